Background: an optimization exercise with open tools, aiming at small area, a short achievable clock period and few clock cycles per item. Do not read the settings as production practice.
At most, simulation tests tie the RTL to the original design; equivalence was not proved.
Order is by start time. A run may have started before the one above it ended, and the first run may already hold edits.
The series may have gaps, and a smaller design here may also do less where the tests do not look.
No functional check of the RTL was part of runs 3 to 8.

<file path="flow/design.v">
package srsc_pkg;
    localparam int ADDR_W      = 32;
    localparam int PROTO_W     = 8;
    localparam int THR_W       = 16;
    localparam int RPT_CNT_W   = 16;
    localparam int APB_ADDR_W  = 3;
    localparam int APB_DATA_W  = 32;
    localparam logic REG_SCAN_THRESHOLD = 1'b0;
    localparam logic [PROTO_W-1:0]   PROTO_TCP  = 8'd6;
    localparam logic [THR_W-1:0]     THR_RESET  = 16'd100;
    localparam logic [RPT_CNT_W-1:0] RPT_CNT_MAX = 16'hFFFF;
    typedef struct packed {
        logic accept;      
        logic key_dst;     
        logic rd;          
        logic idx_inc;     
        logic wr_new;      
        logic wr_upd;      
        logic set_ovf;     
        logic load_pend;   
        logic push_mid;    
        logic push_end;    
    } t_cmd;
    typedef struct packed {
        logic in_valid;    
        logic in_rpt;      
        logic in_src_ev;   
        logic in_rst_ev;   
        logic at_end;      
        logic full;        
        logic hit;         
        logic qual;        
        logic pend_vld;    
        logic out_free;    
    } t_sts;
endpackage
module srsc_ram #(
    parameter int WIDTH = 48,
    parameter int DEPTH = 64
) (
    input  logic                     i_clk,
    input  logic                     i_we,
    input  logic [$clog2(DEPTH)-1:0] i_waddr,
    input  logic [WIDTH-1:0]         i_wdata,
    input  logic                     i_re,
    input  logic [$clog2(DEPTH)-1:0] i_raddr,
    output logic [WIDTH-1:0]         o_rdata
);
    logic [WIDTH-1:0] r_mem [0:DEPTH-1];
    logic [WIDTH-1:0] r_rdata;
    always_ff @(posedge i_clk) begin
        if (i_we) begin
            r_mem[i_waddr] <= i_wdata;
        end
    end
    always_ff @(posedge i_clk) begin
        if (i_re) begin
            r_rdata <= r_mem[i_raddr];
        end
    end
    assign o_rdata = r_rdata;
endmodule
import srsc_pkg::*;
module srsc_ctrl (
    input  logic           i_clk,
    input  logic           i_rst_n,
    input  srsc_pkg::t_sts i_sts,
    output srsc_pkg::t_cmd o_cmd,
    output logic           o_in_ready
);
    typedef enum logic [2:0] {
        S_IDLE,
        S_LK_RD,
        S_LK_CMP,
        S_RPT_RD,
        S_RPT_CMP,
        S_RPT_END
    } t_state;
    t_state r_state, n_state;
    logic   r_dst_pend, n_dst_pend;
    srsc_pkg::t_cmd cmd;
    always_comb begin
        n_state    = r_state;
        n_dst_pend = r_dst_pend;
        cmd        = '0;
        case (r_state)
            S_IDLE: begin
                cmd.accept = i_sts.in_valid;
                if (i_sts.in_valid) begin
                    if (i_sts.in_rpt) begin
                        n_state = S_RPT_RD;
                    end else if (i_sts.in_src_ev) begin
                        n_state    = S_LK_RD;
                        n_dst_pend = i_sts.in_rst_ev;
                    end else if (i_sts.in_rst_ev) begin
                        n_state    = S_LK_RD;
                        n_dst_pend = 1'b0;
                    end
                end
            end
            S_LK_RD: begin
                if (i_sts.at_end) begin
                    cmd.wr_new  = !i_sts.full;
                    cmd.set_ovf = i_sts.full;
                    if (r_dst_pend) begin
                        cmd.key_dst = 1'b1;
                        n_dst_pend  = 1'b0;
                    end else begin
                        n_state = S_IDLE;
                    end
                end else begin
                    cmd.rd  = 1'b1;
                    n_state = S_LK_CMP;
                end
            end
            S_LK_CMP: begin
                if (i_sts.hit) begin
                    cmd.wr_upd = 1'b1;
                    if (r_dst_pend) begin
                        cmd.key_dst = 1'b1;
                        n_dst_pend  = 1'b0;
                        n_state     = S_LK_RD;
                    end else begin
                        n_state = S_IDLE;
                    end
                end else begin
                    cmd.idx_inc = 1'b1;
                    n_state     = S_LK_RD;
                end
            end
            S_RPT_RD: begin
                if (i_sts.at_end) begin
                    n_state = S_RPT_END;
                end else begin
                    cmd.rd  = 1'b1;
                    n_state = S_RPT_CMP;
                end
            end
            S_RPT_CMP: begin
                if (!i_sts.qual) begin
                    cmd.idx_inc = 1'b1;
                    n_state     = S_RPT_RD;
                end else if (!i_sts.pend_vld || i_sts.out_free) begin
                    cmd.push_mid  = i_sts.pend_vld;
                    cmd.load_pend = 1'b1;
                    cmd.idx_inc   = 1'b1;
                    n_state       = S_RPT_RD;
                end
            end
            S_RPT_END: begin
                if (i_sts.out_free) begin
                    cmd.push_end = 1'b1;
                    n_state      = S_IDLE;
                end
            end
            default: begin
                n_state = S_IDLE;
            end
        endcase
    end
    always_ff @(posedge i_clk) begin
        if (!i_rst_n) begin
            r_state    <= S_IDLE;
            r_dst_pend <= 1'b0;
        end else begin
            r_state    <= n_state;
            r_dst_pend <= n_dst_pend;
        end
    end
    assign o_cmd      = cmd;
    assign o_in_ready = (r_state == S_IDLE);
endmodule
import srsc_pkg::*;
module srsc_dpath #(
    parameter int TABLE_DEPTH = 64,
    parameter int COUNT_WIDTH = 16
) (
    input  logic                               i_clk,
    input  logic                               i_rst_n,
    input  srsc_pkg::t_cmd                     i_cmd,
    output srsc_pkg::t_sts                     o_sts,
    input  logic [srsc_pkg::THR_W-1:0]         i_thr,
    input  logic                               i_in_valid,
    input  logic                               i_action,
    input  logic [srsc_pkg::PROTO_W-1:0]       i_ip_protocol,
    input  logic [srsc_pkg::ADDR_W-1:0]        i_source_address,
    input  logic [srsc_pkg::ADDR_W-1:0]        i_dest_address,
    input  logic                               i_flag_syn,
    input  logic                               i_flag_ack,
    input  logic                               i_flag_rst,
    input  logic                               i_out_ready,
    output logic                               o_out_valid,
    output logic [srsc_pkg::ADDR_W-1:0]        o_reported_address,
    output logic [srsc_pkg::RPT_CNT_W-1:0]     o_reported_count,
    output logic                               o_entry_valid,
    output logic                               o_table_overflowed,
    output logic                               o_last_of_report
);
    localparam int IDX_W  = $clog2(TABLE_DEPTH);
    localparam int FILL_W = $clog2(TABLE_DEPTH + 1);
    localparam int ENT_W  = ADDR_W + COUNT_WIDTH;
    localparam int CMP_W  = (COUNT_WIDTH > THR_W) ? COUNT_WIDTH : THR_W;
    logic [FILL_W-1:0] r_idx;
    logic [FILL_W-1:0] r_filled;
    logic              r_ovf;
    logic              r_pend_vld;
    logic              r_out_vld;
    logic [ADDR_W-1:0]    r_key;
    logic [ADDR_W-1:0]    r_dst;
    logic [ADDR_W-1:0]    r_pend_addr;
    logic [RPT_CNT_W-1:0] r_pend_cnt;
    logic [ADDR_W-1:0]    r_out_addr;
    logic [RPT_CNT_W-1:0] r_out_cnt;
    logic                 r_out_ent;
    logic                 r_out_ovf;
    logic                 r_out_last;
    logic [ENT_W-1:0]       rd_ent;
    logic [ADDR_W-1:0]      rd_addr;
    logic [COUNT_WIDTH-1:0] rd_cnt;
    logic [CMP_W-1:0]       rd_cnt_ext;
    logic [COUNT_WIDTH-1:0] bump_cnt;
    logic [RPT_CNT_W-1:0]   sat_cnt;
    logic                   we;
    logic [IDX_W-1:0]       waddr;
    logic [ENT_W-1:0]       wdata;
    logic                   tcp;
    logic                   out_free;
    srsc_ram #(
        .WIDTH (ENT_W),
        .DEPTH (TABLE_DEPTH)
    ) u_table (
        .i_clk   (i_clk),
        .i_we    (we),
        .i_waddr (waddr),
        .i_wdata (wdata),
        .i_re    (i_cmd.rd),
        .i_raddr (r_idx[IDX_W-1:0]),
        .o_rdata (rd_ent)
    );
    assign rd_addr    = rd_ent[ENT_W-1:COUNT_WIDTH];
    assign rd_cnt     = rd_ent[COUNT_WIDTH-1:0];
    assign rd_cnt_ext = CMP_W'(rd_cnt);
    assign bump_cnt   = (rd_cnt == '1) ? rd_cnt : rd_cnt + 1'b1;
    assign sat_cnt    = (rd_cnt_ext > CMP_W'(RPT_CNT_MAX)) ? RPT_CNT_MAX
                                                          : rd_cnt_ext[RPT_CNT_W-1:0];
    assign we    = i_cmd.wr_new | i_cmd.wr_upd;
    assign waddr = i_cmd.wr_new ? r_filled[IDX_W-1:0] : r_idx[IDX_W-1:0];
    assign wdata = i_cmd.wr_new ? {r_key, COUNT_WIDTH'(1)} : {r_key, bump_cnt};
    assign tcp      = (i_ip_protocol == PROTO_TCP);
    assign out_free = !r_out_vld || i_out_ready;
    always_comb begin
        o_sts           = '0;
        o_sts.in_valid  = i_in_valid;
        o_sts.in_rpt    = i_action;
        o_sts.in_src_ev = tcp && i_flag_syn && !i_flag_ack;
        o_sts.in_rst_ev = tcp && i_flag_rst;
        o_sts.at_end    = (r_idx == r_filled);
        o_sts.full      = (r_filled == FILL_W'(TABLE_DEPTH));
        o_sts.hit       = (rd_addr == r_key);
        o_sts.qual      = (rd_cnt_ext > CMP_W'(i_thr));
        o_sts.pend_vld  = r_pend_vld;
        o_sts.out_free  = out_free;
    end
    always_ff @(posedge i_clk) begin
        if (!i_rst_n) begin
            r_idx      <= '0;
            r_filled   <= '0;
            r_ovf      <= 1'b0;
            r_pend_vld <= 1'b0;
            r_out_vld  <= 1'b0;
        end else begin
            if (i_cmd.accept || i_cmd.key_dst) begin
                r_idx <= '0;
            end else if (i_cmd.idx_inc) begin
                r_idx <= r_idx + 1'b1;
            end
            if (i_cmd.wr_new) begin
                r_filled <= r_filled + 1'b1;
            end
            if (i_cmd.set_ovf) begin
                r_ovf <= 1'b1;
            end
            if (i_cmd.accept) begin
                r_pend_vld <= 1'b0;
            end else if (i_cmd.load_pend) begin
                r_pend_vld <= 1'b1;
            end
            if (i_cmd.push_mid || i_cmd.push_end) begin
                r_out_vld <= 1'b1;
            end else if (i_out_ready) begin
                r_out_vld <= 1'b0;
            end
        end
    end
    always_ff @(posedge i_clk) begin
        if (i_cmd.accept) begin
            r_key <= o_sts.in_src_ev ? i_source_address : i_dest_address;
            r_dst <= i_dest_address;
        end else if (i_cmd.key_dst) begin
            r_key <= r_dst;
        end
        if (i_cmd.load_pend) begin
            r_pend_addr <= rd_addr;
            r_pend_cnt  <= sat_cnt;
        end
    end
    always_ff @(posedge i_clk) begin
        if (i_cmd.push_mid || i_cmd.push_end) begin
            r_out_ovf  <= r_ovf;
            r_out_last <= i_cmd.push_end;
            if (i_cmd.push_end && !r_pend_vld) begin
                r_out_addr <= '0;
                r_out_cnt  <= '0;
                r_out_ent  <= 1'b0;
            end else begin
                r_out_addr <= r_pend_addr;
                r_out_cnt  <= r_pend_cnt;
                r_out_ent  <= 1'b1;
            end
        end
    end
    assign o_out_valid        = r_out_vld;
    assign o_reported_address = r_out_addr;
    assign o_reported_count   = r_out_cnt;
    assign o_entry_valid      = r_out_ent;
    assign o_table_overflowed = r_out_ovf;
    assign o_last_of_report   = r_out_last;
endmodule
import srsc_pkg::*;
module syn_rst_scan_counter #(
    parameter int TABLE_DEPTH = 64,
    parameter int COUNT_WIDTH = 16
) (
    input  logic                              i_clk,
    input  logic                              i_rst_n,
    input  logic                              req_valid,
    output logic                              req_ready,
    input  logic                              req_action,
    input  logic [srsc_pkg::PROTO_W-1:0]      req_ip_protocol,
    input  logic [srsc_pkg::ADDR_W-1:0]       req_source_address,
    input  logic [srsc_pkg::ADDR_W-1:0]       req_dest_address,
    input  logic                              req_flag_syn,
    input  logic                              req_flag_ack,
    input  logic                              req_flag_rst,
    output logic                              rsp_valid,
    input  logic                              rsp_ready,
    output logic [srsc_pkg::ADDR_W-1:0]       rsp_reported_address,
    output logic [srsc_pkg::RPT_CNT_W-1:0]    rsp_reported_count,
    output logic                              rsp_entry_valid,
    output logic                              rsp_table_overflowed,
    output logic                              rsp_last_of_report,
    input  logic                              psel,
    input  logic                              penable,
    input  logic                              pwrite,
    input  logic [srsc_pkg::APB_ADDR_W-1:0]   paddr,
    input  logic [srsc_pkg::APB_DATA_W-1:0]   pwdata,
    output logic [srsc_pkg::APB_DATA_W-1:0]   prdata,
    output logic                              pready
);
    srsc_pkg::t_cmd   cmd;
    srsc_pkg::t_sts   sts;
    logic [THR_W-1:0] r_thr;
    logic             reg_sel;
    assign reg_sel = (paddr[2] == REG_SCAN_THRESHOLD);
    assign pready  = 1'b1;
    assign prdata  = reg_sel ? APB_DATA_W'(r_thr) : '0;
    always_ff @(posedge i_clk) begin
        if (!i_rst_n) begin
            r_thr <= THR_RESET;
        end else if (psel && penable && pwrite && reg_sel) begin
            r_thr <= pwdata[THR_W-1:0];
        end
    end
    srsc_ctrl u_ctrl (
        .i_clk      (i_clk),
        .i_rst_n    (i_rst_n),
        .i_sts      (sts),
        .o_cmd      (cmd),
        .o_in_ready (req_ready)
    );
    srsc_dpath #(
        .TABLE_DEPTH (TABLE_DEPTH),
        .COUNT_WIDTH (COUNT_WIDTH)
    ) u_dpath (
        .i_clk              (i_clk),
        .i_rst_n            (i_rst_n),
        .i_cmd              (cmd),
        .o_sts              (sts),
        .i_thr              (r_thr),
        .i_in_valid         (req_valid),
        .i_action           (req_action),
        .i_ip_protocol      (req_ip_protocol),
        .i_source_address   (req_source_address),
        .i_dest_address     (req_dest_address),
        .i_flag_syn         (req_flag_syn),
        .i_flag_ack         (req_flag_ack),
        .i_flag_rst         (req_flag_rst),
        .i_out_ready        (rsp_ready),
        .o_out_valid        (rsp_valid),
        .o_reported_address (rsp_reported_address),
        .o_reported_count   (rsp_reported_count),
        .o_entry_valid      (rsp_entry_valid),
        .o_table_overflowed (rsp_table_overflowed),
        .o_last_of_report   (rsp_last_of_report)
    );
endmodule
</file>
<file path="flow/run.sh">
#!/bin/bash
# synth_recipe.tcl (not shown) runs the flow's synth.tcl, then flattens the netlist and writes it again
# the make line also repeats each setting of config.mk as NAME=value (left out here)
make -C /OpenROAD-flow-scripts/flow DESIGN_CONFIG=/design/flow/config.mk WORK_HOME=/design/flow/orfs CLKGATE_MAP_FILE= SYNTH_SCRIPT=/design/flow/synth_recipe.tcl finish
</file>
<file path="flow/config.mk">
export PLATFORM = sky130hd
export DESIGN_NAME = syn_rst_scan_counter
export DESIGN_NICKNAME = syn_rst_scan_counter
export VERILOG_FILES = /design/flow/design.v
export SDC_FILE = /design/flow/constraint.sdc
export NUM_CORES = 4
export LEC_CHECK = 0
export CAP_MARGIN = 20
export CORE_MARGIN = 2
export CORE_UTILIZATION = 40
export PLACE_DENSITY = 0.6
export SLEW_MARGIN = 20
</file>
<file path="flow/constraint.sdc">
create_clock -name core_clock -period 8.0 [get_ports {i_clk}]
set_input_delay 1.6000 -clock core_clock [delete_from_list [all_inputs] [get_ports {i_clk}]]
set_output_delay 1.6000 -clock core_clock [all_outputs]
set_load 0.01 [all_outputs]
</file>
==> results of run 1 <==
layer usage:
layer  routed length [µm]  vias to the layer above  track usage
met5                   72                        -            0
met2               157000                     2892       0.3200
met4                 8393                       12      0.05262
li1                     -                    23360            -
met3                28640                      455      0.03311
met1               138600                    32580       0.3000
cells by family (layout without fill, tap and decap cells):
kind of cell,Yosys count,count (layout)
buf+inv,313,1014
other cells,2,30
mux,1046,1046
xor+xnor,54,54
fa+ha+maj,20,20
compound gates,102,102
simple gates,360,360
flops,3320,3320
worst max-delay path by stage:
stage | startpoint | end | slack, ps | cells after the start
global placement | u_dpath.r_key[12]$_DFFE_PP_ | u_dpath.u_table.r_mem[33][43]$_DFFE_PP_ | 1720 | 9
CTS | u_dpath.r_key[12]$_DFFE_PP_ | u_dpath.u_table.r_mem[46][4]$_DFFE_PP_ | 2060 | 9
floorplan | rsp_ready | u_dpath.r_out_addr[0]$_SDFFCE_PP0P_ | 2230 | 2
finish | u_dpath.r_key[12]$_DFFE_PP_ | u_dpath.u_table.r_mem[46][38]$_DFFE_PP_ | 1920 | 9
detailed placement | u_dpath.r_key[12]$_DFFE_PP_ | u_dpath.u_table.r_mem[46][7]$_DFFE_PP_ | 2100 | 9
global route | u_dpath.r_key[12]$_DFFE_PP_ | u_dpath.u_table.r_mem[46][38]$_DFFE_PP_ | 1720 | 9
worst register-to-register path, stage by stage, from the launching register on:
cell                       delay [ps]
sky130_fd_sc_hd__edfxtp_1         320
sky130_fd_sc_hd__buf_4            500
sky130_fd_sc_hd__xor2_1           340
sky130_fd_sc_hd__nor4_1           730
sky130_fd_sc_hd__nand4_1          730
sky130_fd_sc_hd__nor4b_1          670
sky130_fd_sc_hd__or2_2            390
sky130_fd_sc_hd__nand3_1          790
sky130_fd_sc_hd__nor2_4           660
sky130_fd_sc_hd__buf_12           450
registers in the layout, summed over array words and instances, names as in the netlist, 3 cells and up:
signal                   flops
u_dpath.u_table.r_rdata     48
u_dpath.r_pend_addr         32
u_dpath.r_out_cnt           16
u_dpath.r_idx                7
u_dpath.r_filled             7
u_dpath.r_out_addr          32
u_dpath.r_key               32
u_dpath.r_dst               32
u_dpath.u_table.r_mem     3072
r_thr                       16
u_dpath.r_pend_cnt          16
u_ctrl.r_state               3
through the flow:
| step | cell area [µm²] | std cells | hold slack, ps | worst slack [ps] | utilization |
|---|---|---|---|---|---|
| final | 145900 | 10110 | 461.0 | 1919 | 0.4627 |
| after global routing | 145800 | 10090 | 481.7 | 1721 | 0.4626 |
| after CTS | 145800 | 10090 | 460.6 | 2064 | 0.4626 |
| after detailed placement | 135400 | 9494 | 453.8 | 2098 | 0.4295 |
| after global placement | 135400 | 9491 | 453.8 | 1717 | 0.4294 |
| after floorplan | 127000 | 5232 | 409.0 | 2227 | - |
area by class of cell:
cell class                      instances  area, µm²  area share
Timing Repair Buffer                  384       3824     0.02621
Inverter                               31      123.9   0.0008492
Multi-Input combinational cell       1599      26900      0.1844
Clock buffer                          428       8964     0.06145
Sequential cell                      3320      99340      0.6811
Tap cell                             4160       5205     0.03568
Antenna cell                           13      32.53   0.0002230
Clock inverter                        171       1474     0.01010
Yosys cell counts (all sizes together) (31+ instances only):
| cell type | instances | area (µm²) |
|---|---|---|
| nand2 | 91 | 341.6 |
| dfxtp | 37 | 740.7 |
| inv | 31 | 116.4 |
| edfxtp | 3283 | 98580 |
| o21ai | 42 | 210.2 |
| nor2 | 109 | 409.1 |
| xor2 | 38 | 332.8 |
| clkbuf | 143 | 536.8 |
| mux4 | 1008 | 22700 |
| buf | 139 | 750.7 |
| mux2i | 38 | 380.4 |
| and2 | 57 | 356.6 |
==> Implementation_results.wiki, run 1 <==
{| class="wikitable"
! Metric !! Value
|-
| Quantity of gates resized following cts || 0
|-
| Launch point of the worst hold path || u_dpath.u_table.r_rdata[31]$_DFFE_PP_
|-
| X dimension of the die || approximately 570 µm
|-
| GRT Residual Overflow || 0
|-
| Pin count of the biggest net entering global routing || approximately 120
|-
| Worst setup SP type || flop
|-
| Remaining antenna violation count after routing || 0
|-
| Via total after detailed routing || slightly below 60000
|-
| Half-perimeter wire length of the detailed placement result || 180500 µm
|-
| Clock-pin transition on the worst setup and hold timing paths || 70 ps
|-
| Die Height || around 570 µm
|-
| Final max-slew violation count || 0
|-
| Synth async-reset ratio || 0
|-
| Minimum clock period after layout || a little over 6000 ps
|-
| Port-buffer cells || approximately 170
|-
| Top FF cell, synth || sky130_fd_sc_hd__edfxtp_1
|-
| CP required || around 8500 ps
|-
| Unrepaired setup endpoints after global routing || no
|-
| Hold worst-path end || u_dpath.r_pend_addr[15]$_DFFE_PP_
|-
| Clock Skew || 88.14 ps
|-
| R2r endpoint || u_dpath.u_table.r_mem[46][38]$_DFFE_PP_
|-
| Highest fanout seen on the critical path || 65
|-
| Setup Viol. Count Final || 0
|-
| # H-tree levels || 5
|-
| Dominant combinational cell family by area after synthesis || multiplexers
|-
| Library cell contributing the largest single delay on the critical path || sky130_fd_sc_hd__nand3_1
|-
| Clock network latency to the later pin of the worst-skew pair || between 800 and 900 ps
|-
| GRT Overall Usage || 0.2044
|-
| Standard-cell row count || 206
|-
| Most common cell after layout, fill and taps aside || sky130_fd_sc_hd__edfxtp_1
|-
| Number of hold buffers added after CTS || 0
|-
| TritonCTS clock tree || built
|-
| Initial Util || 0.4026
|-
| Tightest Hold Check Type || flop to flop
|-
| Final hold vios || 0
|-
| Per-cell routed wire length || 32.92 µm
|-
| Worst-margin pin slew || between 1000 and 1500 ps
|-
| R2R Setup Slk || 1920 ps
|-
| Number of fillers in the final layout || 25530
|-
| Max-slew headroom at the worst pin || 0.1690
|-
| Die Outline Area || 321800 µm²
|-
| Detailed-route wire length || approximately 330000 µm
|-
| Synthesized-area fraction occupied by ao, oa, aoi and oai cells || 0.004860
|-
| Clock buffers created by TritonCTS || 340
|-
| Fraction of final layout cells with drive strength greater than 1 || 0.3010
|-
| Setup TNS || 0 ps
|-
| Share of cell area taken by muxes after synthesis || 0.1819
|-
| Nets || just under 6000
|-
| Family with the most delay on the worst path || simple AND/OR/NAND/NOR gates
|-
| Maximum frequency from static timing analysis || 0.1644 GHz
|-
| Result of the run || complete, no violations
|-
| Antenna violations before repair || 29
|-
| Worst R2R Path Depth || 9
|-
| First-pass iteration count of the detailed router || 5
|-
| WP buf/inv || 2
|-
| CORE AREA || about 320000 µm²
|-
| Layout Area Growth over Synthesis || 14.93%
|-
| Vias in the first global route || 59170
|-
| Global-route wire length before repair || ~460000 µm
|-
| Global placer's final weighted congestion || 0.7908
|-
| Arithmetic-cell share of the synthesized area counting full adders, half adders and majority gates || 0.001972
|-
| Share of the synthesized netlist area taken by xor and xnor gates || 0.003726
|-
| Hold Path Cell Cnt || 0
|-
| Crit path cell chain || buf_4, xor2_1, nor4_1, nand4_1, nor4b_1, or2_2, nand3_1, nor2_4, buf_12
|-
| Highest-count cells in the layout ignoring fill and taps || 3283 x sky130_fd_sc_hd__edfxtp_1, 1008 x sky130_fd_sc_hd__mux4_2, 344 x sky130_fd_sc_hd__clkbuf_16
|-
| Initial DRC Count || roughly 8300
|-
| Number of warnings issued by yosys || 4
|-
| Number of ports placed on the die boundary || between 200 and 250
|-
| Number of synthesized flops with an enable pin || ~3300
|-
| Sequential share of the synthesized area || 0.7826
|-
| Critical setup path kind || flop to flop
|-
| Master cell of the clock root buffer || sky130_fd_sc_hd__clkbuf_16
|-
| Count of mapped cells out of synthesis || between 5000 and 6000
|-
| Via-per-instance ratio || between 5 and 6
|-
| Max-Cap Viols || 0
|-
| Simple-Gate Fraction of Synth Area || 0.01386
|-
| Sink Count || 3320
|-
| Post-CTS setup buffer count || 0
|-
| Number of design rule violations left after detail routing || 0
|-
| Maximum root-to-sink buffer count || 4
|-
| Post-route clock period utilization || 0.7602
|-
| Mapped cell area || roughly 130000 µm²
|-
| Critical Path Max Stage Delay || between 700 and 800 ps
|-
| Number of distinct library cell variants in the gate-level netlist after synthesis || 51
|-
| Data arrival time of the worst path || ~6600 ps
|-
| Endpoint class of the critical path || flop
|-
| Mean area per synthesized cell || 24.33 µm²
|-
| FF+latch count, synth || around 3300
|-
| Startpoint of the lowest-slack register-to-register path || u_dpath.r_key[12]$_DFFE_PP_
|}
Testbench counts, summed over its fixed seeds: cycles 247,814, items 3,200.
Power of run 1 is not shown: the default activity estimate is doubtful for this run.
==> inputs of run 2 (changes only) <==
==> flow/design.v (replaced) <==
package srsc_pkg;
    localparam int ADDR_W      = 32;
    localparam int PROTO_W     = 8;
    localparam int THR_W       = 16;
    localparam int RPT_CNT_W   = 16;
    localparam int APB_ADDR_W  = 3;
    localparam int APB_DATA_W  = 32;
    localparam logic REG_SCAN_THRESHOLD = 1'b0;
    localparam logic [PROTO_W-1:0]   PROTO_TCP  = 8'd6;
    localparam logic [THR_W-1:0]     THR_RESET  = 16'd100;
    localparam logic [RPT_CNT_W-1:0] RPT_CNT_MAX = 16'hFFFF;
    typedef struct packed {
        logic accept;      
        logic key_dst;     
        logic rd;          
        logic idx_inc;     
        logic wr_new;      
        logic wr_upd;      
        logic set_ovf;     
        logic load_pend;   
        logic push_mid;    
        logic push_end;    
    } t_cmd;
    typedef struct packed {
        logic in_valid;    
        logic in_rpt;      
        logic in_src_ev;   
        logic in_rst_ev;   
        logic at_end;      
        logic full;        
        logic hit;         
        logic qual;        
        logic pend_vld;    
        logic out_free;    
    } t_sts;
endpackage
import srsc_pkg::*;
module syn_rst_scan_counter #(
    parameter int TABLE_DEPTH = 64,
    parameter int COUNT_WIDTH = 16
) (
    input  logic                              i_clk,
    input  logic                              i_rst_n,
    input  logic                              req_valid,
    output logic                              req_ready,
    input  logic                              req_action,
    input  logic [srsc_pkg::PROTO_W-1:0]      req_ip_protocol,
    input  logic [srsc_pkg::ADDR_W-1:0]       req_source_address,
    input  logic [srsc_pkg::ADDR_W-1:0]       req_dest_address,
    input  logic                              req_flag_syn,
    input  logic                              req_flag_ack,
    input  logic                              req_flag_rst,
    output logic                              rsp_valid,
    input  logic                              rsp_ready,
    output logic [srsc_pkg::ADDR_W-1:0]       rsp_reported_address,
    output logic [srsc_pkg::RPT_CNT_W-1:0]    rsp_reported_count,
    output logic                              rsp_entry_valid,
    output logic                              rsp_table_overflowed,
    output logic                              rsp_last_of_report,
    input  logic                              psel,
    input  logic                              penable,
    input  logic                              pwrite,
    input  logic [srsc_pkg::APB_ADDR_W-1:0]   paddr,
    input  logic [srsc_pkg::APB_DATA_W-1:0]   pwdata,
    output logic [srsc_pkg::APB_DATA_W-1:0]   prdata,
    output logic                              pready
);
    localparam int N = TABLE_DEPTH;
    localparam int W = COUNT_WIDTH;
    logic [THR_W-1:0] r_thr;
    logic             reg_sel;
    assign reg_sel = (paddr[2] == REG_SCAN_THRESHOLD);
    assign pready  = 1'b1;
    assign prdata  = reg_sel ? APB_DATA_W'(r_thr) : '0;
    always_ff @(posedge i_clk) begin
        if (!i_rst_n) r_thr <= THR_RESET;
        else if (psel && penable && pwrite && reg_sel) r_thr <= pwdata[THR_W-1:0];
    end
    logic [ADDR_W-1:0] t_addr [0:N-1];
    logic [W-1:0]      t_cnt  [0:N-1];
    logic [N-1:0]      t_vld;
    logic              r_ovf;
    logic              e_vld;        
    logic [ADDR_W-1:0] e_key;
    logic [ADDR_W-1:0] e_dst;
    logic              e_dst_pend;   
    logic              rpt_busy;     
    logic              accept;
    logic              src_ev, dst_ev;
    assign req_ready = !e_dst_pend && !rpt_busy;
    assign accept    = req_valid && req_ready;
    assign src_ev    = (req_ip_protocol == PROTO_TCP) && req_flag_syn && !req_flag_ack;
    assign dst_ev    = (req_ip_protocol == PROTO_TCP) && req_flag_rst;
    always_ff @(posedge i_clk) begin
        if (!i_rst_n) begin
            e_vld      <= 1'b0;
            e_dst_pend <= 1'b0;
        end else if (accept) begin
            e_vld      <= !req_action && (src_ev || dst_ev);
            e_dst_pend <= !req_action && src_ev && dst_ev;
        end else begin
            e_vld      <= e_dst_pend;
            e_dst_pend <= 1'b0;
        end
    end
    always_ff @(posedge i_clk) begin
        if (accept) begin
            e_key <= src_ev ? req_source_address : req_dest_address;
            e_dst <= req_dest_address;
        end else if (e_dst_pend) begin
            e_key <= e_dst;
        end
    end
    logic [N-1:0] hit, free, alloc, bump, sat;
    logic         any_hit;
    always_comb begin
        for (int i = 0; i < N; i++) begin
            hit[i]  = t_vld[i] && (t_addr[i] == e_key);
            free[i] = !t_vld[i] && ((i == 0) ? 1'b1 : t_vld[(i == 0) ? 0 : i-1]);
            sat[i]  = &t_cnt[i];
        end
    end
    assign any_hit = |hit;
    assign alloc   = (e_vld && !any_hit) ? free : '0;
    assign bump    = ((e_vld ? hit : '0) | alloc) & ~sat;
    always_ff @(posedge i_clk) begin
        if (!i_rst_n) begin
            t_vld <= '0;
            r_ovf <= 1'b0;
        end else begin
            t_vld <= t_vld | alloc;
            if (e_vld && !any_hit && t_vld[N-1]) r_ovf <= 1'b1;
        end
    end
    for (genvar i = 0; i < N; i++) begin : g_slot
        always_ff @(posedge i_clk) begin
            if (!i_rst_n) t_cnt[i] <= '0;
            else          t_cnt[i] <= t_cnt[i] + W'(bump[i]);
        end
        always_ff @(posedge i_clk) begin
            if (alloc[i]) t_addr[i] <= e_key;
        end
    end
    logic         rpt_snap;      
    logic         rpt_scan;      
    logic [N-1:0] rpt_mask;      
    logic         rpt_ovf;
    logic [N-1:0] qual, pick, rest;
    logic         out_free, load;
    logic         r_out_vld;
    logic [ADDR_W-1:0]    r_out_addr;
    logic [RPT_CNT_W-1:0] r_out_cnt;
    logic                 r_out_ent;
    logic                 r_out_ovf;
    logic                 r_out_last;
    logic [ADDR_W-1:0]    mux_addr;
    logic [W-1:0]         mux_cnt;
    always_comb begin
        for (int i = 0; i < N; i++) qual[i] = t_vld[i] && (t_cnt[i] > W'(r_thr));
    end
    assign pick     = rpt_mask & (~rpt_mask + 1'b1);
    assign rest     = rpt_mask & ~pick;
    assign out_free = !r_out_vld || rsp_ready;
    assign load     = rpt_scan && out_free;
    always_comb begin
        mux_addr = '0;
        mux_cnt  = '0;
        for (int i = 0; i < N; i++) begin
            mux_addr = mux_addr | (pick[i] ? t_addr[i] : '0);
            mux_cnt  = mux_cnt  | (pick[i] ? t_cnt[i]  : '0);
        end
    end
    always_ff @(posedge i_clk) begin
        if (!i_rst_n) begin
            rpt_busy  <= 1'b0;
            rpt_snap  <= 1'b0;
            rpt_scan  <= 1'b0;
            r_out_vld <= 1'b0;
        end else begin
            rpt_snap <= accept && req_action;
            if (accept && req_action) rpt_busy <= 1'b1;
            else if (load && rest == '0) rpt_busy <= 1'b0;
            if (rpt_snap) rpt_scan <= 1'b1;
            else if (load && rest == '0) rpt_scan <= 1'b0;
            if (load) r_out_vld <= 1'b1;
            else if (rsp_ready) r_out_vld <= 1'b0;
        end
    end
    always_ff @(posedge i_clk) begin
        if (rpt_snap) begin
            rpt_mask <= qual;
            rpt_ovf  <= r_ovf;
        end else if (load) begin
            rpt_mask <= rest;
        end
        if (load) begin
            r_out_addr <= mux_addr;
            r_out_cnt  <= mux_cnt;
            r_out_ent  <= (rpt_mask != '0);
            r_out_ovf  <= rpt_ovf;
            r_out_last <= (rest == '0);
        end
    end
    assign rsp_valid            = r_out_vld;
    assign rsp_reported_address = r_out_addr;
    assign rsp_reported_count   = r_out_cnt;
    assign rsp_entry_valid      = r_out_ent;
    assign rsp_table_overflowed = r_out_ovf;
    assign rsp_last_of_report   = r_out_last;
endmodule
==> run 2 against run 1 <==
Net effect:
- sequential share of layout area is 26 points lower
- clock skew grew 26 ps
- synthesized area rose by 45%
- register-to-register slack worse by 1500 ps
- clock-buffer cell count grew 86
==> Implementation_results.wiki, run 2 <==
{| class="wikitable"
! Metric !! Value
|-
| Launch point of the worst hold path || r_ovf$_SDFFE_PN0P_ (was u_dpath.u_table.r_rdata[31]$_DFFE_PP_)
|-
| Clock Skew || 114.4 ps (was 88.14 ps)
|-
| Hold Path Cell Cnt || 0 (unchanged)
|-
| Leading post-synthesis cells by cell area || sky130_fd_sc_hd__edfxtp_1 36%, sky130_fd_sc_hd__dfxtp_1 12%, sky130_fd_sc_hd__ha_1 7.8% (was sky130_fd_sc_hd__edfxtp_1 78%, sky130_fd_sc_hd__mux4_2 18%, sky130_fd_sc_hd__dfxtp_1 0.58%)
|-
| Final hold vios || 0 (unchanged)
|-
| Library cell contributing the largest single delay on the critical path || sky130_fd_sc_hd__edfxtp_1 (was sky130_fd_sc_hd__nand3_1)
|-
| Quantity of gates resized following cts || 0 (unchanged)
|-
| Number of distinct library cell variants in the gate-level netlist after synthesis || 87 (was 51)
|-
| Placed Area || 196600 µm² (was 135400 µm²)
|-
| Registers with the highest flip-flop counts || t_addr (2048), t_cnt (1024) (was u_dpath.u_table.r_mem (3072), u_dpath.u_table.r_rdata (48))
|-
| Final max-slew violation count || 0 (unchanged)
|-
| # H-tree levels || 5 (unchanged)
|-
| First-pass iteration count of the detailed router || 9 (was 5)
|-
| Master cell of the clock root buffer || sky130_fd_sc_hd__clkbuf_16 (unchanged)
|-
| Startpoint of the lowest-slack register-to-register path || e_key[25]$_DFFE_PP_ (was u_dpath.r_key[12]$_DFFE_PP_)
|-
| Highest fanout seen on the critical path || 39 (was 65)
|-
| Mean area per synthesized cell || 10.84 µm² (was 24.33 µm²)
|-
| Clock network latency to the later pin of the worst-skew pair || 1090 ps (was 890 ps)
|-
| Remaining antenna violation count after routing || 0 (unchanged)
|-
| Standard-cell row count || 249 (was 206)
|-
| Worst R2R Path Depth || 16 (was 9)
|-
| Data arrival time of the worst path || 8450 ps (was 6580 ps)
|-
| Top FF cell, synth || sky130_fd_sc_hd__edfxtp_1 (unchanged)
|-
| Die Outline Area || 465800 µm² (was 321800 µm²)
|-
| Minimum clock period after layout || 7605 ps (was 6082 ps)
|-
| Number of warnings issued by yosys || 3 (was 4)
|-
| Post-route clock period utilization || 0.9506 (was 0.7602)
|-
| Mapped cell area || 184200 µm² (was 126900 µm²)
|-
| CORE AREA || 459200 µm² (was 315200 µm²)
|-
| FF+latch count, synth || 3339 (was 3320)
|-
| Crit path cell chain || buf_4, xor2_1, nor3_1, nand4_1, o2111ai_1, nor4_2, nand3_4, buf_12, buf_4, o41ai_2, ha_1, ha_1, and3_1, nand4_1, xor2_1, nor2_1 (was buf_4, xor2_1, nor4_1, nand4_1, nor4b_1, or2_2, nand3_1, nor2_4, buf_12)
|-
| Count of mapped cells out of synthesis || 17000 (was 5217)
|-
| Arithmetic-cell share of the synthesized area counting full adders, half adders and majority gates || 0.07838 (was 0.001972)
|-
| Most common cell after layout, fill and taps aside || sky130_fd_sc_hd__edfxtp_1 (unchanged)
|-
| Post-CTS setup buffer count || 0 (unchanged)
|-
| Top register by number of flip-flops || t_addr (was u_dpath.u_table.r_mem)
|-
| Clock buffers created by TritonCTS || 381 (was 340)
|-
| Commonest cells post-synth || 2228 x sky130_fd_sc_hd__edfxtp_1, 1578 x sky130_fd_sc_hd__xnor2_1, 1152 x sky130_fd_sc_hd__ha_1 (was 3283 x sky130_fd_sc_hd__edfxtp_1, 1008 x sky130_fd_sc_hd__mux4_2, 143 x sky130_fd_sc_hd__clkbuf_1)
|-
| Sequential share of the synthesized area || 0.4841 (was 0.7826)
|-
| Detailed-route wire length || 840500 µm (was 332700 µm)
|-
| Vias in the first global route || 140000 (was 59170)
|-
| X dimension of the die || 682.5 µm (was 567.3 µm)
|-
| CP required || 8840 ps (was 8500 ps)
|-
| Half-perimeter wire length of the detailed placement result || 626000 µm (was 180500 µm)
|-
| Global-route wire length before repair || 1144000 µm (was 463500 µm)
|-
| Per-cell routed wire length || 35.20 µm (was 32.92 µm)
|-
| Initial DRC Count || 27360 (was 8332)
|-
| Minimum hold slack || 435.3 ps (was 461.0 ps)
|-
| Share of the synthesized netlist area taken by xor and xnor gates || 0.1273 (was 0.003726)
|-
| Pin count of the biggest net entering global routing || 191 (was 121)
|-
| Via-per-instance ratio || 6.506 (was 5.867)
|-
| Global placer's final weighted congestion || 1.045 (was 0.7908)
|-
| Clock-pin transition on the worst setup and hold timing paths || 60 ps (was 70 ps)
|-
| Tightest Hold Check Type || flop to flop (unchanged)
|-
| Number of hold buffers added after CTS || 0 (unchanged)
|-
| TritonCTS clock tree || built (unchanged)
|-
| Die Height || 682.5 µm (was 567.3 µm)
|-
| Max-Cap Viols || 0 (unchanged)
|-
| Max-slew headroom at the worst pin || 0.1103 (was 0.1690)
|-
| Highest-count cells in the layout ignoring fill and taps || 2228 x sky130_fd_sc_hd__edfxtp_1, 1578 x sky130_fd_sc_hd__xnor2_1, 1152 x sky130_fd_sc_hd__ha_1 (was 3283 x sky130_fd_sc_hd__edfxtp_1, 1008 x sky130_fd_sc_hd__mux4_2, 344 x sky130_fd_sc_hd__clkbuf_16)
|-
| Critical setup path kind || flop to flop (unchanged)
|-
| Maximum root-to-sink buffer count || 4 (unchanged)
|-
| Worst-margin pin slew || 1323 ps (was 1234 ps)
|-
| Hold worst-path end || rpt_ovf$_DFFE_PP_ (was u_dpath.r_pend_addr[15]$_DFFE_PP_)
|-
| WP buf/inv || 3 (was 2)
|-
| R2R Setup Slk || 400 ps (was 1920 ps)
|-
| Final cell area excluding filler cells || 209400 µm² (was 145900 µm²)
|-
| Port-buffer cells || 168 (unchanged)
|-
| Endpoint class of the critical path || flop (unchanged)
|-
| Top cell type's share of synthesized area || 0.3633 (was 0.7768)
|-
| Most used standard cell by instance count after synthesis || sky130_fd_sc_hd__edfxtp_1 (unchanged)
|-
| Share of cell area taken by muxes after synthesis || 0.001739 (was 0.1819)
|-
| Nets || 18640 (was 5814)
|-
| Maximum frequency from static timing analysis || 0.1315 GHz (was 0.1644 GHz)
|-
| Initial Util || 0.4010 (was 0.4026)
|-
| Number of flip-flops under the largest register name || 2048 (was 3072)
|-
| Synthesized-area fraction occupied by ao, oa, aoi and oai cells || 0.1190 (was 0.004860)
|-
| Sink Count || 3339 (was 3320)
|-
| Unrepaired setup endpoints after global routing || no (unchanged)
|-
| GRT Residual Overflow || 0 (unchanged)
|-
| Simple-Gate Fraction of Synth Area || 0.1655 (was 0.01386)
|-
| Family with the most delay on the worst path || simple AND/OR/NAND/NOR gates (unchanged)
|-
| Critical Path Max Stage Delay || 1170 ps (was 780 ps)
|-
| GRT Overall Usage || 0.3477 (was 0.2044)
|-
| Worst setup SP type || flop (unchanged)
|-
| Cell type with the highest aggregate area in the netlist || sky130_fd_sc_hd__edfxtp_1 (unchanged)
|-
| Layout Area Growth over Synthesis || 13.68% (was 14.93%)
|-
| Fraction of final layout cells with drive strength greater than 1 || 0.07889 (was 0.3010)
|-
| Number of ports placed on the die boundary || 204 (unchanged)
|-
| Setup Viol. Count Final || 0 (unchanged)
|-
| Antenna violations before repair || 93 (was 29)
|-
| Synth async-reset ratio || 0 (unchanged)
|-
| Setup TNS || 0 ps (unchanged)
|-
| Via total after detailed routing || 155400 (was 59300)
|-
| Result of the run || complete, no violations (unchanged)
|-
| Number of design rule violations left after detail routing || 0 (unchanged)
|-
| Dominant combinational cell family by area after synthesis || simple AND/OR/NAND/NOR gates (was multiplexers)
|-
| Number of synthesized flops with an enable pin || 2228 (was 3283)
|-
| R2r endpoint || t_cnt[13][14]$_SDFF_PN0_ (was u_dpath.u_table.r_mem[46][38]$_DFFE_PP_)
|}
[run 2: routing by layer]
layer | share of wire | track usage | up-vias
li1 | - | - | 65140
met1 | 0.39 | 0.4725 | 77340
met2 | 0.40 | 0.4886 | 10860
met3 | 0.14 | 0.1039 | 1974
met4 | 0.069 | 0.1992 | 52
met5 | 0.00051 | 0.001340 | -
[run 2: cell type report]
class                   instances  area, µm²
clock inverters               183       2028
diodes                         45      112.6
inverters                     171      688.2
clock buffers                 514      10470
well taps                    6149       7694
flip-flops and latches       3339      89150
repair buffers                788       7542
multi-input cells           12690      91670
fillers                     42870     249900
[run 2: worst max-delay path by stage]
stage | startpoint | to | slack, ps | cells after the start
after CTS | e_key[25]$_DFFE_PP_ | t_cnt[13][14]$_SDFF_PN0_ | 900 | 16
after floorplan | e_key[24]$_DFFE_PP_ | t_cnt[9][14]$_SDFF_PN0_ | -310 | 20
after global routing | e_key[25]$_DFFE_PP_ | t_cnt[13][14]$_SDFF_PN0_ | 590 | 16
after detailed placement | e_key[25]$_DFFE_PP_ | t_cnt[13][14]$_SDFF_PN0_ | 970 | 16
final | e_key[25]$_DFFE_PP_ | t_cnt[13][14]$_SDFF_PN0_ | 400 | 16
after global placement | e_key[25]$_DFFE_PP_ | t_cnt[11][14]$_SDFF_PN0_ | 470 | 16
[run 2: logic make-up after synthesis]
family / count (synthesis)
muxes: 32
other: 2
adders and majority gates: 1154
DFF: 3339
xor gates and xnor gates: 2677
AOI/OAI and AO/OA: 3062
buffers and inverters: 984
and+or+nand+nor: 5746
[run 2: through the flow]
step                      utilization  std cells  setup WS [ps]
final                          0.4559      23880          395.3
after global routing           0.4557      23850          587.2
after CTS                      0.4554      23820          896.9
after detailed placement       0.4282      23130          967.8
after floorplan                     -      17010         -310.8
after global placement         0.4277      23110          471.9
Testbench counts for the RTL of run 2, summed over its fixed seeds: cycles 5,402, items 3,200.
Power of run 2 is not shown: the default activity estimate is doubtful for this run.
==> inputs of run 3 (changes only) <==
--- a/flow/design.v
+++ b/flow/design.v
@@ -68,4 +68,6 @@
     localparam int N = TABLE_DEPTH;
     localparam int W = COUNT_WIDTH;
+    localparam int D = 3;            
+    localparam int QW = $clog2(D + 1);
     logic [THR_W-1:0] r_thr;
     logic             reg_sel;
@@ -80,41 +82,29 @@
     logic [W-1:0]      t_cnt  [0:N-1];
     logic [N-1:0]      t_vld;
+    logic [N-1:0]      t_pend;       
     logic              r_ovf;
-    logic              e_vld;        
-    logic [ADDR_W-1:0] e_key;
-    logic [ADDR_W-1:0] e_dst;
-    logic              e_dst_pend;   
-    logic              rpt_busy;     
-    logic              accept;
-    logic              src_ev, dst_ev;
-    assign req_ready = !e_dst_pend && !rpt_busy;
-    assign accept    = req_valid && req_ready;
+    logic              q_rpt  [0:D-1];
+    logic              q_two  [0:D-1];
+    logic [ADDR_W-1:0] q_key  [0:D-1];
+    logic [ADDR_W-1:0] q_key2 [0:D-1];
+    logic [QW-1:0]     r_qn;
+    logic              r_ready;
+    logic              accept, push, pop, src_ev, dst_ev;
+    logic [QW-1:0]     qn_next;
+    assign req_ready = r_ready;
+    assign accept    = req_valid && r_ready;
     assign src_ev    = (req_ip_protocol == PROTO_TCP) && req_flag_syn && !req_flag_ack;
     assign dst_ev    = (req_ip_protocol == PROTO_TCP) && req_flag_rst;
-    always_ff @(posedge i_clk) begin
-        if (!i_rst_n) begin
-            e_vld      <= 1'b0;
-            e_dst_pend <= 1'b0;
-        end else if (accept) begin
-            e_vld      <= !req_action && (src_ev || dst_ev);
-            e_dst_pend <= !req_action && src_ev && dst_ev;
-        end else begin
-            e_vld      <= e_dst_pend;
-            e_dst_pend <= 1'b0;
-        end
-    end
-    always_ff @(posedge i_clk) begin
-        if (accept) begin
-            e_key <= src_ev ? req_source_address : req_dest_address;
-            e_dst <= req_dest_address;
-        end else if (e_dst_pend) begin
-            e_key <= e_dst;
-        end
-    end
-    logic [N-1:0] hit, free, alloc, bump, sat;
+    assign push      = accept && (req_action || src_ev || dst_ev);
+    logic         h_vld, h_acct, h_rpt, stall, rpt_go, step2;
+    logic [N-1:0] hit, free, alloc, wr_free, bump, sat;
     logic         any_hit;
+    logic         rpt_free;
+    assign h_vld  = (r_qn != '0);
+    assign h_acct = h_vld && !q_rpt[0];
+    assign h_rpt  = h_vld && q_rpt[0];
     always_comb begin
         for (int i = 0; i < N; i++) begin
-            hit[i]  = t_vld[i] && (t_addr[i] == e_key);
+            hit[i]  = t_vld[i] && (t_addr[i] == q_key[0]);
             free[i] = !t_vld[i] && ((i == 0) ? 1'b1 : t_vld[(i == 0) ? 0 : i-1]);
             sat[i]  = &t_cnt[i];
@@ -122,28 +112,44 @@
     end
     assign any_hit = |hit;
-    assign alloc   = (e_vld && !any_hit) ? free : '0;
-    assign bump    = ((e_vld ? hit : '0) | alloc) & ~sat;
+    assign stall   = |(hit & t_pend);
+    assign alloc   = (h_acct && !any_hit) ? free : '0;
+    assign wr_free = h_acct ? free : '0;
+    assign rpt_go = h_rpt && rpt_free;
+    assign step2  = h_acct && !stall && q_two[0];
+    assign pop    = rpt_go || (h_acct && !stall && !q_two[0]);
+    assign qn_next = r_qn + QW'(push) - QW'(pop);
     always_ff @(posedge i_clk) begin
         if (!i_rst_n) begin
-            t_vld <= '0;
-            r_ovf <= 1'b0;
+            r_qn    <= '0;
+            r_ready <= 1'b0;
         end else begin
-            t_vld <= t_vld | alloc;
-            if (e_vld && !any_hit && t_vld[N-1]) r_ovf <= 1'b1;
-        end
-    end
-    for (genvar i = 0; i < N; i++) begin : g_slot
+            r_qn    <= qn_next;
+            r_ready <= (qn_next != QW'(D));
+        end
+    end
+    for (genvar k = 0; k < D; k++) begin : g_q
         always_ff @(posedge i_clk) begin
-            if (!i_rst_n) t_cnt[i] <= '0;
-            else          t_cnt[i] <= t_cnt[i] + W'(bump[i]);
-        end
-        always_ff @(posedge i_clk) begin
-            if (alloc[i]) t_addr[i] <= e_key;
-        end
-    end
-    logic         rpt_snap;      
+            if (push && ((pop ? r_qn - 1'b1 : r_qn) == QW'(k))) begin
+                q_rpt[k]  <= req_action;
+                q_two[k]  <= src_ev && dst_ev;
+                q_key[k]  <= src_ev ? req_source_address : req_dest_address;
+                q_key2[k] <= req_dest_address;
+            end else if (pop) begin
+                if (k < D - 1) begin
+                    q_rpt[k]  <= q_rpt[(k < D - 1) ? k + 1 : k];
+                    q_two[k]  <= q_two[(k < D - 1) ? k + 1 : k];
+                    q_key[k]  <= q_key[(k < D - 1) ? k + 1 : k];
+                    q_key2[k] <= q_key2[(k < D - 1) ? k + 1 : k];
+                end
+            end else if (k == 0 && step2) begin
+                q_two[k] <= 1'b0;
+                q_key[k] <= q_key2[k];
+            end
+        end
+    end
     logic         rpt_scan;      
     logic [N-1:0] rpt_mask;      
     logic         rpt_ovf;
+    logic         rpt_any;
     logic [N-1:0] qual, pick, rest;
     logic         out_free, load;
@@ -156,9 +162,43 @@
     logic [ADDR_W-1:0]    mux_addr;
     logic [W-1:0]         mux_cnt;
+    assign rpt_free = !rpt_scan && (t_pend == '0);
     always_comb begin
         for (int i = 0; i < N; i++) qual[i] = t_vld[i] && (t_cnt[i] > W'(r_thr));
     end
-    assign pick     = rpt_mask & (~rpt_mask + 1'b1);
-    assign rest     = rpt_mask & ~pick;
+    logic [N-1:0] h_hit;
+    assign h_hit = h_acct ? hit : '0;
+    assign bump  = (t_pend | h_hit) & ~rpt_mask & ~sat;
+    always_ff @(posedge i_clk) begin
+        if (!i_rst_n) begin
+            t_vld  <= '0;
+            t_pend <= '0;
+            r_ovf  <= 1'b0;
+        end else begin
+            t_vld  <= t_vld | alloc;
+            t_pend <= (t_pend | h_hit) & rpt_mask;
+            if (h_acct && !any_hit && t_vld[N-1]) r_ovf <= 1'b1;
+        end
+    end
+    for (genvar i = 0; i < N; i++) begin : g_slot
+        logic [W-1:0] ones;
+        always_comb begin
+            ones[0] = 1'b1;
+            for (int b = 1; b < W; b++) ones[b] = ones[b-1] & t_cnt[i][b-1];
+        end
+        always_ff @(posedge i_clk) begin
+            if (!i_rst_n) t_cnt[i] <= W'(1);
+            else          t_cnt[i] <= t_cnt[i] ^ (bump[i] ? ones : '0);
+        end
+        always_ff @(posedge i_clk) begin
+            if (wr_free[i]) t_addr[i] <= q_key[0];
+        end
+    end
+    logic [N-1:0] below [0:6];
+    assign below[0] = {rpt_mask[N-2:0], 1'b0};
+    for (genvar l = 0; l < 6; l++) begin : g_pfx
+        assign below[l+1] = below[l] | (below[l] << (1 << l));
+    end
+    assign pick     = rpt_mask & ~below[6];
+    assign rest     = rpt_mask & below[6];
     assign out_free = !r_out_vld || rsp_ready;
     assign load     = rpt_scan && out_free;
@@ -173,14 +213,15 @@
     always_ff @(posedge i_clk) begin
         if (!i_rst_n) begin
-            rpt_busy  <= 1'b0;
-            rpt_snap  <= 1'b0;
             rpt_scan  <= 1'b0;
+            rpt_mask  <= '0;
             r_out_vld <= 1'b0;
         end else begin
-            rpt_snap <= accept && req_action;
-            if (accept && req_action) rpt_busy <= 1'b1;
-            else if (load && rest == '0) rpt_busy <= 1'b0;
-            if (rpt_snap) rpt_scan <= 1'b1;
-            else if (load && rest == '0) rpt_scan <= 1'b0;
+            if (rpt_go) begin
+                rpt_scan <= 1'b1;
+                rpt_mask <= qual;
+            end else if (load) begin
+                if (rest == '0) rpt_scan <= 1'b0;
+                rpt_mask <= rest;
+            end
             if (load) r_out_vld <= 1'b1;
             else if (rsp_ready) r_out_vld <= 1'b0;
@@ -188,9 +229,6 @@
     end
     always_ff @(posedge i_clk) begin
-        if (rpt_snap) begin
-            rpt_mask <= qual;
+        if (rpt_go) begin
             rpt_ovf  <= r_ovf;
-        end else if (load) begin
-            rpt_mask <= rest;
         end
         if (load) begin
--- a/flow/config.mk
+++ b/flow/config.mk
@@ -8,5 +8,6 @@
 export CAP_MARGIN = 20
 export CORE_MARGIN = 2
-export CORE_UTILIZATION = 40
-export PLACE_DENSITY = 0.6
+export CORE_UTILIZATION = 55
+export PLACE_DENSITY = 0.65
+export SETUP_SLACK_MARGIN = 4.5
 export SLEW_MARGIN = 20
==> run 3 against run 2 <==
Net effect:
- the run now fails in 5_1_grt
- synthesized cell count down 0.60%
- synthesized area up 3.1%
==> Implementation_results.wiki, run 3 <==
{| class="wikitable"
! Metric !! Value
|-
| Result of the run || stopped before the end (was complete, no violations)
|-
| Last step reached || 5_1_grt
|-
| First Err || [ERROR GRT-0232] Routing congestion too high. Check the congestion heatmap in the GUI.
|-
| Die Height || 591.5 µm (was 682.5 µm)
|-
| Global placer's final weighted congestion || 1.044 (was 1.045)
|-
| Sequential share of the synthesized area || 0.4940 (was 0.4841)
|-
| Master cell of the clock root buffer || sky130_fd_sc_hd__clkbuf_16 (unchanged)
|-
| Number of warnings issued by yosys || 8 (was 3)
|-
| X dimension of the die || 591.5 µm (was 682.5 µm)
|-
| Top cell type's share of synthesized area || 0.3635 (was 0.3633)
|-
| Port-buffer cells || 168 (unchanged)
|-
| # H-tree levels || 5 (unchanged)
|-
| Mean area per synthesized cell || 11.24 µm² (was 10.84 µm²)
|-
| Initial Util || 0.5531 (was 0.4010)
|-
| Placed Area || 201500 µm² (was 196600 µm²)
|-
| Most used standard cell by instance count after synthesis || sky130_fd_sc_hd__edfxtp_1 (unchanged)
|-
| Clock buffers created by TritonCTS || 390 (was 381)
|-
| Number of ports placed on the die boundary || 204 (unchanged)
|-
| Synth async-reset ratio || 0 (unchanged)
|-
| Top FF cell, synth || sky130_fd_sc_hd__edfxtp_1 (unchanged)
|-
| Number of distinct library cell variants in the gate-level netlist after synthesis || 89 (was 87)
|-
| Cell type with the highest aggregate area in the netlist || sky130_fd_sc_hd__edfxtp_1 (unchanged)
|-
| Sink Count || 3536 (was 3339)
|-
| GRT Overall Usage || 0.5745
|-
| Count of mapped cells out of synthesis || 16890 (was 17000)
|-
| Half-perimeter wire length of the detailed placement result || 620100 µm (was 626000 µm)
|-
| Maximum root-to-sink buffer count || 4 (unchanged)
|-
| Standard-cell row count || 215 (was 249)
|-
| FF+latch count, synth || 3536 (was 3339)
|-
| Leading post-synthesis cells by cell area || sky130_fd_sc_hd__edfxtp_1 36%, sky130_fd_sc_hd__dfxtp_1 13%, sky130_fd_sc_hd__xnor2_1 8.4% (was sky130_fd_sc_hd__edfxtp_1 36%, sky130_fd_sc_hd__dfxtp_1 12%, sky130_fd_sc_hd__ha_1 7.8%)
|-
| Commonest cells post-synth || 2298 x sky130_fd_sc_hd__edfxtp_1, 1814 x sky130_fd_sc_hd__xnor2_1, 1238 x sky130_fd_sc_hd__dfxtp_1 (was 2228 x sky130_fd_sc_hd__edfxtp_1, 1578 x sky130_fd_sc_hd__xnor2_1, 1152 x sky130_fd_sc_hd__ha_1)
|-
| Mapped cell area || 189900 µm² (was 184200 µm²)
|-
| Pin count of the biggest net entering global routing || 261
|-
| Number of synthesized flops with an enable pin || 2298 (was 2228)
|-
| GRT Residual Overflow || 1
|-
| Total placed cells including tap cells || 21290 (was 23130)
|}
==> run 3: repair_timing <==
item                                    4_1_cts
gates resized for setup                    2126
hold buffers                                  0
gates cloned                                155
setup buffers                               831
pin swaps                                   648
endpoints found under the setup margin     2110
==> run 3: worst min-delay path by stage <==
stage	start	end	slack (ps)
after floorplan	rpt_ovf$_DFFE_PP_	r_out_ovf$_DFFE_PP_	400
after global placement	rpt_ovf$_DFFE_PP_	r_out_ovf$_DFFE_PP_	400
after detailed placement	rpt_ovf$_DFFE_PP_	r_out_ovf$_DFFE_PP_	410
after CTS	rpt_ovf$_DFFE_PP_	r_out_ovf$_DFFE_PP_	420
==> run 3: cell families after synthesis <==
| logic type | Yosys count | share of synthesized area |
|---|---|---|
| DFF | 3536 | 0.4940 |
| AOI/OAI and AO/OA | 2896 | 0.1124 |
| buffers and inverters | 1118 | 0.02634 |
| adders and majority gates | 1097 | 0.07222 |
| and+or+nand+nor | 5212 | 0.1525 |
| muxes | 195 | 0.01157 |
| xor gates and xnor gates | 2838 | 0.1309 |
| other | 2 | 0.00003956 |
==> run 3: per-stage QoR <==
step,setup WS (ps),utilization
2_1_floorplan,2792,-
3_3_place_gp,1864,0.5870
4_1_cts,3062,0.6866
3_5_place_dp,1829,0.5872
==> run 3: metal layers <==
layer / overflow / GRT usage
met5: 0 / 0.06115
met4: 0 / 0.5109
met3: 0 / 0.3167
met2: 1 / 0.7569
met1: 0 / 0.6578
==> inputs of run 4 (changes only) <==
--- a/flow/design.v
+++ b/flow/design.v
@@ -83,4 +83,5 @@
     logic [N-1:0]      t_vld;
     logic [N-1:0]      t_pend;       
+    logic [N-1:0]      t_pend2;      
     logic              r_ovf;
     logic              q_rpt  [0:D-1];
@@ -97,10 +98,11 @@
     assign dst_ev    = (req_ip_protocol == PROTO_TCP) && req_flag_rst;
     assign push      = accept && (req_action || src_ev || dst_ev);
-    logic         h_vld, h_acct, h_rpt, stall, rpt_go, step2;
+    logic         h_vld, h_acct, h_rpt, stop, rpt_go, step2;
     logic [N-1:0] hit, free, alloc, wr_free, bump, sat;
     logic         any_hit;
     logic         rpt_free;
     assign h_vld  = (r_qn != '0);
-    assign h_acct = h_vld && !q_rpt[0];
+    assign stop   = |t_pend2;
+    assign h_acct = h_vld && !q_rpt[0] && !stop;
     assign h_rpt  = h_vld && q_rpt[0];
     always_comb begin
@@ -112,10 +114,9 @@
     end
     assign any_hit = |hit;
-    assign stall   = |(hit & t_pend);
     assign alloc   = (h_acct && !any_hit) ? free : '0;
     assign wr_free = h_acct ? free : '0;
     assign rpt_go = h_rpt && rpt_free;
-    assign step2  = h_acct && !stall && q_two[0];
-    assign pop    = rpt_go || (h_acct && !stall && !q_two[0]);
+    assign step2  = h_acct && q_two[0];
+    assign pop    = rpt_go || (h_acct && !q_two[0]);
     assign qn_next = r_qn + QW'(push) - QW'(pop);
     always_ff @(posedge i_clk) begin
@@ -150,7 +151,9 @@
     logic         rpt_scan;      
     logic [N-1:0] rpt_mask;      
+    logic [N-1:0] rpt_pick;      
+    logic [N-1:0] frz;           
     logic         rpt_ovf;
     logic         rpt_any;
-    logic [N-1:0] qual, pick, rest;
+    logic [N-1:0] qual, scan_src, pick, rest;
     logic         out_free, load;
     logic         r_out_vld;
@@ -168,13 +171,16 @@
     logic [N-1:0] h_hit;
     assign h_hit = h_acct ? hit : '0;
-    assign bump  = (t_pend | h_hit) & ~rpt_mask & ~sat;
+    assign frz   = rpt_mask | rpt_pick;
+    assign bump  = (t_pend | h_hit) & ~frz & ~sat;
     always_ff @(posedge i_clk) begin
         if (!i_rst_n) begin
-            t_vld  <= '0;
-            t_pend <= '0;
-            r_ovf  <= 1'b0;
+            t_vld   <= '0;
+            t_pend  <= '0;
+            t_pend2 <= '0;
+            r_ovf   <= 1'b0;
         end else begin
-            t_vld  <= t_vld | alloc;
-            t_pend <= (t_pend | h_hit) & rpt_mask;
+            t_vld   <= t_vld | alloc;
+            t_pend  <= (frz & (t_pend | h_hit)) | (~frz & (t_pend2 | (t_pend & h_hit)));
+            t_pend2 <= (frz & (t_pend2 | (t_pend & h_hit))) | (~frz & t_pend2 & h_hit);
             if (h_acct && !any_hit && t_vld[N-1]) r_ovf <= 1'b1;
         end
@@ -195,10 +201,11 @@
     end
     logic [N-1:0] below [0:6];
-    assign below[0] = {rpt_mask[N-2:0], 1'b0};
+    assign scan_src = rpt_go ? qual : rpt_mask;
+    assign below[0] = {scan_src[N-2:0], 1'b0};
     for (genvar l = 0; l < 6; l++) begin : g_pfx
         assign below[l+1] = below[l] | (below[l] << (1 << l));
     end
-    assign pick     = rpt_mask & ~below[6];
-    assign rest     = rpt_mask & below[6];
+    assign pick     = scan_src & ~below[6];
+    assign rest     = scan_src & below[6];
     assign out_free = !r_out_vld || rsp_ready;
     assign load     = rpt_scan && out_free;
@@ -207,6 +214,6 @@
         mux_cnt  = '0;
         for (int i = 0; i < N; i++) begin
-            mux_addr = mux_addr | (pick[i] ? t_addr[i] : '0);
-            mux_cnt  = mux_cnt  | (pick[i] ? t_cnt[i]  : '0);
+            mux_addr = mux_addr | (rpt_pick[i] ? t_addr[i] : '0);
+            mux_cnt  = mux_cnt  | (rpt_pick[i] ? t_cnt[i]  : '0);
         end
     end
@@ -215,12 +222,12 @@
             rpt_scan  <= 1'b0;
             rpt_mask  <= '0;
+            rpt_pick  <= '0;
             r_out_vld <= 1'b0;
         end else begin
-            if (rpt_go) begin
-                rpt_scan <= 1'b1;
-                rpt_mask <= qual;
-            end else if (load) begin
-                if (rest == '0) rpt_scan <= 1'b0;
+            if (rpt_go) rpt_scan <= 1'b1;
+            else if (load && rpt_mask == '0) rpt_scan <= 1'b0;
+            if (rpt_go || load) begin
                 rpt_mask <= rest;
+                rpt_pick <= pick;
             end
             if (load) r_out_vld <= 1'b1;
@@ -235,7 +242,7 @@
             r_out_addr <= mux_addr;
             r_out_cnt  <= mux_cnt;
-            r_out_ent  <= (rpt_mask != '0);
+            r_out_ent  <= (rpt_pick != '0);
             r_out_ovf  <= rpt_ovf;
-            r_out_last <= (rest == '0);
+            r_out_last <= (rpt_mask == '0);
         end
     end
--- a/flow/config.mk
+++ b/flow/config.mk
@@ -8,6 +8,6 @@
 export CAP_MARGIN = 20
 export CORE_MARGIN = 2
-export CORE_UTILIZATION = 55
-export PLACE_DENSITY = 0.65
-export SETUP_SLACK_MARGIN = 4.5
+export CORE_UTILIZATION = 40
+export PLACE_DENSITY = 0.6
+export SETUP_SLACK_MARGIN = 3.6
 export SLEW_MARGIN = 20
==> run 4 against run 3 <==
Net effect:
- the flow again stops in 5_1_grt
- synthesized cell count rose by 2.3%
- synthesized area rose by 0.88%
==> Implementation_results.wiki, run 4 <==
{| class="wikitable"
! Metric !! Value
|-
| Number of warnings issued by yosys || 8 (unchanged)
|-
| Mapped cell area || 191500 µm² (was 189900 µm²)
|-
| Global-route wire length before repair || ~2400000 µm
|-
| Placed Area || 207600 µm² (was 201500 µm²)
|-
| # H-tree levels || 5 (unchanged)
|-
| Pin count of the biggest net entering global routing || around 120
|-
| Total placed cells including tap cells || 23860 (was 21290)
|-
| Clock buffers created by TritonCTS || 433 (was 390)
|-
| Number of hold buffers added after CTS || 0 (unchanged)
|-
| Number of distinct library cell variants in the gate-level netlist after synthesis || 93 (was 89)
|-
| Top FF cell, synth || sky130_fd_sc_hd__edfxtp_1 (unchanged)
|-
| Result of the run || stopped before the end (unchanged)
|-
| Synth async-reset ratio || 0 (unchanged)
|-
| Number of ports placed on the die boundary || 204 (unchanged)
|-
| Number of synthesized flops with an enable pin || 2298 (unchanged)
|-
| Port-buffer cells || 168 (unchanged)
|-
| X dimension of the die || 696.0 µm (was 591.5 µm)
|-
| Most used standard cell by instance count after synthesis || sky130_fd_sc_hd__edfxtp_1 (unchanged)
|-
| Sink Count || 3663 (was 3536)
|-
| First Err || [ERROR GRT-0116] Global routing finished with congestion. Check the congestion regions in the DRC Viewer. (was [ERROR GRT-0232] Routing congestion too high. Check the congestion heatmap in the GUI.)
|-
| Mean area per synthesized cell || 11.08 µm² (was 11.24 µm²)
|-
| Vias in the first global route || around 200k
|-
| Global placer's final weighted congestion || 1.248 (was 1.044)
|-
| Die Height || 696.0 µm (was 591.5 µm)
|-
| Half-perimeter wire length of the detailed placement result || 1177000 µm (was 620100 µm)
|-
| Master cell of the clock root buffer || sky130_fd_sc_hd__clkbuf_16 (unchanged)
|-
| Cell type with the highest aggregate area in the netlist || sky130_fd_sc_hd__edfxtp_1 (unchanged)
|-
| Standard-cell row count || 254 (was 215)
|-
| Maximum root-to-sink buffer count || 4 (unchanged)
|-
| GRT Residual Overflow || approximately 1900
|-
| Initial Util || 0.4010 (was 0.5531)
|-
| Top cell type's share of synthesized area || 0.3603 (was 0.3635)
|-
| GRT Overall Usage || 0.7339
|-
| Commonest cells post-synth || 2298 x sky130_fd_sc_hd__edfxtp_1, 1483 x sky130_fd_sc_hd__xor2_1, 1365 x sky130_fd_sc_hd__dfxtp_1 (was 2298 x sky130_fd_sc_hd__edfxtp_1, 1814 x sky130_fd_sc_hd__xnor2_1, 1238 x sky130_fd_sc_hd__dfxtp_1)
|-
| Sequential share of the synthesized area || 0.5029 (was 0.4940)
|-
| Count of mapped cells out of synthesis || 17290 (was 16890)
|-
| FF+latch count, synth || 3663 (was 3536)
|-
| Last step reached || 5_1_grt (unchanged)
|-
| Leading post-synthesis cells by cell area || sky130_fd_sc_hd__edfxtp_1 36%, sky130_fd_sc_hd__dfxtp_1 14%, sky130_fd_sc_hd__ha_1 7.1% (was sky130_fd_sc_hd__edfxtp_1 36%, sky130_fd_sc_hd__dfxtp_1 13%, sky130_fd_sc_hd__xnor2_1 8.4%)
|}
-- run 4: stage by stage --
stage	setup slack [ps]	hold slack, ps
after floorplan	2664	400.3
after global placement	1543	419.1
after detailed placement	1584	432.2
after CTS	3448	435.2
-- run 4: worst max path at each step --
stage                           startpoint                         to  slack [ps]  depth (start not counted)
floorplan               r_qn[0]$_SDFF_PN0_    t_addr[19][0]$_DFFE_PP_        2660                         13
global placement    r_thr[14]$_SDFFE_PN0P_  rpt_mask[57]$_SDFFE_PN0P_        1540                         12
detailed placement  r_thr[14]$_SDFFE_PN0P_  rpt_mask[57]$_SDFFE_PN0P_        1580                         12
CTS                 r_thr[14]$_SDFFE_PN0P_  rpt_mask[57]$_SDFFE_PN0P_        3450                         16
-- run 4: logic make-up after synthesis --
group | share of synthesized area
adders and majority gates | 0.07127
muxes | 0.007408
DFF | 0.5029
other | 0.00003921
buffers and inverters | 0.02441
and+or+nand+nor | 0.1381
xor gates and xnor gates | 0.1295
AOI/OAI and AO/OA | 0.1264
-- run 4: metal layers --
| metal | GRT overflow | global-route usage |
|---|---|---|
| met1 | 2 | 0.7624 |
| met3 | 10 | 0.5765 |
| met4 | 698 | 0.7046 |
| met2 | 1163 | 0.8783 |
| met5 | 0 | 0.2886 |
-- run 4: timing repair --
action,4_1_cts
gates cloned,28
setup buffers,201
pin swaps,157
resized for setup,711
setup endpoints to repair,3184
==> inputs of run 5 (changes only) <==
--- a/flow/design.v
+++ b/flow/design.v
@@ -150,4 +150,5 @@
     end
     logic         rpt_scan;      
+    logic         rpt_prime;     
     logic [N-1:0] rpt_mask;      
     logic [N-1:0] rpt_pick;      
@@ -165,5 +166,5 @@
     logic [ADDR_W-1:0]    mux_addr;
     logic [W-1:0]         mux_cnt;
-    assign rpt_free = !rpt_scan && (t_pend == '0);
+    assign rpt_free = (!rpt_scan || (load && rpt_mask == '0)) && (t_pend == '0);
     always_comb begin
         for (int i = 0; i < N; i++) qual[i] = t_vld[i] && (t_cnt[i] > W'(r_thr));
@@ -201,5 +202,5 @@
     end
     logic [N-1:0] below [0:6];
-    assign scan_src = rpt_go ? qual : rpt_mask;
+    assign scan_src = rpt_mask;
     assign below[0] = {scan_src[N-2:0], 1'b0};
     for (genvar l = 0; l < 6; l++) begin : g_pfx
@@ -209,5 +210,5 @@
     assign rest     = scan_src & below[6];
     assign out_free = !r_out_vld || rsp_ready;
-    assign load     = rpt_scan && out_free;
+    assign load     = rpt_scan && !rpt_prime && out_free;
     always_comb begin
         mux_addr = '0;
@@ -223,9 +224,13 @@
             rpt_mask  <= '0;
             rpt_pick  <= '0;
+            rpt_prime <= 1'b0;
             r_out_vld <= 1'b0;
         end else begin
             if (rpt_go) rpt_scan <= 1'b1;
             else if (load && rpt_mask == '0) rpt_scan <= 1'b0;
-            if (rpt_go || load) begin
+            rpt_prime <= rpt_go;
+            if (rpt_go) begin
+                rpt_mask <= qual;
+            end else if (rpt_prime || load) begin
                 rpt_mask <= rest;
                 rpt_pick <= pick;
--- a/flow/config.mk
+++ b/flow/config.mk
@@ -8,6 +8,6 @@
 export CAP_MARGIN = 20
 export CORE_MARGIN = 2
-export CORE_UTILIZATION = 40
-export PLACE_DENSITY = 0.6
-export SETUP_SLACK_MARGIN = 3.6
+export CORE_UTILIZATION = 30
+export PLACE_DENSITY = 0.45
+export SETUP_SLACK_MARGIN = 4.3
 export SLEW_MARGIN = 20
==> run 5 against run 4 <==
Net effect:
- the run again fails in 5_1_grt
- synthesized cell count rose by 6.5%
- synthesized area rose by 3.6%
==> Implementation_results.wiki, run 5 <==
{| class="wikitable"
! Metric !! Value
|-
| Result of the run || stopped before the end (unchanged)
|-
| Last step reached || 5_1_grt (unchanged)
|-
| First Err || [ERROR GRT-0116] Global routing finished with congestion. Check the congestion regions in the DRC Viewer. (unchanged)
|-
| Simple-Gate Fraction of Synth Area || 0.1571 (was 0.1381)
|-
| Standard-cell row count || 298 (was 254)
|-
| Commonest cells post-synth || 2298 x sky130_fd_sc_hd__edfxtp_1, 1475 x sky130_fd_sc_hd__xor2_1, 1367 x sky130_fd_sc_hd__dfxtp_1 (was 2298 x sky130_fd_sc_hd__edfxtp_1, 1483 x sky130_fd_sc_hd__xor2_1, 1365 x sky130_fd_sc_hd__dfxtp_1)
|-
| Synthesized-area fraction occupied by ao, oa, aoi and oai cells || 0.1317 (was 0.1264)
|-
| Maximum root-to-sink buffer count || 4 (unchanged)
|-
| Vias in the first global route || just under 200k
|-
| Die Height || 817.3 µm (was 696.0 µm)
|-
| Global placer's final weighted congestion || 1.205 (was 1.248)
|-
| GRT Residual Overflow || 19
|-
| Number of synthesized flops with an enable pin || 2298 (unchanged)
|-
| Share of the synthesized netlist area taken by xor and xnor gates || 0.1190 (was 0.1295)
|-
| Clock buffers created by TritonCTS || 465 (was 433)
|-
| Count of mapped cells out of synthesis || 18420 (was 17290)
|-
| Half-perimeter wire length of the detailed placement result || 1470000 µm (was 1177000 µm)
|-
| Dominant combinational cell family by area after synthesis || simple AND/OR/NAND/NOR gates (unchanged)
|-
| Number of distinct library cell variants in the gate-level netlist after synthesis || 91 (was 93)
|-
| Pin count of the biggest net entering global routing || between 150 and 200
|-
| Arithmetic-cell share of the synthesized area counting full adders, half adders and majority gates || 0.06879 (was 0.07127)
|-
| Master cell of the clock root buffer || sky130_fd_sc_hd__clkbuf_16 (unchanged)
|-
| Leading post-synthesis cells by cell area || sky130_fd_sc_hd__edfxtp_1 35%, sky130_fd_sc_hd__dfxtp_1 14%, sky130_fd_sc_hd__ha_1 6.9% (was sky130_fd_sc_hd__edfxtp_1 36%, sky130_fd_sc_hd__dfxtp_1 14%, sky130_fd_sc_hd__ha_1 7.1%)
|-
| Port-buffer cells || 168 (unchanged)
|-
| Cell type with the highest aggregate area in the netlist || sky130_fd_sc_hd__edfxtp_1 (unchanged)
|-
| Number of ports placed on the die boundary || 204 (unchanged)
|-
| # H-tree levels || 5 (unchanged)
|-
| Global-route wire length before repair || 2605000 µm
|-
| FF+latch count, synth || 3665 (was 3663)
|-
| Number of hold buffers added after CTS || 0 (unchanged)
|-
| Mean area per synthesized cell || 10.77 µm² (was 11.08 µm²)
|-
| Most used standard cell by instance count after synthesis || sky130_fd_sc_hd__edfxtp_1 (unchanged)
|-
| Number of warnings issued by yosys || 8 (unchanged)
|-
| Top FF cell, synth || sky130_fd_sc_hd__edfxtp_1 (unchanged)
|-
| Initial Util || 0.3012 (was 0.4010)
|-
| X dimension of the die || 817.3 µm (was 696.0 µm)
|-
| Sink Count || 3665 (was 3663)
|-
| Top cell type's share of synthesized area || 0.3478 (was 0.3603)
|-
| Synth async-reset ratio || 0 (unchanged)
|-
| GRT Overall Usage || 0.6117
|-
| Sequential share of the synthesized area || 0.4857 (was 0.5029)
|-
| Mapped cell area || 198400 µm² (was 191500 µm²)
|-
| Share of cell area taken by muxes after synthesis || 0.007226 (was 0.007408)
|}
[run 5: changes by cell type after synthesis, moves of 129 or more]
cell | before | now
sky130_fd_sc_hd__or3_1 | 124 | 287
sky130_fd_sc_hd__nor4_1 | 378 | 750
sky130_fd_sc_hd__inv_1 | 267 | 488
sky130_fd_sc_hd__nor3_1 | 281 | 547
sky130_fd_sc_hd__nand3_1 | 617 | 446
sky130_fd_sc_hd__and3_1 | 308 | 136
sky130_fd_sc_hd__o21ai_0 | 313 | 510
sky130_fd_sc_hd__nand4_1 | 780 | 909
sky130_fd_sc_hd__o21a_1 | 38 | 203
sky130_fd_sc_hd__nor2_1 | 1341 | 1181
[run 5: cell families after synthesis]
kind of cell    Yosys count
flops                  3665
simple gates           5847
other cells               2
xor+xnor               2697
fa+ha+maj              1091
mux                     131
buf+inv                1436
compound gates         3548
[run 5: metal layers]
layer / global-route usage / overflow
met5: 0.07037 / 0
met4: 0.6365 / 10
met3: 0.3543 / 0
met2: 0.8213 / 9
met1: 0.6368 / 0
[run 5: through the flow]
stage	cell area, µm²	hold slack, ps	worst slack (ps)	util	std cells
after floorplan	201000	400.3	3748	-	18430
after global placement	217700	452.2	1503	0.3304	27260
after detailed placement	218100	441.3	1540	0.3310	27290
after CTS	256400	468.5	3329	0.3892	29050
[run 5: worst max path at each step]
stage / from / to / slack (ps) / depth (start not counted)
after CTS: q_key[0][20]$_DFFE_PP_ / t_vld[5]$_SDFF_PN0_ / 3330 / 17
after detailed placement: rsp_ready / q_key2[1][16]$_DFFE_PP_ / 1540 / 11
after global placement: rsp_ready / q_key2[1][16]$_DFFE_PP_ / 1500 / 11
after floorplan: rsp_ready / q_key2[2][0]$_DFFE_PP_ / 3750 / 9
[run 5: repair_timing]
action                                  in CTS
gates cloned                               169
endpoints found under the setup margin    3791
setup buffers                              720
pin swaps                                  529
resized for setup                         2307
==> inputs of run 6 (changes only) <==
--- a/flow/config.mk
+++ b/flow/config.mk
@@ -8,6 +8,6 @@
 export CAP_MARGIN = 20
 export CORE_MARGIN = 2
-export CORE_UTILIZATION = 30
-export PLACE_DENSITY = 0.45
-export SETUP_SLACK_MARGIN = 4.3
+export CORE_UTILIZATION = 35
+export PLACE_DENSITY = 0.5
+export SETUP_SLACK_MARGIN = 4.0
 export SLEW_MARGIN = 20
==> run 6 against run 5 <==
Net effect:
- the flow again stops in 5_1_grt
- synthesized area stayed put
- synthesized cell count is the same
==> Implementation_results.wiki, run 6 <==
{| class="wikitable"
! Metric !! Value
|-
| GRT Overall Usage || 0.6968
|-
| Global placer's final weighted congestion || 1.260 (was 1.205)
|-
| Count of mapped cells out of synthesis || 18420 (unchanged)
|-
| First Err || [ERROR GRT-0116] Global routing finished with congestion. Check the congestion regions in the DRC Viewer. (unchanged)
|-
| FF+latch count, synth || 3665 (unchanged)
|-
| Top cell type's share of synthesized area || 0.3478 (unchanged)
|-
| GRT Residual Overflow || 1550
|-
| Result of the run || stopped before the end (unchanged)
|-
| Last step reached || 5_1_grt (unchanged)
|-
| Leading post-synthesis cells by cell area || sky130_fd_sc_hd__edfxtp_1 35%, sky130_fd_sc_hd__dfxtp_1 14%, sky130_fd_sc_hd__ha_1 6.9% (unchanged)
|-
| Initial Util || 0.3512 (was 0.3012)
|-
| Master cell of the clock root buffer || sky130_fd_sc_hd__clkbuf_16 (unchanged)
|-
| Cell type with the highest aggregate area in the netlist || sky130_fd_sc_hd__edfxtp_1 (unchanged)
|-
| Mean area per synthesized cell || 10.77 µm² (unchanged)
|-
| Number of distinct library cell variants in the gate-level netlist after synthesis || 91 (unchanged)
|-
| Global-route wire length before repair || ~2700000 µm
|-
| Standard-cell row count || 276 (was 298)
|-
| Die Height || 757.0 µm (was 817.3 µm)
|-
| X dimension of the die || 757.0 µm (was 817.3 µm)
|-
| Number of ports placed on the die boundary || 204 (unchanged)
|-
| Pin count of the biggest net entering global routing || around 180
|-
| Port-buffer cells || 168 (unchanged)
|-
| Sequential share of the synthesized area || 0.4857 (unchanged)
|-
| Mapped cell area || 198400 µm² (unchanged)
|-
| Clock buffers created by TritonCTS || 444 (was 465)
|-
| # H-tree levels || 5 (unchanged)
|-
| Maximum root-to-sink buffer count || 4 (unchanged)
|-
| Number of warnings issued by yosys || 8 (unchanged)
|-
| Top FF cell, synth || sky130_fd_sc_hd__edfxtp_1 (unchanged)
|-
| Synth async-reset ratio || 0 (unchanged)
|-
| Sink Count || 3665 (unchanged)
|-
| Vias in the first global route || around 210k
|-
| Half-perimeter wire length of the detailed placement result || 1371000 µm (was 1470000 µm)
|-
| Commonest cells post-synth || 2298 x sky130_fd_sc_hd__edfxtp_1, 1475 x sky130_fd_sc_hd__xor2_1, 1367 x sky130_fd_sc_hd__dfxtp_1 (unchanged)
|-
| Number of synthesized flops with an enable pin || 2298 (unchanged)
|-
| Most used standard cell by instance count after synthesis || sky130_fd_sc_hd__edfxtp_1 (unchanged)
|}
==> run 6: cell counts after synthesis <==
No cell type changed its count.
==> run 6: what timing repair did <==
item,4_1_cts
cloned,65
resized for setup,785
hold buffers,0
setup buffers,245
endpoints found under the setup margin,3490
pin swaps,132
==> run 6: cell families after synthesis <==
| kind of cell | after synthesis | share of synthesized area |
|---|---|---|
| AOI/OAI and AO/OA | 3548 | 0.1317 |
| adders and majority gates | 1091 | 0.06879 |
| xor gates and xnor gates | 2697 | 0.1190 |
| DFF | 3665 | 0.4857 |
| other | 2 | 0.00003785 |
| and+or+nand+nor | 5847 | 0.1571 |
| buffers and inverters | 1436 | 0.03047 |
| muxes | 131 | 0.007226 |
==> run 6: layer usage <==
layer  overflow  track usage
met5          1       0.1812
met4        606       0.6690
met3          5       0.5122
met2        934       0.8660
met1          4       0.7274
==> run 6: stage by stage <==
stage / setup WS [ps] / hold slack (ps) / util / cells / instance area (µm²)
floorplan: 3744 / 400.3 / - / 18430 / 199300
global placement: 1798 / 415.0 / 0.3806 / 26060 / 215100
detailed placement: 1776 / 445.0 / 0.3815 / 26090 / 215500
CTS: 3570 / 449.6 / 0.4234 / 27220 / 239200
==> run 6: worst max-delay path by stage <==
| stage | from | to | slack [ps] |
|---|---|---|---|
| 4_1_cts | q_key[0][16]$_DFFE_PP_ | t_vld[31]$_SDFF_PN0_ | 3570 |
| 3_5_place_dp | rsp_ready | q_key2[0][4]$_DFFE_PP_ | 1780 |
| 3_3_place_gp | rsp_ready | q_key2[0][4]$_DFFE_PP_ | 1800 |
| 2_1_floorplan | rsp_ready | q_key2[2][0]$_DFFE_PP_ | 3740 |
==> inputs of run 7 (changes only) <==
--- a/flow/design.v
+++ b/flow/design.v
@@ -66,7 +66,7 @@
     output logic                              pready
 );
-    localparam int N = TABLE_DEPTH;
-    localparam int W = COUNT_WIDTH;
-    localparam int D = 3;            
+    localparam int N  = TABLE_DEPTH;
+    localparam int W  = COUNT_WIDTH;
+    localparam int D  = 3;           
     localparam int QW = $clog2(D + 1);
     logic [THR_W-1:0] r_thr;
@@ -85,4 +85,9 @@
     logic [N-1:0]      t_pend2;      
     logic              r_ovf;
+    logic [N-1:0]      free;         
+    always_comb begin
+        for (int i = 0; i < N; i++)
+            free[i] = !t_vld[i] && ((i == 0) ? 1'b1 : t_vld[(i == 0) ? 0 : i-1]);
+    end
     logic              q_rpt  [0:D-1];
     logic              q_two  [0:D-1];
@@ -98,25 +103,23 @@
     assign dst_ev    = (req_ip_protocol == PROTO_TCP) && req_flag_rst;
     assign push      = accept && (req_action || src_ev || dst_ev);
-    logic         h_vld, h_acct, h_rpt, stop, rpt_go, step2;
-    logic [N-1:0] hit, free, alloc, wr_free, bump, sat;
-    logic         any_hit;
-    logic         rpt_free;
-    assign h_vld  = (r_qn != '0);
-    assign stop   = |t_pend2;
-    assign h_acct = h_vld && !q_rpt[0] && !stop;
-    assign h_rpt  = h_vld && q_rpt[0];
-    always_comb begin
-        for (int i = 0; i < N; i++) begin
-            hit[i]  = t_vld[i] && (t_addr[i] == q_key[0]);
-            free[i] = !t_vld[i] && ((i == 0) ? 1'b1 : t_vld[(i == 0) ? 0 : i-1]);
-            sat[i]  = &t_cnt[i];
-        end
-    end
-    assign any_hit = |hit;
-    assign alloc   = (h_acct && !any_hit) ? free : '0;
-    assign wr_free = h_acct ? free : '0;
-    assign rpt_go = h_rpt && rpt_free;
-    assign step2  = h_acct && q_two[0];
-    assign pop    = rpt_go || (h_acct && !q_two[0]);
+    logic              y_evt;        
+    logic              y_rpt;        
+    logic [ADDR_W-1:0] y_key;
+    logic [N-1:0]      y_hit;        
+    logic              y_any;        
+    logic              y_go;         
+    logic              stop;
+    logic              rpt_free;
+    logic         h_vld, x_adv, step2, fwd;
+    logic [N-1:0] cam, x_hit;
+    assign h_vld = (r_qn != '0);
+    always_comb begin
+        for (int i = 0; i < N; i++) cam[i] = t_vld[i] && (t_addr[i] == q_key[0]);
+    end
+    assign fwd   = y_evt && !y_any && (y_key == q_key[0]);
+    assign x_hit = cam | (fwd ? free : '0);
+    assign x_adv = h_vld && y_go;
+    assign step2 = x_adv && !q_rpt[0] && q_two[0];
+    assign pop   = x_adv && (q_rpt[0] || !q_two[0]);
     assign qn_next = r_qn + QW'(push) - QW'(pop);
     always_ff @(posedge i_clk) begin
@@ -149,12 +152,66 @@
         end
     end
+    always_ff @(posedge i_clk) begin
+        if (!i_rst_n) begin
+            y_evt <= 1'b0;
+            y_rpt <= 1'b0;
+        end else if (y_go) begin
+            y_evt <= h_vld && !q_rpt[0];
+            y_rpt <= h_vld && q_rpt[0];
+        end
+    end
+    always_ff @(posedge i_clk) begin
+        if (y_go) begin
+            y_key <= q_key[0];
+            y_hit <= x_hit;
+            y_any <= |x_hit;
+        end
+    end
+    logic [N-1:0] frz;           
+    logic [N-1:0] h_hit, alloc, bump, sat;
+    logic         y_apply;
+    assign stop    = |t_pend2;
+    assign y_apply = y_evt && !stop;
+    assign y_go    = !(y_evt && stop) && !(y_rpt && !rpt_free);
+    assign h_hit   = y_apply ? y_hit : '0;
+    assign alloc   = (y_apply && !y_any) ? free : '0;
+    always_comb begin
+        for (int i = 0; i < N; i++) sat[i] = &t_cnt[i];
+    end
+    assign bump = (t_pend | h_hit) & ~frz & ~sat;
+    always_ff @(posedge i_clk) begin
+        if (!i_rst_n) begin
+            t_vld   <= '0;
+            t_pend  <= '0;
+            t_pend2 <= '0;
+            r_ovf   <= 1'b0;
+        end else begin
+            t_vld   <= t_vld | alloc;
+            t_pend  <= (frz & (t_pend | h_hit)) | (~frz & (t_pend2 | (t_pend & h_hit)));
+            t_pend2 <= (frz & (t_pend2 | (t_pend & h_hit))) | (~frz & t_pend2 & h_hit);
+            if (y_apply && !y_any && t_vld[N-1]) r_ovf <= 1'b1;
+        end
+    end
+    for (genvar i = 0; i < N; i++) begin : g_slot
+        logic [W-1:0] ones;
+        always_comb begin
+            ones[0] = 1'b1;
+            for (int b = 1; b < W; b++) ones[b] = ones[b-1] & t_cnt[i][b-1];
+        end
+        always_ff @(posedge i_clk) begin
+            if (!i_rst_n) t_cnt[i] <= W'(1);
+            else          t_cnt[i] <= t_cnt[i] ^ (bump[i] ? ones : '0);
+        end
+        always_ff @(posedge i_clk) begin
+            if (alloc[i]) t_addr[i] <= y_key;
+        end
+    end
+    logic         rpt_go;        
     logic         rpt_scan;      
     logic         rpt_prime;     
     logic [N-1:0] rpt_mask;      
     logic [N-1:0] rpt_pick;      
-    logic [N-1:0] frz;           
     logic         rpt_ovf;
-    logic         rpt_any;
-    logic [N-1:0] qual, scan_src, pick, rest;
+    logic [N-1:0] qual, pick, rest;
     logic         out_free, load;
     logic         r_out_vld;
@@ -166,49 +223,19 @@
     logic [ADDR_W-1:0]    mux_addr;
     logic [W-1:0]         mux_cnt;
+    assign out_free = !r_out_vld || rsp_ready;
+    assign load     = rpt_scan && !rpt_prime && out_free;
     assign rpt_free = (!rpt_scan || (load && rpt_mask == '0)) && (t_pend == '0);
+    assign rpt_go   = y_rpt && rpt_free;
+    assign frz      = rpt_mask | rpt_pick;
     always_comb begin
         for (int i = 0; i < N; i++) qual[i] = t_vld[i] && (t_cnt[i] > W'(r_thr));
     end
-    logic [N-1:0] h_hit;
-    assign h_hit = h_acct ? hit : '0;
-    assign frz   = rpt_mask | rpt_pick;
-    assign bump  = (t_pend | h_hit) & ~frz & ~sat;
-    always_ff @(posedge i_clk) begin
-        if (!i_rst_n) begin
-            t_vld   <= '0;
-            t_pend  <= '0;
-            t_pend2 <= '0;
-            r_ovf   <= 1'b0;
-        end else begin
-            t_vld   <= t_vld | alloc;
-            t_pend  <= (frz & (t_pend | h_hit)) | (~frz & (t_pend2 | (t_pend & h_hit)));
-            t_pend2 <= (frz & (t_pend2 | (t_pend & h_hit))) | (~frz & t_pend2 & h_hit);
-            if (h_acct && !any_hit && t_vld[N-1]) r_ovf <= 1'b1;
-        end
-    end
-    for (genvar i = 0; i < N; i++) begin : g_slot
-        logic [W-1:0] ones;
-        always_comb begin
-            ones[0] = 1'b1;
-            for (int b = 1; b < W; b++) ones[b] = ones[b-1] & t_cnt[i][b-1];
-        end
-        always_ff @(posedge i_clk) begin
-            if (!i_rst_n) t_cnt[i] <= W'(1);
-            else          t_cnt[i] <= t_cnt[i] ^ (bump[i] ? ones : '0);
-        end
-        always_ff @(posedge i_clk) begin
-            if (wr_free[i]) t_addr[i] <= q_key[0];
-        end
-    end
     logic [N-1:0] below [0:6];
-    assign scan_src = rpt_mask;
-    assign below[0] = {scan_src[N-2:0], 1'b0};
+    assign below[0] = {rpt_mask[N-2:0], 1'b0};
     for (genvar l = 0; l < 6; l++) begin : g_pfx
         assign below[l+1] = below[l] | (below[l] << (1 << l));
     end
-    assign pick     = scan_src & ~below[6];
-    assign rest     = scan_src & below[6];
-    assign out_free = !r_out_vld || rsp_ready;
-    assign load     = rpt_scan && !rpt_prime && out_free;
+    assign pick = rpt_mask & ~below[6];
+    assign rest = rpt_mask & below[6];
     always_comb begin
         mux_addr = '0;
@@ -222,7 +249,7 @@
         if (!i_rst_n) begin
             rpt_scan  <= 1'b0;
+            rpt_prime <= 1'b0;
             rpt_mask  <= '0;
             rpt_pick  <= '0;
-            rpt_prime <= 1'b0;
             r_out_vld <= 1'b0;
         end else begin
@@ -242,5 +269,5 @@
     always_ff @(posedge i_clk) begin
         if (rpt_go) begin
-            rpt_ovf  <= r_ovf;
+            rpt_ovf <= r_ovf;
         end
         if (load) begin
--- a/flow/config.mk
+++ b/flow/config.mk
@@ -8,6 +8,5 @@
 export CAP_MARGIN = 20
 export CORE_MARGIN = 2
-export CORE_UTILIZATION = 35
-export PLACE_DENSITY = 0.5
-export SETUP_SLACK_MARGIN = 4.0
+export CORE_UTILIZATION = 40
+export PLACE_DENSITY = 0.6
 export SLEW_MARGIN = 20
==> run 7 against run 6 <==
Net effect:
- the flow again stops in 5_1_grt
- synthesized area decreased by 2.3%
- synthesized cell count decreased by 6.9%
==> Implementation_results.wiki, run 7 <==
{| class="wikitable"
! Metric !! Value
|-
| Initial Util || 0.4018 (was 0.3512)
|-
| Quantity of gates resized following cts || 0 (was 785)
|-
| Mapped cell area || 193800 µm² (was 198400 µm²)
|-
| Global placer's final weighted congestion || 1.280 (was 1.260)
|-
| X dimension of the die || 700.1 µm (was 757.0 µm)
|-
| Count of mapped cells out of synthesis || 17140 (was 18420)
|-
| Most used standard cell by instance count after synthesis || sky130_fd_sc_hd__edfxtp_1 (unchanged)
|-
| Number of hold buffers added after CTS || 0 (unchanged)
|-
| Post-CTS setup buffer count || 0 (was 245)
|-
| Top cell type's share of synthesized area || 0.3711 (was 0.3478)
|-
| Placed Area || 208600 µm² (was 215500 µm²)
|-
| Number of warnings issued by yosys || 8 (unchanged)
|-
| Number of ports placed on the die boundary || 204 (unchanged)
|-
| GRT Overall Usage || 0.7371
|-
| Sequential share of the synthesized area || 0.5125 (was 0.4857)
|-
| Last step reached || 5_1_grt (unchanged)
|-
| Pin count of the biggest net entering global routing || between 200 and 250
|-
| Master cell of the clock root buffer || sky130_fd_sc_hd__clkbuf_16 (unchanged)
|-
| Commonest cells post-synth || 2395 x sky130_fd_sc_hd__edfxtp_1, 1571 x sky130_fd_sc_hd__xor2_1, 1369 x sky130_fd_sc_hd__dfxtp_1 (was 2298 x sky130_fd_sc_hd__edfxtp_1, 1475 x sky130_fd_sc_hd__xor2_1, 1367 x sky130_fd_sc_hd__dfxtp_1)
|-
| Maximum root-to-sink buffer count || 4 (unchanged)
|-
| # H-tree levels || 5 (unchanged)
|-
| Leading post-synthesis cells by cell area || sky130_fd_sc_hd__edfxtp_1 37%, sky130_fd_sc_hd__dfxtp_1 14%, sky130_fd_sc_hd__xor2_1 7.1% (was sky130_fd_sc_hd__edfxtp_1 35%, sky130_fd_sc_hd__dfxtp_1 14%, sky130_fd_sc_hd__ha_1 6.9%)
|-
| Clock buffers created by TritonCTS || 437 (was 444)
|-
| Vias in the first global route || between 150k and 200k
|-
| Half-perimeter wire length of the detailed placement result || 1195000 µm (was 1371000 µm)
|-
| Top FF cell, synth || sky130_fd_sc_hd__edfxtp_1 (unchanged)
|-
| Global-route wire length before repair || about 2400000 µm
|-
| Die Height || 700.1 µm (was 757.0 µm)
|-
| Port-buffer cells || 168 (unchanged)
|-
| Standard-cell row count || 255 (was 276)
|-
| Mean area per synthesized cell || 11.31 µm² (was 10.77 µm²)
|-
| Synth async-reset ratio || 0 (unchanged)
|-
| Sink Count || 3764 (was 3665)
|-
| Cell type with the highest aggregate area in the netlist || sky130_fd_sc_hd__edfxtp_1 (unchanged)
|-
| First Err || [ERROR GRT-0116] Global routing finished with congestion. Check the congestion regions in the DRC Viewer. (unchanged)
|-
| GRT Residual Overflow || 2099
|-
| Number of distinct library cell variants in the gate-level netlist after synthesis || 76 (was 91)
|-
| FF+latch count, synth || 3764 (was 3665)
|-
| Result of the run || stopped before the end (unchanged)
|-
| Number of synthesized flops with an enable pin || 2395 (was 2298)
|}
## run 7: cell types whose count changed after synthesis, sizes merged, moves of 170 or more
cell,delta
nor3,-360
or3,-234
clkbuf,+182
nor4,-391
inv,-228
o21ai,-170
nand2,-177
## run 7: how the worst max path moves through the flow
stage,cells after the start,endpoint,startpoint,slack [ps]
floorplan,6,q_key[0][0]$_DFFE_PP_,rsp_ready,20
global placement,8,q_two[1]$_DFFE_PP_,rsp_ready,1890
detailed placement,8,q_two[1]$_DFFE_PP_,rsp_ready,1870
CTS,8,q_key[1][3]$_DFFE_PP_,rpt_mask[33]$_SDFFE_PN0P_,2010
## run 7: stage by stage
| stage | hold slack, ps | instances | worst slack (ps) |
|---|---|---|---|
| floorplan | 400.3 | 17150 | 20.13 |
| global placement | 453.2 | 23540 | 1886 |
| detailed placement | 455.5 | 23560 | 1869 |
| CTS | 463.5 | 24380 | 2007 |
## run 7: metal layers
metal,GRT usage,overflow
met1,0.7600,32
met2,0.8750,1208
met3,0.6031,28
met4,0.6922,828
met5,0.3219,3
## run 7: cell families after synthesis
logic type               share of synthesized area
AO/OA/AOI/OAI                               0.1237
other                                   0.00003875
buffers and inverters                      0.02480
XOR/XNOR                                    0.1317
AND/OR/NAND/NOR                             0.1274
multiplexers                              0.009432
flip-flops                                  0.5125
adder cells (fa/ha/maj)                    0.07043
==> inputs of run 8 (changes only) <==
==> flow/flow/run.sh (new file) <==
#!/bin/bash
# The standard layout (standard.sh: standard synthesis, floorplan, place,
# CTS, route), except that the I/O port buffers that global placement inserts
# are plain sky130_fd_sc_hd__buf_4 cells instead of the delay cells buffer_ports
# picks on its own. Every port still gets its own buffer.
# make's full output goes to standard.log; each ORFS step keeps its own log
# under orfs/logs/.
set -euo pipefail
export BUFFER_PORTS_ARGS="-buffer_cell sky130_fd_sc_hd__buf_4"
bash standard.sh > standard.log 2>&1
==> flow/standard.sh (new file) <==
#!/bin/bash
# synth_recipe.tcl (not shown) runs the flow's synth.tcl, then flattens the netlist and writes it again
# the make line also repeats each setting of config.mk as NAME=value (left out here)
make -C /OpenROAD-flow-scripts/flow DESIGN_CONFIG=/design/flow/config.mk WORK_HOME=/design/flow/orfs CLKGATE_MAP_FILE= SYNTH_SCRIPT=/design/flow/synth_recipe.tcl "${@:-finish}"
--- a/flow/config.mk
+++ b/flow/config.mk
@@ -10,3 +10,4 @@
 export CORE_UTILIZATION = 40
 export PLACE_DENSITY = 0.6
+export SETUP_SLACK_MARGIN = 3.8
 export SLEW_MARGIN = 20
removed: flow/run.sh
==> run 8 against run 7 <==
Net effect:
- the flow again stops in 5_1_grt
- synthesized cell count stayed put
- synthesized area did not move
==> Implementation_results.wiki, run 8 <==
{| class="wikitable"
! Metric !! Value
|-
| Top FF cell, synth || sky130_fd_sc_hd__edfxtp_1 (unchanged)
|-
| Master cell of the clock root buffer || sky130_fd_sc_hd__clkbuf_16 (unchanged)
|-
| Die Height || 700.1 µm (unchanged)
|-
| Commonest cells post-synth || 2395 x sky130_fd_sc_hd__edfxtp_1, 1571 x sky130_fd_sc_hd__xor2_1, 1369 x sky130_fd_sc_hd__dfxtp_1 (unchanged)
|-
| Sequential share of the synthesized area || 0.5125 (unchanged)
|-
| Synth async-reset ratio || 0 (unchanged)
|-
| Global placer's final weighted congestion || 1.267 (was 1.280)
|-
| Global-route wire length before repair || between 2000000 and 3000000 µm
|-
| Sink Count || 3764 (unchanged)
|-
| GRT Overall Usage || 0.7594
|-
| Result of the run || stopped before the end (unchanged)
|-
| Number of distinct library cell variants in the gate-level netlist after synthesis || 76 (unchanged)
|-
| Number of ports placed on the die boundary || 204 (unchanged)
|-
| Mean area per synthesized cell || 11.31 µm² (unchanged)
|-
| Number of synthesized flops with an enable pin || 2395 (unchanged)
|-
| Last step reached || 5_1_grt (unchanged)
|-
| Count of mapped cells out of synthesis || 17140 (unchanged)
|-
| First Err || [ERROR GRT-0116] Global routing finished with congestion. Check the congestion regions in the DRC Viewer. (unchanged)
|-
| Top cell type's share of synthesized area || 0.3711 (unchanged)
|-
| Most used standard cell by instance count after synthesis || sky130_fd_sc_hd__edfxtp_1 (unchanged)
|-
| Standard-cell row count || 255 (unchanged)
|-
| Mapped cell area || 193800 µm² (unchanged)
|-
| Pin count of the biggest net entering global routing || ~170
|-
| Maximum root-to-sink buffer count || 4 (unchanged)
|-
| Cell type with the highest aggregate area in the netlist || sky130_fd_sc_hd__edfxtp_1 (unchanged)
|-
| X dimension of the die || 700.1 µm (unchanged)
|-
| Leading post-synthesis cells by cell area || sky130_fd_sc_hd__edfxtp_1 37%, sky130_fd_sc_hd__dfxtp_1 14%, sky130_fd_sc_hd__xor2_1 7.1% (unchanged)
|-
| Clock buffers created by TritonCTS || 443 (was 437)
|-
| GRT Residual Overflow || between 2000 and 3000
|-
| FF+latch count, synth || 3764 (unchanged)
|-
| Number of warnings issued by yosys || 8 (unchanged)
|-
| Vias in the first global route || between 200k and 250k
|-
| Port-buffer cells || 168 (unchanged)
|-
| Initial Util || 0.4018 (unchanged)
|-
| Half-perimeter wire length of the detailed placement result || 1213000 µm (was 1195000 µm)
|-
| Placed Area || 208800 µm² (was 208600 µm²)
|-
| # H-tree levels || 5 (unchanged)
|}
==> run 8: cell counts after synthesis <==
No cell type changed its count.
==> run 8: metal layers <==
metal  overflow  global-route usage
met5          8              0.3057
met4       1064              0.7075
met3         51              0.6247
met2       1726              0.9004
met1         49              0.7862
==> run 8: stage by stage <==
step	hold WS (ps)	setup slack [ps]	std cells	util
after floorplan	400.3	2894	17150	-
after global placement	433.2	2315	23580	0.4322
after detailed placement	436.6	2290	23600	0.4327
after CTS	440.1	3445	24590	0.4719
==> run 8: timing repair <==
| action | in CTS |
|---|---|
| gates cloned | 41 |
| setup buffers | 115 |
| gates resized for setup | 320 |
| pin swaps | 58 |
| setup endpoints to repair | 3087 |
| hold buffers | 0 |
==> run 8: cell families after synthesis <==
| kind of cell | after synthesis | synth area share |
|---|---|---|
| and+or+nand+nor | 4788 | 0.1274 |
| DFF | 3764 | 0.5125 |
| AOI/OAI and AO/OA | 3199 | 0.1237 |
| xor gates and xnor gates | 2914 | 0.1317 |
| buffers and inverters | 1236 | 0.02480 |
| adders and majority gates | 1091 | 0.07043 |
| muxes | 145 | 0.009432 |
| other | 2 | 0.00003875 |
==> run 8: worst max-delay path by stage <==
stage	start	endpoint	slack, ps	depth (start not counted)
after detailed placement	rsp_ready	q_key2[1][19]$_DFFE_PP_	2290	8
after global placement	rsp_ready	q_key2[1][13]$_DFFE_PP_	2310	9
after floorplan	rpt_mask[27]$_SDFFE_PN0P_	q_key[0][0]$_DFFE_PP_	2890	8
after CTS	rpt_mask[27]$_SDFFE_PN0P_	q_key2[0][6]$_DFFE_PP_	3450	16
==> inputs of run 9 (changes only) <==
--- a/flow/design.v
+++ b/flow/design.v
@@ -171,5 +171,8 @@
     logic [N-1:0] h_hit, alloc, bump, sat;
     logic         y_apply;
-    assign stop    = |t_pend2;
+    logic [N-1:0] pend_nx, pend2_nx;
+    logic         r_stop;        
+    logic         r_pend_any;    
+    assign stop    = r_stop;
     assign y_apply = y_evt && !stop;
     assign y_go    = !(y_evt && stop) && !(y_rpt && !rpt_free);
@@ -179,15 +182,21 @@
         for (int i = 0; i < N; i++) sat[i] = &t_cnt[i];
     end
-    assign bump = (t_pend | h_hit) & ~frz & ~sat;
-    always_ff @(posedge i_clk) begin
-        if (!i_rst_n) begin
-            t_vld   <= '0;
-            t_pend  <= '0;
-            t_pend2 <= '0;
-            r_ovf   <= 1'b0;
+    assign bump     = (t_pend | h_hit) & ~frz & ~sat;
+    assign pend_nx  = (frz & (t_pend | h_hit)) | (~frz & (t_pend2 | (t_pend & h_hit)));
+    assign pend2_nx = (frz & (t_pend2 | (t_pend & h_hit))) | (~frz & t_pend2 & h_hit);
+    always_ff @(posedge i_clk) begin
+        if (!i_rst_n) begin
+            t_vld      <= '0;
+            t_pend     <= '0;
+            t_pend2    <= '0;
+            r_stop     <= 1'b0;
+            r_pend_any <= 1'b0;
+            r_ovf      <= 1'b0;
         end else begin
-            t_vld   <= t_vld | alloc;
-            t_pend  <= (frz & (t_pend | h_hit)) | (~frz & (t_pend2 | (t_pend & h_hit)));
-            t_pend2 <= (frz & (t_pend2 | (t_pend & h_hit))) | (~frz & t_pend2 & h_hit);
+            t_vld      <= t_vld | alloc;
+            t_pend     <= pend_nx;
+            t_pend2    <= pend2_nx;
+            r_stop     <= |pend2_nx;
+            r_pend_any <= |pend_nx;
             if (y_apply && !y_any && t_vld[N-1]) r_ovf <= 1'b1;
         end
@@ -209,10 +218,8 @@
     logic         rpt_go;        
     logic         rpt_scan;      
-    logic         rpt_prime;     
     logic [N-1:0] rpt_mask;      
-    logic [N-1:0] rpt_pick;      
     logic         rpt_ovf;
     logic [N-1:0] qual, pick, rest;
-    logic         out_free, load;
+    logic         out_free, load, last;
     logic         r_out_vld;
     logic [ADDR_W-1:0]    r_out_addr;
@@ -224,8 +231,8 @@
     logic [W-1:0]         mux_cnt;
     assign out_free = !r_out_vld || rsp_ready;
-    assign load     = rpt_scan && !rpt_prime && out_free;
-    assign rpt_free = (!rpt_scan || (load && rpt_mask == '0)) && (t_pend == '0);
+    assign load     = rpt_scan && out_free;
+    assign rpt_free = !rpt_scan && !r_pend_any;
     assign rpt_go   = y_rpt && rpt_free;
-    assign frz      = rpt_mask | rpt_pick;
+    assign frz      = rpt_mask;
     always_comb begin
         for (int i = 0; i < N; i++) qual[i] = t_vld[i] && (t_cnt[i] > W'(r_thr));
@@ -238,10 +245,11 @@
     assign pick = rpt_mask & ~below[6];
     assign rest = rpt_mask & below[6];
+    assign last = (rest == '0);
     always_comb begin
         mux_addr = '0;
         mux_cnt  = '0;
         for (int i = 0; i < N; i++) begin
-            mux_addr = mux_addr | (rpt_pick[i] ? t_addr[i] : '0);
-            mux_cnt  = mux_cnt  | (rpt_pick[i] ? t_cnt[i]  : '0);
+            mux_addr = mux_addr | (pick[i] ? t_addr[i] : '0);
+            mux_cnt  = mux_cnt  | (pick[i] ? t_cnt[i]  : '0);
         end
     end
@@ -249,18 +257,11 @@
         if (!i_rst_n) begin
             rpt_scan  <= 1'b0;
-            rpt_prime <= 1'b0;
             rpt_mask  <= '0;
-            rpt_pick  <= '0;
             r_out_vld <= 1'b0;
         end else begin
             if (rpt_go) rpt_scan <= 1'b1;
-            else if (load && rpt_mask == '0) rpt_scan <= 1'b0;
-            rpt_prime <= rpt_go;
-            if (rpt_go) begin
-                rpt_mask <= qual;
-            end else if (rpt_prime || load) begin
-                rpt_mask <= rest;
-                rpt_pick <= pick;
-            end
+            else if (load && last) rpt_scan <= 1'b0;
+            if (rpt_go) rpt_mask <= qual;
+            else if (load) rpt_mask <= rest;
             if (load) r_out_vld <= 1'b1;
             else if (rsp_ready) r_out_vld <= 1'b0;
@@ -274,7 +275,7 @@
             r_out_addr <= mux_addr;
             r_out_cnt  <= mux_cnt;
-            r_out_ent  <= (rpt_pick != '0);
+            r_out_ent  <= (rpt_mask != '0);
             r_out_ovf  <= rpt_ovf;
-            r_out_last <= (rpt_mask == '0);
+            r_out_last <= last;
         end
     end
==> flow/run.sh (new file) <==
#!/bin/bash
# synth_recipe.tcl (not shown) runs the flow's synth.tcl, then flattens the netlist and writes it again
# the make line also repeats each setting of config.mk as NAME=value (left out here)
make -C /OpenROAD-flow-scripts/flow DESIGN_CONFIG=/design/flow/config.mk WORK_HOME=/design/flow/orfs CLKGATE_MAP_FILE= SYNTH_SCRIPT=/design/flow/synth_recipe.tcl finish
removed: flow/flow/run.sh
removed: flow/standard.sh
==> run 9 against run 8 <==
Net effect:
- synthesized area grew 0.62%
- now clean on timing, DRC and antenna
- synthesized cell count grew 1.4%
==> Implementation_results.wiki, run 9 <==
{| class="wikitable"
! Metric !! Value
|-
| Max-Cap Viols || 0
|-
| Highest-count cells in the layout ignoring fill and taps || 2395 x sky130_fd_sc_hd__edfxtp_1, 1596 x sky130_fd_sc_hd__xnor2_1, 1306 x sky130_fd_sc_hd__xor2_1
|-
| Number of flip-flops under the largest register name || just over 2000
|-
| Post-route clock period utilization || 0.6291
|-
| Vias in the first global route || 148000
|-
| Number of ports placed on the die boundary || 204 (unchanged)
|-
| Top register by number of flip-flops || t_addr
|-
| Global placer's final weighted congestion || 1.074 (was 1.267)
|-
| Mapped cell area || 195000 µm² (was 193800 µm²)
|-
| Master cell of the clock root buffer || sky130_fd_sc_hd__clkbuf_16 (unchanged)
|-
| Clock-pin transition on the worst setup and hold timing paths || ~60 ps
|-
| Initial DRC Count || between 20000 and 30000
|-
| Endpoint class of the critical path || flop
|-
| Timing startpoint of the critical path || rpt_mask[4]$_SDFFE_PN0P_
|-
| Leading post-synthesis cells by cell area || sky130_fd_sc_hd__edfxtp_1 37%, sky130_fd_sc_hd__dfxtp_1 13%, sky130_fd_sc_hd__xnor2_1 7.2% (was sky130_fd_sc_hd__edfxtp_1 37%, sky130_fd_sc_hd__dfxtp_1 14%, sky130_fd_sc_hd__xor2_1 7.1%)
|-
| TritonCTS clock tree || built
|-
| Unrepaired setup endpoints after global routing || yes
|-
| Crit path cell chain || buf_6, and2_4, buf_12, a222oi_1, nand2_1, a221oi_4, nand4_1, a221oi_2, nand4_1, or4_4
|-
| Count of mapped cells out of synthesis || 17380 (was 17140)
|-
| CP required || between 8000 and 9000 ps
|-
| Antenna violations before repair || between 90 and 100
|-
| Clock buffers created by TritonCTS || 409 (was 443)
|-
| # H-tree levels || 5 (unchanged)
|-
| Setup Viol. Count Final || 0
|-
| GRT Overall Usage || 0.3730
|-
| Port-buffer cells || 168 (unchanged)
|-
| Number of fillers in the final layout || around 45000
|-
| Number of design rule violations left after detail routing || 0
|-
| Highest fanout seen on the critical path || 24
|-
| Clock Skew || 151.6 ps
|-
| Half-perimeter wire length of the detailed placement result || 666800 µm (was 1213000 µm)
|-
| Launch point of the worst hold path || r_ovf$_SDFFE_PN0P_
|-
| Per-cell routed wire length || roughly 39 µm
|-
| Sink Count || 3701 (was 3764)
|-
| Final hold vios || 0
|-
| Worst R2R Path Depth || 10
|-
| Number of hold buffers added after CTS || 0 (unchanged)
|-
| Cell type with the highest aggregate area in the netlist || sky130_fd_sc_hd__edfxtp_1 (unchanged)
|-
| Via total after detailed routing || about 160k
|-
| Total placed cells including tap cells || 23620 (was 23600)
|-
| Top FF cell, synth || sky130_fd_sc_hd__edfxtp_1 (unchanged)
|-
| Library cell contributing the largest single delay on the critical path || sky130_fd_sc_hd__nand4_1
|-
| Tightest Hold Check Type || flop to flop
|-
| Top cell type's share of synthesized area || 0.3688 (was 0.3711)
|-
| Pin count of the biggest net entering global routing || around 240
|-
| Worst setup slack after placement || 2046 ps (was 2290 ps)
|-
| Die Height || 702.3 µm (was 700.1 µm)
|-
| Critical setup path kind || flop to flop
|-
| GRT Residual Overflow || 0
|-
| Synth async-reset ratio || 0 (unchanged)
|-
| Fraction of final layout cells with drive strength greater than 1 || 0.1129
|-
| Maximum root-to-sink buffer count || 4 (unchanged)
|-
| Worst-margin pin slew || between 1000 and 1500 ps
|-
| X dimension of the die || 702.3 µm (was 700.1 µm)
|-
| Layout Area Growth over Synthesis || 16.28%
|-
| Number of synthesized flops with an enable pin || 2395 (unchanged)
|-
| Cell with the most instances on the worst path || sky130_fd_sc_hd__nand4_1
|-
| Sequential share of the synthesized area || 0.5028 (was 0.5125)
|-
| Result of the run || complete, no violations (was stopped before the end)
|-
| Detailed-route wire length || 965800 µm
|-
| Critical Path Max Stage Delay || a little over 900 ps
|-
| Nets || approximately 19000
|-
| Commonest cells post-synth || 2395 x sky130_fd_sc_hd__edfxtp_1, 1596 x sky130_fd_sc_hd__xnor2_1, 1313 x sky130_fd_sc_hd__xor2_1 (was 2395 x sky130_fd_sc_hd__edfxtp_1, 1571 x sky130_fd_sc_hd__xor2_1, 1369 x sky130_fd_sc_hd__dfxtp_1)
|-
| Final Non-Filler Cells || 24700
|-
| Final worst-path setup slack || just under 3000 ps
|-
| Most common cell after layout, fill and taps aside || sky130_fd_sc_hd__edfxtp_1
|-
| FF+latch count, synth || 3701 (was 3764)
|-
| Startpoint of the lowest-slack register-to-register path || rpt_mask[4]$_SDFFE_PN0P_
|-
| Final max-slew violation count || 0
|-
| Clock network latency to the later pin of the worst-skew pair || around 1100 ps
|-
| Number of warnings issued by yosys || 8 (unchanged)
|-
| Data arrival time of the worst path || around 5900 ps
|-
| CORE AREA || 485900 µm²
|-
| Initial Util || 0.4014 (was 0.4018)
|-
| First-pass iteration count of the detailed router || 11
|-
| Global-route wire length before repair || 1270000 µm
|-
| Remaining antenna violation count after routing || 0
|-
| Via-per-instance ratio || 6.649
|-
| Max-slew headroom at the worst pin || 0.05875
|-
| Mean area per synthesized cell || 11.22 µm² (was 11.31 µm²)
|-
| Minimum clock period after layout || 5033 ps
|-
| Registers with the highest flip-flop counts || t_addr (2048), t_cnt (1024)
|-
| Hold Path Cell Cnt || 0
|-
| Standard-cell row count || 256 (was 255)
|-
| Maximum frequency from static timing analysis || a little under 0.2 GHz
|-
| Most used standard cell by instance count after synthesis || sky130_fd_sc_hd__edfxtp_1 (unchanged)
|-
| Setup TNS || 0 ps
|-
| Number of distinct library cell variants in the gate-level netlist after synthesis || 87 (was 76)
|-
| Worst setup SP type || flop
|-
| Die Outline Area || between 400000 and 500000 µm²
|}
==> run 9: worst max-delay path, delay by kind of cell (launching register included) <==
kind / cells / cell delay (ps)
and+or+nand+nor: 5 / 2630
AOI/OAI and AO/OA: 3 / 1490
DFF: 1 / 380
buffers and inverters: 2 / 330
==> run 9: through the flow <==
| stage | cell area, µm² | utilization | hold slack [ps] |
|---|---|---|---|
| 2_1_floorplan | 195100 | - | 400.3 |
| 3_3_place_gp | 206300 | 0.4247 | 421.1 |
| 3_5_place_dp | 206500 | 0.4251 | 428.1 |
| 4_1_cts | 223800 | 0.4605 | 442.2 |
| 5_1_grt | 226600 | 0.4664 | 461.5 |
| 6_report | 226800 | 0.4667 | 441.5 |
==> run 9: layout make-up <==
cell class | instances | area (µm²) | share of cell area
multi-input cells | 12610 | 96010 | 0.4234
flip-flops and latches | 3701 | 98150 | 0.4328
clock buffers | 529 | 11190 | 0.04936
well taps | 6450 | 8070 | 0.03559
clock inverters | 237 | 2640 | 0.01164
diodes | 70 | 175.2 | 0.0007725
repair inverters | 1 | 8.758 | 0.00003862
repair buffers | 900 | 9605 | 0.04236
inverters | 202 | 912.1 | 0.004022
==> run 9: logic make-up (layout without fill, tap and decap cells) <==
kind of cell	after synthesis	in the layout	share of synthesized area
adders and majority gates	1093	1093	0.07010
xor gates and xnor gates	2909	2909	0.1306
muxes	101	101	0.005819
AOI/OAI and AO/OA	3052	3052	0.1170
DFF	3701	3701	0.5028
buffers and inverters	1087	1869	0.02188
other	2	87	0.00003851
and+or+nand+nor	5435	5436	0.1517
==> run 9: path summary, 6_finish.rpt <==
path | slack, ps | to
max | 2970 | r_out_addr[22]$_DFFE_PP_
min | 440 | rpt_ovf$_DFFE_PP_
max reg2reg | 2970 | r_out_addr[22]$_DFFE_PP_
min reg2reg | 440 | rpt_ovf$_DFFE_PP_
==> run 9: what timing repair did <==
action                     4_1_cts  5_1_grt
hold endpoints to repair         0        0
resized for setup              416      241
gates cloned                    20       13
setup buffers                   81      109
pin swaps                       98      133
setup endpoints to repair     1497      464
==> run 9: routing by layer <==
| layer | part of all wire | GRT usage | routed length (µm) | vias to the layer above |
|---|---|---|---|---|
| met2 | 0.40 | 0.5267 | 386500 | 13430 |
| met1 | 0.35 | 0.4639 | 342900 | 81100 |
| met4 | 0.097 | 0.2849 | 93990 | 30 |
| met5 | 0.00066 | 0.006275 | 638 | - |
| met3 | 0.15 | 0.1319 | 141800 | 3292 |
| li1 | - | - | - | 66360 |
Testbench counts for the RTL of run 9, summed over its fixed seeds: cycles 4,194, items 3,200.
Power of run 9 is not shown: the default activity estimate is doubtful for this run.
==> inputs of run 10 (changes only) <==
==> flow/flow/run.sh (new file) <==
#!/bin/bash
# The standard layout (standard.sh: standard synthesis, floorplan, place,
# CTS, route), except that the I/O port buffers that global placement inserts
# are plain sky130_fd_sc_hd__buf_4 cells instead of the delay cells buffer_ports
# picks on its own. Every port still gets its own buffer.
# make's full output goes to standard.log; each ORFS step keeps its own log
# under orfs/logs/.
set -euo pipefail
export BUFFER_PORTS_ARGS="-buffer_cell sky130_fd_sc_hd__buf_4"
bash standard.sh > standard.log 2>&1
==> flow/standard.sh (new file) <==
#!/bin/bash
# synth_recipe.tcl (not shown) runs the flow's synth.tcl, then flattens the netlist and writes it again
# the make line also repeats each setting of config.mk as NAME=value (left out here)
make -C /OpenROAD-flow-scripts/flow DESIGN_CONFIG=/design/flow/config.mk WORK_HOME=/design/flow/orfs CLKGATE_MAP_FILE= SYNTH_SCRIPT=/design/flow/synth_recipe.tcl "${@:-finish}"
removed: flow/run.sh
==> run 10 against run 9 <==
Net effect:
- still clean
- sequential share of layout area grew 0.56 points
- synthesized cell count is the same
- flip-flop and latch count is the same
- register-to-register slack is essentially flat
- fmax shrank 0.24%
- clock skew grew 11 ps
- first-iteration DRC count grew 5.2%
- clock-buffer cell count grew 29
- critical path depth is the same
- global-route usage shrank 0.17 points
- utilization shrank 0.60 points
- highest routed layer unchanged
==> Implementation_results.wiki, run 10 <==
{| class="wikitable"
! Metric !! Value
|-
| Result of the run || complete, no violations (unchanged)
|-
| GRT Residual Overflow || 0 (unchanged)
|-
| WP buf/inv || 1 (was 2)
|-
| Global-route wire length before repair || 1266000 µm (was 1270000 µm)
|-
| Sequential share of the synthesized area || 0.5028 (unchanged)
|-
| Most common cell after layout, fill and taps aside || sky130_fd_sc_hd__edfxtp_1 (unchanged)
|-
| Fraction of final layout cells with drive strength greater than 1 || 0.1127 (was 0.1129)
|-
| Via-per-instance ratio || 6.700 (was 6.649)
|-
| Crit path cell chain || or4_4, nor3b_4, clkbuf_16, a222oi_1, nand2_1, a221oi_4, nand4_1, a221oi_2, nand4_1, or4_4 (was buf_6, and2_4, buf_12, a222oi_1, nand2_1, a221oi_4, nand4_1, a221oi_2, nand4_1, or4_4)
|-
| Number of design rule violations left after detail routing || 0 (unchanged)
|-
| FF+latch count, synth || 3701 (unchanged)
|-
| Initial DRC Count || 31220 (was 29670)
|-
| Setup TNS || 0 ps (unchanged)
|-
| Pin count of the biggest net entering global routing || 105 (was 239)
|-
| # H-tree levels || 5 (unchanged)
|-
| Top FF cell, synth || sky130_fd_sc_hd__edfxtp_1 (unchanged)
|-
| Leading post-synthesis cells by cell area || sky130_fd_sc_hd__edfxtp_1 37%, sky130_fd_sc_hd__dfxtp_1 13%, sky130_fd_sc_hd__xnor2_1 7.2% (unchanged)
|-
| Top register by number of flip-flops || t_addr (unchanged)
|-
| Unrepaired setup endpoints after global routing || yes (unchanged)
|-
| Global placer's final weighted congestion || 1.082 (was 1.074)
|-
| Die Outline Area || 493200 µm² (unchanged)
|-
| CORE AREA || 485900 µm² (unchanged)
|-
| Number of fillers in the final layout || 44670 (was 44520)
|-
| Via total after detailed routing || 164800 (was 164200)
|-
| Critical setup path kind || flop to flop (unchanged)
|-
| Maximum frequency from static timing analysis || 0.1982 GHz (was 0.1987 GHz)
|-
| Endpoint class of the critical path || flop (unchanged)
|-
| Clock buffers created by TritonCTS || 407 (was 409)
|-
| Setup Viol. Count Final || 0 (unchanged)
|-
| Die Height || 702.3 µm (unchanged)
|-
| GRT Overall Usage || 0.3713 (was 0.3730)
|-
| Highest-count cells in the layout ignoring fill and taps || 2395 x sky130_fd_sc_hd__edfxtp_1, 1595 x sky130_fd_sc_hd__xnor2_1, 1309 x sky130_fd_sc_hd__xor2_1 (was 2395 x sky130_fd_sc_hd__edfxtp_1, 1596 x sky130_fd_sc_hd__xnor2_1, 1306 x sky130_fd_sc_hd__xor2_1)
|-
| Met2 global-route usage || 0.5236 (was 0.5267)
|-
| Number of ports placed on the die boundary || 204 (unchanged)
|-
| Port-buffer cells || 168 (unchanged)
|-
| Top cell type's share of synthesized area || 0.3688 (unchanged)
|-
| Standard-cell row count || 256 (unchanged)
|-
| Layout Area Growth over Synthesis || 14.79% (was 16.28%)
|-
| Most used standard cell by instance count after synthesis || sky130_fd_sc_hd__edfxtp_1 (unchanged)
|-
| Commonest cells post-synth || 2395 x sky130_fd_sc_hd__edfxtp_1, 1596 x sky130_fd_sc_hd__xnor2_1, 1313 x sky130_fd_sc_hd__xor2_1 (unchanged)
|-
| Number of warnings issued by yosys || 8 (unchanged)
|-
| CP required || 8880 ps (was 8840 ps)
|-
| Antenna violations before repair || 105 (was 91)
|-
| Count of mapped cells out of synthesis || 17380 (unchanged)
|-
| Clock network latency to the later pin of the worst-skew pair || 1160 ps (was 1120 ps)
|-
| Met3 usage in global routing || 0.1373 (was 0.1319)
|-
| Cell type with the highest aggregate area in the netlist || sky130_fd_sc_hd__edfxtp_1 (unchanged)
|-
| Sink Count || 3701 (unchanged)
|-
| Max-Cap Viols || 0 (unchanged)
|-
| Number of hold buffers added after CTS || 0 (unchanged)
|-
| Minimum clock period after layout || 5045 ps (was 5033 ps)
|-
| FF+latch area || 98150 µm² (about the same)
|-
| Worst setup SP type || flop (unchanged)
|-
| Maximum root-to-sink buffer count || 4 (unchanged)
|-
| Detailed-route wire length || 961500 µm (was 965800 µm)
|-
| Mean area per synthesized cell || 11.22 µm² (unchanged)
|-
| Remaining antenna violation count after routing || 0 (unchanged)
|-
| Clock-pin transition on the worst setup and hold timing paths || 60 ps (about the same)
|-
| First-pass iteration count of the detailed router || 14 (was 11)
|-
| Grt met1 use || 0.4622 (was 0.4639)
|-
| Busiest metal layer after global routing || met2 (unchanged)
|-
| Number of flip-flops under the largest register name || 2048 (unchanged)
|-
| Master cell of the clock root buffer || sky130_fd_sc_hd__clkbuf_16 (unchanged)
|-
| Library cell contributing the largest single delay on the critical path || sky130_fd_sc_hd__nand4_1 (unchanged)
|-
| X dimension of the die || 702.3 µm (unchanged)
|-
| Family with the most delay on the worst path || simple AND/OR/NAND/NOR gates (unchanged)
|-
| Multi-input gate area || 95490 µm² (was 96010 µm²)
|-
| Mapped cell area || 195000 µm² (unchanged)
|-
| Post-route clock period utilization || 0.6307 (was 0.6291)
|-
| Vias in the first global route || 148300 (was 148000)
|-
| Half-perimeter wire length of the detailed placement result || 661600 µm (was 666800 µm)
|-
| Data arrival time of the worst path || 5930 ps (was 5870 ps)
|-
| Per-cell routed wire length || 39.09 µm (was 39.10 µm)
|-
| Clock Skew || 162.8 ps (was 151.6 ps)
|-
| Initial Util || 0.4014 (unchanged)
|-
| Tightest Hold Check Type || flop to flop (unchanged)
|-
| Critical Path Max Stage Delay || 920 ps (was 930 ps)
|-
| TritonCTS clock tree || built (unchanged)
|-
| Synth async-reset ratio || 0 (unchanged)
|-
| Worst-margin pin slew || 1381 ps (was 1412 ps)
|-
| Highest fanout seen on the critical path || 6 (was 24)
|-
| Number of synthesized flops with an enable pin || 2395 (unchanged)
|-
| Registers with the highest flip-flop counts || t_addr (2048), t_cnt (1024) (unchanged)
|-
| Final max-slew violation count || 0 (unchanged)
|-
| Final hold vios || 0 (unchanged)
|-
| Nets || 18950 (was 19030)
|-
| Number of distinct library cell variants in the gate-level netlist after synthesis || 87 (unchanged)
|-
| Max-slew headroom at the worst pin || 0.07949 (was 0.05875)
|}
run 10: final timing paths:
check / slack (ps) / startpoint / cells after the start / endpoint
min reg2reg: 450 / r_ovf$_SDFFE_PN0P_ / 0 / rpt_ovf$_DFFE_PP_
max reg2reg: 2950 / rpt_mask[0]$_SDFFE_PN0P_ / 10 / r_out_addr[22]$_DFFE_PP_
min: 450 / r_ovf$_SDFFE_PN0P_ / 0 / rpt_ovf$_DFFE_PP_
max: 2950 / rpt_mask[0]$_SDFFE_PN0P_ / 10 / r_out_addr[22]$_DFFE_PP_
run 10: logic make-up (layout without fill, tap and decap cells):
kind of cell	count (synthesis)	after routing	synth area share
adder cells (fa/ha/maj)	1093	1093	0.07010
buffers and inverters	1087	1765	0.02188
flip-flops	3701	3701	0.5028
AO/OA/AOI/OAI	3052	3052	0.1170
multiplexers	101	101	0.005819
other	2	86	0.00003851
XOR/XNOR	2909	2909	0.1306
AND/OR/NAND/NOR	5435	5436	0.1517
run 10: layout make-up:
type | count | share of cell area
Tap cell | 6450 | 0.03605
Timing Repair Buffer | 821 | 0.03504
Clock inverter | 184 | 0.008876
Antenna cell | 69 | 0.0007713
Clock buffer | 558 | 0.05060
Multi-Input combinational cell | 12610 | 0.4265
Inverter | 202 | 0.003666
Sequential cell | 3701 | 0.4385
run 10: timing repair:
action	4_1_cts	5_1_grt
resized for setup	317	187
cloned	12	15
pin swaps	89	90
setup endpoints to repair	2004	120
setup buffers	43	77
run 10: layer usage:
metal	vias to the layer above	routed length, µm	share of wire
met1	81330	341700	0.36
met5	-	757	0.00079
li1	66170	-	-
met2	13880	385100	0.40
met3	3332	143400	0.15
met4	54	90510	0.094
run 10: per-stage QoR:
step | util | setup WS, ps | area [µm²] | cells | hold WS [ps]
floorplan | - | 3205 | 195100 | 17400 | 400.3
global route | 0.4604 | 3052 | 223700 | 24530 | 459.5
CTS | 0.4561 | 3736 | 221600 | 24410 | 446.5
detailed placement | 0.4240 | 2097 | 206000 | 23620 | 430.2
finish | 0.4607 | 2955 | 223900 | 24590 | 445.2
global placement | 0.4235 | 2188 | 205800 | 23600 | 424.4
Power of run 10 is not shown: the default activity estimate is doubtful for this run.
==> inputs of run 11 (changes only) <==
--- a/flow/design.v
+++ b/flow/design.v
@@ -70,12 +70,19 @@
     localparam int D  = 3;           
     localparam int QW = $clog2(D + 1);
-    logic [THR_W-1:0] r_thr;
+    logic [THR_W-1:0] r_thr, r_thr_n;
     logic             reg_sel;
     assign reg_sel = (paddr[2] == REG_SCAN_THRESHOLD);
     assign pready  = 1'b1;
-    assign prdata  = reg_sel ? APB_DATA_W'(r_thr) : '0;
-    always_ff @(posedge i_clk) begin
-        if (!i_rst_n) r_thr <= THR_RESET;
-        else if (psel && penable && pwrite && reg_sel) r_thr <= pwdata[THR_W-1:0];
+    logic [THR_W-1:0] thr_rd;
+    assign thr_rd  = ~r_thr_n;
+    assign prdata  = reg_sel ? APB_DATA_W'(thr_rd) : '0;
+    always_ff @(posedge i_clk) begin
+        if (!i_rst_n) begin
+            r_thr   <= THR_RESET;
+            r_thr_n <= ~THR_RESET;
+        end else if (psel && penable && pwrite && reg_sel) begin
+            r_thr   <= pwdata[THR_W-1:0];
+            r_thr_n <= ~pwdata[THR_W-1:0];
+        end
     end
     logic [ADDR_W-1:0] t_addr [0:N-1];
@@ -238,12 +245,25 @@
         for (int i = 0; i < N; i++) qual[i] = t_vld[i] && (t_cnt[i] > W'(r_thr));
     end
-    logic [N-1:0] below [0:6];
-    assign below[0] = {rpt_mask[N-2:0], 1'b0};
-    for (genvar l = 0; l < 6; l++) begin : g_pfx
-        assign below[l+1] = below[l] | (below[l] << (1 << l));
-    end
-    assign pick = rpt_mask & ~below[6];
-    assign rest = rpt_mask & below[6];
+    localparam int G  = 8;
+    localparam int NG = N / G;
+    logic [NG-1:0] r_gnz, gnz_nx, glow;
+    logic [N-1:0]  below, mask_nx;
+    always_comb begin
+        for (int g = 0; g < NG; g++) begin
+            glow[g] = 1'b0;
+            for (int h = 0; h < g; h++) glow[g] = glow[g] | r_gnz[h];
+            for (int k = 0; k < G; k++) begin
+                below[g*G+k] = glow[g];
+                for (int j = 0; j < k; j++) below[g*G+k] = below[g*G+k] | rpt_mask[g*G+j];
+            end
+        end
+    end
+    assign pick = rpt_mask & ~below;
+    assign rest = rpt_mask & below;
     assign last = (rest == '0);
+    assign mask_nx = rpt_go ? qual : (load ? rest : rpt_mask);
+    always_comb begin
+        for (int g = 0; g < NG; g++) gnz_nx[g] = |mask_nx[g*G +: G];
+    end
     always_comb begin
         mux_addr = '0;
@@ -258,10 +278,11 @@
             rpt_scan  <= 1'b0;
             rpt_mask  <= '0;
+            r_gnz     <= '0;
             r_out_vld <= 1'b0;
         end else begin
             if (rpt_go) rpt_scan <= 1'b1;
             else if (load && last) rpt_scan <= 1'b0;
-            if (rpt_go) rpt_mask <= qual;
-            else if (load) rpt_mask <= rest;
+            rpt_mask <= mask_nx;
+            r_gnz    <= gnz_nx;
             if (load) r_out_vld <= 1'b1;
             else if (rsp_ready) r_out_vld <= 1'b0;
--- a/flow/config.mk
+++ b/flow/config.mk
@@ -9,5 +9,6 @@
 export CORE_MARGIN = 2
 export CORE_UTILIZATION = 40
+export CTS_BUF_LIST = sky130_fd_sc_hd__clkbuf_4 sky130_fd_sc_hd__clkbuf_8
 export PLACE_DENSITY = 0.6
-export SETUP_SLACK_MARGIN = 3.8
+export SETUP_SLACK_MARGIN = 4.2
 export SLEW_MARGIN = 20
==> run 11 against run 10 <==
Net effect:
- largest cell class unchanged
- clock-buffer cell count rose by 409
- critical path depth rose by 2
- flip-flop and latch count rose by 23
==> Implementation_results.wiki, run 11 <==
{| class="wikitable"
! Metric !! Value
|-
| TritonCTS clock tree || built (unchanged)
|-
| Setup Viol. Count Final || 0 (unchanged)
|-
| Master cell of the clock root buffer || sky130_fd_sc_hd__clkbuf_8 (was sky130_fd_sc_hd__clkbuf_16)
|-
| Number of flip-flops under the largest register name || 2048 (unchanged)
|-
| Timing startpoint of the critical path || r_gnz[0]$_SDFF_PN0_ (was rpt_mask[0]$_SDFFE_PN0P_)
|-
| Remaining antenna violation count after routing || 0 (unchanged)
|-
| Synth async-reset ratio || 0 (unchanged)
|-
| R2r endpoint || r_out_addr[7]$_DFFE_PP_ (was r_out_addr[22]$_DFFE_PP_)
|-
| Startpoint of the lowest-slack register-to-register path || r_gnz[0]$_SDFF_PN0_ (was rpt_mask[0]$_SDFFE_PN0P_)
|-
| Standard-cell row count || 255 (was 256)
|-
| Die Height || 700.0 µm (was 702.3 µm)
|-
| Number of synthesized flops with an enable pin || 2395 (unchanged)
|-
| Final hold vios || 0 (unchanged)
|-
| Sequential share of the synthesized area || 0.5085 (was 0.5028)
|-
| Mean area per synthesized cell || 11.12 µm² (was 11.22 µm²)
|-
| Cell with the most instances on the worst path || sky130_fd_sc_hd__nand4_1
|-
| Fraction of final layout cells with drive strength greater than 1 || 0.1447 (was 0.1127)
|-
| Result of the run || complete, no violations (unchanged)
|-
| Data arrival time of the worst path || 5510 ps (was 5930 ps)
|-
| Vias in the first global route || 151200 (was 148300)
|-
| Global-route wire length before repair || 1330000 µm (was 1266000 µm)
|-
| # H-tree levels || 6 (was 5)
|-
| Number of warnings issued by yosys || 7 (was 8)
|-
| Critical path depth || 12 (was 10)
|-
| Registers with the highest flip-flop counts || t_addr (2048), t_cnt (1024) (unchanged)
|-
| First-pass iteration count of the detailed router || 13 (was 14)
|-
| Max-Cap Viols || 0 (unchanged)
|-
| Leading post-synthesis cells by cell area || sky130_fd_sc_hd__edfxtp_1 37%, sky130_fd_sc_hd__dfxtp_1 14%, sky130_fd_sc_hd__ha_1 7.0% (was sky130_fd_sc_hd__edfxtp_1 37%, sky130_fd_sc_hd__dfxtp_1 13%, sky130_fd_sc_hd__xnor2_1 7.2%)
|-
| Number of hold buffers added after CTS || 0 (unchanged)
|-
| Family with the most delay on the worst path || simple AND/OR/NAND/NOR gates (unchanged)
|-
| R2R Setup Slk || 3630 ps (was 2950 ps)
|-
| Critical setup path kind || flop to flop (unchanged)
|-
| Endpoint class of the critical path || flop (unchanged)
|-
| Antenna violations before repair || 132 (was 105)
|-
| Final max-slew violation count || 0 (unchanged)
|-
| Total placed cells including tap cells || 23630 (was 23620)
|-
| CP required || 9140 ps (was 8880 ps)
|-
| Half-perimeter wire length of the detailed placement result || 689100 µm (was 661600 µm)
|-
| Clock network latency to the later pin of the worst-skew pair || 1460 ps (was 1160 ps)
|-
| Top cell type's share of synthesized area || 0.3712 (was 0.3688)
|-
| Clock buffers created by TritonCTS || 653 (was 407)
|-
| Minimum clock period after layout || 4369 ps (was 5045 ps)
|-
| Unrepaired setup endpoints after global routing || yes (unchanged)
|-
| Commonest cells post-synth || 2395 x sky130_fd_sc_hd__edfxtp_1, 1502 x sky130_fd_sc_hd__xnor2_1, 1403 x sky130_fd_sc_hd__xor2_1 (was 2395 x sky130_fd_sc_hd__edfxtp_1, 1596 x sky130_fd_sc_hd__xnor2_1, 1313 x sky130_fd_sc_hd__xor2_1)
|-
| Crit path cell chain || buf_6, buf_8, nor4_1, and2_4, buf_12, a222oi_1, nand2_1, a2111oi_4, buf_4, nand4_1, nor3_4, nand4_1 (was or4_4, nor3b_4, clkbuf_16, a222oi_1, nand2_1, a221oi_4, nand4_1, a221oi_2, nand4_1, or4_4)
|-
| Initial DRC Count || 32060 (was 31220)
|-
| Maximum root-to-sink buffer count || 4 (unchanged)
|-
| GRT Overall Usage || 0.3954 (was 0.3713)
|-
| Tightest Hold Check Type || primary input to flop (was flop to flop)
|-
| Number of ports placed on the die boundary || 204 (unchanged)
|-
| Pin count of the biggest net entering global routing || 134 (was 105)
|-
| Post-route clock period utilization || 0.5461 (was 0.6307)
|-
| Setup TNS || 0 ps (unchanged)
|-
| Mapped cell area || 193800 µm² (was 195000 µm²)
|-
| GRT Residual Overflow || 0 (unchanged)
|-
| X dimension of the die || 700.0 µm (was 702.3 µm)
|-
| Worst-margin pin slew || 1418 ps (was 1381 ps)
|-
| Count of mapped cells out of synthesis || 17430 (was 17380)
|-
| Maximum frequency from static timing analysis || 0.2289 GHz (was 0.1982 GHz)
|-
| Detailed-route wire length || 1020000 µm (was 961500 µm)
|-
| Per-cell routed wire length || 40.63 µm (was 39.09 µm)
|-
| Port-buffer cells || 168 (unchanged)
|-
| Number of distinct library cell variants in the gate-level netlist after synthesis || 87 (unchanged)
|-
| Top FF cell, synth || sky130_fd_sc_hd__edfxtp_1 (unchanged)
|-
| Initial Util || 0.4016 (was 0.4014)
|-
| WP buf/inv || 4 (was 1)
|-
| Clock-pin transition on the worst setup and hold timing paths || 60 ps (about the same)
|-
| Final Non-Filler Cells || 25100 (was 24590)
|-
| Highest fanout seen on the critical path || 32 (was 6)
|-
| Via-per-instance ratio || 6.698 (was 6.700)
|-
| CORE AREA || 482400 µm² (was 485900 µm²)
|-
| Worst R2R Path Depth || 12 (was 10)
|-
| Top register by number of flip-flops || t_addr (unchanged)
|-
| Most used standard cell by instance count after synthesis || sky130_fd_sc_hd__edfxtp_1 (unchanged)
|-
| Sink Count || 3724 (was 3701)
|-
| Timing endpoint of the critical path || r_out_addr[7]$_DFFE_PP_ (was r_out_addr[22]$_DFFE_PP_)
|-
| Max-slew headroom at the worst pin || 0.05451 (was 0.07949)
|-
| Via total after detailed routing || 168100 (was 164800)
|-
| Highest-count cells in the layout ignoring fill and taps || 2395 x sky130_fd_sc_hd__edfxtp_1, 1498 x sky130_fd_sc_hd__xnor2_1, 1394 x sky130_fd_sc_hd__xor2_1 (was 2395 x sky130_fd_sc_hd__edfxtp_1, 1595 x sky130_fd_sc_hd__xnor2_1, 1309 x sky130_fd_sc_hd__xor2_1)
|-
| Global placer's final weighted congestion || 1.060 (was 1.082)
|-
| Clock Skew || 138.2 ps (was 162.8 ps)
|-
| Layout Area Growth over Synthesis || 16.00% (was 14.79%)
|-
| Nets || 19310 (was 18950)
|-
| Worst setup SP type || flop (unchanged)
|-
| Critical Path Max Stage Delay || 1130 ps (was 920 ps)
|-
| Most common cell after layout, fill and taps aside || sky130_fd_sc_hd__edfxtp_1 (unchanged)
|-
| Cell type with the highest aggregate area in the netlist || sky130_fd_sc_hd__edfxtp_1 (unchanged)
|-
| Die Outline Area || 490000 µm² (was 493200 µm²)
|-
| Number of design rule violations left after detail routing || 0 (unchanged)
|-
| Library cell contributing the largest single delay on the critical path || sky130_fd_sc_hd__a222oi_1 (was sky130_fd_sc_hd__nand4_1)
|-
| FF+latch count, synth || 3724 (was 3701)
|-
| Core occupancy in the finished layout || 0.4659 (was 0.4607)
|}
==> run 11: cell count changes in the layout (fill, tap and decap cells not counted), moves of 104 or more <==
cell	change
sky130_fd_sc_hd__clkbuf_16	-408
sky130_fd_sc_hd__o21a_1	-104
sky130_fd_sc_hd__nand4_1	+123
sky130_fd_sc_hd__a21o_1	+131
sky130_fd_sc_hd__nor2b_1	-121
sky130_fd_sc_hd__nor2_1	+775
sky130_fd_sc_hd__and2_1	-682
sky130_fd_sc_hd__clkbuf_8	+686
sky130_fd_sc_hd__nand2_1	-174
sky130_fd_sc_hd__clkbuf_4	+234
sky130_fd_sc_hd__a21oi_1	+137
==> run 11: logic make-up after synthesis <==
group / Yosys count / synth area share
mux: 164 / 0.009318
xor+xnor: 2905 / 0.1313
compound gates: 3097 / 0.1159
flops: 3724 / 0.5085
simple gates: 5286 / 0.1400
other cells: 2 / 0.00003876
fa+ha+maj: 1096 / 0.07071
buf+inv: 1155 / 0.02424
==> run 11: final cells by class <==
cell class / instances / area (µm²)
Antenna cell: 55 / 137.6
Clock buffer: 967 / 11860
Clock inverter: 200 / 1340
Fill cell: 44740 / 257600
Inverter: 240 / 1006
Multi-Input combinational cell: 12570 / 94280
Sequential cell: 3724 / 98620
Tap cell: 6425 / 8039
Timing Repair Buffer: 913 / 9482
Timing Repair inverter: 1 / 7.507
==> run 11: worst reg2reg max path, stage by stage (launching register included) <==
cell and delay [ps]:
sky130_fd_sc_hd__dfxtp_4 370, sky130_fd_sc_hd__buf_6 130, sky130_fd_sc_hd__buf_8 130, sky130_fd_sc_hd__nor4_1 60, sky130_fd_sc_hd__and2_4 170, sky130_fd_sc_hd__buf_12 160
sky130_fd_sc_hd__a222oi_1 1220, sky130_fd_sc_hd__nand2_1 260, sky130_fd_sc_hd__a2111oi_4 330, sky130_fd_sc_hd__buf_4 190, sky130_fd_sc_hd__nand4_1 420, sky130_fd_sc_hd__nor3_4 500
sky130_fd_sc_hd__nand4_1 210
==> run 11: per-stage QoR <==
step | cell area (µm²) | hold WS, ps | setup slack (ps)
after floorplan | 193800 | 400.3 | 3411
after global placement | 204800 | 418.1 | 1628
after detailed placement | 205000 | 420.0 | 2276
after CTS | 222600 | 359.2 | 3918
after global routing | 224700 | 419.8 | 3938
final | 224800 | 365.9 | 3631
==> run 11: worst min path at each step <==
| stage | start | to | cells past startpoint |
|---|---|---|---|
| floorplan | rpt_ovf$_DFFE_PP_ | r_out_ovf$_DFFE_PP_ | 0 |
| global placement | r_ovf$_SDFFE_PN0P_ | rpt_ovf$_DFFE_PP_ | 0 |
| detailed placement | r_ovf$_SDFFE_PN0P_ | rpt_ovf$_DFFE_PP_ | 0 |
| CTS | req_dest_address[14] | q_key2[2][14]$_DFFE_PP_ | 1 |
| global route | req_dest_address[16] | q_key2[2][16]$_DFFE_PP_ | 1 |
| finish | req_dest_address[9] | q_key2[2][9]$_DFFE_PP_ | 1 |
==> run 11: timing repair <==
action / in CTS / in global routing
setup buffers: 118 / 73
cloned: 30 / 15
gates resized for setup: 522 / 243
pin swaps: 184 / 120
setup endpoints to repair: 1366 / 286
hold endpoints to repair: 0 / 0
==> run 11: metal layers <==
metal	wire, µm	up-vias	part of all wire	global-route usage
met2	404300	14810	0.40	0.5496
met4	93220	68	0.091	0.2889
li1	-	66990	-	-
met1	362100	82830	0.36	0.4907
met3	159600	3398	0.16	0.1621
met5	661	-	0.00065	0
Testbench counts for the RTL of run 11, summed over its fixed seeds: cycles 4,194, items 3,200.
Power of run 11 is not shown: the default activity estimate is doubtful for this run.
==> inputs of run 12 (changes only) <==
==> flow/run.sh (new file) <==
#!/bin/bash
# synth_recipe.tcl (not shown) runs the flow's synth.tcl, then flattens the netlist and writes it again
# the make line also repeats each setting of config.mk as NAME=value (left out here)
make -C /OpenROAD-flow-scripts/flow DESIGN_CONFIG=/design/flow/config.mk WORK_HOME=/design/flow/orfs CLKGATE_MAP_FILE= SYNTH_SCRIPT=/design/flow/synth_recipe.tcl finish
removed: flow/flow/run.sh
removed: flow/standard.sh
==> run 12 against run 11 <==
Net effect:
- still clean
- synthesized cell count is the same
- highest routed layer unchanged
- flip-flop and latch count is the same
- global-route usage shrank 1.9 points
- critical path depth shrank 1
- clock-buffer cell count shrank 23
- routed wire length shrank 4.6%
- critical path type unchanged
- die area is the same
- clock skew grew 24 ps
- via count shrank 0.17%
- synthesized area is the same
==> Implementation_results.wiki, run 12 <==
{| class="wikitable"
! Metric !! Value
|-
| Max-slew headroom at the worst pin || 0.08159 (was 0.05451)
|-
| Maximum frequency from static timing analysis || 0.2128 GHz (was 0.2289 GHz)
|-
| # H-tree levels || 6 (unchanged)
|-
| TritonCTS clock tree || built (unchanged)
|-
| Setup TNS || 0 ps (unchanged)
|-
| Tightest Hold Check Type || flop to flop (was primary input to flop)
|-
| CP required || 9020 ps (was 9140 ps)
|-
| Master cell of the clock root buffer || sky130_fd_sc_hd__clkbuf_8 (unchanged)
|-
| Top register by number of flip-flops || t_addr (unchanged)
|-
| Global placer's final weighted congestion || 1.064 (was 1.060)
|-
| Setup Viol. Count Final || 0 (unchanged)
|-
| Number of hold buffers added after CTS || 0 (unchanged)
|-
| Standard-cell row count || 255 (unchanged)
|-
| Startpoint of the lowest-slack register-to-register path || r_gnz[0]$_SDFF_PN0_ (unchanged)
|-
| Endpoint class of the critical path || flop (unchanged)
|-
| Final max-slew violation count || 0 (unchanged)
|-
| R2r endpoint || r_out_addr[12]$_DFFE_PP_ (was r_out_addr[7]$_DFFE_PP_)
|-
| Most common cell after layout, fill and taps aside || sky130_fd_sc_hd__edfxtp_1 (unchanged)
|-
| Die Height || 700.0 µm (unchanged)
|-
| Count of mapped cells out of synthesis || 17430 (unchanged)
|-
| FF+latch count, synth || 3724 (unchanged)
|-
| Nets || 19220 (was 19310)
|-
| Clock buffers created by TritonCTS || 638 (was 653)
|-
| Die Outline Area || 490000 µm² (unchanged)
|-
| Via-per-instance ratio || 6.713 (was 6.698)
|-
| Half-perimeter wire length of the detailed placement result || 654000 µm (was 689100 µm)
|-
| Critical setup path kind || flop to flop (unchanged)
|-
| Initial Util || 0.4016 (unchanged)
|-
| Highest-count cells in the layout ignoring fill and taps || 2395 x sky130_fd_sc_hd__edfxtp_1, 1502 x sky130_fd_sc_hd__xnor2_1, 1394 x sky130_fd_sc_hd__xor2_1 (was 2395 x sky130_fd_sc_hd__edfxtp_1, 1498 x sky130_fd_sc_hd__xnor2_1, 1394 x sky130_fd_sc_hd__xor2_1)
|-
| Detailed-route wire length || 973300 µm (was 1020000 µm)
|-
| Antenna violations before repair || 101 (was 132)
|-
| Clock network latency to the later pin of the worst-skew pair || 1430 ps (was 1460 ps)
|-
| Number of design rule violations left after detail routing || 0 (unchanged)
|-
| Remaining antenna violation count after routing || 0 (unchanged)
|-
| Port-buffer cells || 168 (unchanged)
|-
| Maximum root-to-sink buffer count || 4 (unchanged)
|-
| Cell type with the highest aggregate area in the netlist || sky130_fd_sc_hd__edfxtp_1 (unchanged)
|-
| First-pass iteration count of the detailed router || 11 (was 13)
|-
| Most used standard cell by instance count after synthesis || sky130_fd_sc_hd__edfxtp_1 (unchanged)
|-
| Max-Cap Viols || 0 (unchanged)
|-
| R2R Setup Slk || 3300 ps (was 3630 ps)
|-
| Final hold vios || 0 (unchanged)
|-
| Global-route wire length before repair || 1280000 µm (was 1330000 µm)
|-
| Worst-margin pin slew || 1378 ps (was 1418 ps)
|-
| Timing endpoint of the critical path || r_out_addr[12]$_DFFE_PP_ (was r_out_addr[7]$_DFFE_PP_)
|-
| CORE AREA || 482400 µm² (unchanged)
|-
| Mapped cell area || 193800 µm² (unchanged)
|-
| Number of distinct library cell variants in the gate-level netlist after synthesis || 87 (unchanged)
|-
| Layout Area Growth over Synthesis || 15.55% (was 16.00%)
|-
| Minimum clock period after layout || 4698 ps (was 4369 ps)
|-
| Result of the run || complete, no violations (unchanged)
|-
| Pin count of the biggest net entering global routing || 192 (was 134)
|-
| Crit path cell chain || buf_8, nor3b_4, buf_12, buf_16, buf_4, a222oi_1, and3_1, nand4_1, or4_4, a2111oi_4, nand3_1 (was buf_6, buf_8, nor4_1, and2_4, buf_12, a222oi_1, nand2_1, a2111oi_4, buf_4, nand4_1, nor3_4, nand4_1)
|-
| Registers with the highest flip-flop counts || t_addr (2048), t_cnt (1024) (unchanged)
|-
| Sequential share of the synthesized area || 0.5085 (unchanged)
|-
| Synth async-reset ratio || 0 (unchanged)
|-
| Worst setup SP type || flop (unchanged)
|-
| GRT Overall Usage || 0.3766 (was 0.3954)
|-
| Via total after detailed routing || 167800 (was 168100)
|-
| Timing startpoint of the critical path || r_gnz[0]$_SDFF_PN0_ (unchanged)
|-
| Vias in the first global route || 150600 (was 151200)
|-
| Clock-pin transition on the worst setup and hold timing paths || 60 ps (about the same)
|-
| Top FF cell, synth || sky130_fd_sc_hd__edfxtp_1 (unchanged)
|-
| Post-route clock period utilization || 0.5873 (was 0.5461)
|-
| Leading post-synthesis cells by cell area || sky130_fd_sc_hd__edfxtp_1 37%, sky130_fd_sc_hd__dfxtp_1 14%, sky130_fd_sc_hd__ha_1 7.0% (unchanged)
|-
| Mean area per synthesized cell || 11.12 µm² (unchanged)
|-
| Worst R2R Path Depth || 11 (was 12)
|-
| Number of warnings issued by yosys || 7 (unchanged)
|-
| Number of flip-flops under the largest register name || 2048 (unchanged)
|-
| Number of ports placed on the die boundary || 204 (unchanged)
|-
| Library cell contributing the largest single delay on the critical path || sky130_fd_sc_hd__a2111oi_4 (was sky130_fd_sc_hd__a222oi_1)
|-
| Number of synthesized flops with an enable pin || 2395 (unchanged)
|-
| Highest fanout seen on the critical path || 6 (was 32)
|-
| Critical Path Max Stage Delay || 770 ps (was 1130 ps)
|-
| Per-cell routed wire length || 38.94 µm (was 40.63 µm)
|-
| X dimension of the die || 700.0 µm (unchanged)
|-
| Top cell type's share of synthesized area || 0.3712 (unchanged)
|-
| GRT Residual Overflow || 0 (unchanged)
|-
| Initial DRC Count || 32650 (was 32060)
|-
| Unrepaired setup endpoints after global routing || yes (unchanged)
|-
| Core occupancy in the finished layout || 0.4641 (was 0.4659)
|-
| Clock Skew || 162.1 ps (was 138.2 ps)
|-
| Minimum hold slack || 429.6 ps (was 365.9 ps)
|-
| Sink Count || 3724 (unchanged)
|-
| Data arrival time of the worst path || 5710 ps (was 5510 ps)
|-
| Fraction of final layout cells with drive strength greater than 1 || 0.1310 (was 0.1447)
|-
| Commonest cells post-synth || 2395 x sky130_fd_sc_hd__edfxtp_1, 1502 x sky130_fd_sc_hd__xnor2_1, 1403 x sky130_fd_sc_hd__xor2_1 (unchanged)
|}
-- run 12: cell type report --
cell class | instances | area, µm²
antenna | 65 | 162.7
clock buffer | 944 | 11500
clock inverter | 188 | 1190
fill | 44540 | 258500
inverter | 240 | 1011
multi-input combinational | 12570 | 94170
sequential | 3724 | 98620
tap | 6425 | 8039
timing repair buffer | 842 | 9204
-- run 12: per-stage QoR --
stage,setup slack [ps],instance area (µm²),instances
after floorplan,3411,193800,17440
after global placement,1819,204700,23560
after detailed placement,2060,204900,23570
after CTS,3940,221500,24830
after global routing,3671,223800,24950
final,3302,223900,25000
-- run 12: layer usage --
metal	up-vias	wire length [µm]	GRT usage
met5	-	1477	0.01608
met4	70	91050	0.2791
met3	3762	161000	0.1650
met2	15110	379900	0.5152
met1	82110	339800	0.4646
li1	66750	-	-
-- run 12: worst min-delay path by stage --
stage,end,cells past startpoint,startpoint,slack [ps]
finish,rpt_ovf$_DFFE_PP_,0,r_ovf$_SDFFE_PN0P_,430
global route,rpt_ovf$_DFFE_PP_,0,r_ovf$_SDFFE_PN0P_,450
global placement,rpt_ovf$_DFFE_PP_,0,r_ovf$_SDFFE_PN0P_,420
floorplan,r_out_ovf$_DFFE_PP_,0,rpt_ovf$_DFFE_PP_,400
detailed placement,rpt_ovf$_DFFE_PP_,0,r_ovf$_SDFFE_PN0P_,410
CTS,rpt_ovf$_DFFE_PP_,0,r_ovf$_SDFFE_PN0P_,430
-- run 12: logic make-up after synthesis --
logic type	synth area share
other	0.00003876
XOR/XNOR	0.1313
flip-flops	0.5085
multiplexers	0.009318
AO/OA/AOI/OAI	0.1159
AND/OR/NAND/NOR	0.1400
adder cells (fa/ha/maj)	0.07071
buffers and inverters	0.02424
-- run 12: timing repair --
item	CTS	global route
pin swaps	159	157
setup buffers	103	76
gates cloned	22	11
resized for setup	590	232
endpoints found under the setup margin	307	298
-- run 12: critical path, delay by kind of cell (launching register included) --
kind / cells / cell delay, ps
compound gates: 2 / 1520
simple gates: 5 / 1920
buf+inv: 4 / 580
flops: 1 / 390
Power of run 12 is not shown: the default activity estimate is doubtful for this run.
==> inputs of run 13 (changes only) <==
--- a/flow/design.v
+++ b/flow/design.v
@@ -126,4 +126,5 @@
     assign fwd   = y_evt && !y_any && (y_key == q_key[0]);
     assign x_hit = cam | (fwd ? free : '0);
+    assign y_any = |y_hit;
     assign x_adv = h_vld && y_go;
     assign step2 = x_adv && !q_rpt[0] && q_two[0];
@@ -172,5 +173,4 @@
             y_key <= q_key[0];
             y_hit <= x_hit;
-            y_any <= |x_hit;
         end
     end
@@ -220,13 +220,20 @@
         end
         always_ff @(posedge i_clk) begin
-            if (alloc[i]) t_addr[i] <= y_key;
+            if (y_evt && free[i]) t_addr[i] <= y_key;
         end
     end
+    localparam int G  = 8;
+    localparam int NG = N / G;
     logic         rpt_go;        
     logic         rpt_scan;      
+    logic         rpt_prime;     
     logic [N-1:0] rpt_mask;      
+    logic [NG-1:0] r_gsel;       
+    logic [G-1:0]  r_kpick;      
+    logic         rpt_pvld;      
+    logic [N-1:0] cur;           
     logic         rpt_ovf;
     logic [N-1:0] qual, pick, rest;
-    logic         out_free, load, last;
+    logic         out_free, load, step;
     logic         r_out_vld;
     logic [ADDR_W-1:0]    r_out_addr;
@@ -237,22 +244,29 @@
     logic [ADDR_W-1:0]    mux_addr;
     logic [W-1:0]         mux_cnt;
+    always_comb begin
+        for (int i = 0; i < N; i++) cur[i] = r_gsel[i / G] && r_kpick[i % G];
+    end
     assign out_free = !r_out_vld || rsp_ready;
-    assign load     = rpt_scan && out_free;
+    assign load     = rpt_scan && !rpt_prime && out_free;
+    assign step     = rpt_prime || load;
     assign rpt_free = !rpt_scan && !r_pend_any;
     assign rpt_go   = y_rpt && rpt_free;
-    assign frz      = rpt_mask;
+    assign frz      = rpt_mask | cur;
     always_comb begin
         for (int i = 0; i < N; i++) qual[i] = t_vld[i] && (t_cnt[i] > W'(r_thr));
     end
-    localparam int G  = 8;
-    localparam int NG = N / G;
-    logic [NG-1:0] r_gnz, gnz_nx, glow;
+    logic [NG-1:0] r_gnz, gnz_nx, r_glow, glow_nx, gsel_nx;
+    logic [G-1:0]  kpick_nx;
     logic [N-1:0]  below, mask_nx;
     always_comb begin
         for (int g = 0; g < NG; g++) begin
-            glow[g] = 1'b0;
-            for (int h = 0; h < g; h++) glow[g] = glow[g] | r_gnz[h];
+            glow_nx[g] = 1'b0;
+            for (int h = 0; h < g; h++) glow_nx[g] = glow_nx[g] | gnz_nx[h];
+        end
+    end
+    always_comb begin
+        for (int g = 0; g < NG; g++) begin
             for (int k = 0; k < G; k++) begin
-                below[g*G+k] = glow[g];
+                below[g*G+k] = r_glow[g];
                 for (int j = 0; j < k; j++) below[g*G+k] = below[g*G+k] | rpt_mask[g*G+j];
             end
@@ -261,28 +275,50 @@
     assign pick = rpt_mask & ~below;
     assign rest = rpt_mask & below;
-    assign last = (rest == '0);
-    assign mask_nx = rpt_go ? qual : (load ? rest : rpt_mask);
+    always_comb begin
+        for (int g = 0; g < NG; g++) gsel_nx[g] = |pick[g*G +: G];
+        for (int k = 0; k < G; k++) begin
+            kpick_nx[k] = 1'b0;
+            for (int g = 0; g < NG; g++) kpick_nx[k] = kpick_nx[k] | pick[g*G+k];
+        end
+    end
+    assign mask_nx = rpt_go ? qual : (step ? rest : rpt_mask);
     always_comb begin
         for (int g = 0; g < NG; g++) gnz_nx[g] = |mask_nx[g*G +: G];
     end
     always_comb begin
-        mux_addr = '0;
-        mux_cnt  = '0;
-        for (int i = 0; i < N; i++) begin
-            mux_addr = mux_addr | (pick[i] ? t_addr[i] : '0);
-            mux_cnt  = mux_cnt  | (pick[i] ? t_cnt[i]  : '0);
+        logic [ADDR_W+W-1:0] gm;
+        logic [ADDR_W+W-1:0] m;
+        m = '0;
+        for (int g = 0; g < NG; g++) begin
+            gm = '0;
+            for (int k = 0; k < G; k++)
+                gm = gm | (r_kpick[k] ? {t_addr[g*G+k], t_cnt[g*G+k]} : '0);
+            m = m | (r_gsel[g] ? gm : '0);
         end
+        {mux_addr, mux_cnt} = m;
     end
     always_ff @(posedge i_clk) begin
         if (!i_rst_n) begin
             rpt_scan  <= 1'b0;
+            rpt_prime <= 1'b0;
             rpt_mask  <= '0;
+            r_gsel    <= '0;
+            r_kpick   <= '0;
+            rpt_pvld  <= 1'b0;
             r_gnz     <= '0;
+            r_glow    <= '0;
             r_out_vld <= 1'b0;
         end else begin
             if (rpt_go) rpt_scan <= 1'b1;
-            else if (load && last) rpt_scan <= 1'b0;
-            rpt_mask <= mask_nx;
-            r_gnz    <= gnz_nx;
+            else if (load && r_gnz == '0) rpt_scan <= 1'b0;
+            rpt_prime <= rpt_go;
+            rpt_mask  <= mask_nx;
+            r_gnz     <= gnz_nx;
+            r_glow    <= glow_nx;
+            if (step) begin
+                r_gsel   <= gsel_nx;
+                r_kpick  <= kpick_nx;
+                rpt_pvld <= (r_gnz != '0);
+            end
             if (load) r_out_vld <= 1'b1;
             else if (rsp_ready) r_out_vld <= 1'b0;
@@ -296,7 +332,7 @@
             r_out_addr <= mux_addr;
             r_out_cnt  <= mux_cnt;
-            r_out_ent  <= (rpt_mask != '0);
+            r_out_ent  <= rpt_pvld;
             r_out_ovf  <= rpt_ovf;
-            r_out_last <= last;
+            r_out_last <= (r_gnz == '0);
         end
     end
==> flow/flow/run.sh (new file) <==
#!/bin/bash
# The standard layout (standard.sh: standard synthesis, floorplan, place,
# CTS, route), except that the I/O port buffers that global placement inserts
# are plain sky130_fd_sc_hd__buf_4 cells instead of the delay cells buffer_ports
# picks on its own. Every port still gets its own buffer.
# make's full output goes to standard.log; each ORFS step keeps its own log
# under orfs/logs/.
set -euo pipefail
export BUFFER_PORTS_ARGS="-buffer_cell sky130_fd_sc_hd__buf_4"
bash standard.sh > standard.log 2>&1
==> flow/standard.sh (new file) <==
#!/bin/bash
# synth_recipe.tcl (not shown) runs the flow's synth.tcl, then flattens the netlist and writes it again
# the make line also repeats each setting of config.mk as NAME=value (left out here)
make -C /OpenROAD-flow-scripts/flow DESIGN_CONFIG=/design/flow/config.mk WORK_HOME=/design/flow/orfs CLKGATE_MAP_FILE= SYNTH_SCRIPT=/design/flow/synth_recipe.tcl "${@:-finish}"
--- a/flow/config.mk
+++ b/flow/config.mk
@@ -11,4 +11,4 @@
 export CTS_BUF_LIST = sky130_fd_sc_hd__clkbuf_4 sky130_fd_sc_hd__clkbuf_8
 export PLACE_DENSITY = 0.6
-export SETUP_SLACK_MARGIN = 4.2
+export SETUP_SLACK_MARGIN = 4.4
 export SLEW_MARGIN = 20
removed: flow/run.sh
==> run 13 against run 12 <==
Net effect:
- clock skew shrank 70 ps
- cell count up 1.0%
- fmax grew 7.3%
- setup slack better by 320 ps
- via count is 3.2% lower
- highest routed layer unchanged
==> Implementation_results.wiki, run 13 <==
{| class="wikitable"
! Metric !! Value
|-
| Result of the run || complete, no violations (unchanged)
|-
| Clock-pin transition on the worst setup and hold timing paths || 60 ps (about the same)
|-
| # H-tree levels || 6 (unchanged)
|-
| Final Non-Filler Cells || 25250 (was 25000)
|-
| Setup TNS || 0 ps (unchanged)
|-
| Synthesized-area fraction occupied by ao, oa, aoi and oai cells || 0.1214 (was 0.1159)
|-
| Port-buffer cells || 168 (unchanged)
|-
| Share of cell area taken by muxes after synthesis || 0.008028 (was 0.009318)
|-
| Number of distinct library cell variants in the gate-level netlist after synthesis || 86 (was 87)
|-
| Initial Util || 0.4013 (was 0.4016)
|-
| Number of hold buffers added after CTS || 0 (unchanged)
|-
| Pin count of the biggest net entering global routing || 166 (was 192)
|-
| GRT Overall Usage || 0.3287 (was 0.3766)
|-
| Global-route wire length before repair || 1157000 µm (was 1280000 µm)
|-
| Via-per-instance ratio || 6.433 (was 6.713)
|-
| Antenna violations before repair || 81 (was 101)
|-
| Clock Skew || 91.90 ps (was 162.1 ps)
|-
| Most common cell after layout, fill and taps aside || sky130_fd_sc_hd__edfxtp_1 (unchanged)
|-
| First-pass iteration count of the detailed router || 10 (was 11)
|-
| Endpoint class of the critical path || flop (unchanged)
|-
| Max-Cap Viols || 0 (unchanged)
|-
| Mapped cell area || 195000 µm² (was 193800 µm²)
|-
| Sequential share of the synthesized area || 0.5077 (was 0.5085)
|-
| Top cell type's share of synthesized area || 0.3687 (was 0.3712)
|-
| Worst-margin pin slew || 1297 ps (was 1378 ps)
|-
| Highest fanout seen on the critical path || 99 (was 6)
|-
| Sink Count || 3748 (was 3724)
|-
| Post-route clock period utilization || 0.5472 (was 0.5873)
|-
| Worst setup SP type || flop (unchanged)
|-
| Standard-cell row count || 256 (was 255)
|-
| Mean area per synthesized cell || 10.94 µm² (was 11.12 µm²)
|-
| GRT Residual Overflow || 0 (unchanged)
|-
| Max-slew headroom at the worst pin || 0.1275 (was 0.08159)
|-
| Count of mapped cells out of synthesis || 17820 (was 17430)
|-
| Number of flip-flops under the largest register name || 2048 (unchanged)
|-
| Per-cell routed wire length || 33.67 µm (was 38.94 µm)
|-
| Dominant combinational cell family by area after synthesis || simple AND/OR/NAND/NOR gates (unchanged)
|-
| Arithmetic-cell share of the synthesized area counting full adders, half adders and majority gates || 0.07001 (was 0.07071)
|-
| Share of the synthesized netlist area taken by xor and xnor gates || 0.1323 (was 0.1313)
|-
| X dimension of the die || 702.2 µm (was 700.0 µm)
|-
| Fraction of final layout cells with drive strength greater than 1 || 0.1198 (was 0.1310)
|-
| Clock buffers created by TritonCTS || 647 (was 638)
|-
| Die Height || 702.2 µm (was 700.0 µm)
|-
| Minimum clock period after layout || 4377 ps (was 4698 ps)
|-
| Critical setup path kind || flop to flop (unchanged)
|-
| Cell type with the highest aggregate area in the netlist || sky130_fd_sc_hd__edfxtp_1 (unchanged)
|-
| Commonest cells post-synth || 2394 x sky130_fd_sc_hd__edfxtp_1, 1743 x sky130_fd_sc_hd__a22oi_1, 1550 x sky130_fd_sc_hd__xnor2_1 (was 2395 x sky130_fd_sc_hd__edfxtp_1, 1502 x sky130_fd_sc_hd__xnor2_1, 1403 x sky130_fd_sc_hd__xor2_1)
|-
| Layout Area Growth over Synthesis || 14.44% (was 15.55%)
|-
| Highest-count cells in the layout ignoring fill and taps || 2394 x sky130_fd_sc_hd__edfxtp_1, 1705 x sky130_fd_sc_hd__a22oi_1, 1550 x sky130_fd_sc_hd__xnor2_1 (was 2395 x sky130_fd_sc_hd__edfxtp_1, 1502 x sky130_fd_sc_hd__xnor2_1, 1394 x sky130_fd_sc_hd__xor2_1)
|-
| Number of ports placed on the die boundary || 204 (unchanged)
|-
| CP required || 8890 ps (was 9020 ps)
|-
| Most used standard cell by instance count after synthesis || sky130_fd_sc_hd__edfxtp_1 (unchanged)
|-
| Master cell of the clock root buffer || sky130_fd_sc_hd__clkbuf_8 (unchanged)
|-
| Final hold vios || 0 (unchanged)
|-
| Vias in the first global route || 150000 (was 150600)
|-
| Clock network latency to the later pin of the worst-skew pair || 1340 ps (was 1430 ps)
|-
| Initial DRC Count || 26960 (was 32650)
|-
| Maximum root-to-sink buffer count || 4 (unchanged)
|-
| Registers with the highest flip-flop counts || t_addr (2048), t_cnt (1024) (unchanged)
|-
| Die Outline Area || 493100 µm² (was 490000 µm²)
|-
| Number of design rule violations left after detail routing || 0 (unchanged)
|-
| Data arrival time of the worst path || 5260 ps (was 5710 ps)
|-
| TritonCTS clock tree || built (unchanged)
|-
| Maximum frequency from static timing analysis || 0.2284 GHz (was 0.2128 GHz)
|-
| Global placer's final weighted congestion || 1.010 (was 1.064)
|-
| Top register by number of flip-flops || t_addr (unchanged)
|-
| Setup Viol. Count Final || 0 (unchanged)
|-
| Simple-Gate Fraction of Synth Area || 0.1396 (was 0.1400)
|-
| Leading post-synthesis cells by cell area || sky130_fd_sc_hd__edfxtp_1 37%, sky130_fd_sc_hd__dfxtp_1 14%, sky130_fd_sc_hd__ha_1 7.0% (unchanged)
|-
| Top FF cell, synth || sky130_fd_sc_hd__edfxtp_1 (unchanged)
|-
| Tightest Hold Check Type || flop to flop (unchanged)
|-
| Unrepaired setup endpoints after global routing || yes (unchanged)
|-
| Via total after detailed routing || 162400 (was 167800)
|-
| Number of warnings issued by yosys || 7 (unchanged)
|-
| Number of synthesized flops with an enable pin || 2394 (was 2395)
|-
| Half-perimeter wire length of the detailed placement result || 570800 µm (was 654000 µm)
|-
| Final max-slew violation count || 0 (unchanged)
|-
| Remaining antenna violation count after routing || 0 (unchanged)
|-
| Nets || 19480 (was 19220)
|-
| CORE AREA || 485900 µm² (was 482400 µm²)
|-
| Total placed cells including tap cells || 23930 (was 23570)
|-
| Detailed-route wire length || 850100 µm (was 973300 µm)
|-
| FF+latch count, synth || 3748 (was 3724)
|-
| Synth async-reset ratio || 0 (unchanged)
|}
run 13: area by class of cell:
type	count	area (µm²)
antenna	25	62.56
clock buffer	940	11540
clock inverter	209	1520
fill	44980	262800
inverter	166	699.4
multi-input combinational	13030	94640
sequential	3748	99080
tap	6450	8070
timing repair buffer	684	7542
run 13: kinds of logic (layout without fill, tap and decap cells):
| kind of cell | Yosys count | after routing |
|---|---|---|
| buffers and inverters | 1062 | 1999 |
| flip-flops | 3748 | 3748 |
| adder cells (fa/ha/maj) | 1091 | 1091 |
| AND/OR/NAND/NOR | 5408 | 5408 |
| multiplexers | 144 | 144 |
| other | 2 | 42 |
| XOR/XNOR | 2946 | 2946 |
| AO/OA/AOI/OAI | 3421 | 3421 |
run 13: final timing paths:
kind / to / depth (start not counted) / slack [ps] / start
worst min-delay path: r_out_ovf$_DFFE_PP_ / 0 / 430 / rpt_ovf$_DFFE_PP_
worst min register to register: r_out_ovf$_DFFE_PP_ / 0 / 430 / rpt_ovf$_DFFE_PP_
worst max-delay path: r_out_addr[8]$_DFFE_PP_ / 5 / 3620 / r_kpick[2]$_SDFFE_PN0N_
worst max register to register: r_out_addr[8]$_DFFE_PP_ / 5 / 3620 / r_kpick[2]$_SDFFE_PN0N_
run 13: critical path, stage by stage, from the launching register on:
cell and delay, ps:
sky130_fd_sc_hd__dfxtp_4 510, sky130_fd_sc_hd__buf_16 290, sky130_fd_sc_hd__a22oi_1 620, sky130_fd_sc_hd__nand4_1 490
sky130_fd_sc_hd__a22oi_1 1070, sky130_fd_sc_hd__nand4_1 600
run 13: stage by stage:
| step | area, µm² | utilization | hold slack, ps | setup WS, ps |
|---|---|---|---|---|
| after floorplan | 195600 | - | 400.3 | 4068 |
| after global placement | 205300 | 0.4226 | 405.5 | 2887 |
| after detailed placement | 205600 | 0.4231 | 420.8 | 2901 |
| after CTS | 221400 | 0.4556 | 398.3 | 4148 |
| after global routing | 223100 | 0.4591 | 435.1 | 4101 |
| final | 223100 | 0.4592 | 432.8 | 3623 |
run 13: what timing repair did:
| item | in CTS | in global routing |
|---|---|---|
| gates resized for setup | 314 | 196 |
| pin swaps | 43 | 44 |
| setup buffers | 80 | 38 |
| cloned | 14 | 7 |
| setup endpoints to repair | 516 | 329 |
run 13: per-layer routing:
| layer | part of all wire | GRT usage |
|---|---|---|
| met4 | 0.078 | 0.2136 |
| met1 | 0.37 | 0.4257 |
| met5 | 0.00060 | 0.002843 |
| met3 | 0.14 | 0.1097 |
| met2 | 0.41 | 0.4667 |
Testbench counts for the RTL of run 13, summed over its fixed seeds: cycles 4,249, items 3,200.
Power of run 13 is not shown: the default activity estimate is doubtful for this run.
==> inputs of run 14 (changes only) <==
--- a/flow/config.mk
+++ b/flow/config.mk
@@ -8,7 +8,6 @@
 export CAP_MARGIN = 20
 export CORE_MARGIN = 2
-export CORE_UTILIZATION = 40
-export CTS_BUF_LIST = sky130_fd_sc_hd__clkbuf_4 sky130_fd_sc_hd__clkbuf_8
+export CORE_UTILIZATION = 44
 export PLACE_DENSITY = 0.6
-export SETUP_SLACK_MARGIN = 4.4
+export SETUP_SLACK_MARGIN = 4.2
 export SLEW_MARGIN = 20
==> run 14 against run 13 <==
Net effect:
- critical path depth grew 1
- clock skew grew 31 ps
- global-route usage grew 3.0 points
- cell count shrank 4.0%
- via count shrank 1.7%
- critical endpoint unchanged
==> Implementation_results.wiki, run 14 <==
{| class="wikitable"
! Metric !! Value
|-
| Final Non-Filler Cells || 24240 (was 25250)
|-
| X dimension of the die || 669.7 µm (was 702.2 µm)
|-
| Registers with the highest flip-flop counts || t_addr (2048), t_cnt (1024) (unchanged)
|-
| Startpoint of the lowest-slack register-to-register path || r_kpick[5]$_SDFFE_PN0N_ (was r_kpick[2]$_SDFFE_PN0N_)
|-
| Maximum root-to-sink buffer count || 4 (unchanged)
|-
| Family with the most delay on the worst path || compound AO/OA/AOI/OAI gates (unchanged)
|-
| # H-tree levels || 5 (was 6)
|-
| R2r endpoint || r_out_addr[8]$_DFFE_PP_ (unchanged)
|-
| Critical setup path kind || flop to flop (unchanged)
|-
| Layout Area Growth over Synthesis || 13.11% (was 14.44%)
|-
| Pin count of the biggest net entering global routing || 161 (was 166)
|-
| Total placed cells including tap cells || 23380 (was 23930)
|-
| Global placer's final weighted congestion || 1.015 (was 1.010)
|-
| Result of the run || complete, no violations (unchanged)
|-
| Number of ports placed on the die boundary || 204 (unchanged)
|-
| Worst setup SP type || flop (unchanged)
|-
| Data arrival time of the worst path || 4750 ps (was 5260 ps)
|-
| Antenna violations before repair || 73 (was 81)
|-
| Endpoint class of the critical path || flop (unchanged)
|-
| Via-per-instance ratio || 6.590 (was 6.433)
|-
| Final hold vios || 0 (unchanged)
|-
| Number of synthesized flops with an enable pin || 2394 (unchanged)
|-
| Post-route clock period utilization || 0.5206 (was 0.5472)
|-
| Most common cell after layout, fill and taps aside || sky130_fd_sc_hd__edfxtp_1 (unchanged)
|-
| Hold Path Cell Cnt || 0 (unchanged)
|-
| Setup Viol. Count Final || 0 (unchanged)
|-
| Initial Util || 0.4417 (was 0.4013)
|-
| Standard-cell row count || 244 (was 256)
|-
| Clock Skew || 122.8 ps (was 91.90 ps)
|-
| Max-Cap Viols || 0 (unchanged)
|-
| Sink Count || 3748 (unchanged)
|-
| GRT Residual Overflow || 0 (unchanged)
|-
| Count of mapped cells out of synthesis || 17820 (unchanged)
|-
| Number of flip-flops under the largest register name || 2048 (unchanged)
|-
| Remaining antenna violation count after routing || 0 (unchanged)
|-
| Highest fanout seen on the critical path || 99 (unchanged)
|-
| Tightest Hold Check Type || flop to flop (unchanged)
|-
| Critical Path Max Stage Delay || 700 ps (was 1070 ps)
|-
| Commonest cells post-synth || 2394 x sky130_fd_sc_hd__edfxtp_1, 1743 x sky130_fd_sc_hd__a22oi_1, 1550 x sky130_fd_sc_hd__xnor2_1 (unchanged)
|-
| Crit path cell chain || buf_16, buf_4, a22oi_1, nand4_1, a22oi_1, nand4_1 (was buf_16, a22oi_1, nand4_1, a22oi_1, nand4_1)
|-
| Master cell of the clock root buffer || sky130_fd_sc_hd__clkbuf_16 (was sky130_fd_sc_hd__clkbuf_8)
|-
| Final max-slew violation count || 0 (unchanged)
|-
| Library cell contributing the largest single delay on the critical path || sky130_fd_sc_hd__a22oi_1 (unchanged)
|-
| Clock network latency to the later pin of the worst-skew pair || 1070 ps (was 1340 ps)
|-
| Minimum clock period after layout || 4165 ps (was 4377 ps)
|-
| Half-perimeter wire length of the detailed placement result || 576600 µm (was 570800 µm)
|-
| Initial DRC Count || 26510 (was 26960)
|-
| R2R Setup Slk || 3840 ps (was 3620 ps)
|-
| Maximum frequency from static timing analysis || 0.2401 GHz (was 0.2284 GHz)
|-
| Most used standard cell by instance count after synthesis || sky130_fd_sc_hd__edfxtp_1 (unchanged)
|-
| Number of fillers in the final layout || 39920 (was 44980)
|-
| Launch point of the worst hold path || rpt_ovf$_DFFE_PP_ (unchanged)
|-
| Die Outline Area || 448500 µm² (was 493100 µm²)
|-
| Mapped cell area || 195000 µm² (unchanged)
|-
| GRT Overall Usage || 0.3589 (was 0.3287)
|-
| Top register by number of flip-flops || t_addr (unchanged)
|-
| Detailed-route wire length || 842000 µm (was 850100 µm)
|-
| Highest-count cells in the layout ignoring fill and taps || 2394 x sky130_fd_sc_hd__edfxtp_1, 1726 x sky130_fd_sc_hd__a22oi_1, 1550 x sky130_fd_sc_hd__xnor2_1 (was 2394 x sky130_fd_sc_hd__edfxtp_1, 1705 x sky130_fd_sc_hd__a22oi_1, 1550 x sky130_fd_sc_hd__xnor2_1)
|-
| CP required || 8580 ps (was 8890 ps)
|-
| Die Height || 669.7 µm (was 702.2 µm)
|-
| Number of distinct library cell variants in the gate-level netlist after synthesis || 86 (unchanged)
|-
| Sequential share of the synthesized area || 0.5077 (unchanged)
|-
| Hold worst-path end || r_out_ovf$_DFFE_PP_ (unchanged)
|-
| First-pass iteration count of the detailed router || 9 (was 10)
|-
| Port-buffer cells || 168 (unchanged)
|-
| Max-slew headroom at the worst pin || 0.1281 (was 0.1275)
|-
| Top FF cell, synth || sky130_fd_sc_hd__edfxtp_1 (unchanged)
|-
| Clock-pin transition on the worst setup and hold timing paths || 60 ps (about the same)
|-
| Per-cell routed wire length || 34.73 µm (was 33.67 µm)
|-
| Worst-margin pin slew || 1308 ps (was 1297 ps)
|-
| Setup TNS || 0 ps (unchanged)
|-
| Clock buffers created by TritonCTS || 410 (was 647)
|-
| Leading post-synthesis cells by cell area || sky130_fd_sc_hd__edfxtp_1 37%, sky130_fd_sc_hd__dfxtp_1 14%, sky130_fd_sc_hd__ha_1 7.0% (unchanged)
|-
| Global-route wire length before repair || 1152000 µm (was 1157000 µm)
|-
| Top cell type's share of synthesized area || 0.3687 (unchanged)
|-
| Fraction of final layout cells with drive strength greater than 1 || 0.08859 (was 0.1198)
|-
| Via total after detailed routing || 159700 (was 162400)
|-
| Number of design rule violations left after detail routing || 0 (unchanged)
|-
| Synth async-reset ratio || 0 (unchanged)
|-
| Vias in the first global route || 146800 (was 150000)
|-
| Unrepaired setup endpoints after global routing || yes (unchanged)
|-
| CORE AREA || 441500 µm² (was 485900 µm²)
|-
| Nets || 19180 (was 19480)
|-
| Worst R2R Path Depth || 6 (was 5)
|-
| TritonCTS clock tree || built (unchanged)
|-
| FF+latch count, synth || 3748 (unchanged)
|-
| Number of warnings issued by yosys || 7 (unchanged)
|-
| Cell type with the highest aggregate area in the netlist || sky130_fd_sc_hd__edfxtp_1 (unchanged)
|-
| WP buf/inv || 2 (was 1)
|-
| Mean area per synthesized cell || 10.94 µm² (unchanged)
|}
[run 14: cell counts after synthesis]
No cell type changed its count.
[run 14: through the flow]
| step | setup WS [ps] | instance area [µm²] | utilization | hold WS (ps) |
|---|---|---|---|---|
| after floorplan | 4052 | 195300 | - | 400.3 |
| after global placement | 2642 | 204500 | 0.4631 | 402.6 |
| after detailed placement | 2668 | 204600 | 0.4634 | 405.7 |
| after CTS | 4018 | 219300 | 0.4968 | 414.1 |
| after global routing | 3985 | 220500 | 0.4995 | 433.8 |
| final | 3835 | 220600 | 0.4996 | 418.9 |
[run 14: worst max-delay path by stage]
stage,slack (ps),end,from,cells past startpoint
4_1_cts,4020,r_glow[7]$_SDFF_PN0_,r_thr[12]$_SDFFE_PN0P_,14
6_report,3840,r_out_addr[8]$_DFFE_PP_,r_kpick[5]$_SDFFE_PN0N_,6
2_1_floorplan,4050,r_glow[7]$_SDFF_PN0_,r_thr[14]$_SDFFE_PN0P_,11
3_5_place_dp,2670,r_glow[7]$_SDFF_PN0_,rsp_ready,10
5_1_grt,3990,r_glow[7]$_SDFF_PN0_,r_thr[7]$_SDFFE_PN0P_,11
3_3_place_gp,2640,r_glow[7]$_SDFF_PN0_,rsp_ready,10
[run 14: per-layer routing]
layer	global-route usage	up-vias	share of wire
met5	0.002445	-	0.00082
met4	0.2354	34	0.079
met3	0.1099	2338	0.13
met2	0.5141	11300	0.41
met1	0.4678	78820	0.38
li1	-	67250	-
[run 14: timing repair]
| action | 4_1_cts | 5_1_grt |
|---|---|---|
| gates cloned | 1 | 6 |
| hold buffers | 0 | 0 |
| pin swaps | 16 | 33 |
| setup buffers | 43 | 22 |
| endpoints found under the setup margin | 344 | 235 |
| resized for setup | 117 | 139 |
[run 14: cell type report]
| class | instances | area (µm²) | share of cell area |
|---|---|---|---|
| antenna | 28 | 70.07 | 0.0003177 |
| clock buffer | 521 | 11130 | 0.05045 |
| clock inverter | 233 | 2515 | 0.01140 |
| inverter | 166 | 714.4 | 0.003239 |
| multi-input combinational | 13030 | 93660 | 0.4247 |
| sequential | 3748 | 99060 | 0.4492 |
| tap | 5904 | 7387 | 0.03349 |
| timing repair buffer | 613 | 6012 | 0.02726 |
[run 14: cell families after synthesis]
| family | synth area share |
|---|---|
| AOI/OAI and AO/OA | 0.1214 |
| xor gates and xnor gates | 0.1323 |
| adders and majority gates | 0.07001 |
| buffers and inverters | 0.02090 |
| DFF | 0.5077 |
| muxes | 0.008028 |
| other | 0.00003852 |
| and+or+nand+nor | 0.1396 |
[run 14: worst register-to-register path, cell delays in order (launching register included)]
cell	delay (ps)
sky130_fd_sc_hd__dfxtp_4	470
sky130_fd_sc_hd__buf_16	260
sky130_fd_sc_hd__buf_4	1070
sky130_fd_sc_hd__a22oi_1	280
sky130_fd_sc_hd__nand4_1	320
sky130_fd_sc_hd__a22oi_1	700
sky130_fd_sc_hd__nand4_1	630
Power of run 14 is not shown: the default activity estimate is doubtful for this run.
==> inputs of run 15 (changes only) <==
--- a/flow/config.mk
+++ b/flow/config.mk
@@ -8,6 +8,7 @@
 export CAP_MARGIN = 20
 export CORE_MARGIN = 2
-export CORE_UTILIZATION = 44
+export CORE_UTILIZATION = 40
+export CTS_BUF_LIST = sky130_fd_sc_hd__clkbuf_4 sky130_fd_sc_hd__clkbuf_8
 export PLACE_DENSITY = 0.6
-export SETUP_SLACK_MARGIN = 4.2
+export SETUP_SLACK_MARGIN = 4.8
 export SLEW_MARGIN = 20
==> run 15 against run 14 <==
Net effect:
- still clean
- synthesized area unchanged
- clock skew decreased by 2.1 ps
- cell area increased by 3.3%
- via count increased by 3.0%
- fmax increased by 10%
- register-to-register slack improved by 420 ps
- setup slack improved by 390 ps
- critical path type is now primary input to flop
- non-clock buffer count increased by 193
- utilization decreased by 3.1 points
- first-iteration DRC count increased by 3.0%
- sequential share of layout area decreased by 1.4 points
- largest cell class unchanged
- routed wire length increased by 5.2%
==> Implementation_results.wiki, run 15 <==
{| class="wikitable"
! Metric !! Value
|-
| Die Outline Area || 493100 µm² (was 448500 µm²)
|-
| Standard-cell row count || 256 (was 244)
|-
| Half-perimeter wire length of the detailed placement result || 568100 µm (was 576600 µm)
|-
| Commonest cells post-synth || 2394 x sky130_fd_sc_hd__edfxtp_1, 1743 x sky130_fd_sc_hd__a22oi_1, 1550 x sky130_fd_sc_hd__xnor2_1 (unchanged)
|-
| Most used standard cell by instance count after synthesis || sky130_fd_sc_hd__edfxtp_1 (unchanged)
|-
| Master cell of the clock root buffer || sky130_fd_sc_hd__clkbuf_8 (was sky130_fd_sc_hd__clkbuf_16)
|-
| Maximum frequency from static timing analysis || 0.2648 GHz (was 0.2401 GHz)
|-
| Port-buffer cells || 168 (unchanged)
|-
| Die Height || 702.2 µm (was 669.7 µm)
|-
| Tightest Hold Check Type || flop to flop (unchanged)
|-
| Number of warnings issued by yosys || 7 (unchanged)
|-
| Crit path cell chain || buf_4, nand2b_4, nand2_1, o2111ai_1, nand4_1, o2bb2ai_4, nand3_2, nor3_4, a41oi_4, or4_1 (was buf_16, buf_4, a22oi_1, nand4_1, a22oi_1, nand4_1)
|-
| Initial DRC Count || 27320 (was 26510)
|-
| Antenna violations before repair || 71 (was 73)
|-
| GRT Residual Overflow || 0 (unchanged)
|-
| Mean area per synthesized cell || 10.94 µm² (unchanged)
|-
| Launch point of the worst hold path || rpt_ovf$_DFFE_PP_ (unchanged)
|-
| FF+latch count, synth || 3748 (unchanged)
|-
| Detailed-route wire length || 885500 µm (was 842000 µm)
|-
| Layout Area Growth over Synthesis || 16.90% (was 13.11%)
|-
| Met2 global-route usage || 0.4769 (was 0.5141)
|-
| Met3 usage in global routing || 0.1220 (was 0.1099)
|-
| First-pass iteration count of the detailed router || 8 (was 9)
|-
| Mapped cell area || 195000 µm² (unchanged)
|-
| Fraction of final layout cells with drive strength greater than 1 || 0.1401 (was 0.08859)
|-
| Top cell type's share of synthesized area || 0.3687 (unchanged)
|-
| Leading post-synthesis cells by cell area || sky130_fd_sc_hd__edfxtp_1 37%, sky130_fd_sc_hd__dfxtp_1 14%, sky130_fd_sc_hd__ha_1 7.0% (unchanged)
|-
| CP required || 9180 ps (was 8580 ps)
|-
| Per-cell routed wire length || 34.87 µm (was 34.73 µm)
|-
| Global placer's final weighted congestion || 0.9894 (was 1.015)
|-
| Library cell contributing the largest single delay on the critical path || sky130_fd_sc_hd__o2111ai_1 (was sky130_fd_sc_hd__a22oi_1)
|-
| Startpoint of the lowest-slack register-to-register path || rpt_scan$_SDFFE_PN0P_ (was r_kpick[5]$_SDFFE_PN0N_)
|-
| Remaining antenna violation count after routing || 0 (unchanged)
|-
| Timing startpoint of the critical path || rsp_ready (was r_kpick[5]$_SDFFE_PN0N_)
|-
| Nets || 19610 (was 19180)
|-
| Top FF cell, synth || sky130_fd_sc_hd__edfxtp_1 (unchanged)
|-
| Sequential share of the synthesized area || 0.5077 (unchanged)
|-
| Result of the run || complete, no violations (unchanged)
|-
| # H-tree levels || 6 (was 5)
|-
| Busiest metal layer after global routing || met2 (unchanged)
|-
| Highest fanout seen on the critical path || 4 (was 99)
|-
| Family with the most delay on the worst path || simple AND/OR/NAND/NOR gates (was compound AO/OA/AOI/OAI gates)
|-
| Count of mapped cells out of synthesis || 17820 (unchanged)
|-
| Top register by number of flip-flops || t_addr (unchanged)
|-
| Initial Util || 0.4013 (was 0.4417)
|-
| Number of design rule violations left after detail routing || 0 (unchanged)
|-
| Clock buffers created by TritonCTS || 647 (was 410)
|-
| Cell type with the highest aggregate area in the netlist || sky130_fd_sc_hd__edfxtp_1 (unchanged)
|-
| Data arrival time of the worst path || 4960 ps (was 4750 ps)
|-
| Minimum clock period after layout || 3776 ps (was 4165 ps)
|-
| Pin count of the biggest net entering global routing || 178 (was 161)
|-
| Core occupancy in the finished layout || 0.4691 (was 0.4996)
|-
| Minimum hold slack || 425.4 ps (was 418.9 ps)
|-
| Maximum root-to-sink buffer count || 4 (unchanged)
|-
| Number of flip-flops under the largest register name || 2048 (unchanged)
|-
| Setup TNS || 0 ps (unchanged)
|-
| Number of distinct library cell variants in the gate-level netlist after synthesis || 86 (unchanged)
|-
| Registers with the highest flip-flop counts || t_addr (2048), t_cnt (1024) (unchanged)
|-
| Number of ports placed on the die boundary || 204 (unchanged)
|-
| Synth async-reset ratio || 0 (unchanged)
|-
| Number of fillers in the final layout || 44440 (was 39920)
|-
| Worst-margin pin slew || 1364 ps (was 1308 ps)
|-
| Vias in the first global route || 151000 (was 146800)
|-
| Sink Count || 3748 (unchanged)
|-
| Global-route wire length before repair || 1194000 µm (was 1152000 µm)
|-
| CORE AREA || 485900 µm² (was 441500 µm²)
|-
| Highest-count cells in the layout ignoring fill and taps || 2394 x sky130_fd_sc_hd__edfxtp_1, 1682 x sky130_fd_sc_hd__a22oi_1, 1546 x sky130_fd_sc_hd__xnor2_1 (was 2394 x sky130_fd_sc_hd__edfxtp_1, 1726 x sky130_fd_sc_hd__a22oi_1, 1550 x sky130_fd_sc_hd__xnor2_1)
|-
| Via total after detailed routing || 164600 (was 159700)
|-
| Clock Skew || 120.8 ps (was 122.8 ps)
|-
| Clock network latency to the later pin of the worst-skew pair || 1400 ps (was 1070 ps)
|-
| TritonCTS clock tree || built (unchanged)
|-
| Endpoint class of the critical path || flop (unchanged)
|-
| Most common cell after layout, fill and taps aside || sky130_fd_sc_hd__edfxtp_1 (unchanged)
|-
| Max-slew headroom at the worst pin || 0.09049 (was 0.1281)
|-
| Setup Viol. Count Final || 0 (unchanged)
|-
| Unrepaired setup endpoints after global routing || yes (unchanged)
|-
| Post-route clock period utilization || 0.4720 (was 0.5206)
|-
| Critical Path Max Stage Delay || 980 ps (was 700 ps)
|-
| Worst setup SP type || primary input (was flop)
|-
| Via-per-instance ratio || 6.480 (was 6.590)
|-
| Final max-slew violation count || 0 (unchanged)
|-
| Number of synthesized flops with an enable pin || 2394 (unchanged)
|-
| WP buf/inv || 1 (was 2)
|-
| Clock-pin transition on the worst setup and hold timing paths || 60 ps (about the same)
|-
| Max-Cap Viols || 0 (unchanged)
|-
| Critical setup path kind || primary input to flop (was flop to flop)
|-
| GRT Overall Usage || 0.3416 (was 0.3589)
|-
| Grt met1 use || 0.4370 (was 0.4678)
|-
| X dimension of the die || 702.2 µm (was 669.7 µm)
|-
| Final hold vios || 0 (unchanged)
|}
run 15: cell counts after synthesis:
Identical to the previous run, type by type.
run 15: worst reg2reg max path: stages, from the launching register on:
cell and delay [ps]:
sky130_fd_sc_hd__dfxtp_4 410, sky130_fd_sc_hd__or3b_4 550, sky130_fd_sc_hd__clkinv_2 350, sky130_fd_sc_hd__buf_12 300
sky130_fd_sc_hd__a211oi_1 190, sky130_fd_sc_hd__a2111oi_1 490, sky130_fd_sc_hd__o2bb2ai_2 160, sky130_fd_sc_hd__nand3_2 120
sky130_fd_sc_hd__nor3_4 300, sky130_fd_sc_hd__a41oi_4 240, sky130_fd_sc_hd__or4_1 470
run 15: final timing paths:
path / endpoint / slack [ps] / cells past startpoint
max: r_glow[7]$_SDFF_PN0_ / 4220 / 10
min: r_out_ovf$_DFFE_PP_ / 430 / 0
max reg2reg: r_glow[7]$_SDFF_PN0_ / 4260 / 10
min reg2reg: r_out_ovf$_DFFE_PP_ / 430 / 0
run 15: kinds of logic (layout without fill, tap and decap cells):
family,Yosys count,after routing,synth area share
xor+xnor,2946,2946,0.1323
mux,144,144,0.008028
buf+inv,1062,2136,0.02090
flops,3748,3748,0.5077
other cells,2,54,0.00003852
simple gates,5408,5408,0.1396
compound gates,3421,3421,0.1214
fa+ha+maj,1091,1091,0.07001
run 15: repair_timing:
action                                  4_1_cts  5_1_grt
endpoints found under the setup margin     1252      465
setup buffers                               178       52
cloned                                       41       15
gates resized for setup                     645      310
pin swaps                                   113      129
hold endpoints to repair                      0        0
hold buffers                                  0        0
run 15: layout make-up:
cell class | count | area [µm²] | share of cell area
sequential | 3748 | 99090 | 0.4348
clock inverter | 229 | 1632 | 0.007158
timing repair buffer | 806 | 10130 | 0.04446
timing repair inverter | 1 | 7.507 | 0.00003294
antenna | 37 | 92.59 | 0.0004062
tap | 6450 | 8070 | 0.03541
multi-input combinational | 13030 | 96610 | 0.4239
inverter | 166 | 700.7 | 0.003074
clock buffer | 934 | 11580 | 0.05083
run 15: layer usage:
layer  vias to the layer above  share of wire
met4                        38          0.085
met3                      2862           0.15
met5                         -        0.00053
li1                      68180              -
met2                     12800           0.40
met1                     80690           0.37
run 15: stage by stage:
step           cells  cell area, µm²  setup WS, ps
6_report       25400          227900          4224
5_1_grt        25370          227900          4224
4_1_cts        25290          225300          4297
3_5_place_dp   23900          205900          2677
3_3_place_gp   23900          205800          2702
2_1_floorplan  17840          196200          4069
Power of run 15 is not shown: the default activity estimate is doubtful for this run.

[separate check: timing with driven ports]
In the flow no input, the clock included, has a driving cell. The finished layouts below were timed again as built, in two steps.
Step 1 assumes that a clkbuf_16 drives the clock port and a buf_2 every other input.
Step 2 adds t to the input delays and takes it off the output delays; t is the mean of the earliest and latest rising clock arrival at the registers after step 1. Input paths then give back, and output paths get back, about the clock's delay inside the block.
Slacks: ideal / step 1 / step 2; pairs: ideal / step 1.
| run | shift t [ns] | setup WS [ns] | hold WS [ns] | latest minus earliest clock arrival (ns) | worst register clock-pin slew, ns |
|---|---|---|---|---|---|
| run 1 | 0.940 | 1.919 / 1.919 / 1.919 | 0.461 / 0.461 / 0.461 | 0.089 / 0.089 | 0.07 / 0.07 |
| run 2 | 1.163 | 0.395 / 0.395 / 0.395 | 0.435 / 0.435 / 0.435 | 0.114 / 0.115 | 0.07 / 0.07 |
| run 9 | 1.171 | 2.967 / 2.967 / 2.967 | 0.442 / 0.442 / 0.442 | 0.158 / 0.159 | 0.07 / 0.07 |
| run 10 | 1.212 | 2.955 / 2.955 / 2.955 | 0.445 / 0.445 / 0.445 | 0.173 / 0.173 | 0.07 / 0.07 |
| run 11 | 1.524 | 3.631 / 3.631 / 3.411 | 0.366 / 0.257 / 0.438 | 0.146 / 0.145 | 0.07 / 0.07 |
| run 12 | 1.478 | 3.302 / 3.302 / 3.220 | 0.430 / 0.430 / 0.430 | 0.175 / 0.175 | 0.08 / 0.08 |
| run 13 | 1.423 | 3.623 / 3.623 / 3.051 | 0.433 / 0.391 / 0.433 | 0.109 / 0.109 | 0.07 / 0.07 |
| run 14 | 1.137 | 3.835 / 3.835 / 3.020 | 0.419 / 0.419 / 0.419 | 0.129 / 0.129 | 0.07 / 0.07 |
| run 15 | 1.441 | 4.224 / 4.244 / 2.844 | 0.425 / 0.362 / 0.425 | 0.140 / 0.140 | 0.07 / 0.07 |
After both steps every run listed still meets setup and hold. The setup slack of run 15, which loses most, moves by +0.020 ns with the drivers and by -1.380 ns with both steps.
